What follows belongs to an exercise in optimizing a design on an open flow for small area, a short achievable clock period and few clock cycles per item; a production flow would make more cautious choices.
Only simulation tests tie the RTL to the original design; equivalence was not proved.
Order is by start time. A run may have started before the one above it ended, and the first run may already hold edits.
Not every run is shown, and edits may drop behaviour that the tests do not exercise.

--- config.mk ---
export PLATFORM = sky130hd
export DESIGN_NAME = catmull_rom_point_evaluator_unit
export DESIGN_NICKNAME = catmull_rom_point_evaluator_unit
export VERILOG_FILES = /design/flow/design.v
export SDC_FILE = /design/flow/constraint.sdc
export NUM_CORES = 4
export LEC_CHECK = 0
export CAP_MARGIN = 20
export CORE_MARGIN = 2
export CORE_UTILIZATION = 40
export SLEW_MARGIN = 20
--- constraint.sdc ---
create_clock -name core_clock -period 10.0 [get_ports {clk}]
set_input_delay 2.0000 -clock core_clock [delete_from_list [all_inputs] [get_ports {clk}]]
set_output_delay 2.0000 -clock core_clock [all_outputs]
set_load 0.01 [all_outputs]
--- design.v ---
package crpe_pkg;
  localparam int COORD_WIDTH = 16;
  localparam int T_FRAC_BITS = 16;
  localparam int NUM_REGS   = 8;
  localparam int REG_IDX_W  = $clog2(NUM_REGS);
  localparam int CFG_AW     = REG_IDX_W + 2;
  localparam int CFG_DW     = 32;
  localparam int UU_W   = 2 * T_FRAC_BITS;
  localparam int Q_W    = T_FRAC_BITS + 3;
  localparam int PROD_W = COORD_WIDTH + Q_W;
  localparam int PAIR_W = PROD_W + 1;
  localparam int SUM_W  = PROD_W + 2;
  localparam int SHIFT  = T_FRAC_BITS + 1;
  localparam int NUM_STG = 7;
  typedef logic signed [COORD_WIDTH-1:0] coord_t;
  typedef logic        [T_FRAC_BITS-1:0] frac_t;
  typedef logic signed [Q_W-1:0]         q_t;
  typedef logic signed [PROD_W-1:0]      prod_t;
  typedef logic signed [PAIR_W-1:0]      pair_t;
  typedef logic signed [SUM_W-1:0]       sum_t;
  typedef logic        [REG_IDX_W-1:0]   reg_idx_t;
  typedef struct packed {
    logic signed [Q_W-1:0] q0;
    logic signed [Q_W-1:0] q1;
    logic signed [Q_W-1:0] q2;
    logic signed [Q_W-1:0] q3;
  } wgt_t;
  typedef struct packed {
    logic signed [COORD_WIDTH-1:0] p0;
    logic signed [COORD_WIDTH-1:0] p1;
    logic signed [COORD_WIDTH-1:0] p2;
    logic signed [COORD_WIDTH-1:0] p3;
  } axis_pts_t;
  typedef struct packed {
    logic [NUM_STG-1:0] load;
  } pipe_ctrl_t;
  localparam reg_idx_t REG_P0_X = reg_idx_t'(0);
  localparam reg_idx_t REG_P0_Y = reg_idx_t'(1);
  localparam reg_idx_t REG_P1_X = reg_idx_t'(2);
  localparam reg_idx_t REG_P1_Y = reg_idx_t'(3);
  localparam reg_idx_t REG_P2_X = reg_idx_t'(4);
  localparam reg_idx_t REG_P2_Y = reg_idx_t'(5);
  localparam reg_idx_t REG_P3_X = reg_idx_t'(6);
  localparam reg_idx_t REG_P3_Y = reg_idx_t'(7);
  function automatic coord_t reset_pt(input int idx);
    case (idx)
      0:       reset_pt = coord_t'(10);
      1:       reset_pt = coord_t'(30);
      2:       reset_pt = coord_t'(140);
      3:       reset_pt = coord_t'(70);
      4:       reset_pt = coord_t'(140);
      5:       reset_pt = coord_t'(110);
      6:       reset_pt = coord_t'(40);
      default: reset_pt = coord_t'(50);
    endcase
  endfunction
  localparam q_t     Q_TWO     = q_t'(64'd1 << SHIFT);
  localparam sum_t   TRUNC_BIAS = sum_t'((64'd1 << SHIFT) - 64'd1);
  localparam coord_t COORD_MAX = coord_t'((64'd1 << (COORD_WIDTH - 1)) - 64'd1);
  localparam coord_t COORD_MIN = coord_t'(64'd1 << (COORD_WIDTH - 1));
endpackage
module crpe_weights (
  input  logic                 clk,
  input  crpe_pkg::pipe_ctrl_t ctrl,
  input  crpe_pkg::frac_t      t_frac,
  output crpe_pkg::wgt_t       wgt
);
  crpe_pkg::frac_t u1_r, tt1_r;
  crpe_pkg::frac_t u2_r, tt2_r, ttt2_r;
  crpe_pkg::wgt_t  wgt_r;
  logic [crpe_pkg::UU_W-1:0] uu;
  logic [crpe_pkg::UU_W-1:0] tuu;
  crpe_pkg::frac_t           tt_nxt;
  crpe_pkg::frac_t           ttt_nxt;
  crpe_pkg::q_t              u_s, tt_s, ttt_s;
  crpe_pkg::wgt_t            wgt_nxt;
  always_comb begin
    uu      = crpe_pkg::UU_W'(t_frac) * crpe_pkg::UU_W'(t_frac);
    tt_nxt  = uu[crpe_pkg::UU_W-1:crpe_pkg::T_FRAC_BITS];
    tuu     = crpe_pkg::UU_W'(tt1_r) * crpe_pkg::UU_W'(u1_r);
    ttt_nxt = tuu[crpe_pkg::UU_W-1:crpe_pkg::T_FRAC_BITS];
  end
  always_comb begin
    u_s   = crpe_pkg::q_t'(u2_r);
    tt_s  = crpe_pkg::q_t'(tt2_r);
    ttt_s = crpe_pkg::q_t'(ttt2_r);
    wgt_nxt.q0 = (tt_s <<< 1) - ttt_s - u_s;
    wgt_nxt.q1 = (ttt_s <<< 1) + ttt_s - (tt_s <<< 2) - tt_s + crpe_pkg::Q_TWO;
    wgt_nxt.q2 = u_s + (tt_s <<< 2) - (ttt_s <<< 1) - ttt_s;
    wgt_nxt.q3 = ttt_s - tt_s;
  end
  always_ff @(posedge clk) begin
    if (ctrl.load[0]) begin
      u1_r  <= t_frac;
      tt1_r <= tt_nxt;
    end
    if (ctrl.load[1]) begin
      u2_r   <= u1_r;
      tt2_r  <= tt1_r;
      ttt2_r <= ttt_nxt;
    end
    if (ctrl.load[2]) begin
      wgt_r <= wgt_nxt;
    end
  end
  assign wgt = wgt_r;
endmodule
module crpe_blend (
  input  logic                 clk,
  input  crpe_pkg::pipe_ctrl_t ctrl,
  input  crpe_pkg::wgt_t       wgt,
  input  crpe_pkg::axis_pts_t  pts,
  output crpe_pkg::coord_t     coord
);
  crpe_pkg::prod_t  prod0_r, prod1_r, prod2_r, prod3_r;
  crpe_pkg::pair_t  pair0_r, pair1_r;
  crpe_pkg::sum_t   total_r;
  crpe_pkg::coord_t coord_r;
  crpe_pkg::sum_t   adj;
  crpe_pkg::sum_t   quo;
  crpe_pkg::coord_t coord_nxt;
  always_comb begin
    adj = total_r + (total_r[crpe_pkg::SUM_W-1] ? crpe_pkg::TRUNC_BIAS : '0);
    quo = adj >>> crpe_pkg::SHIFT;
    if (quo > crpe_pkg::sum_t'(crpe_pkg::COORD_MAX)) begin
      coord_nxt = crpe_pkg::COORD_MAX;
    end else if (quo < crpe_pkg::sum_t'(crpe_pkg::COORD_MIN)) begin
      coord_nxt = crpe_pkg::COORD_MIN;
    end else begin
      coord_nxt = crpe_pkg::coord_t'(quo);
    end
  end
  always_ff @(posedge clk) begin
    if (ctrl.load[3]) begin
      prod0_r <= crpe_pkg::prod_t'(pts.p0) * crpe_pkg::prod_t'(wgt.q0);
      prod1_r <= crpe_pkg::prod_t'(pts.p1) * crpe_pkg::prod_t'(wgt.q1);
      prod2_r <= crpe_pkg::prod_t'(pts.p2) * crpe_pkg::prod_t'(wgt.q2);
      prod3_r <= crpe_pkg::prod_t'(pts.p3) * crpe_pkg::prod_t'(wgt.q3);
    end
    if (ctrl.load[4]) begin
      pair0_r <= crpe_pkg::pair_t'(prod0_r) + crpe_pkg::pair_t'(prod1_r);
      pair1_r <= crpe_pkg::pair_t'(prod2_r) + crpe_pkg::pair_t'(prod3_r);
    end
    if (ctrl.load[5]) begin
      total_r <= crpe_pkg::sum_t'(pair0_r) + crpe_pkg::sum_t'(pair1_r);
    end
    if (ctrl.load[6]) begin
      coord_r <= coord_nxt;
    end
  end
  assign coord = coord_r;
endmodule
module catmull_rom_point_evaluator_unit (
  input  logic                          clk,
  input  logic                          rst_n,
  input  logic                          in_valid,
  output logic                          in_ready,
  input  logic [crpe_pkg::T_FRAC_BITS-1:0] in_t_frac,
  output logic                          out_valid,
  input  logic                          out_ready,
  output logic [crpe_pkg::COORD_WIDTH-1:0] curve_x,
  output logic [crpe_pkg::COORD_WIDTH-1:0] curve_y,
  input  logic                          psel,
  input  logic                          penable,
  input  logic                          pwrite,
  input  logic [crpe_pkg::CFG_AW-1:0]   paddr,
  input  logic [crpe_pkg::CFG_DW-1:0]   pwdata,
  output logic [crpe_pkg::CFG_DW-1:0]   prdata,
  output logic                          pready
);
  crpe_pkg::coord_t pt_r [crpe_pkg::NUM_REGS];
  logic [crpe_pkg::NUM_STG-1:0] valid_r;
  logic [crpe_pkg::NUM_STG-1:0] valid_nxt;
  logic [crpe_pkg::NUM_STG:0]   stg_rdy;
  logic [crpe_pkg::NUM_STG-1:0] prev_valid;
  crpe_pkg::pipe_ctrl_t         ctrl;
  crpe_pkg::reg_idx_t  reg_idx;
  logic                cfg_wr;
  crpe_pkg::wgt_t      wgt;
  crpe_pkg::axis_pts_t pts_x, pts_y;
  crpe_pkg::coord_t    coord_x, coord_y;
  assign reg_idx = paddr[crpe_pkg::CFG_AW-1:2];
  assign cfg_wr  = psel && penable && pwrite;
  assign pready  = 1'b1;
  assign prdata  = {{(crpe_pkg::CFG_DW - crpe_pkg::COORD_WIDTH){1'b0}}, pt_r[reg_idx]};
  always_ff @(posedge clk) begin
    if (!rst_n) begin
      for (int i = 0; i < crpe_pkg::NUM_REGS; i++) begin
        pt_r[i] <= crpe_pkg::reset_pt(i);
      end
    end else if (cfg_wr) begin
      pt_r[reg_idx] <= crpe_pkg::coord_t'(pwdata[crpe_pkg::COORD_WIDTH-1:0]);
    end
  end
  always_comb begin
    prev_valid = {valid_r[crpe_pkg::NUM_STG-2:0], in_valid};
    stg_rdy[crpe_pkg::NUM_STG] = out_ready;
    for (int k = crpe_pkg::NUM_STG - 1; k >= 0; k--) begin
      stg_rdy[k] = !valid_r[k] || stg_rdy[k+1];
    end
    for (int k = 0; k < crpe_pkg::NUM_STG; k++) begin
      ctrl.load[k] = stg_rdy[k] && prev_valid[k];
      valid_nxt[k] = stg_rdy[k] ? prev_valid[k] : valid_r[k];
    end
  end
  always_ff @(posedge clk) begin
    if (!rst_n) begin
      valid_r <= '0;
    end else begin
      valid_r <= valid_nxt;
    end
  end
  assign pts_x = {pt_r[crpe_pkg::REG_P0_X], pt_r[crpe_pkg::REG_P1_X],
                   pt_r[crpe_pkg::REG_P2_X], pt_r[crpe_pkg::REG_P3_X]};
  assign pts_y = {pt_r[crpe_pkg::REG_P0_Y], pt_r[crpe_pkg::REG_P1_Y],
                   pt_r[crpe_pkg::REG_P2_Y], pt_r[crpe_pkg::REG_P3_Y]};
  crpe_weights u_weights (
    .clk    (clk),
    .ctrl   (ctrl),
    .t_frac (in_t_frac),
    .wgt    (wgt)
  );
  crpe_blend u_blend_x (
    .clk   (clk),
    .ctrl  (ctrl),
    .wgt   (wgt),
    .pts   (pts_x),
    .coord (coord_x)
  );
  crpe_blend u_blend_y (
    .clk   (clk),
    .ctrl  (ctrl),
    .wgt   (wgt),
    .pts   (pts_y),
    .coord (coord_y)
  );
  assign in_ready  = stg_rdy[0];
  assign out_valid = valid_r[crpe_pkg::NUM_STG-1];
  assign curve_x   = coord_x;
  assign curve_y   = coord_y;
endmodule
--- run.sh ---
#!/bin/bash
# synth_recipe.tcl (not shown) runs the flow's synth.tcl, then flattens the netlist and writes it again
# the make line also repeats each setting of config.mk as NAME=value (left out here)
make -C /OpenROAD-flow-scripts/flow DESIGN_CONFIG=/design/flow/config.mk WORK_HOME=/design/flow/orfs CLKGATE_MAP_FILE= SYNTH_SCRIPT=/design/flow/synth_recipe.tcl finish
==> summary.txt, run 1 <==
Status
  • Status: complete, no violations

Drt
  • First-pass DRT Iterations: 6
  • Post-route ant nets: 0
  • Drt total wl: 398000 um
  • # DRC: 0
  • Drt wl/cell: 20.1 um
  • Via/cell ratio: 5.17
  • Via count: 102000
  • DRC marker count from the first detailed-route iteration: 7504

Critical path
  • R2R cell count: 21
  • Worst r2r dst: u_blend_x.prod2_r[28]
  • Crit path DAT: 8680 ps
  • Worst setup path category: input pin to register
  • Critical Path End Type: register
  • R2R Setup Slk: 2060 ps
  • Startpoint types: input pin
  • Critical path data required time: 10530 ps
  • Reg2reg start: u_weights.wgt_r[24]
  • CP max FO: 15

STA
  • Max Fclk: 123 MHz
  • Final Critical Period: 8160 ps
  • Final setup violating endpoints: 0
  • Final clock skew: 148 ps
  • Final hold vios: 0
  • RSZ-0062 raised after global routing: no
  • Slew Limit Fails: 0
  • Crit share post-route: 81.6%
  • Slew margin rel.: 19.3%
  • Final TNS setup: 0 ps
  • Worst slew pin tran: 1210 ps

Worst hold path
  • Hold EP: valid_r[4]
  • HP Start: valid_r[3]
  • Worst hold path class: register to register
  • Worst hold path depth: 2

Synth
  • Sequential share of the synthesized area: 16.6%
  • Syn Std Cell Area: 147000 sq um
  • Prevailing post-synth register cell: edfxtp_1
  • Synth Warn #: 3
  • Yosys reg bits: 817
  • Post-synth EDFFs: 810
  • FFs w/ async S/R, synth: 0%
  • Cell count after synthesis: 15100
  • Netlist cell types: 97
  • Avg Cell Area, Syn: 9.79 sq um

Finish
  • Final core occ: 42.9%
  • Commonest non-fill, non-tap cell in the layout: inv_1
  • FILL cells: 35500
  • NumNets Final: 19000
  • Share of cells above drive strength 1: 2.77%
  • Most frequent cells in the layout: inv_1 (3286), fa_1 (2807), nand2_1 (1593)
  • Synth-to-Final Area Change: 6.65%
  • Fin cells: 19800

CTS
  • CTS tree: built
  • Clock Root Buffer: clkbuf_16
  • TritonCTS Sinks: 817
  • Worst-skew pair later-pin latency: 910 ps
  • PostCTS Resize Cnt: 0
  • CTS buffer count: 104
  • Postcts setup bufs: 0
  • H-tree depth: 3
  • Worst-path clk slew: 60 ps
  • Clock Path Buffers: 4
  • # hold bufs at CTS: 0

Global routing
  • Total gr overflow: 0
  • Largest net degree at the start of global routing: 92
  • Vias in the first global route: 106000
  • First-pass GRT wire length: 624000 um
  • GRT Total Usage: 21.8%
  • Initial antenna violation count: 48

Place
  • Post-DP HPWL: 321000 um
  • Placed insts: 19600
  • PortBufs: 91
  • Gpl congestion: 0.934

Floorplanning
  • Ports: 127
  • Die Width: 611 um
  • Core region area: 366000 sq um
  • Die ar.: 373000 sq um
  • Die Span Y: 611 um
  • Row Count: 222
  • Initial Util: 40.2%

Flow run
  • Max-Cap Viols: 0
[how the worst max path moves through the flow]
stage,startpoint,endpoint,cells after the start,slack (ps)
2_1_floorplan,out_ready,u_blend_x.pair0_r[0],3,290
3_3_place_gp,in_t_frac[1],u_weights.tt1_r[13],22,900
3_5_place_dp,in_t_frac[1],u_weights.tt1_r[13],22,970
4_1_cts,in_t_frac[1],u_weights.tt1_r[13],22,1810
5_1_grt,in_t_frac[1],u_weights.tt1_r[13],22,1410
6_report,in_t_frac[1],u_weights.tt1_r[13],22,1840
[cell usage after synthesis, types with 156 or more instances]
cell type,count,area (sq um)
a21o_1,212,1590
a21oi_1,437,2190
and2_1,1299,8130
and3_1,157,982
clkbuf_1,541,2030
edfxtp_1,810,24300
fa_1,2807,56200
ha_1,1273,15900
inv_1,3286,12300
nand2_1,1593,5980
nor2_1,449,1690
o21ai_0,211,1060
xnor2_1,439,3840
xor2_1,156,1370
[layer usage]
layer / vias up / global-route usage [%] / routed length, um
met3: 611 / 3.22 / 27400
met1: 52300 / 29.2 / 167000
met5: - / 0 / 51
met2: 3034 / 35.0 / 182000
met4: 6 / 10.0 / 21800
li1: 46300 / - / -
[stage by stage]
stage	area, sq um	hold slack (ps)	worst slack, ps
after floorplan	148000	447	290
after global placement	154000	492	899
after detailed placement	154000	488	970
after CTS	157000	520	1810
after global routing	157000	549	1410
final	157000	516	1840
[kinds of logic after synthesis]
group / count (synthesis) / synth area share, %
fa+ha+maj: 4080 / 48.9
buf+inv: 3864 / 9.88
xor+xnor: 595 / 3.53
simple gates: 4121 / 13.9
compound gates: 1577 / 7.10
mux: 12 / 0.0823
flops: 817 / 16.6
other cells: 2 / 0.00509
[registers in the layout, indices dropped and copies added (netlist names), 35 cells and up]
name / cells
u_blend_x.prod3_r: 35
u_blend_y.prod0_r: 35
u_blend_x.prod1_r: 35
u_blend_x.prod0_r: 35
u_blend_x.pair0_r: 36
u_blend_y.prod1_r: 35
u_weights.wgt_r: 72
u_blend_y.pair0_r: 36
u_blend_x.prod2_r: 35
u_blend_y.pair1_r: 36
u_blend_x.pair1_r: 36
u_blend_y.total_r: 37
pt_r: 128
u_blend_y.prod2_r: 35
u_blend_x.total_r: 37
u_blend_y.prod3_r: 35
[layout make-up]
type	instances	area, sq um	share of cell area (%)
well taps	4816	6030	3.83
inverters	3286	12300	7.84
clock inverters	67	778	0.495
clock buffers	117	2670	1.70
flip-flops and latches	817	24500	15.6
diodes	6	15.0	0.00955
repair buffers	278	2390	1.52
multi-input cells	10400	109000	69.0
[critical path, stage by stage]
cell,delay [ps]
clkdlybuf4s50_1,760
and2_1,370
fa_1,500
inv_1,60
fa_1,520
inv_1,50
fa_1,410
fa_1,490
fa_1,540
inv_1,50
fa_1,470
inv_1,40
ha_1,300
a21oi_1,150
o211ai_1,120
or3_1,330
o211ai_1,340
o211ai_1,210
o41ai_1,520
o21bai_1,170
a21oi_1,200
xnor2_1,80
Testbench counts, summed over its fixed seeds: cycles 9,664, items 8,192.
Power of run 1 is not shown: default switching activity piles up to over one toggle a cycle in this logic, so the estimate is an artifact.
==> run 2: too many edits to list; what changed since run 1 <==
design.v: 241 -> 6386 lines; modules unchanged: 0
  crpe_weights: edited, 46 -> 1892 lines, not shown
  crpe_blend: edited, 45 -> 4356 lines, shown in part
  catmull_rom_point_evaluator_unit: edited, 89 -> 115 lines
  code outside the modules changed too, not shown
==> module crpe_blend, changes in run 2, first 78 of 4397 lines <==
@@ -1,45 +1,4356 @@
 module crpe_blend (
-  input  logic                 clk,
-  input  crpe_pkg::pipe_ctrl_t ctrl,
-  input  crpe_pkg::wgt_t       wgt,
-  input  crpe_pkg::axis_pts_t  pts,
-  output crpe_pkg::coord_t     coord
+  input  logic        clk,
+  input  logic        en,
+  input  logic [24:0] eu1,
+  input  logic [15:0] tt1,
+  input  logic [15:0] ttt2,
+  input  logic [18:0] ca,
+  input  logic [19:0] cb,
+  input  logic [16:0] cc,
+  input  logic [15:0] p1,
+  output logic [15:0] coord
 );
-  crpe_pkg::prod_t  prod0_r, prod1_r, prod2_r, prod3_r;
-  crpe_pkg::pair_t  pair0_r, pair1_r;
-  crpe_pkg::sum_t   total_r;
-  crpe_pkg::coord_t coord_r;
-  crpe_pkg::sum_t   adj;
-  crpe_pkg::sum_t   quo;
-  crpe_pkg::coord_t coord_nxt;
-  always_comb begin
-    adj = total_r + (total_r[crpe_pkg::SUM_W-1] ? crpe_pkg::TRUNC_BIAS : '0);
-    quo = adj >>> crpe_pkg::SHIFT;
-    if (quo > crpe_pkg::sum_t'(crpe_pkg::COORD_MAX)) begin
-      coord_nxt = crpe_pkg::COORD_MAX;
-    end else if (quo < crpe_pkg::sum_t'(crpe_pkg::COORD_MIN)) begin
-      coord_nxt = crpe_pkg::COORD_MIN;
-    end else begin
-      coord_nxt = crpe_pkg::coord_t'(quo);
-    end
-  end
+  logic b_0;
+  logic b_1;
+  logic b_2;
+  logic b_3;
+  logic b_4;
+  logic b_5;
+  logic b_6;
+  logic b_7;
+  logic b_8;
+  logic b_9;
+  logic b_10;
+  logic b_11;
+  logic b_12;
+  logic b_13;
+  logic b_14;
+  logic b_15;
+  logic b_16;
+  logic b_17;
+  logic b_18;
+  logic b_19;
+  logic b_20;
+  logic b_21;
+  logic b_22;
+  logic b_23;
+  logic b_24;
+  logic b_25;
+  logic b_26;
+  logic b_27;
+  logic b_28;
+  logic b_29;
+  logic b_30;
+  logic b_31;
+  logic b_32;
+  logic b_33;
+  logic b_34;
+  logic b_35;
+  logic b_36;
+  logic b_37;
+  logic b_38;
+  logic b_39;
+  logic b_40;
+  logic b_41;
==> module catmull_rom_point_evaluator_unit as of run 2 <==
module catmull_rom_point_evaluator_unit (
  input  logic                          clk,
  input  logic                          rst_n,
  input  logic                          in_valid,
  output logic                          in_ready,
  input  logic [crpe_pkg::T_FRAC_BITS-1:0] in_t_frac,
  output logic                          out_valid,
  input  logic                          out_ready,
  output logic [crpe_pkg::COORD_WIDTH-1:0] curve_x,
  output logic [crpe_pkg::COORD_WIDTH-1:0] curve_y,
  input  logic                          psel,
  input  logic                          penable,
  input  logic                          pwrite,
  input  logic [crpe_pkg::CFG_AW-1:0]   paddr,
  input  logic [crpe_pkg::CFG_DW-1:0]   pwdata,
  output logic [crpe_pkg::CFG_DW-1:0]   prdata,
  output logic                          pready
);
  crpe_pkg::coord_t pt_r [crpe_pkg::NUM_REGS];
  crpe_pkg::reg_idx_t reg_idx;
  logic [15:0] rd_r;
  assign reg_idx = paddr[crpe_pkg::CFG_AW-1:2];
  assign pready  = 1'b1;
  assign prdata  = {16'd0, rd_r};
  always_ff @(posedge clk) begin
    if (!rst_n) begin
      for (int i = 0; i < crpe_pkg::NUM_REGS; i++) begin
        pt_r[i] <= crpe_pkg::reset_pt(i);
      end
    end else if (psel && penable && pwrite) begin
      pt_r[reg_idx] <= crpe_pkg::coord_t'(pwdata[crpe_pkg::COORD_WIDTH-1:0]);
    end
  end
  always_ff @(posedge clk) begin
    rd_r <= pt_r[reg_idx];
  end
  logic signed [18:0] ca_x, ca_y;
  logic signed [19:0] cb_x, cb_y;
  logic signed [16:0] cc_x, cc_y;
  function automatic logic signed [18:0] coef_a(input logic signed [15:0] p0, p1, p2, p3);
    coef_a = 19'(p3) - 19'(p0) + 19'(3) * (19'(p1) - 19'(p2));
  endfunction
  function automatic logic signed [19:0] coef_b(input logic signed [15:0] p0, p1, p2, p3);
    coef_b = 20'(2) * 20'(p0) - 20'(5) * 20'(p1) + 20'(4) * 20'(p2) - 20'(p3);
  endfunction
  always_ff @(posedge clk) begin
    ca_x <= coef_a(pt_r[0], pt_r[2], pt_r[4], pt_r[6]);
    ca_y <= coef_a(pt_r[1], pt_r[3], pt_r[5], pt_r[7]);
    cb_x <= coef_b(pt_r[0], pt_r[2], pt_r[4], pt_r[6]);
    cb_y <= coef_b(pt_r[1], pt_r[3], pt_r[5], pt_r[7]);
    cc_x <= 17'(pt_r[4]) - 17'(pt_r[0]);
    cc_y <= 17'(pt_r[5]) - 17'(pt_r[1]);
  end
  logic [crpe_pkg::NUM_STG-1:0] vld_r;
  logic        en;
  logic        acc;
  logic        skid_v;
  logic [15:0] skid_t;
  logic [15:0] u0;
  assign en  = !vld_r[crpe_pkg::NUM_STG-1] || out_ready;
  assign acc = in_valid && !skid_v;
  always_ff @(posedge clk) begin
    if (!rst_n) begin
      vld_r  <= '0;
      skid_v <= 1'b0;
    end else if (en) begin
      vld_r  <= {vld_r[crpe_pkg::NUM_STG-2:0], skid_v || acc};
      skid_v <= 1'b0;
    end else if (acc) begin
      skid_v <= 1'b1;
    end
  end
  always_ff @(posedge clk) begin
    if (!en && !skid_v) skid_t <= in_t_frac;
  end
  always_ff @(posedge clk) begin
    if (en) u0 <= skid_v ? skid_t : in_t_frac;
  end
  logic [15:0] tt1, ttt2;
  logic [24:0] eu1;
  crpe_weights u_weights (
    .clk  (clk),
    .en   (en),
    .u0   (u0),
    .tt1  (tt1),
    .eu1  (eu1),
    .ttt2 (ttt2)
  );
  crpe_blend u_blend_x (
    .clk   (clk),
    .en    (en),
    .eu1   (eu1),
    .tt1   (tt1),
    .ttt2  (ttt2),
    .ca    (ca_x),
    .cb    (cb_x),
    .cc    (cc_x),
    .p1    (pt_r[2]),
    .coord (curve_x)
  );
  crpe_blend u_blend_y (
    .clk   (clk),
    .en    (en),
    .eu1   (eu1),
    .tt1   (tt1),
    .ttt2  (ttt2),
    .ca    (ca_y),
    .cb    (cb_y),
    .cc    (cc_y),
    .p1    (pt_r[3]),
    .coord (curve_y)
  );
  assign in_ready  = !skid_v;
  assign out_valid = vld_r[crpe_pkg::NUM_STG-1];
endmodule
--- a/config.mk
+++ b/config.mk
@@ -7,2 +7,3 @@
 export LEC_CHECK = 0
+export ABC_AREA = 1
 export CAP_MARGIN = 20
==> run 2 against run 1 <==
Still clean. Synthesized area fell by 39%. Clock skew is 50 ps lower. Final cell count down 35%. Critical endpoint is now u_blend_y.s2b[20].
==> summary.txt, run 2 <==
Flow run
  • Max-Cap Viols: 0

Critical path
  • Crit path DAT: 7220 ps
  • Worst setup path start: u_weights.tt1[3]
  • Critical Path End Type: register
  • CP most frequent cell: fa_1
  • Reg2reg start: u_weights.tt1[3]
  • CP max FO: 33
  • Critical path data required time: 10470 ps
  • Largest stage delay on the critical path: 730 ps
  • Cell family with most CP delay: adder cells
  • Crit-path slowest cell: buf_4
  • Worst setup path category: register to register
  • Buf/Inv on CP: 5
  • Startpoint types: register
  • Worst-path cell chain: buf_4 > inv_2 > buf_4 > nand2_1 > o21ai_4 > buf_4 > o22ai_1 > xor2_1 > fa_1 > fa_1 > fa_1 > fa_1 > fa_1 > fa_1 > inv_1

Global routing
  • Vias in the first global route: 74200
  • First-pass GRT wire length: 467000 um
  • Largest net degree at the start of global routing: 161
  • GRT Total Usage: 27.0%
  • Initial antenna violation count: 20
  • Total gr overflow: 0

Status
  • Status: complete, no violations

STA
  • Final Critical Period: 6750 ps
  • Hold Slack: 473 ps
  • Final TNS setup: 0 ps
  • Max Fclk: 148 MHz
  • Slew Limit Fails: 0
  • Slew margin rel.: 19.1%
  • Worst slew pin tran: 1210 ps
  • Crit share post-route: 67.5%
  • Final clock skew: 98.3 ps
  • Final setup violating endpoints: 0
  • RSZ-0062 raised after global routing: no
  • Final hold vios: 0

Synth
  • Yosys reg bits: 654
  • Syn Std Cell Area: 90100 sq um
  • Prevailing post-synth register cell: edfxtp_1
  • Yosys top cell area share: 29.7%
  • Sequential share of the synthesized area: 20.3%
  • Synth top area cells: fa_1 (30%), edfxtp_1 (17%), xor2_1 (12%)
  • Cell count after synthesis: 9971
  • Synth Warn #: 3
  • Largest area contributor in the netlist: fa_1
  • Most numerous cell in the Yosys netlist: inv_1
  • Netlist cell types: 53
  • Avg Cell Area, Syn: 9.04 sq um
  • Post-synth EDFFs: 520
  • FFs w/ async S/R, synth: 0%
  • Synth top cells by count: inv_1 (1992), nand2_1 (1360), fa_1 (1338)

Drt
  • # DRC: 0
  • Drt total wl: 313000 um
  • First-pass DRT Iterations: 8
  • Via count: 72000
  • Via/cell ratio: 5.62
  • Drt wl/cell: 24.4 um
  • DRC marker count from the first detailed-route iteration: 8300
  • Post-route ant nets: 0

Place
  • Gpl congestion: 1.01
  • PortBufs: 91
  • Placed insts: 12600
  • Post-DP HPWL: 233000 um

CTS
  • # hold bufs at CTS: 0
  • TritonCTS Sinks: 654
  • Worst-path clk slew: 70 ps
  • Worst-skew pair later-pin latency: 800 ps
  • PostCTS Resize Cnt: 0
  • Clock Path Buffers: 3
  • Postcts setup bufs: 0
  • H-tree depth: 3
  • CTS buffer count: 82
  • Clock Root Buffer: clkbuf_16
  • CTS tree: built

Finish
  • Most frequent cells in the layout: inv_1 (1989), nand2_1 (1356), fa_1 (1338)
  • Commonest non-fill, non-tap cell in the layout: inv_1
  • Share of cells above drive strength 1: 4.15%
  • NumNets Final: 11600
  • Synth-to-Final Area Change: 7.17%
  • Fin cells: 12800
  • Max reg flops: 128
  • Top reg by flops: pt_r

Worst hold path
  • HP Start: vld_r[3]
  • Worst hold path class: register to register

Floorplanning
  • Initial Util: 40.2%
  • Die Width: 479 um
  • Ports: 127
  • Die Span Y: 479 um
  • Row Count: 174
  • Die ar.: 229000 sq um
  • Core region area: 224000 sq um
[run 2: cell types whose count changed after synthesis, moves of 157 or more]
cell,previous run,this run
xnor2_1,439,74
inv_1,3286,1992
and2_1,1299,5
a21oi_1,437,247
edfxtp_1,810,520
ha_1,1273,504
fa_1,2807,1338
a21o_1,212,9
and3_1,157,0
nand2_1,1593,1360
o22ai_1,3,954
xor2_1,156,1185
[run 2: area by class of cell]
cell class / count / area, sq um
Fill cell: 21800 / 128000
Multi-Input combinational cell: 6758 / 62200
Sequential cell: 654 / 18300
Inverter: 2039 / 7670
Tap cell: 2992 / 3740
Clock buffer: 103 / 2200
Timing Repair Buffer: 206 / 1790
Clock inverter: 48 / 629
Antenna cell: 8 / 20.0
[run 2: worst min-delay path, delay by kind of cell (launching register included)]
kind | cells | cell delay, ps
AOI/OAI and AO/OA | 1 | 60
buffers and inverters | 1 | 60
DFF | 1 | 300
[run 2: cells by family (layout without fill, tap and decap cells)]
| logic type | after synthesis | after routing | share of synthesized area (%) |
|---|---|---|---|
| compound gates | 1564 | 1564 | 10.5 |
| xor+xnor | 1259 | 1259 | 12.2 |
| fa+ha+maj | 1842 | 1842 | 36.7 |
| buf+inv | 2574 | 2396 | 10.8 |
| flops | 654 | 654 | 20.3 |
| other cells | 2 | 25 | 0.00833 |
| simple gates | 2076 | 2076 | 9.44 |
[run 2: routing by layer]
| metal | vias up | routed length (um) | GRT usage [%] |
|---|---|---|---|
| li1 | 31100 | - | - |
| met1 | 35300 | 121000 | 34.7 |
| met2 | 4489 | 133000 | 40.0 |
| met3 | 1095 | 36800 | 8.31 |
| met4 | 20 | 22200 | 15.5 |
| met5 | - | 197 | 0.539 |
[run 2: worst paths after layout]
path / end / slack [ps] / cells after the start
setup / recovery: u_blend_y.s2b[20] / 3250 / 15
hold / removal: vld_r[4] / 470 / 2
setup reg to reg: u_blend_y.s2b[20] / 3250 / 15
hold reg to reg: vld_r[4] / 470 / 2
[run 2: per-stage QoR]
step | worst slack [ps] | utilization, % | area, sq um
2_1_floorplan | 1460 | - | 90200
3_3_place_gp | 3380 | 41.8 | 93700
3_5_place_dp | 3500 | 41.8 | 93800
4_1_cts | 3380 | 43.0 | 96600
5_1_grt | 3190 | 43.0 | 96600
6_report | 3250 | 43.0 | 96600
Testbench counts for the RTL of run 2, summed over its fixed seeds: cycles 9,536, items 8,192.
Power of run 2 is left out for the same reason.
==> run 3, diff against run 2 <==
--- a/config.mk
+++ b/config.mk
@@ -11,2 +11,3 @@
 export CORE_UTILIZATION = 40
+export SETUP_SLACK_MARGIN = 5
 export SLEW_MARGIN = 20
==> run 3 against run 2 <==
Clock skew shrank 12 ps. Still clean on timing, DRC and antenna. Sequential share of layout area fell by 0.93 points. Critical path type is now input pin to register. Die area stayed put. Count of clock-buffer cells in the layout is 2 lower.
==> summary.txt, run 3 <==
Status
  • Status: complete, no violations

STA
  • Slew margin rel.: 18.0%
  • Slew Limit Fails: 0
  • RSZ-0062 raised after global routing: yes
  • Final clock skew: 86.0 ps
  • Worst slew pin tran: 1230 ps
  • Crit share post-route: 50.1%
  • Final hold vios: 0
  • Final TNS setup: 0 ps
  • Final Critical Period: 5010 ps
  • Final setup violating endpoints: 0
  • Max Fclk: 200 MHz

Drt
  • Drt wl/cell: 25.4 um
  • Via/cell ratio: 5.65
  • Drt total wl: 332000 um
  • # DRC: 0
  • Post-route ant nets: 0
  • Via count: 73900
  • DRC marker count from the first detailed-route iteration: 8480
  • First-pass DRT Iterations: 10

Critical path
  • Worst setup path category: input pin to register
  • Critical path data required time: 10430 ps
  • Largest stage delay on the critical path: 760 ps
  • CP max FO: 16
  • Worst-path cell chain: clkdlybuf4s50_1 > inv_1 > nor3_1 > inv_1 > nor2_1 > inv_1 > nand2_2
  • Crit path DAT: 5430 ps
  • Startpoint types: input pin
  • Critical Path End Type: register
  • CP most frequent cell: inv_1
  • Crit-path slowest cell: nor3_1

Worst hold path
  • Worst hold path class: register to register

Synth
  • Cell count after synthesis: 9971
  • Sequential share of the synthesized area: 20.3%
  • Yosys top cell area share: 29.7%
  • Prevailing post-synth register cell: edfxtp_1
  • Largest area contributor in the netlist: fa_1
  • Syn Std Cell Area: 90100 sq um
  • Most numerous cell in the Yosys netlist: inv_1
  • Post-synth EDFFs: 520
  • Synth top area cells: fa_1 (30%), edfxtp_1 (17%), xor2_1 (12%)
  • Netlist cell types: 53
  • FFs w/ async S/R, synth: 0%
  • Yosys reg bits: 654
  • Synth Warn #: 3
  • Avg Cell Area, Syn: 9.04 sq um
  • Synth top cells by count: inv_1 (1992), nand2_1 (1360), fa_1 (1338)

Floorplanning
  • Row Count: 174
  • Die Span Y: 479 um
  • Initial Util: 40.2%
  • Ports: 127
  • Core region area: 224000 sq um
  • Die Width: 479 um
  • Die ar.: 229000 sq um

Finish
  • Max reg flops: 128
  • Synth-to-Final Area Change: 12.7%
  • Most frequent cells in the layout: inv_1 (1950), fa_1 (1331), nand2_1 (1327)
  • Commonest non-fill, non-tap cell in the layout: inv_1
  • NumNets Final: 11900
  • FILL cells: 21400
  • Share of cells above drive strength 1: 8.89%
  • Top reg by flops: pt_r

Global routing
  • Most Crowded Layer GR: met2
  • Vias in the first global route: 75000
  • Grt met1 use: 35.5%
  • Total gr overflow: 0
  • Initial antenna violation count: 12
  • Met3 Usage GRT: 8.28%
  • First-pass GRT wire length: 479000 um
  • Met2 usage: 41.8%
  • Largest net degree at the start of global routing: 142
  • GRT Total Usage: 27.9%

CTS
  • CTS tree: built
  • Worst-skew pair later-pin latency: 780 ps
  • Clock Root Buffer: clkbuf_16
  • Worst-path clk slew: 60 ps
  • H-tree depth: 3
  • CTS buffer count: 82
  • Clock Path Buffers: 3
  • TritonCTS Sinks: 654

Flow run
  • Max-Cap Viols: 0

Place
  • PortBufs: 91
  • Post-DP HPWL: 235000 um
  • Gpl congestion: 0.995
==> run 3: cells by family after synthesis <==
| group | after synthesis | synth area share (%) |
|---|---|---|
| simple gates | 2076 | 9.44 |
| compound gates | 1564 | 10.5 |
| fa+ha+maj | 1842 | 36.7 |
| buf+inv | 2574 | 10.8 |
| other cells | 2 | 0.00833 |
| flops | 654 | 20.3 |
| xor+xnor | 1259 | 12.2 |
==> run 3: metal layers <==
metal | routed length (um) | vias up
met5 | 410 | -
met4 | 25400 | 24
met3 | 39200 | 1314
met2 | 142000 | 4723
met1 | 126000 | 36100
li1 | - | 31700
==> run 3: per-stage QoR <==
step | instance area [sq um] | instances | setup WS (ps) | utilization, % | hold WS [ps]
2_1_floorplan | 90200 | 9986 | 5000 | - | 429
3_3_place_gp | 93700 | 12600 | 3380 | 41.7 | 439
3_5_place_dp | 93700 | 12600 | 3530 | 41.7 | 452
4_1_cts | 98900 | 12900 | 4900 | 44.1 | 461
5_1_grt | 102000 | 13100 | 4820 | 45.3 | 510
6_report | 102000 | 13100 | 4990 | 45.3 | 467
==> run 3: worst max-delay path: cells and delay by family <==
kind	cells	cell delay (ps)
simple gates	3	1630
buf+inv	4	1780
==> run 3: timing repair <==
item,in CTS,in global routing
pin swaps,29,72
hold buffers,0,0
gates resized for setup,269,269
setup buffers,113,144
gates cloned,14,15
endpoints found under the setup margin,205,147
==> run 3: final cells by class <==
cell class / instances / area (sq um) / share of cell area (%)
inverter: 2039 / 7890 / 7.77
timing repair buffer: 478 / 5260 / 5.18
clock buffer: 101 / 2200 / 2.17
antenna: 7 / 17.5 / 0.0172
timing repair inverter: 3 / 23.8 / 0.0234
sequential: 654 / 18300 / 18.0
clock inverter: 51 / 656 / 0.645
tap: 2992 / 3740 / 3.68
multi-input combinational: 6762 / 63500 / 62.5
==> run 3: worst paths after layout <==
check | from | end | slack, ps | cells past startpoint
setup / recovery | paddr[4] | pt_r[4][11] | 4990 | 7
hold / removal | vld_r[3] | vld_r[3] | 470 | 2
setup reg to reg | u_weights.tt1[15] | u_blend_y.s2b[19] | 5000 | 13
hold reg to reg | vld_r[3] | vld_r[3] | 470 | 2
Power of run 3 is left out for the same reason.
## Run 4: large edit since run 3, in outline
design.v: 6386 -> 9125 lines; modules unchanged: 0
  crpe_weights: edited, 1892 -> 3032 lines, not shown
  crpe_coef: new, 1578 lines, not shown
  crpe_blend: edited, 4356 -> 4343 lines, shown in part
  catmull_rom_point_evaluator_unit: edited, 115 -> 149 lines
==> module crpe_blend, changes in run 4, first 49 of 4365 lines <==
@@ -3,9 +3,10 @@
   input  logic        en,
-  input  logic [24:0] eu1,
-  input  logic [15:0] tt1,
-  input  logic [15:0] ttt2,
+  input  logic [15:0] e1_2,
+  input  logic [23:0] ee2,
+  input  logic [23:0] eu2,
   input  logic [18:0] ca,
-  input  logic [19:0] cb,
+  input  logic [17:0] cb,
   input  logic [16:0] cc,
   input  logic [15:0] p1,
+  input  logic [15:0] p2,
   output logic [15:0] coord
@@ -2171,2183 +2172,2169 @@
   logic b_2158;
-  logic b_2159;
-  logic b_2160;
-  logic b_2161;
-  logic b_2162;
-  assign b_0 = tt1[0];
-  assign b_1 = tt1[1] & ~tt1[0];
-  assign b_2 = tt1[1];
-  assign b_3 = tt1[2] ^ tt1[1];
-  assign b_4 = (tt1[3] & ~tt1[2] & ~tt1[1]) | (~tt1[3] & tt1[2] & tt1[1]);
-  assign b_5 = tt1[3];
-  assign b_6 = tt1[4] ^ tt1[3];
-  assign b_7 = (tt1[5] & ~tt1[4] & ~tt1[3]) | (~tt1[5] & tt1[4] & tt1[3]);
-  assign b_8 = tt1[5];
-  assign b_9 = tt1[6] ^ tt1[5];
-  assign b_10 = (tt1[7] & ~tt1[6] & ~tt1[5]) | (~tt1[7] & tt1[6] & tt1[5]);
-  assign b_11 = tt1[7];
-  assign b_12 = tt1[8] ^ tt1[7];
-  assign b_13 = (tt1[9] & ~tt1[8] & ~tt1[7]) | (~tt1[9] & tt1[8] & tt1[7]);
-  assign b_14 = tt1[9];
-  assign b_15 = tt1[10] ^ tt1[9];
-  assign b_16 = (tt1[11] & ~tt1[10] & ~tt1[9]) | (~tt1[11] & tt1[10] & tt1[9]);
-  assign b_17 = tt1[11];
-  assign b_18 = tt1[12] ^ tt1[11];
-  assign b_19 = (tt1[13] & ~tt1[12] & ~tt1[11]) | (~tt1[13] & tt1[12] & tt1[11]);
-  assign b_20 = tt1[13];
-  assign b_21 = tt1[14] ^ tt1[13];
-  assign b_22 = (tt1[15] & ~tt1[14] & ~tt1[13]) | (~tt1[15] & tt1[14] & tt1[13]);
-  assign b_23 = tt1[15];
-  assign b_24 = (b_0 & cb[0]) ^ b_2;
-  assign b_25 = ((b_0 & cb[1]) | (b_1 & cb[0])) ^ b_2;
-  assign b_26 = ((b_0 & cb[2]) | (b_1 & cb[1])) ^ b_2;
-  assign b_27 = ((b_0 & cb[3]) | (b_1 & cb[2])) ^ b_2;
==> module catmull_rom_point_evaluator_unit as of run 4 <==
module catmull_rom_point_evaluator_unit (
  input  logic                          clk,
  input  logic                          rst_n,
  input  logic                          in_valid,
  output logic                          in_ready,
  input  logic [crpe_pkg::T_FRAC_BITS-1:0] in_t_frac,
  output logic                          out_valid,
  input  logic                          out_ready,
  output logic [crpe_pkg::COORD_WIDTH-1:0] curve_x,
  output logic [crpe_pkg::COORD_WIDTH-1:0] curve_y,
  input  logic                          psel,
  input  logic                          penable,
  input  logic                          pwrite,
  input  logic [crpe_pkg::CFG_AW-1:0]   paddr,
  input  logic [crpe_pkg::CFG_DW-1:0]   pwdata,
  output logic [crpe_pkg::CFG_DW-1:0]   prdata,
  output logic                          pready
);
  crpe_pkg::coord_t pt_r [crpe_pkg::NUM_REGS];
  crpe_pkg::reg_idx_t reg_idx;
  logic [15:0] rd_r;
  logic               wr_v;
  crpe_pkg::reg_idx_t wr_idx;
  crpe_pkg::coord_t   wr_data;
  logic               rst_r;
  assign reg_idx = paddr[crpe_pkg::CFG_AW-1:2];
  assign pready  = 1'b1;
  assign prdata  = {16'd0, rd_r};
  always_ff @(posedge clk) begin
    wr_v    <= psel && penable && pwrite;
    wr_idx  <= reg_idx;
    wr_data <= crpe_pkg::coord_t'(pwdata[crpe_pkg::COORD_WIDTH-1:0]);
    rst_r   <= !rst_n;
  end
  always_ff @(posedge clk) begin
    if (rst_r) begin
      for (int i = 0; i < crpe_pkg::NUM_REGS; i++) begin
        pt_r[i] <= crpe_pkg::reset_pt(i);
      end
    end else if (wr_v) begin
      pt_r[wr_idx] <= wr_data;
    end
  end
  always_ff @(posedge clk) begin
    if (rst_r) begin
      rd_r <= crpe_pkg::reset_pt(int'(reg_idx));
    end else if (wr_v && wr_idx == reg_idx) begin
      rd_r <= wr_data;
    end else begin
      rd_r <= pt_r[reg_idx];
    end
  end
  logic [crpe_pkg::NUM_STG-1:0] vld_r;
  logic        en;
  logic        acc;
  logic        skid_v;
  logic [15:0] skid_t;
  logic [15:0] u0;
  assign en  = !vld_r[crpe_pkg::NUM_STG-1] || out_ready;
  assign acc = in_valid && !skid_v;
  logic in_ready_r, out_valid_r;
  always_ff @(posedge clk) begin
    if (!rst_n) begin
      vld_r       <= '0;
      out_valid_r <= 1'b0;
      skid_v      <= 1'b0;
      in_ready_r  <= 1'b1;
    end else if (en) begin
      vld_r       <= {vld_r[crpe_pkg::NUM_STG-2:0], skid_v || acc};
      out_valid_r <= vld_r[crpe_pkg::NUM_STG-2];
      skid_v      <= 1'b0;
      in_ready_r  <= 1'b1;
    end else if (acc) begin
      skid_v      <= 1'b1;
      in_ready_r  <= 1'b0;
    end
  end
  always_ff @(posedge clk) begin
    if (!en && !skid_v) skid_t <= in_t_frac;
  end
  always_ff @(posedge clk) begin
    if (en) u0 <= skid_v ? skid_t : in_t_frac;
  end
  logic        sel_y;
  logic [15:0] q0, q1, q2, q3;
  logic [18:0] ca_x, ca_y;
  logic [17:0] cb_x, cb_y;
  logic [16:0] cc_x, cc_y;
  always_ff @(posedge clk) begin
    if (!rst_n) sel_y <= 1'b0;
    else        sel_y <= !sel_y;
  end
  assign q0 = sel_y ? pt_r[1] : pt_r[0];
  assign q1 = sel_y ? pt_r[3] : pt_r[2];
  assign q2 = sel_y ? pt_r[5] : pt_r[4];
  assign q3 = sel_y ? pt_r[7] : pt_r[6];
  crpe_coef u_coef (
    .clk   (clk),
    .sel_y (sel_y),
    .q0    (q0),
    .q1    (q1),
    .q2    (q2),
    .q3    (q3),
    .ca_x  (ca_x),
    .cb_x  (cb_x),
    .cc_x  (cc_x),
    .ca_y  (ca_y),
    .cb_y  (cb_y),
    .cc_y  (cc_y)
  );
  logic [15:0] e1_2;
  logic [23:0] ee2, eu2;
  crpe_weights u_weights (
    .clk  (clk),
    .en   (en),
    .u0   (u0),
    .e1_2 (e1_2),
    .ee2  (ee2),
    .eu2  (eu2)
  );
  crpe_blend u_blend_x (
    .clk   (clk),
    .en    (en),
    .e1_2  (e1_2),
    .ee2   (ee2),
    .eu2   (eu2),
    .ca    (ca_x),
    .cb    (cb_x),
    .cc    (cc_x),
    .p1    (pt_r[2]),
    .p2    (pt_r[4]),
    .coord (curve_x)
  );
  crpe_blend u_blend_y (
    .clk   (clk),
    .en    (en),
    .e1_2  (e1_2),
    .ee2   (ee2),
    .eu2   (eu2),
    .ca    (ca_y),
    .cb    (cb_y),
    .cc    (cc_y),
    .p1    (pt_r[3]),
    .p2    (pt_r[5]),
    .coord (curve_y)
  );
  assign in_ready  = in_ready_r;
  assign out_valid = out_valid_r;
endmodule
==> run 4 against run 3 <==
Non-clock buffer count is 25 higher. Core utilization is 0.48 points higher. Via count is 15% lower. Final cell count is 16% lower. Setup slack worse by 19 ps. Fmax is 0.38% lower. Highest routed layer unchanged. Synthesized area is 12% lower. Critical path depth is 18 higher. Global-route usage is 0.99 points lower.
==> summary.txt, run 4 <==
Status
  • Status: complete, no violations

Synth
  • Largest area contributor in the netlist: fa_1
  • Netlist cell types: 64
  • Prevailing post-synth register cell: edfxtp_1
  • Synth top area cells: fa_1 (29%), edfxtp_1 (23%), xor2_1 (12%)
  • Avg Cell Area, Syn: 9.67 sq um
  • Syn Std Cell Area: 79500 sq um
  • Largest family of logic cells by synthesized area: adder cells
  • Yosys top cell area share: 29.2%
  • Synth Warn #: 4
  • Post-synth EDFFs: 614
  • Sequential share of the synthesized area: 24.3%
  • Post-synthesis mux area share: 0.113%
  • Compound-gate portion of the synthesized area: 10.5%
  • Yosys reg bits: 659
  • FFs w/ async S/R, synth: 0%
  • Adder-cell area share of the yosys netlist: 35.0%
  • Xor-xnor portion of the synthesized cell area: 12.4%
  • Simple-Gate Fraction of Synth Area: 7.35%
  • Cell count after synthesis: 8222
  • Synth top cells by count: inv_1 (1580), fa_1 (1162), xor2_1 (1083)
  • Most numerous cell in the Yosys netlist: inv_1

STA
  • RSZ-0062 raised after global routing: yes
  • Final TNS setup: 0 ps
  • Slew margin rel.: 26.6%
  • Crit share post-route: 50.2%
  • Final clock skew: 60.2 ps
  • Final setup violating endpoints: 0
  • Worst slew pin tran: 1100 ps
  • Final Critical Period: 5020 ps
  • Slew Limit Fails: 0
  • Final hold vios: 0
  • Max Fclk: 199 MHz

CTS
  • TritonCTS Sinks: 659
  • H-tree depth: 3
  • CTS tree: built
  • Clock Root Buffer: clkbuf_16
  • Worst-skew pair later-pin latency: 750 ps
  • Worst-path clk slew: 60 ps
  • CTS buffer count: 78
  • Clock Path Buffers: 3

Finish
  • Top reg by flops: pt_r
  • Commonest non-fill, non-tap cell in the layout: inv_1
  • NumNets Final: 9920
  • Multi-input logic area: 54000 sq um
  • Most frequent cells in the layout: inv_1 (1509), fa_1 (1137), xor2_1 (1070)
  • Max reg flops: 128
  • Sequential standard cell area: 19300 sq um
  • FILL cells: 18600
  • Largest registers: pt_r x128, u_blend_x.s3 x102, u_blend_y.s3 x100
  • Final Instance Area: 90300 sq um
  • Synth-to-Final Area Change: 13.6%
  • Share of cells above drive strength 1: 12.2%

Floorplanning
  • Core region area: 197000 sq um
  • Die Span Y: 450 um
  • Die Width: 450 um
  • Die ar.: 202000 sq um
  • Row Count: 163
  • Initial Util: 40.3%
  • Ports: 127

Drt
  • Post-route ant nets: 0
  • Drt total wl: 279000 um
  • DRC marker count from the first detailed-route iteration: 7334
  • # DRC: 0
  • Via count: 62700
  • Via/cell ratio: 5.68
  • Drt wl/cell: 25.3 um
  • First-pass DRT Iterations: 8

Global routing
  • Vias in the first global route: 63600
  • First-pass GRT wire length: 408000 um
  • Total gr overflow: 0
  • GRT Total Usage: 26.9%
  • Initial antenna violation count: 6
  • Largest net degree at the start of global routing: 139

Critical path
  • Critical Path End Type: register
  • Startpoint types: register
  • Critical path data required time: 10450 ps
  • CP max FO: 8
  • Worst setup path category: register to register
  • Crit path DAT: 5470 ps

Worst hold path
  • Worst hold path class: register to register

Place
  • Post-DP HPWL: 202000 um
  • PortBufs: 91
  • Cell Area, Placed: 82900 sq um
  • Gpl congestion: 1.04

Flow run
  • Max-Cap Viols: 0
==> run 4: cell count changes in the layout (fill, tap and decap cells not counted), sizes merged, moves of 33 or more <==
cell,delta
nor3,-33
fa,-176
ha,-137
buf,+45
o21ai,-39
nor2,-53
nand2,-567
xor2,-102
dfxtp,-89
inv,-435
nand3,-38
a21oi,-114
edfxtp,+94
==> run 4: per-layer routing <==
| layer | vias up | global-route usage, % | part of all wire, % |
|---|---|---|---|
| li1 | 26500 | - | - |
| met1 | 31100 | 34.8 | 38 |
| met2 | 4039 | 40.1 | 43 |
| met3 | 1007 | 7.26 | 11 |
| met4 | 6 | 16.5 | 7.8 |
| met5 | - | 0 | 0.028 |
==> run 4: final timing paths <==
check | end | startpoint | slack [ps] | depth (start not counted)
max | u_blend_x.coord[11] | u_blend_x.s3[81] | 4980 | 25
min | in_ready_r | in_ready_r | 470 | 2
max reg2reg | u_blend_x.coord[11] | u_blend_x.s3[81] | 4980 | 25
min reg2reg | in_ready_r | in_ready_r | 470 | 2
==> run 4: kinds of logic (layout without fill, tap and decap cells) <==
logic type      count (synthesis)  in the layout
buf+inv                      2144           2296
fa+ha+maj                    1529           1529
simple gates                 1387           1390
compound gates               1364           1364
xor+xnor                     1128           1128
flops                         659            659
mux                             9              9
other cells                     2             23
==> run 4: per-stage QoR <==
stage | hold WS, ps | cells | util [%] | setup WS, ps
floorplan | 441 | 8237 | - | 5000
global placement | 457 | 10600 | 42.0 | 3770
detailed placement | 459 | 10600 | 42.0 | 3760
CTS | 479 | 10900 | 44.4 | 5000
finish | 472 | 11000 | 45.7 | 4980
global route | 497 | 11000 | 45.7 | 4810
==> run 4: worst max-delay path, stage by stage (launching register included) <==
cell and delay, ps:
edfxtp_1 390, fa_1 550, ha_4 320, nand2_1 110
nor2_4 190, nand2_4 90, nor3_4 220, nand2_4 80
nand2_4 90, a21oi_4 60, fa_2 410, xnor2_2 160
xnor2_2 150, xnor2_2 180, buf_12 160, clkinvlp_4 100
a41oi_2 230, ha_2 280, ha_4 170, nand3_4 110
nor2_4 190, nand3_4 150, nand2_8 130, nand2_8 100
nand2_2 80, nand2_1 60
==> run 4: cell type report <==
cell class | instances | share of cell area (%)
Clock inverter | 39 | 0.543
Antenna cell | 6 | 0.0166
Timing Repair Buffer | 503 | 5.02
Tap cell | 2640 | 3.66
Sequential cell | 659 | 21.4
Clock buffer | 102 | 2.31
Multi-Input combinational cell | 5437 | 59.8
Timing Repair inverter | 1 | 0.00970
Inverter | 1651 | 7.25
==> run 4: what timing repair did <==
item                       4_1_cts  5_1_grt
setup endpoints to repair      178       93
setup buffers                  168      109
pin swaps                       42      140
cloned                           2        6
gates resized for setup        201      332
hold buffers                     0        0
Testbench counts for the RTL of run 4, summed over its fixed seeds: cycles 9,536, items 8,192.
Power of run 4 is left out for the same reason.
==> run 5, diff against run 4 <==
==> flow/run.sh (new file) <==
#!/bin/bash
# The standard layout (standard.sh, all steps), with Yosys's synth command
# given -noabc: the generic ABC pass before full-adder extraction is skipped,
# so that the explicit adder trees of the RTL reach extract_fa as written.
# The registers are those of the standard synthesis. Each tool's output goes
# to the ORFS logs under orfs/logs; make's output goes to standard_flow.log.
set -euo pipefail
bash standard.sh SYNTH_ARGS=-noabc finish > standard_flow.log 2>&1
==> standard.sh (new file) <==
#!/bin/bash
# synth_recipe.tcl (not shown) runs the flow's synth.tcl, then flattens the netlist and writes it again
# the make line also repeats each setting of config.mk as NAME=value (left out here)
make -C /OpenROAD-flow-scripts/flow DESIGN_CONFIG=/design/flow/config.mk WORK_HOME=/design/flow/orfs CLKGATE_MAP_FILE= SYNTH_SCRIPT=/design/flow/synth_recipe.tcl "${@:-finish}"
removed: run.sh
==> run 5 against run 4 <==
Still clean. Die area down 3.3%. Count of clock-buffer cells in the layout down 5. Synthesized cell count down 9.1%. Register-to-register slack better by 40 ps. Critical path depth down 9. Worst hold slack worse by 13 ps. Core utilization down 0.65 points. Fmax up 0.75%. First-iteration DRC count down 4.0%. Critical endpoint is now u_weights.e1_2[15].
==> summary.txt, run 5 <==
Synth
  • Synth top area cells: fa_1 (30%), edfxtp_1 (24%), xor2_1 (13%)
  • Synth top cells by count: fa_1 (1167), xor2_1 (1126), o22ai_1 (955)
  • Syn Std Cell Area: 76900 sq um
  • Prevailing post-synth register cell: edfxtp_1
  • FFs w/ async S/R, synth: 0%
  • Yosys top cell area share: 30.4%
  • Post-synth EDFFs: 614
  • Cell count after synthesis: 7471
  • Most numerous cell in the Yosys netlist: fa_1
  • Largest area contributor in the netlist: fa_1
  • Netlist cell types: 55
  • Sequential share of the synthesized area: 25.2%
  • Avg Cell Area, Syn: 10.3 sq um
  • Synth Warn #: 4
  • Yosys reg bits: 659

Critical path
  • Worst r2r dst: u_weights.e1_2[15]
  • Crit path DAT: 5450 ps
  • Buf/Inv on CP: 3
  • Worst setup path category: register to register
  • Crit-path slowest cell: fa_1
  • Critical Path End Type: register
  • CP max FO: 8
  • CP endpoint: u_weights.e1_2[15]
  • Startpoint types: register
  • CP most frequent cell: fa_1
  • Stages on worst setup path: 16
  • Largest stage delay on the critical path: 520 ps
  • Cell family with most CP delay: adder cells
  • Worst setup path start: u_weights.tt1[8]
  • R2R Setup Slk: 5010 ps
  • Critical path data required time: 10470 ps
  • R2R cell count: 16
  • Worst-path cell chain: clkinvlp_4 > buf_4 > o22ai_1 > xor2_1 > fa_1 > fa_1 > fa_1 > fa_1 > ha_1 > nand2_2 > inv_1 > a221oi_4 > nand2_4 > a211oi_2 > nand2_1 > xor2_1
  • Reg2reg start: u_weights.tt1[8]

Place
  • Post-DP HPWL: 191000 um
  • PortBufs: 91
  • Gpl congestion: 1.01

Global routing
  • First-pass GRT wire length: 393000 um
  • Total gr overflow: 0
  • Initial antenna violation count: 1
  • Largest net degree at the start of global routing: 155
  • Vias in the first global route: 60800
  • GRT Total Usage: 26.9%

CTS
  • Worst-skew pair later-pin latency: 750 ps
  • # hold bufs at CTS: 0
  • CTS buffer count: 77
  • Clock Path Buffers: 3
  • CTS tree: built
  • TritonCTS Sinks: 659
  • Clock Root Buffer: clkbuf_16
  • H-tree depth: 3
  • Worst-path clk slew: 80 ps

Flow run
  • Max-Cap Viols: 0

Finish
  • NumNets Final: 9093
  • Largest registers: pt_r x128, u_blend_x.s3 x102, u_blend_y.s3 x100
  • Top reg by flops: pt_r
  • Share of cells above drive strength 1: 10.4%
  • Commonest non-fill, non-tap cell in the layout: fa_1
  • FILL cells: 17800
  • Final core occ: 45.1%
  • Synth-to-Final Area Change: 11.8%
  • Max reg flops: 128
  • Most frequent cells in the layout: fa_1 (1154), xor2_1 (1122), o22ai_1 (950)

Floorplanning
  • Die Span Y: 442 um
  • Die Width: 442 um
  • Ports: 127
  • Row Count: 160
  • Core region area: 191000 sq um
  • Die ar.: 196000 sq um
  • Initial Util: 40.3%

Status
  • Status: complete, no violations

STA
  • Crit share post-route: 49.9%
  • Final setup violating endpoints: 0
  • RSZ-0062 raised after global routing: yes
  • Final hold vios: 0
  • Worst slew pin tran: 1210 ps
  • Final clock skew: 75.3 ps
  • Slew Limit Fails: 0
  • Final TNS setup: 0 ps
  • Final Critical Period: 4990 ps
  • Slew margin rel.: 19.3%
  • Max Fclk: 201 MHz

Drt
  • Uppermost routed layer: met4
  • # DRC: 0
  • DRC marker count from the first detailed-route iteration: 7041
  • Drt wl/cell: 26.7 um
  • Via count: 59300
  • M1 wire length: 100000 um
  • Via/cell ratio: 5.89
  • First-pass DRT Iterations: 7
  • Drt total wl: 268000 um
  • Post-route ant nets: 0
  • Metal2 WL: 118000 um
  • Met3 routed WL: 28600 um

Worst hold path
  • Worst hold path class: register to register
==> run 5: cell count changes after synthesis, sizes merged, moves of 14 or more <==
cell / delta
nor2: -44
xnor2: -18
xor2: +43
inv: -699
clkbuf: +20
a21oi: +20
nand2: -57
nand4: +14
mux2: +16
nand3: -16
==> run 5: area by class of cell <==
class | instances | area, sq um | area share [%]
antenna | 2 | 5.00 | 0.00582
clock buffer | 97 | 2080 | 2.42
clock inverter | 45 | 678 | 0.789
inverter | 949 | 3780 | 4.40
multi-input combinational | 5374 | 53000 | 61.6
sequential | 659 | 19300 | 22.5
tap | 2511 | 3140 | 3.66
timing repair buffer | 431 | 3950 | 4.60
timing repair inverter | 1 | 8.76 | 0.0102
==> run 5: how the worst min path moves through the flow <==
stage               endpoint      from  slack (ps)  cells after the start
global route        vld_r[4]  vld_r[3]         480                      2
finish              vld_r[4]  vld_r[3]         460                      2
global placement    vld_r[4]  vld_r[3]         450                      2
detailed placement  vld_r[4]  vld_r[3]         450                      2
CTS                 vld_r[4]  vld_r[3]         460                      2
floorplan           vld_r[4]  vld_r[3]         430                      2
==> run 5: per-layer routing <==
layer	up-vias	GRT usage, %
li1	24800	-
met1	29600	33.9
met2	3932	40.8
met3	956	7.30
met4	0	16.9
met5	-	0
==> run 5: repair_timing <==
action	4_1_cts	5_1_grt
gates resized for setup	133	187
pin swaps	22	73
setup endpoints to repair	210	105
cloned	4	2
endpoints found under the hold margin	0	0
setup buffers	130	84
==> run 5: worst reg2reg max path, stage by stage, from the launching register on <==
cell and delay (ps):
edfxtp_1 480, clkinvlp_4 250, buf_4 210, o22ai_1 170
xor2_1 230, fa_1 490, fa_1 460, fa_1 430
fa_1 520, ha_1 410, nand2_2 120, inv_1 80
a221oi_4 300, nand2_4 130, a211oi_2 230, nand2_1 90
xor2_1 140
==> run 5: logic make-up after synthesis <==
family / after synthesis / share of synthesized area (%)
AOI/OAI and AO/OA: 1368 / 10.9
muxes: 19 / 0.273
and+or+nand+nor: 1274 / 6.83
other: 2 / 0.00977
buffers and inverters: 1456 / 7.26
xor gates and xnor gates: 1153 / 13.1
DFF: 659 / 25.2
adders and majority gates: 1540 / 36.5
==> run 5: through the flow <==
stage                     instances  worst slack [ps]  area (sq um)  hold slack (ps)
after floorplan                7486               939         77000              432
after global placement         9705              3740         80000              450
after detailed placement       9705              3720         80000              448
after CTS                      9981              4900         84500              463
after global routing          10100              4850         85900              482
final                         10100              5010         85900              458
Power of run 5 is left out for the same reason.
==> run 6, diff against run 5 <==
--- a/design.v
+++ b/design.v
@@ -6759,2 +6759,4 @@
   logic b_2112;
+  logic [16:0] s4hi;
+  logic nz;
   logic b_2113;
@@ -6805,4 +6807,8 @@
   logic b_2158;
-  logic [16:0] s4hi;
-  logic nz;
+  logic b_2159;
+  logic b_2160;
+  logic b_2161;
+  logic b_2162;
+  logic b_2163;
+  logic [16:0] q;
   assign b_0 = e1_2[0] ^ 1'b0;
@@ -8817,157 +8823,161 @@
   assign b_2009 = b_1975 & b_1973;
-  assign b_2010 = b_1912 | (b_1913 & b_1976);
-  assign b_2011 = b_1913 & b_1977;
-  assign b_2012 = b_1978 | (b_1979 & b_1976);
-  assign b_2013 = b_1979 & b_1977;
-  assign b_2014 = b_1920 | (b_1921 & b_1980);
-  assign b_2015 = b_1921 & b_1981;
-  assign b_2016 = b_1982 | (b_1983 & b_1980);
-  assign b_2017 = b_1983 & b_1981;
-  assign b_2018 = b_1928 | (b_1929 & b_1984);
-  assign b_2019 = b_1929 & b_1985;
-  assign b_2020 = b_1986 | (b_1987 & b_1984);
-  assign b_2021 = b_1987 & b_1985;
-  assign b_2022 = b_1936 | (b_1937 & b_1988);
-  assign b_2023 = b_1937 & b_1989;
-  assign b_2024 = b_1990 | (b_1991 & b_1988);
-  assign b_2025 = b_1991 & b_1989;
-  assign b_2026 = b_1944 | (b_1945 & b_1992);
-  assign b_2027 = b_1945 & b_1993;
-  assign b_2028 = b_1994 | (b_1995 & b_1992);
-  assign b_2029 = b_1995 & b_1993;
-  assign b_2030 = b_1952 | (b_1953 & b_1996);
-  assign b_2031 = b_1953 & b_1997;
-  assign b_2032 = b_1998 | (b_1999 & b_1996);
-  assign b_2033 = b_1999 & b_1997;
-  assign b_2034 = b_1960 | (b_1961 & b_2000);
-  assign b_2035 = b_1961 & b_2001;
-  assign b_2036 = b_2002 | (b_2003 & b_2000);
-  assign b_2037 = b_2003 & b_2001;
-  assign b_2038 = b_1968 | (b_1969 & b_2004);
-  assign b_2039 = b_1969 & b_2005;
-  assign b_2040 = b_2006 | (b_2007 & b_2004);
-  assign b_2041 = b_2007 & b_2005;
-  assign b_2042 = b_1916 | (b_1917 & b_2012);
-  assign b_2043 = b_1917 & b_2013;
-  assign b_2044 = b_1980 | (b_1981 & b_2012);
-  assign b_2045 = b_1981 & b_2013;
-  assign b_2046 = b_2014 | (b_2015 & b_2012);
-  assign b_2047 = b_2015 & b_2013;
-  assign b_2048 = b_2016 | (b_2017 & b_2012);
-  assign b_2049 = b_2017 & b_2013;
-  assign b_2050 = b_1932 | (b_1933 & b_2020);
-  assign b_2051 = b_1933 & b_2021;
-  assign b_2052 = b_1988 | (b_1989 & b_2020);
-  assign b_2053 = b_1989 & b_2021;
-  assign b_2054 = b_2022 | (b_2023 & b_2020);
-  assign b_2055 = b_2023 & b_2021;
-  assign b_2056 = b_2024 | (b_2025 & b_2020);
-  assign b_2057 = b_2025 & b_2021;
-  assign b_2058 = b_1948 | (b_1949 & b_2028);
-  assign b_2059 = b_1949 & b_2029;
-  assign b_2060 = b_1996 | (b_1997 & b_2028);
-  assign b_2061 = b_1997 & b_2029;
-  assign b_2062 = b_2030 | (b_2031 & b_2028);
-  assign b_2063 = b_2031 & b_2029;
-  assign b_2064 = b_2032 | (b_2033 & b_2028);
-  assign b_2065 = b_2033 & b_2029;
-  assign b_2066 = b_1964 | (b_1965 & b_2036);
-  assign b_2067 = b_1965 & b_2037;
-  assign b_2068 = b_2004 | (b_2005 & b_2036);
-  assign b_2069 = b_2005 & b_2037;
-  assign b_2070 = b_2038 | (b_2039 & b_2036);
-  assign b_2071 = b_2039 & b_2037;
-  assign b_2072 = b_2040 | (b_2041 & b_2036);
-  assign b_2073 = b_2041 & b_2037;
-  assign b_2074 = b_1924 | (b_1925 & b_2048);
-  assign b_2075 = b_1925 & b_2049;
-  assign b_2076 = b_1984 | (b_1985 & b_2048);
-  assign b_2077 = b_1985 & b_2049;
-  assign b_2078 = b_2018 | (b_2019 & b_2048);
-  assign b_2079 = b_2019 & b_2049;
-  assign b_2080 = b_2020 | (b_2021 & b_2048);
-  assign b_2081 = b_2021 & b_2049;
-  assign b_2082 = b_2050 | (b_2051 & b_2048);
-  assign b_2083 = b_2051 & b_2049;
-  assign b_2084 = b_2052 | (b_2053 & b_2048);
-  assign b_2085 = b_2053 & b_2049;
-  assign b_2086 = b_2054 | (b_2055 & b_2048);
-  assign b_2087 = b_2055 & b_2049;
-  assign b_2088 = b_2056 | (b_2057 & b_2048);
-  assign b_2089 = b_2057 & b_2049;
-  assign b_2090 = b_1956 | (b_1957 & b_2064);
-  assign b_2091 = b_1957 & b_2065;
-  assign b_2092 = b_2000 | (b_2001 & b_2064);
-  assign b_2093 = b_2001 & b_2065;
-  assign b_2094 = b_2034 | (b_2035 & b_2064);
-  assign b_2095 = b_2035 & b_2065;
-  assign b_2096 = b_2036 | (b_2037 & b_2064);
-  assign b_2097 = b_2037 & b_2065;
-  assign b_2098 = b_2066 | (b_2067 & b_2064);
-  assign b_2099 = b_2067 & b_2065;
-  assign b_2100 = b_2068 | (b_2069 & b_2064);
-  assign b_2101 = b_2069 & b_2065;
-  assign b_2102 = b_2070 | (b_2071 & b_2064);
-  assign b_2103 = b_2071 & b_2065;
-  assign b_2104 = b_2072 | (b_2073 & b_2064);
-  assign b_2105 = b_2073 & b_2065;
-  assign b_2106 = b_1940 | (b_1941 & b_2088);
-  assign b_2107 = b_1941 & b_2089;
-  assign b_2108 = b_1992 | (b_1993 & b_2088);
-  assign b_2109 = b_1993 & b_2089;
-  assign b_2110 = b_2026 | (b_2027 & b_2088);
-  assign b_2111 = b_2027 & b_2089;
-  assign b_2112 = b_2028 | (b_2029 & b_2088);
-  assign b_2113 = b_2029 & b_2089;
-  assign b_2114 = b_2058 | (b_2059 & b_2088);
-  assign b_2115 = b_2059 & b_2089;
-  assign b_2116 = b_2060 | (b_2061 & b_2088);
-  assign b_2117 = b_2061 & b_2089;
-  assign b_2118 = b_2062 | (b_2063 & b_2088);
-  assign b_2119 = b_2063 & b_2089;
-  assign b_2120 = b_2064 | (b_2065 & b_2088);
-  assign b_2121 = b_2065 & b_2089;
-  assign b_2122 = b_2090 | (b_2091 & b_2088);
-  assign b_2123 = b_2091 & b_2089;
-  assign b_2124 = b_2092 | (b_2093 & b_2088);
-  assign b_2125 = b_2093 & b_2089;
-  assign b_2126 = b_2094 | (b_2095 & b_2088);
-  assign b_2127 = b_2095 & b_2089;
-  assign b_2128 = b_2096 | (b_2097 & b_2088);
-  assign b_2129 = b_2097 & b_2089;
-  assign b_2130 = b_2098 | (b_2099 & b_2088);
-  assign b_2131 = b_2099 & b_2089;
-  assign b_2132 = b_2100 | (b_2101 & b_2088);
-  assign b_2133 = b_2101 & b_2089;
-  assign b_2134 = b_2102 | (b_2103 & b_2088);
-  assign b_2135 = b_2103 & b_2089;
-  assign b_2136 = b_2104 | (b_2105 & b_2088);
-  assign b_2137 = b_2105 & b_2089;
-  assign b_2138 = b_1972 | (b_1973 & b_2136);
-  assign b_2139 = b_1973 & b_2137;
-  assign b_2140 = b_2008 | (b_2009 & b_2136);
-  assign b_2141 = b_2009 & b_2137;
-  assign b_2142 = b_1943 ^ b_2106;
-  assign b_2143 = b_1945 ^ b_2108;
-  assign b_2144 = b_1947 ^ b_2110;
-  assign b_2145 = b_1949 ^ b_2112;
-  assign b_2146 = b_1951 ^ b_2114;
-  assign b_2147 = b_1953 ^ b_2116;
-  assign b_2148 = b_1955 ^ b_2118;
-  assign b_2149 = b_1957 ^ b_2120;
-  assign b_2150 = b_1959 ^ b_2122;
-  assign b_2151 = b_1961 ^ b_2124;
-  assign b_2152 = b_1963 ^ b_2126;
-  assign b_2153 = b_1965 ^ b_2128;
-  assign b_2154 = b_1967 ^ b_2130;
-  assign b_2155 = b_1969 ^ b_2132;
-  assign b_2156 = b_1971 ^ b_2134;
-  assign b_2157 = b_1973 ^ b_2136;
-  assign b_2158 = b_1975 ^ b_2138;
-  assign s4hi = {b_2158, b_2157, b_2156, b_2155, b_2154, b_2153, b_2152, b_2151, b_2150, b_2149, b_2148, b_2147, b_2146, b_2145, b_2144, b_2143, b_2142};
+  assign b_2010 = b_1978 | (b_1979 & b_1976);
+  assign b_2011 = b_1979 & b_1977;
+  assign b_2012 = b_1982 | (b_1983 & b_1980);
+  assign b_2013 = b_1983 & b_1981;
+  assign b_2014 = b_1986 | (b_1987 & b_1984);
+  assign b_2015 = b_1987 & b_1985;
+  assign b_2016 = b_1990 | (b_1991 & b_1988);
+  assign b_2017 = b_1991 & b_1989;
+  assign b_2018 = b_1994 | (b_1995 & b_1992);
+  assign b_2019 = b_1995 & b_1993;
+  assign b_2020 = b_1998 | (b_1999 & b_1996);
+  assign b_2021 = b_1999 & b_1997;
+  assign b_2022 = b_2002 | (b_2003 & b_2000);
+  assign b_2023 = b_2003 & b_2001;
+  assign b_2024 = b_2006 | (b_2007 & b_2004);
+  assign b_2025 = b_2007 & b_2005;
+  assign b_2026 = b_2012 | (b_2013 & b_2010);
+  assign b_2027 = b_2013 & b_2011;
+  assign b_2028 = b_2016 | (b_2017 & b_2014);
+  assign b_2029 = b_2017 & b_2015;
+  assign b_2030 = b_2020 | (b_2021 & b_2018);
+  assign b_2031 = b_2021 & b_2019;
+  assign b_2032 = b_2024 | (b_2025 & b_2022);
+  assign b_2033 = b_2025 & b_2023;
+  assign b_2034 = b_2028 | (b_2029 & b_2026);
+  assign b_2035 = b_2029 & b_2027;
+  assign b_2036 = b_2032 | (b_2033 & b_2030);
+  assign b_2037 = b_2033 & b_2031;
+  assign b_2038 = b_2036 | (b_2037 & b_2034);
+  assign b_2039 = b_2037 & b_2035;
+  assign b_2040 = b_2030 | (b_2031 & b_2034);
+  assign b_2041 = b_2031 & b_2035;
+  assign b_2042 = b_2014 | (b_2015 & b_2026);
+  assign b_2043 = b_2015 & b_2027;
+  assign b_2044 = b_2018 | (b_2019 & b_2034);
+  assign b_2045 = b_2019 & b_2035;
+  assign b_2046 = b_2022 | (b_2023 & b_2040);
+  assign b_2047 = b_2023 & b_2041;
+  assign b_2048 = b_1980 | (b_1981 & b_2010);
+  assign b_2049 = b_1981 & b_2011;
+  assign b_2050 = b_1984 | (b_1985 & b_2026);
+  assign b_2051 = b_1985 & b_2027;
+  assign b_2052 = b_1988 | (b_1989 & b_2042);
+  assign b_2053 = b_1989 & b_2043;
+  assign b_2054 = b_1992 | (b_1993 & b_2034);
+  assign b_2055 = b_1993 & b_2035;
+  assign b_2056 = b_1996 | (b_1997 & b_2044);
+  assign b_2057 = b_1997 & b_2045;
+  assign b_2058 = b_2000 | (b_2001 & b_2040);
+  assign b_2059 = b_2001 & b_2041;
+  assign b_2060 = b_2004 | (b_2005 & b_2046);
+  assign b_2061 = b_2005 & b_2047;
+  assign b_2062 = b_2008 | (b_2009 & b_2038);
+  assign b_2063 = b_2009 & b_2039;
+  assign b_2064 = b_1912 | (b_1913 & b_1976);
+  assign b_2065 = b_1913 & b_1977;
+  assign b_2066 = b_1916 | (b_1917 & b_2010);
+  assign b_2067 = b_1917 & b_2011;
+  assign b_2068 = b_1920 | (b_1921 & b_2048);
+  assign b_2069 = b_1921 & b_2049;
+  assign b_2070 = b_1924 | (b_1925 & b_2026);
+  assign b_2071 = b_1925 & b_2027;
+  assign b_2072 = b_1928 | (b_1929 & b_2050);
+  assign b_2073 = b_1929 & b_2051;
+  assign b_2074 = b_1932 | (b_1933 & b_2042);
+  assign b_2075 = b_1933 & b_2043;
+  assign b_2076 = b_1936 | (b_1937 & b_2052);
+  assign b_2077 = b_1937 & b_2053;
+  assign b_2078 = b_1940 | (b_1941 & b_2034);
+  assign b_2079 = b_1941 & b_2035;
+  assign b_2080 = b_1944 | (b_1945 & b_2054);
+  assign b_2081 = b_1945 & b_2055;
+  assign b_2082 = b_1948 | (b_1949 & b_2044);
+  assign b_2083 = b_1949 & b_2045;
+  assign b_2084 = b_1952 | (b_1953 & b_2056);
+  assign b_2085 = b_1953 & b_2057;
+  assign b_2086 = b_1956 | (b_1957 & b_2040);
+  assign b_2087 = b_1957 & b_2041;
+  assign b_2088 = b_1960 | (b_1961 & b_2058);
+  assign b_2089 = b_1961 & b_2059;
+  assign b_2090 = b_1964 | (b_1965 & b_2046);
+  assign b_2091 = b_1965 & b_2047;
+  assign b_2092 = b_1968 | (b_1969 & b_2060);
+  assign b_2093 = b_1969 & b_2061;
+  assign b_2094 = b_1972 | (b_1973 & b_2038);
+  assign b_2095 = b_1973 & b_2039;
+  assign b_2096 = b_1943 ^ b_2078;
+  assign b_2097 = b_1945 ^ b_2054;
+  assign b_2098 = b_1947 ^ b_2080;
+  assign b_2099 = b_1949 ^ b_2044;
+  assign b_2100 = b_1951 ^ b_2082;
+  assign b_2101 = b_1953 ^ b_2056;
+  assign b_2102 = b_1955 ^ b_2084;
+  assign b_2103 = b_1957 ^ b_2040;
+  assign b_2104 = b_1959 ^ b_2086;
+  assign b_2105 = b_1961 ^ b_2058;
+  assign b_2106 = b_1963 ^ b_2088;
+  assign b_2107 = b_1965 ^ b_2046;
+  assign b_2108 = b_1967 ^ b_2090;
+  assign b_2109 = b_1969 ^ b_2060;
+  assign b_2110 = b_1971 ^ b_2092;
+  assign b_2111 = b_1973 ^ b_2038;
+  assign b_2112 = b_1975 ^ b_2094;
+  assign s4hi = {b_2112, b_2111, b_2110, b_2109, b_2108, b_2107, b_2106, b_2105, b_2104, b_2103, b_2102, b_2101, b_2100, b_2099, b_2098, b_2097, b_2096};
   assign nz = ~(b_1875 & b_1877 & b_1879 & b_1881 & b_1883 & b_1885 & b_1887 & b_1889 & b_1891 & b_1893 & b_1895 & b_1897 & b_1899 & b_1901 & b_1903 & b_1905 & b_1907);
+  assign b_2113 = s4hi[16] & nz;
+  assign b_2114 = s4hi[1] & s4hi[0];
+  assign b_2115 = s4hi[3] & s4hi[2];
+  assign b_2116 = s4hi[5] & s4hi[4];
+  assign b_2117 = s4hi[7] & s4hi[6];
+  assign b_2118 = s4hi[9] & s4hi[8];
+  assign b_2119 = s4hi[11] & s4hi[10];
+  assign b_2120 = s4hi[13] & s4hi[12];
+  assign b_2121 = s4hi[15] & s4hi[14];
+  assign b_2122 = s4hi[2] & b_2114;
+  assign b_2123 = b_2115 & b_2114;
+  assign b_2124 = s4hi[6] & b_2116;
+  assign b_2125 = b_2117 & b_2116;
+  assign b_2126 = s4hi[10] & b_2118;
+  assign b_2127 = b_2119 & b_2118;
+  assign b_2128 = s4hi[14] & b_2120;
+  assign b_2129 = b_2121 & b_2120;
+  assign b_2130 = s4hi[4] & b_2123;
+  assign b_2131 = b_2116 & b_2123;
+  assign b_2132 = b_2124 & b_2123;
+  assign b_2133 = b_2125 & b_2123;
+  assign b_2134 = s4hi[12] & b_2127;
+  assign b_2135 = b_2120 & b_2127;
+  assign b_2136 = b_2128 & b_2127;
+  assign b_2137 = b_2129 & b_2127;
+  assign b_2138 = s4hi[8] & b_2133;
+  assign b_2139 = b_2118 & b_2133;
+  assign b_2140 = b_2126 & b_2133;
+  assign b_2141 = b_2127 & b_2133;
+  assign b_2142 = b_2134 & b_2133;
+  assign b_2143 = b_2135 & b_2133;
+  assign b_2144 = b_2136 & b_2133;
+  assign b_2145 = b_2137 & b_2133;
+  assign b_2146 = s4hi[16] & b_2145;
+  assign b_2147 = s4hi[0] ^ b_2113;
+  assign b_2148 = s4hi[1] ^ (b_2113 & s4hi[0]);
+  assign b_2149 = s4hi[2] ^ (b_2113 & b_2114);
+  assign b_2150 = s4hi[3] ^ (b_2113 & b_2122);
+  assign b_2151 = s4hi[4] ^ (b_2113 & b_2123);
+  assign b_2152 = s4hi[5] ^ (b_2113 & b_2130);
+  assign b_2153 = s4hi[6] ^ (b_2113 & b_2131);
+  assign b_2154 = s4hi[7] ^ (b_2113 & b_2132);
+  assign b_2155 = s4hi[8] ^ (b_2113 & b_2133);
+  assign b_2156 = s4hi[9] ^ (b_2113 & b_2138);
+  assign b_2157 = s4hi[10] ^ (b_2113 & b_2139);
+  assign b_2158 = s4hi[11] ^ (b_2113 & b_2140);
+  assign b_2159 = s4hi[12] ^ (b_2113 & b_2141);
+  assign b_2160 = s4hi[13] ^ (b_2113 & b_2142);
+  assign b_2161 = s4hi[14] ^ (b_2113 & b_2143);
+  assign b_2162 = s4hi[15] ^ (b_2113 & b_2144);
+  assign b_2163 = s4hi[16] ^ (b_2113 & b_2145);
+  assign q = {b_2163, b_2162, b_2161, b_2160, b_2159, b_2158, b_2157, b_2156, b_2155, b_2154, b_2153, b_2152, b_2151, b_2150, b_2149, b_2148, b_2147};
   logic [101:0] s3;
   always_ff @(posedge clk) if (en) s3 <= {b_1671, b_1771, b_1769, b_1665, b_1768, b_1766, b_1664, b_1765, b_1763, b_1658, b_1762, b_1760, b_1647, b_1759, b_1757, b_1646, b_1756, b_1754, b_1640, b_1753, b_1751, b_1634, b_1750, b_1748, b_1628, b_1747, b_1745, b_1622, b_1744, b_1742, b_1616, b_1741, b_1739, b_1610, b_1738, b_1736, b_1604, b_1735, b_1733, b_1598, b_1732, b_1730, b_1592, b_1729, b_1727, b_1586, b_1726, b_1724, b_1580, b_1723, b_1721, b_1574, b_1720, b_1718, b_1568, b_1717, b_1715, b_1562, b_1714, b_1712, b_1556, b_1711, b_1709, b_1550, b_1708, b_1706, b_1544, b_1705, b_1703, b_1538, b_1702, b_1700, b_1532, b_1699, b_1697, b_1526, b_1696, b_1694, b_1520, b_1693, b_1691, b_1514, b_1690, b_1688, b_1508, b_1687, b_1685, b_1502, b_1684, b_1682, b_1496, b_1681, b_1679, b_1491, b_1678, b_1676, b_25, b_1675, b_1673, b_24, b_184, b_1672};
-  logic [16:0] q;
-  assign q = s4hi + {16'd0, s4hi[16] & nz};
   always_ff @(posedge clk) begin
@@ -9059,3 +9069,3 @@
   end
-  logic        sel_y;
+  logic        sel_y, sel_m;
   logic [15:0] q0, q1, q2, q3;
@@ -9065,9 +9075,14 @@
   always_ff @(posedge clk) begin
-    if (!rst_n) sel_y <= 1'b0;
-    else        sel_y <= !sel_y;
+    if (!rst_n) begin
+      sel_y <= 1'b0;
+      sel_m <= 1'b0;
+    end else begin
+      sel_y <= !sel_y;
+      sel_m <= !sel_m;
+    end
   end
-  assign q0 = sel_y ? pt_r[1] : pt_r[0];
-  assign q1 = sel_y ? pt_r[3] : pt_r[2];
-  assign q2 = sel_y ? pt_r[5] : pt_r[4];
-  assign q3 = sel_y ? pt_r[7] : pt_r[6];
+  assign q0 = sel_m ? pt_r[1] : pt_r[0];
+  assign q1 = sel_m ? pt_r[3] : pt_r[2];
+  assign q2 = sel_m ? pt_r[5] : pt_r[4];
+  assign q3 = sel_m ? pt_r[7] : pt_r[6];
   crpe_coef u_coef (
==> run 6 against run 5 <==
Final area decreased by 0.97%. Critical path depth down 6. Non-clock buffer count down 30. Sequential share of layout area is 0.25 points higher. Worst hold slack better by 13 ps. Routed wire length down 0.61%. Synthesized area is 0.50% lower. Setup slack got worse by 14 ps. First-iteration DRC count increased by 4.9%.
==> summary.txt, run 6 <==
Status
  • Status: complete, no violations

Synth
  • Yosys reg bits: 660
  • Largest area contributor in the netlist: fa_1
  • Sequential share of the synthesized area: 25.3%
  • Most numerous cell in the Yosys netlist: fa_1
  • Syn Std Cell Area: 76500 sq um
  • Yosys top cell area share: 30.9%
  • Synth top area cells: fa_1 (31%), edfxtp_1 (24%), xor2_1 (13%)
  • Post-synth EDFFs: 614
  • Avg Cell Area, Syn: 10.5 sq um
  • FFs w/ async S/R, synth: 0%
  • Cell count after synthesis: 7295
  • Synth top cells by count: fa_1 (1181), xor2_1 (1108), o22ai_1 (958)
  • Synth Warn #: 4
  • Prevailing post-synth register cell: edfxtp_1
  • Netlist cell types: 58

Finish
  • FILL cells: 17500
  • Most frequent cells in the layout: fa_1 (1167), xor2_1 (1099), o22ai_1 (948)
  • Top reg by flops: pt_r
  • Largest registers: pt_r x128, u_blend_x.s3 x102, u_blend_y.s3 x100
  • Share of cells above drive strength 1: 9.64%
  • NumNets Final: 8910
  • Final Instance Area: 85100 sq um
  • Commonest non-fill, non-tap cell in the layout: fa_1
  • Max reg flops: 128
  • Synth-to-Final Area Change: 11.3%

Place
  • Post-DP HPWL: 190000 um
  • PortBufs: 91
  • Gpl congestion: 1.05
  • Cell Area, Placed: 79600 sq um

STA
  • Final hold vios: 0
  • Final setup violating endpoints: 0
  • Final clock skew: 80.5 ps
  • Worst slew pin tran: 1230 ps
  • Max Fclk: 200 MHz
  • Final TNS setup: 0 ps
  • RSZ-0062 raised after global routing: yes
  • Slew margin rel.: 17.2%
  • Crit share post-route: 50.0%
  • Slew Limit Fails: 0
  • Final Critical Period: 5000 ps

Critical path
  • Critical path data required time: 10420 ps
  • CP max FO: 19
  • Startpoint types: register
  • Crit path DAT: 5420 ps
  • Worst setup path category: register to register
  • Critical Path End Type: register

Global routing
  • Vias in the first global route: 59900
  • Initial antenna violation count: 3
  • Total gr overflow: 0
  • GRT Total Usage: 27.1%
  • Largest net degree at the start of global routing: 146
  • First-pass GRT wire length: 389000 um

Floorplanning
  • Row Count: 160
  • Initial Util: 40.3%
  • Ports: 127
  • Die Width: 441 um
  • Die ar.: 195000 sq um
  • Core region area: 190000 sq um
  • Die Span Y: 441 um

Drt
  • Drt wl/cell: 27.0 um
  • Via/cell ratio: 5.95
  • Via count: 58700
  • First-pass DRT Iterations: 8
  • Uppermost routed layer: met5
  • # DRC: 0
  • Met3 routed WL: 30700 um
  • DRC marker count from the first detailed-route iteration: 7384
  • Post-route ant nets: 0
  • Drt total wl: 267000 um
  • Metal2 WL: 117000 um
  • M1 wire length: 97300 um

CTS
  • # hold bufs at CTS: 0
  • H-tree depth: 3
  • Worst-skew pair later-pin latency: 750 ps
  • TritonCTS Sinks: 660
  • CTS tree: built
  • CTS buffer count: 78
  • Clock Root Buffer: clkbuf_16
  • Worst-path clk slew: 70 ps
  • Clock Path Buffers: 3

Worst hold path
  • Worst hold path class: register to register

Flow run
  • Max-Cap Viols: 0
-- run 6: final timing paths --
path / slack (ps) / end / cells past startpoint / start
min reg2reg: 470 / in_ready_r / 2 / in_ready_r
min: 470 / in_ready_r / 2 / in_ready_r
max: 5000 / u_blend_y.s3[52] / 10 / u_weights.ee2[9]
max reg2reg: 5000 / u_blend_y.s3[52] / 10 / u_weights.ee2[9]
-- run 6: routing by layer --
metal / up-vias / track usage [%]
li1: 24300 / -
met1: 29400 / 33.5
met2: 4001 / 41.2
met3: 1061 / 8.52
met4: 4 / 16.7
met5: - / 0
-- run 6: area by class of cell --
class	instances	area [sq um]	area share (%)
diodes	1	2.50	0.00294
clock buffers	97	2090	2.45
clock inverters	47	588	0.691
inverters	961	3810	4.48
multi-input cells	5195	52400	61.6
flip-flops and latches	660	19400	22.8
well taps	2511	3140	3.69
repair buffers	401	3660	4.30
repair inverters	1	7.51	0.00882
-- run 6: logic make-up after synthesis --
kind of cell,after synthesis,synth area share [%]
fa+ha+maj,1552,37.0
xor+xnor,1143,13.1
other cells,2,0.00982
compound gates,1374,11.0
buf+inv,1458,7.32
simple gates,1084,5.93
flops,660,25.3
mux,22,0.324
-- run 6: timing repair --
action | in CTS | in global routing
pin swaps | 13 | 65
setup endpoints to repair | 160 | 144
gates resized for setup | 131 | 167
endpoints found under the hold margin | 0 | 0
gates cloned | 5 | 1
setup buffers | 104 | 84
-- run 6: stage by stage --
stage	setup slack, ps	util, %	hold WS, ps	cells
floorplan	939	-	432	7310
global placement	4030	41.9	461	9534
detailed placement	3950	41.9	461	9534
CTS	4890	44.0	473	9787
global route	4860	44.8	488	9873
finish	5000	44.8	472	9874
-- run 6: critical path, cell delays in order (launching register included) --
cell and delay [ps]:
edfxtp_1 540, clkinv_4 260, buf_4 360, o22ai_1 130
xor2_1 210, fa_1 620, fa_1 500, fa_1 570
fa_1 540, fa_1 460, fa_1 450
Testbench counts for the RTL of run 6, summed over its fixed seeds: cycles 9,536, items 8,192.
Power of run 6 is left out for the same reason.
==> run 7, diff against run 6 <==
--- a/config.mk
+++ b/config.mk
@@ -11,2 +11,4 @@
 export CORE_UTILIZATION = 40
+export CTS_CLUSTER_DIAMETER = 120
+export CTS_CLUSTER_SIZE = 20
 export SETUP_SLACK_MARGIN = 5
==> run 7 against run 6 <==
Synthesized cell count stayed put. Register-to-register slack worse by 30 ps. Critical path depth is 1 lower. Core utilization is 0.57 points lower. Still clean on timing, DRC and antenna.
==> summary.txt, run 7 <==
Drt
  • Via/cell ratio: 5.96
  • DRC marker count from the first detailed-route iteration: 7524
  • Via count: 58600
  • Drt wl/cell: 27.2 um
  • Post-route ant nets: 0
  • First-pass DRT Iterations: 9
  • Drt total wl: 267000 um
  • # DRC: 0

Critical path
  • Critical path data required time: 10400 ps
  • Startpoint types: register
  • Worst setup path category: register to register
  • CP most frequent cell: fa_1
  • Cell family with most CP delay: adder cells
  • Buf/Inv on CP: 1
  • Critical Path End Type: register
  • Crit-path slowest cell: inv_1
  • Worst-path cell chain: inv_1 > o22ai_1 > xor2_1 > fa_1 > fa_1 > fa_1 > fa_1 > fa_1 > fa_1
  • CP max FO: 16
  • Crit path DAT: 5430 ps
  • Largest stage delay on the critical path: 740 ps

STA
  • Final Critical Period: 5030 ps
  • Max Fclk: 199 MHz
  • Final setup violating endpoints: 0
  • Slew Limit Fails: 0
  • Final clock skew: 78.3 ps
  • Hold Slack: 474 ps
  • Final hold vios: 0
  • Final TNS setup: 0 ps
  • Crit share post-route: 50.3%
  • Worst slew pin tran: 1080 ps
  • Slew margin rel.: 28.0%
  • RSZ-0062 raised after global routing: yes

Global routing
  • Most Crowded Layer GR: met2
  • GRT Total Usage: 26.9%
  • Met2 usage: 41.1%
  • Initial antenna violation count: 1
  • Largest net degree at the start of global routing: 146
  • First-pass GRT wire length: 388000 um
  • Met3 Usage GRT: 7.82%
  • Grt met1 use: 33.6%
  • Vias in the first global route: 59800
  • Total gr overflow: 0

CTS
  • Worst-skew pair later-pin latency: 710 ps
  • Clock Path Buffers: 3
  • TritonCTS Sinks: 660
  • CTS buffer count: 42
  • Clock Root Buffer: clkbuf_16
  • Worst-path clk slew: 90 ps
  • CTS tree: built
  • H-tree depth: 2
  • # hold bufs at CTS: 0

Floorplanning
  • Die Width: 441 um
  • Core region area: 190000 sq um
  • Row Count: 160
  • Ports: 127
  • Initial Util: 40.3%
  • Die Span Y: 441 um
  • Die ar.: 195000 sq um

Finish
  • Final core occ: 44.2%
  • Synth-to-Final Area Change: 9.86%
  • Share of cells above drive strength 1: 9.26%
  • Largest registers: pt_r x128, u_blend_x.s3 x102, u_blend_y.s3 x100
  • Most frequent cells in the layout: fa_1 (1163), xor2_1 (1096), o22ai_1 (946)
  • Top reg by flops: pt_r
  • Fin cells: 9825
  • Max reg flops: 128
  • Commonest non-fill, non-tap cell in the layout: fa_1
  • NumNets Final: 8886

Synth
  • FFs w/ async S/R, synth: 0%
  • Synth Warn #: 4
  • Avg Cell Area, Syn: 10.5 sq um
  • Post-synth EDFFs: 614
  • Syn Std Cell Area: 76500 sq um
  • Largest area contributor in the netlist: fa_1
  • Sequential share of the synthesized area: 25.3%
  • Yosys reg bits: 660
  • Synth top area cells: fa_1 (31%), edfxtp_1 (24%), xor2_1 (13%)
  • Yosys top cell area share: 30.9%
  • Synth top cells by count: fa_1 (1181), xor2_1 (1108), o22ai_1 (958)
  • Cell count after synthesis: 7295
  • Most numerous cell in the Yosys netlist: fa_1
  • Prevailing post-synth register cell: edfxtp_1
  • Netlist cell types: 58

Place
  • PortBufs: 91
  • Post-DP HPWL: 190000 um
  • Placed insts: 9534
  • Gpl congestion: 1.05

Status
  • Status: complete, no violations

Worst hold path
  • Worst hold path class: register to register

Flow run
  • Max-Cap Viols: 0
[run 7: cell counts after synthesis]
Identical to the previous run, type by type.
[run 7: path summary, 6_finish.rpt]
kind | start | endpoint | slack (ps) | cells past startpoint
max | u_coef.cb_y[10] | u_blend_y.s3[52] | 4970 | 9
min | in_ready_r | in_ready_r | 470 | 2
max reg2reg | u_coef.cb_y[10] | u_blend_y.s3[52] | 4970 | 9
min reg2reg | in_ready_r | in_ready_r | 470 | 2
[run 7: routing by layer]
layer | share of wire (%) | vias up
met2 | 44 | 3948
met5 | 0.062 | -
met1 | 37 | 29400
li1 | - | 24200
met3 | 11 | 1060
met4 | 8.0 | 4
[run 7: layout make-up]
cell class	count	area [sq um]
timing repair buffer	413	3760
tap	2511	3140
clock inverter	11	178
timing repair inverter	1	7.51
antenna	11	27.5
inverter	961	3820
sequential	660	19400
clock buffer	62	1150
multi-input combinational	5195	52600
fill	17600	106000
[run 7: cell families after synthesis]
family | Yosys count | synth area share, %
other cells | 2 | 0.00982
simple gates | 1084 | 5.93
buf+inv | 1458 | 7.32
mux | 22 | 0.324
compound gates | 1374 | 11.0
fa+ha+maj | 1552 | 37.0
flops | 660 | 25.3
xor+xnor | 1143 | 13.1
[run 7: repair_timing]
item / CTS / global route
setup endpoints to repair: 160 / 142
setup buffers: 108 / 90
gates cloned: 6 / 2
resized for setup: 148 / 184
pin swaps: 13 / 79
[run 7: worst reg2reg max path, delay by kind of cell (launching register included)]
family                     cells  cell delay, ps
AOI/OAI and AO/OA              1             250
xor gates and xnor gates       1             230
adders and majority gates      6            3140
buffers and inverters          1             740
DFF                            1             380
[run 7: per-stage QoR]
stage,cell area (sq um),worst slack [ps]
2_1_floorplan,76600,939
3_3_place_gp,79600,4030
3_5_place_dp,79600,3950
4_1_cts,82400,4920
5_1_grt,84000,4810
6_report,84000,4970
Power of run 7 is left out for the same reason.
==> run 8, diff against run 7 <==
==> flow/run.sh (replaced) <==
#!/bin/bash
# The standard layout (standard.sh, all steps), with Yosys's synth command
# given -noabc: the generic ABC pass before full-adder extraction is skipped,
# so that the explicit adder trees of the RTL reach extract_fa as written.
# The buffers that ABC inserts are removed at floorplan (REMOVE_ABC_BUFFERS),
# leaving buffering to OpenROAD's repair. The registers are those of the
# standard synthesis. Each tool's output goes to the ORFS logs under
# orfs/logs; make's output goes to standard_flow.log.
set -euo pipefail
bash standard.sh SYNTH_ARGS=-noabc REMOVE_ABC_BUFFERS=1 finish > standard_flow.log 2>&1
==> run 8 against run 7 <==
Clock skew fell by 26 ps. Sequential share of layout area fell by 0.052 points. Count of clock-buffer cells in the layout fell by 2. Critical path depth rose by 12. Die area did not move. Sequential cell count did not move. Highest routed layer unchanged. Routed wire length fell by 1.1%. Final area rose by 0.23%. Synthesized cell count did not move.
==> summary.txt, run 8 <==
Synth
  • Simple-Gate Fraction of Synth Area: 5.93%
  • Synth top area cells: fa_1 (31%), edfxtp_1 (24%), xor2_1 (13%)
  • Synth Warn #: 4
  • Adder-cell area share of the yosys netlist: 37.0%
  • Largest family of logic cells by synthesized area: adder cells
  • FFs w/ async S/R, synth: 0%
  • Post-synth EDFFs: 614
  • Xor-xnor portion of the synthesized cell area: 13.1%
  • Yosys reg bits: 660
  • Synth top cells by count: fa_1 (1181), xor2_1 (1108), o22ai_1 (958)
  • Compound-gate portion of the synthesized area: 11.0%
  • Sequential share of the synthesized area: 25.3%
  • Syn Std Cell Area: 76500 sq um
  • Cell count after synthesis: 7295
  • Avg Cell Area, Syn: 10.5 sq um
  • Yosys top cell area share: 30.9%
  • Prevailing post-synth register cell: edfxtp_1
  • Netlist cell types: 58
  • Largest area contributor in the netlist: fa_1
  • Post-synthesis mux area share: 0.324%
  • Most numerous cell in the Yosys netlist: fa_1

Global routing
  • Largest net degree at the start of global routing: 129
  • First-pass GRT wire length: 386000 um
  • Vias in the first global route: 59900
  • Initial antenna violation count: 14
  • Total gr overflow: 0
  • GRT Total Usage: 26.7%

Finish
  • Multi-input logic area: 52600 sq um
  • Max reg flops: 128
  • FILL cells: 17700
  • Synth-to-Final Area Change: 10.1%
  • Final Instance Area: 84200 sq um
  • NumNets Final: 8894
  • Share of cells above drive strength 1: 9.47%
  • Top reg by flops: pt_r
  • Largest registers: pt_r x128, u_blend_x.s3 x102, u_blend_y.s3 x100
  • Sequential standard cell area: 19400 sq um
  • Most frequent cells in the layout: fa_1 (1161), xor2_1 (1098), o22ai_1 (940)
  • Commonest non-fill, non-tap cell in the layout: fa_1

Drt
  • Via count: 58300
  • Drt wl/cell: 26.9 um
  • Via/cell ratio: 5.94
  • Post-route ant nets: 0
  • # DRC: 0
  • DRC marker count from the first detailed-route iteration: 7438
  • Uppermost routed layer: met5
  • First-pass DRT Iterations: 7
  • Met3 routed WL: 30700 um
  • Drt total wl: 264000 um
  • Metal2 WL: 115000 um
  • M1 wire length: 99500 um

Floorplanning
  • Die ar.: 195000 sq um
  • Initial Util: 40.3%
  • Die Width: 441 um
  • Ports: 127
  • Die Span Y: 441 um
  • Row Count: 160
  • Core region area: 190000 sq um

CTS
  • Clock Root Buffer: clkbuf_16
  • Clock Path Buffers: 3
  • Worst-path clk slew: 90 ps
  • CTS buffer count: 43
  • H-tree depth: 2
  • CTS tree: built
  • Worst-skew pair later-pin latency: 700 ps
  • TritonCTS Sinks: 660
  • # hold bufs at CTS: 0

STA
  • Final Critical Period: 5030 ps
  • Crit share post-route: 50.3%
  • Final clock skew: 52.8 ps
  • Worst slew pin tran: 1190 ps
  • Slew Limit Fails: 0
  • Final TNS setup: 0 ps
  • RSZ-0062 raised after global routing: yes
  • Max Fclk: 199 MHz
  • Final setup violating endpoints: 0
  • Final hold vios: 0
  • Hold Slack: 455 ps
  • Slew margin rel.: 20.8%

Flow run
  • Max-Cap Viols: 0

Place
  • Post-DP HPWL: 190000 um
  • PortBufs: 91
  • Cell Area, Placed: 79500 sq um
  • Gpl congestion: 1.01

Critical path
  • Critical path data required time: 10440 ps
  • CP max FO: 5
  • Reg2reg start: u_weights.tt1[14]
  • Worst setup path category: register to register
  • Critical Path End Type: register
  • Crit path DAT: 5470 ps
  • Worst setup path start: u_weights.tt1[14]
  • Startpoint types: register

Worst hold path
  • Worst hold path class: register to register
  • HP Start: vld_r[3]

Status
  • Status: complete, no violations
==> run 8: kinds of logic after synthesis <==
kind of cell | Yosys count
flops | 660
mux | 22
other cells | 2
fa+ha+maj | 1552
xor+xnor | 1143
simple gates | 1084
compound gates | 1374
buf+inv | 1458
==> run 8: worst paths after layout <==
path	to	slack [ps]	cells after the start
max	u_weights.e1_2[15]	4970	21
min reg2reg	vld_r[4]	450	2
max reg2reg	u_weights.e1_2[15]	4970	21
min	vld_r[4]	450	2
==> run 8: worst max-delay path, cell delays in order (launching register included) <==
cell and delay [ps]:
edfxtp_1 450, clkinvlp_4 210, o22ai_2 250, xor2_2 210, ha_1 290, fa_1 530, inv_1 50, fa_2 340
fa_1 550, fa_1 450, ha_4 320, inv_6 50, nor2_4 70, nor2_2 60, nor2_2 170, nor2_4 70
o21ai_4 270, inv_2 120, nor3_2 140, nor3_2 70, nand3_1 80, nand2_1 60
==> run 8: what timing repair did <==
| action | 4_1_cts | 5_1_grt |
|---|---|---|
| resized for setup | 170 | 186 |
| setup buffers | 83 | 122 |
| setup endpoints to repair | 211 | 128 |
| pin swaps | 21 | 89 |
| gates cloned | 5 | 5 |
==> run 8: per-stage QoR <==
stage | utilization (%) | setup slack [ps] | instances
2_1_floorplan | - | -2230 | 6813
3_3_place_gp | 41.9 | 3520 | 9533
3_5_place_dp | 41.9 | 3420 | 9533
4_1_cts | 43.3 | 4930 | 9693
5_1_grt | 44.3 | 4830 | 9821
6_report | 44.3 | 4970 | 9822
==> run 8: cell type report <==
cell class / count / share of cell area (%)
inverters: 961 / 4.58
multi-input cells: 5196 / 62.4
repair buffers: 418 / 4.65
diodes: 2 / 0.00594
clock buffers: 60 / 1.35
flip-flops and latches: 660 / 23.0
clock inverters: 12 / 0.218
repair inverters: 2 / 0.0178
well taps: 2511 / 3.73
==> run 8: per-layer routing <==
| layer | GRT usage (%) | vias up |
|---|---|---|
| met1 | 34.5 | 29200 |
| li1 | - | 24200 |
| met4 | 15.6 | 14 |
| met3 | 7.10 | 972 |
| met5 | 0 | - |
| met2 | 40.4 | 3951 |
Power of run 8 is left out for the same reason.
==> run 9, diff against run 8 <==
--- a/design.v
+++ b/design.v
@@ -6759,5 +6759,5 @@
   logic b_2112;
-  logic [16:0] s4hi;
-  logic nz;
   logic b_2113;
+  logic nz;
+  logic [16:0] s4hi;
   logic b_2114;
@@ -6812,2 +6812,3 @@
   logic b_2163;
+  logic b_2164;
   logic [16:0] q;
@@ -8586,398 +8587,403 @@
   assign b_1772 = (b_335 & b_183) | (b_1770 & b_1668);
-  assign b_1773 = s3[0] ^ s3[1];
-  assign b_1774 = s3[0] & s3[1];
-  assign b_1775 = s3[3] ^ s3[4];
-  assign b_1776 = b_1775 ^ s3[5];
-  assign b_1777 = (s3[3] & s3[4]) | (b_1775 & s3[5]);
-  assign b_1778 = s3[6] ^ s3[7];
-  assign b_1779 = b_1778 ^ s3[8];
-  assign b_1780 = (s3[6] & s3[7]) | (b_1778 & s3[8]);
-  assign b_1781 = s3[9] ^ s3[10];
-  assign b_1782 = b_1781 ^ s3[11];
-  assign b_1783 = (s3[9] & s3[10]) | (b_1781 & s3[11]);
-  assign b_1784 = s3[12] ^ s3[13];
-  assign b_1785 = b_1784 ^ s3[14];
-  assign b_1786 = (s3[12] & s3[13]) | (b_1784 & s3[14]);
-  assign b_1787 = s3[15] ^ s3[16];
-  assign b_1788 = b_1787 ^ s3[17];
-  assign b_1789 = (s3[15] & s3[16]) | (b_1787 & s3[17]);
-  assign b_1790 = s3[18] ^ s3[19];
-  assign b_1791 = b_1790 ^ s3[20];
-  assign b_1792 = (s3[18] & s3[19]) | (b_1790 & s3[20]);
-  assign b_1793 = s3[21] ^ s3[22];
-  assign b_1794 = b_1793 ^ s3[23];
-  assign b_1795 = (s3[21] & s3[22]) | (b_1793 & s3[23]);
-  assign b_1796 = s3[24] ^ s3[25];
-  assign b_1797 = b_1796 ^ s3[26];
-  assign b_1798 = (s3[24] & s3[25]) | (b_1796 & s3[26]);
-  assign b_1799 = s3[27] ^ s3[28];
-  assign b_1800 = b_1799 ^ s3[29];
-  assign b_1801 = (s3[27] & s3[28]) | (b_1799 & s3[29]);
-  assign b_1802 = s3[30] ^ s3[31];
-  assign b_1803 = b_1802 ^ s3[32];
-  assign b_1804 = (s3[30] & s3[31]) | (b_1802 & s3[32]);
-  assign b_1805 = s3[33] ^ s3[34];
-  assign b_1806 = b_1805 ^ s3[35];
-  assign b_1807 = (s3[33] & s3[34]) | (b_1805 & s3[35]);
-  assign b_1808 = s3[36] ^ s3[37];
-  assign b_1809 = b_1808 ^ s3[38];
-  assign b_1810 = (s3[36] & s3[37]) | (b_1808 & s3[38]);
-  assign b_1811 = s3[39] ^ s3[40];
-  assign b_1812 = b_1811 ^ s3[41];
-  assign b_1813 = (s3[39] & s3[40]) | (b_1811 & s3[41]);
-  assign b_1814 = s3[42] ^ s3[43];
-  assign b_1815 = b_1814 ^ s3[44];
-  assign b_1816 = (s3[42] & s3[43]) | (b_1814 & s3[44]);
-  assign b_1817 = s3[45] ^ s3[46];
-  assign b_1818 = b_1817 ^ s3[47];
-  assign b_1819 = (s3[45] & s3[46]) | (b_1817 & s3[47]);
-  assign b_1820 = s3[48] ^ s3[49];
-  assign b_1821 = b_1820 ^ s3[50];
-  assign b_1822 = (s3[48] & s3[49]) | (b_1820 & s3[50]);
-  assign b_1823 = s3[51] ^ s3[52];
-  assign b_1824 = b_1823 ^ s3[53];
-  assign b_1825 = (s3[51] & s3[52]) | (b_1823 & s3[53]);
-  assign b_1826 = s3[54] ^ s3[55];
-  assign b_1827 = b_1826 ^ s3[56];
-  assign b_1828 = (s3[54] & s3[55]) | (b_1826 & s3[56]);
-  assign b_1829 = s3[57] ^ s3[58];
-  assign b_1830 = b_1829 ^ s3[59];
-  assign b_1831 = (s3[57] & s3[58]) | (b_1829 & s3[59]);
-  assign b_1832 = s3[60] ^ s3[61];
-  assign b_1833 = b_1832 ^ s3[62];
-  assign b_1834 = (s3[60] & s3[61]) | (b_1832 & s3[62]);
-  assign b_1835 = s3[63] ^ s3[64];
-  assign b_1836 = b_1835 ^ s3[65];
-  assign b_1837 = (s3[63] & s3[64]) | (b_1835 & s3[65]);
-  assign b_1838 = s3[66] ^ s3[67];
-  assign b_1839 = b_1838 ^ s3[68];
-  assign b_1840 = (s3[66] & s3[67]) | (b_1838 & s3[68]);
-  assign b_1841 = s3[69] ^ s3[70];
-  assign b_1842 = b_1841 ^ s3[71];
-  assign b_1843 = (s3[69] & s3[70]) | (b_1841 & s3[71]);
-  assign b_1844 = s3[72] ^ s3[73];
-  assign b_1845 = b_1844 ^ s3[74];
-  assign b_1846 = (s3[72] & s3[73]) | (b_1844 & s3[74]);
-  assign b_1847 = s3[75] ^ s3[76];
-  assign b_1848 = b_1847 ^ s3[77];
-  assign b_1849 = (s3[75] & s3[76]) | (b_1847 & s3[77]);
-  assign b_1850 = s3[78] ^ s3[79];
-  assign b_1851 = b_1850 ^ s3[80];
-  assign b_1852 = (s3[78] & s3[79]) | (b_1850 & s3[80]);
-  assign b_1853 = s3[81] ^ s3[82];
-  assign b_1854 = b_1853 ^ s3[83];
-  assign b_1855 = (s3[81] & s3[82]) | (b_1853 & s3[83]);
-  assign b_1856 = s3[84] ^ s3[85];
-  assign b_1857 = b_1856 ^ s3[86];
-  assign b_1858 = (s3[84] & s3[85]) | (b_1856 & s3[86]);
-  assign b_1859 = s3[87] ^ s3[88];
-  assign b_1860 = b_1859 ^ s3[89];
-  assign b_1861 = (s3[87] & s3[88]) | (b_1859 & s3[89]);
-  assign b_1862 = s3[90] ^ s3[91];
-  assign b_1863 = b_1862 ^ s3[92];
-  assign b_1864 = (s3[90] & s3[91]) | (b_1862 & s3[92]);
-  assign b_1865 = s3[93] ^ s3[94];
-  assign b_1866 = b_1865 ^ s3[95];
-  assign b_1867 = (s3[93] & s3[94]) | (b_1865 & s3[95]);
-  assign b_1868 = s3[96] ^ s3[97];
-  assign b_1869 = b_1868 ^ s3[98];
-  assign b_1870 = (s3[96] & s3[97]) | (b_1868 & s3[98]);
-  assign b_1871 = s3[99] ^ s3[100];
-  assign b_1872 = b_1871 ^ s3[101];
-  assign b_1873 = (s3[99] & s3[100]) | (b_1871 & s3[101]);
-  assign b_1874 = b_1773 ^ s3[2];
-  assign b_1875 = ~b_1874;
-  assign b_1876 = b_1774 ^ b_1776;
-  assign b_1877 = ~(b_1876 ^ (b_1773 | s3[2]));
-  assign b_1878 = b_1777 ^ b_1779;
-  assign b_1879 = ~(b_1878 ^ (b_1774 | b_1776));
-  assign b_1880 = b_1780 ^ b_1782;
-  assign b_1881 = ~(b_1880 ^ (b_1777 | b_1779));
-  assign b_1882 = b_1783 ^ b_1785;
-  assign b_1883 = ~(b_1882 ^ (b_1780 | b_1782));
-  assign b_1884 = b_1786 ^ b_1788;
-  assign b_1885 = ~(b_1884 ^ (b_1783 | b_1785));
-  assign b_1886 = b_1789 ^ b_1791;
-  assign b_1887 = ~(b_1886 ^ (b_1786 | b_1788));
-  assign b_1888 = b_1792 ^ b_1794;
-  assign b_1889 = ~(b_1888 ^ (b_1789 | b_1791));
-  assign b_1890 = b_1795 ^ b_1797;
-  assign b_1891 = ~(b_1890 ^ (b_1792 | b_1794));
-  assign b_1892 = b_1798 ^ b_1800;
-  assign b_1893 = ~(b_1892 ^ (b_1795 | b_1797));
-  assign b_1894 = b_1801 ^ b_1803;
-  assign b_1895 = ~(b_1894 ^ (b_1798 | b_1800));
-  assign b_1896 = b_1804 ^ b_1806;
-  assign b_1897 = ~(b_1896 ^ (b_1801 | b_1803));
-  assign b_1898 = b_1807 ^ b_1809;
-  assign b_1899 = ~(b_1898 ^ (b_1804 | b_1806));
-  assign b_1900 = b_1810 ^ b_1812;
-  assign b_1901 = ~(b_1900 ^ (b_1807 | b_1809));
-  assign b_1902 = b_1813 ^ b_1815;
-  assign b_1903 = ~(b_1902 ^ (b_1810 | b_1812));
-  assign b_1904 = b_1816 ^ b_1818;
-  assign b_1905 = ~(b_1904 ^ (b_1813 | b_1815));
-  assign b_1906 = b_1819 ^ b_1821;
-  assign b_1907 = ~(b_1906 ^ (b_1816 | b_1818));
-  assign b_1908 = b_1773 & s3[2];
-  assign b_1909 = b_1773 ^ s3[2];
-  assign b_1910 = b_1774 & b_1776;
-  assign b_1911 = b_1774 ^ b_1776;
-  assign b_1912 = b_1777 & b_1779;
-  assign b_1913 = b_1777 ^ b_1779;
-  assign b_1914 = b_1780 & b_1782;
-  assign b_1915 = b_1780 ^ b_1782;
-  assign b_1916 = b_1783 & b_1785;
-  assign b_1917 = b_1783 ^ b_1785;
-  assign b_1918 = b_1786 & b_1788;
-  assign b_1919 = b_1786 ^ b_1788;
-  assign b_1920 = b_1789 & b_1791;
-  assign b_1921 = b_1789 ^ b_1791;
-  assign b_1922 = b_1792 & b_1794;
-  assign b_1923 = b_1792 ^ b_1794;
-  assign b_1924 = b_1795 & b_1797;
-  assign b_1925 = b_1795 ^ b_1797;
-  assign b_1926 = b_1798 & b_1800;
-  assign b_1927 = b_1798 ^ b_1800;
-  assign b_1928 = b_1801 & b_1803;
-  assign b_1929 = b_1801 ^ b_1803;
-  assign b_1930 = b_1804 & b_1806;
-  assign b_1931 = b_1804 ^ b_1806;
-  assign b_1932 = b_1807 & b_1809;
-  assign b_1933 = b_1807 ^ b_1809;
-  assign b_1934 = b_1810 & b_1812;
-  assign b_1935 = b_1810 ^ b_1812;
-  assign b_1936 = b_1813 & b_1815;
-  assign b_1937 = b_1813 ^ b_1815;
-  assign b_1938 = b_1816 & b_1818;
-  assign b_1939 = b_1816 ^ b_1818;
-  assign b_1940 = b_1819 & b_1821;
-  assign b_1941 = b_1819 ^ b_1821;
-  assign b_1942 = b_1822 & b_1824;
-  assign b_1943 = b_1822 ^ b_1824;
-  assign b_1944 = b_1825 & b_1827;
-  assign b_1945 = b_1825 ^ b_1827;
-  assign b_1946 = b_1828 & b_1830;
-  assign b_1947 = b_1828 ^ b_1830;
-  assign b_1948 = b_1831 & b_1833;
-  assign b_1949 = b_1831 ^ b_1833;
-  assign b_1950 = b_1834 & b_1836;
-  assign b_1951 = b_1834 ^ b_1836;
-  assign b_1952 = b_1837 & b_1839;
-  assign b_1953 = b_1837 ^ b_1839;
-  assign b_1954 = b_1840 & b_1842;
-  assign b_1955 = b_1840 ^ b_1842;
-  assign b_1956 = b_1843 & b_1845;
-  assign b_1957 = b_1843 ^ b_1845;
-  assign b_1958 = b_1846 & b_1848;
-  assign b_1959 = b_1846 ^ b_1848;
-  assign b_1960 = b_1849 & b_1851;
-  assign b_1961 = b_1849 ^ b_1851;
-  assign b_1962 = b_1852 & b_1854;
-  assign b_1963 = b_1852 ^ b_1854;
-  assign b_1964 = b_1855 & b_1857;
-  assign b_1965 = b_1855 ^ b_1857;
-  assign b_1966 = b_1858 & b_1860;
-  assign b_1967 = b_1858 ^ b_1860;
-  assign b_1968 = b_1861 & b_1863;
-  assign b_1969 = b_1861 ^ b_1863;
-  assign b_1970 = b_1864 & b_1866;
-  assign b_1971 = b_1864 ^ b_1866;
-  assign b_1972 = b_1867 & b_1869;
-  assign b_1973 = b_1867 ^ b_1869;
-  assign b_1974 = b_1870 & b_1872;
-  assign b_1975 = b_1870 ^ b_1872;
-  assign b_1976 = b_1910 | (b_1911 & b_1908);
-  assign b_1977 = b_1911 & b_1909;
-  assign b_1978 = b_1914 | (b_1915 & b_1912);
-  assign b_1979 = b_1915 & b_1913;
-  assign b_1980 = b_1918 | (b_1919 & b_1916);
-  assign b_1981 = b_1919 & b_1917;
-  assign b_1982 = b_1922 | (b_1923 & b_1920);
-  assign b_1983 = b_1923 & b_1921;
-  assign b_1984 = b_1926 | (b_1927 & b_1924);
-  assign b_1985 = b_1927 & b_1925;
-  assign b_1986 = b_1930 | (b_1931 & b_1928);
-  assign b_1987 = b_1931 & b_1929;
-  assign b_1988 = b_1934 | (b_1935 & b_1932);
-  assign b_1989 = b_1935 & b_1933;
-  assign b_1990 = b_1938 | (b_1939 & b_1936);
-  assign b_1991 = b_1939 & b_1937;
-  assign b_1992 = b_1942 | (b_1943 & b_1940);
-  assign b_1993 = b_1943 & b_1941;
-  assign b_1994 = b_1946 | (b_1947 & b_1944);
-  assign b_1995 = b_1947 & b_1945;
-  assign b_1996 = b_1950 | (b_1951 & b_1948);
-  assign b_1997 = b_1951 & b_1949;
-  assign b_1998 = b_1954 | (b_1955 & b_1952);
-  assign b_1999 = b_1955 & b_1953;
-  assign b_2000 = b_1958 | (b_1959 & b_1956);
-  assign b_2001 = b_1959 & b_1957;
-  assign b_2002 = b_1962 | (b_1963 & b_1960);
-  assign b_2003 = b_1963 & b_1961;
-  assign b_2004 = b_1966 | (b_1967 & b_1964);
-  assign b_2005 = b_1967 & b_1965;
-  assign b_2006 = b_1970 | (b_1971 & b_1968);
-  assign b_2007 = b_1971 & b_1969;
-  assign b_2008 = b_1974 | (b_1975 & b_1972);
-  assign b_2009 = b_1975 & b_1973;
-  assign b_2010 = b_1978 | (b_1979 & b_1976);
-  assign b_2011 = b_1979 & b_1977;
-  assign b_2012 = b_1982 | (b_1983 & b_1980);
-  assign b_2013 = b_1983 & b_1981;
-  assign b_2014 = b_1986 | (b_1987 & b_1984);
-  assign b_2015 = b_1987 & b_1985;
-  assign b_2016 = b_1990 | (b_1991 & b_1988);
-  assign b_2017 = b_1991 & b_1989;
-  assign b_2018 = b_1994 | (b_1995 & b_1992);
-  assign b_2019 = b_1995 & b_1993;
-  assign b_2020 = b_1998 | (b_1999 & b_1996);
-  assign b_2021 = b_1999 & b_1997;
-  assign b_2022 = b_2002 | (b_2003 & b_2000);
-  assign b_2023 = b_2003 & b_2001;
-  assign b_2024 = b_2006 | (b_2007 & b_2004);
-  assign b_2025 = b_2007 & b_2005;
-  assign b_2026 = b_2012 | (b_2013 & b_2010);
-  assign b_2027 = b_2013 & b_2011;
-  assign b_2028 = b_2016 | (b_2017 & b_2014);
-  assign b_2029 = b_2017 & b_2015;
-  assign b_2030 = b_2020 | (b_2021 & b_2018);
-  assign b_2031 = b_2021 & b_2019;
-  assign b_2032 = b_2024 | (b_2025 & b_2022);
-  assign b_2033 = b_2025 & b_2023;
-  assign b_2034 = b_2028 | (b_2029 & b_2026);
-  assign b_2035 = b_2029 & b_2027;
-  assign b_2036 = b_2032 | (b_2033 & b_2030);
-  assign b_2037 = b_2033 & b_2031;
-  assign b_2038 = b_2036 | (b_2037 & b_2034);
-  assign b_2039 = b_2037 & b_2035;
-  assign b_2040 = b_2030 | (b_2031 & b_2034);
-  assign b_2041 = b_2031 & b_2035;
-  assign b_2042 = b_2014 | (b_2015 & b_2026);
-  assign b_2043 = b_2015 & b_2027;
-  assign b_2044 = b_2018 | (b_2019 & b_2034);
-  assign b_2045 = b_2019 & b_2035;
-  assign b_2046 = b_2022 | (b_2023 & b_2040);
-  assign b_2047 = b_2023 & b_2041;
-  assign b_2048 = b_1980 | (b_1981 & b_2010);
-  assign b_2049 = b_1981 & b_2011;
-  assign b_2050 = b_1984 | (b_1985 & b_2026);
-  assign b_2051 = b_1985 & b_2027;
-  assign b_2052 = b_1988 | (b_1989 & b_2042);
-  assign b_2053 = b_1989 & b_2043;
-  assign b_2054 = b_1992 | (b_1993 & b_2034);
-  assign b_2055 = b_1993 & b_2035;
-  assign b_2056 = b_1996 | (b_1997 & b_2044);
-  assign b_2057 = b_1997 & b_2045;
-  assign b_2058 = b_2000 | (b_2001 & b_2040);
-  assign b_2059 = b_2001 & b_2041;
-  assign b_2060 = b_2004 | (b_2005 & b_2046);
-  assign b_2061 = b_2005 & b_2047;
-  assign b_2062 = b_2008 | (b_2009 & b_2038);
-  assign b_2063 = b_2009 & b_2039;
-  assign b_2064 = b_1912 | (b_1913 & b_1976);
-  assign b_2065 = b_1913 & b_1977;
-  assign b_2066 = b_1916 | (b_1917 & b_2010);
-  assign b_2067 = b_1917 & b_2011;
-  assign b_2068 = b_1920 | (b_1921 & b_2048);
-  assign b_2069 = b_1921 & b_2049;
-  assign b_2070 = b_1924 | (b_1925 & b_2026);
-  assign b_2071 = b_1925 & b_2027;
-  assign b_2072 = b_1928 | (b_1929 & b_2050);
-  assign b_2073 = b_1929 & b_2051;
-  assign b_2074 = b_1932 | (b_1933 & b_2042);
-  assign b_2075 = b_1933 & b_2043;
-  assign b_2076 = b_1936 | (b_1937 & b_2052);
-  assign b_2077 = b_1937 & b_2053;
-  assign b_2078 = b_1940 | (b_1941 & b_2034);
-  assign b_2079 = b_1941 & b_2035;
-  assign b_2080 = b_1944 | (b_1945 & b_2054);
-  assign b_2081 = b_1945 & b_2055;
-  assign b_2082 = b_1948 | (b_1949 & b_2044);
-  assign b_2083 = b_1949 & b_2045;
-  assign b_2084 = b_1952 | (b_1953 & b_2056);
-  assign b_2085 = b_1953 & b_2057;
-  assign b_2086 = b_1956 | (b_1957 & b_2040);
-  assign b_2087 = b_1957 & b_2041;
-  assign b_2088 = b_1960 | (b_1961 & b_2058);
-  assign b_2089 = b_1961 & b_2059;
-  assign b_2090 = b_1964 | (b_1965 & b_2046);
-  assign b_2091 = b_1965 & b_2047;
-  assign b_2092 = b_1968 | (b_1969 & b_2060);
-  assign b_2093 = b_1969 & b_2061;
-  assign b_2094 = b_1972 | (b_1973 & b_2038);
-  assign b_2095 = b_1973 & b_2039;
-  assign b_2096 = b_1943 ^ b_2078;
-  assign b_2097 = b_1945 ^ b_2054;
-  assign b_2098 = b_1947 ^ b_2080;
-  assign b_2099 = b_1949 ^ b_2044;
-  assign b_2100 = b_1951 ^ b_2082;
-  assign b_2101 = b_1953 ^ b_2056;
-  assign b_2102 = b_1955 ^ b_2084;
-  assign b_2103 = b_1957 ^ b_2040;
-  assign b_2104 = b_1959 ^ b_2086;
-  assign b_2105 = b_1961 ^ b_2058;
-  assign b_2106 = b_1963 ^ b_2088;
-  assign b_2107 = b_1965 ^ b_2046;
-  assign b_2108 = b_1967 ^ b_2090;
-  assign b_2109 = b_1969 ^ b_2060;
-  assign b_2110 = b_1971 ^ b_2092;
-  assign b_2111 = b_1973 ^ b_2038;
-  assign b_2112 = b_1975 ^ b_2094;
-  assign s4hi = {b_2112, b_2111, b_2110, b_2109, b_2108, b_2107, b_2106, b_2105, b_2104, b_2103, b_2102, b_2101, b_2100, b_2099, b_2098, b_2097, b_2096};
-  assign nz = ~(b_1875 & b_1877 & b_1879 & b_1881 & b_1883 & b_1885 & b_1887 & b_1889 & b_1891 & b_1893 & b_1895 & b_1897 & b_1899 & b_1901 & b_1903 & b_1905 & b_1907);
-  assign b_2113 = s4hi[16] & nz;
-  assign b_2114 = s4hi[1] & s4hi[0];
-  assign b_2115 = s4hi[3] & s4hi[2];
-  assign b_2116 = s4hi[5] & s4hi[4];
-  assign b_2117 = s4hi[7] & s4hi[6];
-  assign b_2118 = s4hi[9] & s4hi[8];
-  assign b_2119 = s4hi[11] & s4hi[10];
-  assign b_2120 = s4hi[13] & s4hi[12];
-  assign b_2121 = s4hi[15] & s4hi[14];
-  assign b_2122 = s4hi[2] & b_2114;
-  assign b_2123 = b_2115 & b_2114;
-  assign b_2124 = s4hi[6] & b_2116;
-  assign b_2125 = b_2117 & b_2116;
-  assign b_2126 = s4hi[10] & b_2118;
-  assign b_2127 = b_2119 & b_2118;
-  assign b_2128 = s4hi[14] & b_2120;
-  assign b_2129 = b_2121 & b_2120;
-  assign b_2130 = s4hi[4] & b_2123;
-  assign b_2131 = b_2116 & b_2123;
-  assign b_2132 = b_2124 & b_2123;
-  assign b_2133 = b_2125 & b_2123;
-  assign b_2134 = s4hi[12] & b_2127;
-  assign b_2135 = b_2120 & b_2127;
-  assign b_2136 = b_2128 & b_2127;
-  assign b_2137 = b_2129 & b_2127;
-  assign b_2138 = s4hi[8] & b_2133;
-  assign b_2139 = b_2118 & b_2133;
-  assign b_2140 = b_2126 & b_2133;
-  assign b_2141 = b_2127 & b_2133;
-  assign b_2142 = b_2134 & b_2133;
-  assign b_2143 = b_2135 & b_2133;
-  assign b_2144 = b_2136 & b_2133;
-  assign b_2145 = b_2137 & b_2133;
-  assign b_2146 = s4hi[16] & b_2145;
-  assign b_2147 = s4hi[0] ^ b_2113;
-  assign b_2148 = s4hi[1] ^ (b_2113 & s4hi[0]);
-  assign b_2149 = s4hi[2] ^ (b_2113 & b_2114);
-  assign b_2150 = s4hi[3] ^ (b_2113 & b_2122);
-  assign b_2151 = s4hi[4] ^ (b_2113 & b_2123);
-  assign b_2152 = s4hi[5] ^ (b_2113 & b_2130);
-  assign b_2153 = s4hi[6] ^ (b_2113 & b_2131);
-  assign b_2154 = s4hi[7] ^ (b_2113 & b_2132);
-  assign b_2155 = s4hi[8] ^ (b_2113 & b_2133);
-  assign b_2156 = s4hi[9] ^ (b_2113 & b_2138);
-  assign b_2157 = s4hi[10] ^ (b_2113 & b_2139);
-  assign b_2158 = s4hi[11] ^ (b_2113 & b_2140);
-  assign b_2159 = s4hi[12] ^ (b_2113 & b_2141);
-  assign b_2160 = s4hi[13] ^ (b_2113 & b_2142);
-  assign b_2161 = s4hi[14] ^ (b_2113 & b_2143);
-  assign b_2162 = s4hi[15] ^ (b_2113 & b_2144);
-  assign b_2163 = s4hi[16] ^ (b_2113 & b_2145);
-  assign q = {b_2163, b_2162, b_2161, b_2160, b_2159, b_2158, b_2157, b_2156, b_2155, b_2154, b_2153, b_2152, b_2151, b_2150, b_2149, b_2148, b_2147};
-  logic [101:0] s3;
-  always_ff @(posedge clk) if (en) s3 <= {b_1671, b_1771, b_1769, b_1665, b_1768, b_1766, b_1664, b_1765, b_1763, b_1658, b_1762, b_1760, b_1647, b_1759, b_1757, b_1646, b_1756, b_1754, b_1640, b_1753, b_1751, b_1634, b_1750, b_1748, b_1628, b_1747, b_1745, b_1622, b_1744, b_1742, b_1616, b_1741, b_1739, b_1610, b_1738, b_1736, b_1604, b_1735, b_1733, b_1598, b_1732, b_1730, b_1592, b_1729, b_1727, b_1586, b_1726, b_1724, b_1580, b_1723, b_1721, b_1574, b_1720, b_1718, b_1568, b_1717, b_1715, b_1562, b_1714, b_1712, b_1556, b_1711, b_1709, b_1550, b_1708, b_1706, b_1544, b_1705, b_1703, b_1538, b_1702, b_1700, b_1532, b_1699, b_1697, b_1526, b_1696, b_1694, b_1520, b_1693, b_1691, b_1514, b_1690, b_1688, b_1508, b_1687, b_1685, b_1502, b_1684, b_1682, b_1496, b_1681, b_1679, b_1491, b_1678, b_1676, b_25, b_1675, b_1673, b_24, b_184, b_1672};
+  assign b_1773 = b_1672 ^ b_184;
+  assign b_1774 = b_1672 & b_184;
+  assign b_1775 = b_1673 ^ b_25;
+  assign b_1776 = b_1775 ^ b_1675;
+  assign b_1777 = (b_1673 & b_25) | (b_1775 & b_1675);
+  assign b_1778 = b_1676 ^ b_1491;
+  assign b_1779 = b_1778 ^ b_1678;
+  assign b_1780 = (b_1676 & b_1491) | (b_1778 & b_1678);
+  assign b_1781 = b_1496 ^ b_1679;
+  assign b_1782 = b_1781 ^ b_1681;
+  assign b_1783 = (b_1496 & b_1679) | (b_1781 & b_1681);
+  assign b_1784 = b_1682 ^ b_1502;
+  assign b_1785 = b_1784 ^ b_1684;
+  assign b_1786 = (b_1682 & b_1502) | (b_1784 & b_1684);
+  assign b_1787 = b_1685 ^ b_1508;
+  assign b_1788 = b_1787 ^ b_1687;
+  assign b_1789 = (b_1685 & b_1508) | (b_1787 & b_1687);
+  assign b_1790 = b_1688 ^ b_1514;
+  assign b_1791 = b_1790 ^ b_1690;
+  assign b_1792 = (b_1688 & b_1514) | (b_1790 & b_1690);
+  assign b_1793 = b_1691 ^ b_1520;
+  assign b_1794 = b_1793 ^ b_1693;
+  assign b_1795 = (b_1691 & b_1520) | (b_1793 & b_1693);
+  assign b_1796 = b_1773 & b_24;
+  assign b_1797 = b_1773 ^ b_24;
+  assign b_1798 = b_1774 & b_1776;
+  assign b_1799 = b_1774 ^ b_1776;
+  assign b_1800 = b_1777 & b_1779;
+  assign b_1801 = b_1777 ^ b_1779;
+  assign b_1802 = b_1780 & b_1782;
+  assign b_1803 = b_1780 ^ b_1782;
+  assign b_1804 = b_1783 & b_1785;
+  assign b_1805 = b_1783 ^ b_1785;
+  assign b_1806 = b_1786 & b_1788;
+  assign b_1807 = b_1786 ^ b_1788;
+  assign b_1808 = b_1789 & b_1791;
+  assign b_1809 = b_1789 ^ b_1791;
+  assign b_1810 = b_1792 & b_1794;
+  assign b_1811 = b_1792 ^ b_1794;
+  assign b_1812 = b_1798 | (b_1799 & b_1796);
+  assign b_1813 = b_1799 & b_1797;
+  assign b_1814 = b_1802 | (b_1803 & b_1800);
+  assign b_1815 = b_1803 & b_1801;
+  assign b_1816 = b_1806 | (b_1807 & b_1804);
+  assign b_1817 = b_1807 & b_1805;
+  assign b_1818 = b_1810 | (b_1811 & b_1808);
+  assign b_1819 = b_1811 & b_1809;
+  assign b_1820 = b_1800 | (b_1801 & b_1812);
+  assign b_1821 = b_1801 & b_1813;
+  assign b_1822 = b_1814 | (b_1815 & b_1812);
+  assign b_1823 = b_1815 & b_1813;
+  assign b_1824 = b_1808 | (b_1809 & b_1816);
+  assign b_1825 = b_1809 & b_1817;
+  assign b_1826 = b_1818 | (b_1819 & b_1816);
+  assign b_1827 = b_1819 & b_1817;
+  assign b_1828 = b_1804 | (b_1805 & b_1822);
+  assign b_1829 = b_1805 & b_1823;
+  assign b_1830 = b_1816 | (b_1817 & b_1822);
+  assign b_1831 = b_1817 & b_1823;
+  assign b_1832 = b_1824 | (b_1825 & b_1822);
+  assign b_1833 = b_1825 & b_1823;
+  assign b_1834 = b_1826 | (b_1827 & b_1822);
+  assign b_1835 = b_1827 & b_1823;
+  assign b_1836 = b_1799 ^ b_1796;
+  assign b_1837 = b_1801 ^ b_1812;
+  assign b_1838 = b_1803 ^ b_1820;
+  assign b_1839 = b_1805 ^ b_1822;
+  assign b_1840 = b_1807 ^ b_1828;
+  assign b_1841 = b_1809 ^ b_1830;
+  assign b_1842 = b_1811 ^ b_1832;
+  assign b_1843 = s3[0] ^ s3[1];
+  assign b_1844 = s3[0] & s3[1];
+  assign b_1845 = s3[4] ^ s3[5];
+  assign b_1846 = s3[4] & s3[5];
+  assign b_1847 = s3[7] ^ s3[8];
+  assign b_1848 = s3[7] & s3[8];
+  assign b_1849 = s3[10] ^ s3[11];
+  assign b_1850 = s3[10] & s3[11];
+  assign b_1851 = s3[13] ^ s3[14];
+  assign b_1852 = s3[13] & s3[14];
+  assign b_1853 = s3[16] ^ s3[17];
+  assign b_1854 = s3[16] & s3[17];
+  assign b_1855 = s3[19] ^ s3[20];
+  assign b_1856 = s3[19] & s3[20];
+  assign b_1857 = s3[22] ^ s3[23];
+  assign b_1858 = s3[22] & s3[23];
+  assign b_1859 = s3[25] ^ s3[26];
+  assign b_1860 = s3[25] & s3[26];
+  assign b_1861 = s3[28] ^ s3[29];
+  assign b_1862 = s3[28] & s3[29];
+  assign b_1863 = s3[31] ^ s3[32];
+  assign b_1864 = s3[31] & s3[32];
+  assign b_1865 = s3[34] ^ s3[35];
+  assign b_1866 = s3[34] & s3[35];
+  assign b_1867 = s3[37] ^ s3[38];
+  assign b_1868 = s3[37] & s3[38];
+  assign b_1869 = s3[40] ^ s3[41];
+  assign b_1870 = s3[40] & s3[41];
+  assign b_1871 = s3[43] ^ s3[44];
+  assign b_1872 = s3[43] & s3[44];
+  assign b_1873 = s3[46] ^ s3[47];
+  assign b_1874 = s3[46] & s3[47];
+  assign b_1875 = s3[49] ^ s3[50];
+  assign b_1876 = s3[49] & s3[50];
+  assign b_1877 = s3[52] ^ s3[53];
+  assign b_1878 = s3[52] & s3[53];
+  assign b_1879 = s3[55] ^ s3[56];
+  assign b_1880 = s3[55] & s3[56];
+  assign b_1881 = s3[58] ^ s3[59];
+  assign b_1882 = s3[58] & s3[59];
+  assign b_1883 = s3[61] ^ s3[62];
+  assign b_1884 = s3[61] & s3[62];
+  assign b_1885 = s3[64] ^ s3[65];
+  assign b_1886 = s3[64] & s3[65];
+  assign b_1887 = s3[67] ^ s3[68];
+  assign b_1888 = s3[67] & s3[68];
+  assign b_1889 = s3[70] ^ s3[71];
+  assign b_1890 = s3[70] & s3[71];
+  assign b_1891 = s3[73] ^ s3[74];
+  assign b_1892 = s3[73] & s3[74];
+  assign b_1893 = s3[76] ^ s3[77];
+  assign b_1894 = s3[76] & s3[77];
+  assign b_1895 = s3[2] ^ s3[3];
+  assign b_1896 = s3[2] & s3[3];
+  assign b_1897 = s3[6] ^ b_1844;
+  assign b_1898 = b_1897 ^ b_1845;
+  assign b_1899 = (s3[6] & b_1844) | (b_1897 & b_1845);
+  assign b_1900 = s3[9] ^ b_1846;
+  assign b_1901 = b_1900 ^ b_1847;
+  assign b_1902 = (s3[9] & b_1846) | (b_1900 & b_1847);
+  assign b_1903 = s3[12] ^ b_1848;
+  assign b_1904 = b_1903 ^ b_1849;
+  assign b_1905 = (s3[12] & b_1848) | (b_1903 & b_1849);
+  assign b_1906 = s3[15] ^ b_1850;
+  assign b_1907 = b_1906 ^ b_1851;
+  assign b_1908 = (s3[15] & b_1850) | (b_1906 & b_1851);
+  assign b_1909 = s3[18] ^ b_1852;
+  assign b_1910 = b_1909 ^ b_1853;
+  assign b_1911 = (s3[18] & b_1852) | (b_1909 & b_1853);
+  assign b_1912 = s3[21] ^ b_1854;
+  assign b_1913 = b_1912 ^ b_1855;
+  assign b_1914 = (s3[21] & b_1854) | (b_1912 & b_1855);
+  assign b_1915 = s3[24] ^ b_1856;
+  assign b_1916 = b_1915 ^ b_1857;
+  assign b_1917 = (s3[24] & b_1856) | (b_1915 & b_1857);
+  assign b_1918 = s3[27] ^ b_1858;
+  assign b_1919 = b_1918 ^ b_1859;
+  assign b_1920 = (s3[27] & b_1858) | (b_1918 & b_1859);
+  assign b_1921 = s3[30] ^ b_1860;
+  assign b_1922 = b_1921 ^ b_1861;
+  assign b_1923 = (s3[30] & b_1860) | (b_1921 & b_1861);
+  assign b_1924 = s3[33] ^ b_1862;
+  assign b_1925 = b_1924 ^ b_1863;
+  assign b_1926 = (s3[33] & b_1862) | (b_1924 & b_1863);
+  assign b_1927 = s3[36] ^ b_1864;
+  assign b_1928 = b_1927 ^ b_1865;
+  assign b_1929 = (s3[36] & b_1864) | (b_1927 & b_1865);
+  assign b_1930 = s3[39] ^ b_1866;
+  assign b_1931 = b_1930 ^ b_1867;
+  assign b_1932 = (s3[39] & b_1866) | (b_1930 & b_1867);
+  assign b_1933 = s3[42] ^ b_1868;
+  assign b_1934 = b_1933 ^ b_1869;
+  assign b_1935 = (s3[42] & b_1868) | (b_1933 & b_1869);
+  assign b_1936 = s3[45] ^ b_1870;
+  assign b_1937 = b_1936 ^ b_1871;
+  assign b_1938 = (s3[45] & b_1870) | (b_1936 & b_1871);
+  assign b_1939 = s3[48] ^ b_1872;
+  assign b_1940 = b_1939 ^ b_1873;
+  assign b_1941 = (s3[48] & b_1872) | (b_1939 & b_1873);
+  assign b_1942 = s3[51] ^ b_1874;
+  assign b_1943 = b_1942 ^ b_1875;
+  assign b_1944 = (s3[51] & b_1874) | (b_1942 & b_1875);
+  assign b_1945 = s3[54] ^ b_1876;
+  assign b_1946 = b_1945 ^ b_1877;
+  assign b_1947 = (s3[54] & b_1876) | (b_1945 & b_1877);
+  assign b_1948 = s3[57] ^ b_1878;
+  assign b_1949 = b_1948 ^ b_1879;
+  assign b_1950 = (s3[57] & b_1878) | (b_1948 & b_1879);
+  assign b_1951 = s3[60] ^ b_1880;
+  assign b_1952 = b_1951 ^ b_1881;
+  assign b_1953 = (s3[60] & b_1880) | (b_1951 & b_1881);
+  assign b_1954 = s3[63] ^ b_1882;
+  assign b_1955 = b_1954 ^ b_1883;
+  assign b_1956 = (s3[63] & b_1882) | (b_1954 & b_1883);
+  assign b_1957 = s3[66] ^ b_1884;
+  assign b_1958 = b_1957 ^ b_1885;
+  assign b_1959 = (s3[66] & b_1884) | (b_1957 & b_1885);
+  assign b_1960 = s3[69] ^ b_1886;
+  assign b_1961 = b_1960 ^ b_1887;
+  assign b_1962 = (s3[69] & b_1886) | (b_1960 & b_1887);
+  assign b_1963 = s3[72] ^ b_1888;
+  assign b_1964 = b_1963 ^ b_1889;
+  assign b_1965 = (s3[72] & b_1888) | (b_1963 & b_1889);
+  assign b_1966 = s3[75] ^ b_1890;
+  assign b_1967 = b_1966 ^ b_1891;
+  assign b_1968 = (s3[75] & b_1890) | (b_1966 & b_1891);
+  assign b_1969 = s3[78] ^ b_1892;
+  assign b_1970 = b_1969 ^ b_1893;
+  assign b_1971 = (s3[78] & b_1892) | (b_1969 & b_1893);
+  assign b_1972 = b_1895 & b_1843;
+  assign b_1973 = b_1895 ^ b_1843;
+  assign b_1974 = b_1896 & b_1898;
+  assign b_1975 = b_1896 ^ b_1898;
+  assign b_1976 = b_1899 & b_1901;
+  assign b_1977 = b_1899 ^ b_1901;
+  assign b_1978 = b_1902 & b_1904;
+  assign b_1979 = b_1902 ^ b_1904;
+  assign b_1980 = b_1905 & b_1907;
+  assign b_1981 = b_1905 ^ b_1907;
+  assign b_1982 = b_1908 & b_1910;
+  assign b_1983 = b_1908 ^ b_1910;
+  assign b_1984 = b_1911 & b_1913;
+  assign b_1985 = b_1911 ^ b_1913;
+  assign b_1986 = b_1914 & b_1916;
+  assign b_1987 = b_1914 ^ b_1916;
+  assign b_1988 = b_1917 & b_1919;
+  assign b_1989 = b_1917 ^ b_1919;
+  assign b_1990 = b_1920 & b_1922;
+  assign b_1991 = b_1920 ^ b_1922;
+  assign b_1992 = b_1923 & b_1925;
+  assign b_1993 = b_1923 ^ b_1925;
+  assign b_1994 = b_1926 & b_1928;
+  assign b_1995 = b_1926 ^ b_1928;
+  assign b_1996 = b_1929 & b_1931;
+  assign b_1997 = b_1929 ^ b_1931;
+  assign b_1998 = b_1932 & b_1934;
+  assign b_1999 = b_1932 ^ b_1934;
+  assign b_2000 = b_1935 & b_1937;
+  assign b_2001 = b_1935 ^ b_1937;
+  assign b_2002 = b_1938 & b_1940;
+  assign b_2003 = b_1938 ^ b_1940;
+  assign b_2004 = b_1941 & b_1943;
+  assign b_2005 = b_1941 ^ b_1943;
+  assign b_2006 = b_1944 & b_1946;
+  assign b_2007 = b_1944 ^ b_1946;
+  assign b_2008 = b_1947 & b_1949;
+  assign b_2009 = b_1947 ^ b_1949;
+  assign b_2010 = b_1950 & b_1952;
+  assign b_2011 = b_1950 ^ b_1952;
+  assign b_2012 = b_1953 & b_1955;
+  assign b_2013 = b_1953 ^ b_1955;
+  assign b_2014 = b_1956 & b_1958;
+  assign b_2015 = b_1956 ^ b_1958;
+  assign b_2016 = b_1959 & b_1961;
+  assign b_2017 = b_1959 ^ b_1961;
+  assign b_2018 = b_1962 & b_1964;
+  assign b_2019 = b_1962 ^ b_1964;
+  assign b_2020 = b_1965 & b_1967;
+  assign b_2021 = b_1965 ^ b_1967;
+  assign b_2022 = b_1968 & b_1970;
+  assign b_2023 = b_1968 ^ b_1970;
+  assign b_2024 = b_1972 | (b_1973 & s3c[0]);
+  assign b_2025 = b_1976 | (b_1977 & b_1974);
+  assign b_2026 = b_1977 & b_1975;
+  assign b_2027 = b_1980 | (b_1981 & b_1978);
+  assign b_2028 = b_1981 & b_1979;
+  assign b_2029 = b_1984 | (b_1985 & b_1982);
+  assign b_2030 = b_1985 & b_1983;
+  assign b_2031 = b_1988 | (b_1989 & b_1986);
+  assign b_2032 = b_1989 & b_1987;
+  assign b_2033 = b_1992 | (b_1993 & b_1990);
+  assign b_2034 = b_1993 & b_1991;
+  assign b_2035 = b_1996 | (b_1997 & b_1994);
+  assign b_2036 = b_1997 & b_1995;
+  assign b_2037 = b_2000 | (b_2001 & b_1998);
+  assign b_2038 = b_2001 & b_1999;
+  assign b_2039 = b_2004 | (b_2005 & b_2002);
+  assign b_2040 = b_2005 & b_2003;
+  assign b_2041 = b_2008 | (b_2009 & b_2006);
+  assign b_2042 = b_2009 & b_2007;
+  assign b_2043 = b_2012 | (b_2013 & b_2010);
+  assign b_2044 = b_2013 & b_2011;
+  assign b_2045 = b_2016 | (b_2017 & b_2014);
+  assign b_2046 = b_2017 & b_2015;
+  assign b_2047 = b_2020 | (b_2021 & b_2018);
+  assign b_2048 = b_2021 & b_2019;
+  assign b_2049 = b_2025 | (b_2026 & b_2024);
+  assign b_2050 = b_2029 | (b_2030 & b_2027);
+  assign b_2051 = b_2030 & b_2028;
+  assign b_2052 = b_2033 | (b_2034 & b_2031);
+  assign b_2053 = b_2034 & b_2032;
+  assign b_2054 = b_2037 | (b_2038 & b_2035);
+  assign b_2055 = b_2038 & b_2036;
+  assign b_2056 = b_2041 | (b_2042 & b_2039);
+  assign b_2057 = b_2042 & b_2040;
+  assign b_2058 = b_2045 | (b_2046 & b_2043);
+  assign b_2059 = b_2046 & b_2044;
+  assign b_2060 = b_2050 | (b_2051 & b_2049);
+  assign b_2061 = b_2054 | (b_2055 & b_2052);
+  assign b_2062 = b_2055 & b_2053;
+  assign b_2063 = b_2058 | (b_2059 & b_2056);
+  assign b_2064 = b_2059 & b_2057;
+  assign b_2065 = b_2061 | (b_2062 & b_2060);
+  assign b_2066 = b_2063 | (b_2064 & b_2065);
+  assign b_2067 = b_2052 | (b_2053 & b_2060);
+  assign b_2068 = b_2056 | (b_2057 & b_2065);
+  assign b_2069 = b_2027 | (b_2028 & b_2049);
+  assign b_2070 = b_2031 | (b_2032 & b_2060);
+  assign b_2071 = b_2035 | (b_2036 & b_2067);
+  assign b_2072 = b_2039 | (b_2040 & b_2065);
+  assign b_2073 = b_2043 | (b_2044 & b_2068);
+  assign b_2074 = b_2047 | (b_2048 & b_2066);
+  assign b_2075 = b_1974 | (b_1975 & b_2024);
+  assign b_2076 = b_1978 | (b_1979 & b_2049);
+  assign b_2077 = b_1982 | (b_1983 & b_2069);
+  assign b_2078 = b_1986 | (b_1987 & b_2060);
+  assign b_2079 = b_1990 | (b_1991 & b_2070);
+  assign b_2080 = b_1994 | (b_1995 & b_2067);
+  assign b_2081 = b_1998 | (b_1999 & b_2071);
+  assign b_2082 = b_2002 | (b_2003 & b_2065);
+  assign b_2083 = b_2006 | (b_2007 & b_2072);
+  assign b_2084 = b_2010 | (b_2011 & b_2068);
+  assign b_2085 = b_2014 | (b_2015 & b_2073);
+  assign b_2086 = b_2018 | (b_2019 & b_2066);
+  assign b_2087 = b_2022 | (b_2023 & b_2074);
+  assign b_2088 = b_1973 ^ s3c[0];
+  assign b_2089 = b_1975 ^ b_2024;
+  assign b_2090 = b_1977 ^ b_2075;
+  assign b_2091 = b_1979 ^ b_2049;
+  assign b_2092 = b_1981 ^ b_2076;
+  assign b_2093 = b_1983 ^ b_2069;
+  assign b_2094 = b_1985 ^ b_2077;
+  assign b_2095 = b_1987 ^ b_2060;
+  assign b_2096 = b_1989 ^ b_2078;
+  assign b_2097 = b_1991 ^ b_2070;
+  assign b_2098 = b_1993 ^ b_2079;
+  assign b_2099 = b_1995 ^ b_2067;
+  assign b_2100 = b_1997 ^ b_2080;
+  assign b_2101 = b_1999 ^ b_2071;
+  assign b_2102 = b_2001 ^ b_2081;
+  assign b_2103 = b_2003 ^ b_2065;
+  assign b_2104 = b_2005 ^ b_2082;
+  assign b_2105 = b_2007 ^ b_2072;
+  assign b_2106 = b_2009 ^ b_2083;
+  assign b_2107 = b_2011 ^ b_2068;
+  assign b_2108 = b_2013 ^ b_2084;
+  assign b_2109 = b_2015 ^ b_2073;
+  assign b_2110 = b_2017 ^ b_2085;
+  assign b_2111 = b_2019 ^ b_2066;
+  assign b_2112 = b_2021 ^ b_2086;
+  assign b_2113 = b_2023 ^ b_2074;
+  assign nz = s3lo[0] | s3lo[1] | s3lo[2] | s3lo[3] | s3lo[4] | s3lo[5] | s3lo[6] | s3lo[7] | b_2088 | b_2089 | b_2090 | b_2091 | b_2092 | b_2093 | b_2094 | b_2095 | b_2096;
+  assign s4hi = {b_2113, b_2112, b_2111, b_2110, b_2109, b_2108, b_2107, b_2106, b_2105, b_2104, b_2103, b_2102, b_2101, b_2100, b_2099, b_2098, b_2097};
+  assign b_2114 = s4hi[16] & nz;
+  assign b_2115 = s4hi[1] & s4hi[0];
+  assign b_2116 = s4hi[3] & s4hi[2];
+  assign b_2117 = s4hi[5] & s4hi[4];
+  assign b_2118 = s4hi[7] & s4hi[6];
+  assign b_2119 = s4hi[9] & s4hi[8];
+  assign b_2120 = s4hi[11] & s4hi[10];
+  assign b_2121 = s4hi[13] & s4hi[12];
+  assign b_2122 = s4hi[15] & s4hi[14];
+  assign b_2123 = s4hi[2] & b_2115;
+  assign b_2124 = b_2116 & b_2115;
+  assign b_2125 = s4hi[6] & b_2117;
+  assign b_2126 = b_2118 & b_2117;
+  assign b_2127 = s4hi[10] & b_2119;
+  assign b_2128 = b_2120 & b_2119;
+  assign b_2129 = s4hi[14] & b_2121;
+  assign b_2130 = b_2122 & b_2121;
+  assign b_2131 = s4hi[4] & b_2124;
+  assign b_2132 = b_2117 & b_2124;
+  assign b_2133 = b_2125 & b_2124;
+  assign b_2134 = b_2126 & b_2124;
+  assign b_2135 = s4hi[12] & b_2128;
+  assign b_2136 = b_2121 & b_2128;
+  assign b_2137 = b_2129 & b_2128;
+  assign b_2138 = b_2130 & b_2128;
+  assign b_2139 = s4hi[8] & b_2134;
+  assign b_2140 = b_2119 & b_2134;
+  assign b_2141 = b_2127 & b_2134;
+  assign b_2142 = b_2128 & b_2134;
+  assign b_2143 = b_2135 & b_2134;
+  assign b_2144 = b_2136 & b_2134;
+  assign b_2145 = b_2137 & b_2134;
+  assign b_2146 = b_2138 & b_2134;
+  assign b_2147 = s4hi[16] & b_2146;
+  assign b_2148 = s4hi[0] ^ b_2114;
+  assign b_2149 = s4hi[1] ^ (b_2114 & s4hi[0]);
+  assign b_2150 = s4hi[2] ^ (b_2114 & b_2115);
+  assign b_2151 = s4hi[3] ^ (b_2114 & b_2123);
+  assign b_2152 = s4hi[4] ^ (b_2114 & b_2124);
+  assign b_2153 = s4hi[5] ^ (b_2114 & b_2131);
+  assign b_2154 = s4hi[6] ^ (b_2114 & b_2132);
+  assign b_2155 = s4hi[7] ^ (b_2114 & b_2133);
+  assign b_2156 = s4hi[8] ^ (b_2114 & b_2134);
+  assign b_2157 = s4hi[9] ^ (b_2114 & b_2139);
+  assign b_2158 = s4hi[10] ^ (b_2114 & b_2140);
+  assign b_2159 = s4hi[11] ^ (b_2114 & b_2141);
+  assign b_2160 = s4hi[12] ^ (b_2114 & b_2142);
+  assign b_2161 = s4hi[13] ^ (b_2114 & b_2143);
+  assign b_2162 = s4hi[14] ^ (b_2114 & b_2144);
+  assign b_2163 = s4hi[15] ^ (b_2114 & b_2145);
+  assign b_2164 = s4hi[16] ^ (b_2114 & b_2146);
+  assign q = {b_2164, b_2163, b_2162, b_2161, b_2160, b_2159, b_2158, b_2157, b_2156, b_2155, b_2154, b_2153, b_2152, b_2151, b_2150, b_2149, b_2148};
+  logic [78:0] s3;
+  always_ff @(posedge clk) if (en) s3 <= {b_1671, b_1771, b_1769, b_1665, b_1768, b_1766, b_1664, b_1765, b_1763, b_1658, b_1762, b_1760, b_1647, b_1759, b_1757, b_1646, b_1756, b_1754, b_1640, b_1753, b_1751, b_1634, b_1750, b_1748, b_1628, b_1747, b_1745, b_1622, b_1744, b_1742, b_1616, b_1741, b_1739, b_1610, b_1738, b_1736, b_1604, b_1735, b_1733, b_1598, b_1732, b_1730, b_1592, b_1729, b_1727, b_1586, b_1726, b_1724, b_1580, b_1723, b_1721, b_1574, b_1720, b_1718, b_1568, b_1717, b_1715, b_1562, b_1714, b_1712, b_1556, b_1711, b_1709, b_1550, b_1708, b_1706, b_1544, b_1705, b_1703, b_1538, b_1702, b_1700, b_1532, b_1699, b_1697, b_1795, b_1526, b_1696, b_1694};
+  logic [7:0] s3lo;
+  always_ff @(posedge clk) if (en) s3lo <= {b_1842, b_1841, b_1840, b_1839, b_1838, b_1837, b_1836, b_1797};
+  logic [0:0] s3c;
+  always_ff @(posedge clk) if (en) s3c <= b_1834;
   always_ff @(posedge clk) begin
==> run 9 against run 8 <==
Still clean on timing, DRC and antenna. Synthesized cell count barely moved. Routed wire length grew 1.8%. Sequential cell count shrank 26. Critical endpoint is now u_blend_y.s3[50]. Highest routed layer is now met4.
==> summary.txt, run 9 <==
CTS
  • CTS buffer count: 41
  • H-tree depth: 2
  • TritonCTS Sinks: 634
  • Worst-path clk slew: 90 ps
  • CTS tree: built
  • Clock Path Buffers: 3
  • Clock Root Buffer: clkbuf_16
  • Worst-skew pair later-pin latency: 720 ps

Finish
  • Multi-input logic area: 52700 sq um
  • NumNets Final: 8910
  • Final core occ: 43.9%
  • Most frequent cells in the layout: fa_1 (1184), xor2_1 (1084), o22ai_1 (948)
  • FILL cells: 17800
  • Top reg by flops: pt_r
  • Largest registers: pt_r x128, u_blend_x.s3 x79, u_blend_y.s3 x79
  • Share of cells above drive strength 1: 8.39%
  • Max reg flops: 128
  • Synth-to-Final Area Change: 9.33%
  • Sequential standard cell area: 18600 sq um
  • Final Instance Area: 83200 sq um
  • Commonest non-fill, non-tap cell in the layout: fa_1

Critical path
  • Worst r2r dst: u_blend_y.s3[50]
  • Reg2reg start: u_weights.eu2[20]
  • Critical Path End Type: register
  • Startpoint types: register
  • CP most frequent cell: fa_1
  • R2R Setup Slk: 4950 ps
  • Critical path data required time: 10440 ps
  • Largest stage delay on the critical path: 790 ps
  • Crit-path slowest cell: inv_1
  • Worst setup path start: u_weights.eu2[20]
  • Worst setup path category: register to register
  • Worst-path cell chain: buf_4 > inv_1 > xor2_1 > fa_1 > inv_1 > fa_1 > fa_1 > fa_1 > fa_1
  • CP endpoint: u_blend_y.s3[50]
  • R2R cell count: 9
  • Crit path DAT: 5480 ps
  • CP max FO: 27

Drt
  • First-pass DRT Iterations: 8
  • Via count: 58800
  • DRC marker count from the first detailed-route iteration: 7724
  • Post-route ant nets: 0
  • Drt total wl: 269000 um
  • Drt wl/cell: 27.4 um
  • Via/cell ratio: 5.99
  • # DRC: 0

Worst hold path
  • Worst hold path class: register to register

Synth
  • FFs w/ async S/R, synth: 0%
  • Netlist cell types: 56
  • Synth Warn #: 4
  • Prevailing post-synth register cell: edfxtp_1
  • Largest area contributor in the netlist: fa_1
  • Sequential share of the synthesized area: 24.4%
  • Synth top cells by count: fa_1 (1195), xor2_1 (1090), o22ai_1 (954)
  • Post-synth EDFFs: 588
  • Most numerous cell in the Yosys netlist: fa_1
  • Yosys reg bits: 634
  • Cell count after synthesis: 7299
  • Synth top area cells: fa_1 (31%), edfxtp_1 (23%), xor2_1 (13%)
  • Yosys top cell area share: 31.4%
  • Syn Std Cell Area: 76100 sq um
  • Avg Cell Area, Syn: 10.4 sq um

STA
  • Crit share post-route: 50.5%
  • Final Critical Period: 5050 ps
  • Worst slew pin tran: 1260 ps
  • Final hold vios: 0
  • Slew margin rel.: 15.2%
  • RSZ-0062 raised after global routing: yes
  • Slew Limit Fails: 0
  • Max Fclk: 198 MHz
  • Final TNS setup: 0 ps
  • Final clock skew: 49.0 ps
  • Final setup violating endpoints: 0
  • Fin worst setup slack: 4950 ps

Flow run
  • Max-Cap Viols: 0

Place
  • Gpl congestion: 0.994
  • Cell Area, Placed: 79200 sq um
  • PortBufs: 91
  • Post-DP HPWL: 192000 um
  • Pre-CTS WS: 3900 ps

Floorplanning
  • Initial Util: 40.2%
  • Die ar.: 194000 sq um
  • Die Width: 440 um
  • Die Span Y: 440 um
  • Row Count: 160
  • Ports: 127
  • Core region area: 190000 sq um

Global routing
  • First-pass GRT wire length: 394000 um
  • Total gr overflow: 0
  • Initial antenna violation count: 6
  • GRT Total Usage: 27.4%
  • Vias in the first global route: 60400
  • Largest net degree at the start of global routing: 86

Status
  • Status: complete, no violations
==> run 9: critical path, delay by kind of cell, from the launching register on <==
family / cells / cell delay (ps)
buf+inv: 3 / 1480
xor+xnor: 1 / 380
fa+ha+maj: 5 / 2540
flops: 1 / 330
==> run 9: logic make-up (layout without fill, tap and decap cells) <==
logic type	Yosys count	count (layout)	share of synthesized area, %
mux	22	22	0.324
simple gates	1179	1179	6.47
compound gates	1357	1357	11.0
xor+xnor	1119	1119	12.9
fa+ha+maj	1584	1584	37.8
flops	634	634	24.4
buf+inv	1402	1381	7.07
other cells	2	25	0.00987
==> run 9: timing repair <==
item	CTS	global route
endpoints found under the hold margin	0	0
setup buffers	118	72
hold buffers	0	0
cloned	3	1
gates resized for setup	125	125
endpoints found under the setup margin	207	139
pin swaps	10	30
==> run 9: through the flow <==
step | hold WS (ps) | instances
after global routing | 501 | 9806
after floorplan | 437 | 6815
after CTS | 468 | 9731
after detailed placement | 455 | 9540
final | 463 | 9812
after global placement | 459 | 9540
==> run 9: worst min path at each step <==
stage                       endpoint       start  cells after the start
final                       vld_r[4]    vld_r[3]                      2
after detailed placement    vld_r[4]    vld_r[3]                      2
after CTS                   vld_r[4]    vld_r[3]                      2
after floorplan             vld_r[4]    vld_r[3]                      2
after global placement    in_ready_r  in_ready_r                      2
after global routing        vld_r[2]    vld_r[2]                      2
==> run 9: layer usage <==
metal	wire (um)	vias to the layer above	global-route usage, %
li1	-	24300	-
met1	101000	29500	35.0
met2	117000	4039	41.4
met3	31400	1014	7.95
met4	19500	0	15.8
met5	0	-	0.0496
==> run 9: layout make-up <==
cell class,count,share of cell area [%]
sequential,634,22.3
antenna,8,0.0241
multi-input combinational,5278,63.3
inverter,903,4.35
timing repair buffer,407,4.69
timing repair inverter,1,0.00902
clock inverter,11,0.167
tap,2511,3.77
clock buffer,59,1.35
Testbench counts for the RTL of run 9, summed over its fixed seeds: cycles 9,536, items 8,192.
Power of run 9 is left out for the same reason.
==> run 10, diff against run 9 <==
--- a/config.mk
+++ b/config.mk
@@ -13,2 +13,3 @@
 export CTS_CLUSTER_SIZE = 20
+export GPL_ROUTABILITY_DRIVEN = 0
 export SETUP_SLACK_MARGIN = 5
==> run 10 against run 9 <==
Still clean on timing, DRC and antenna. Clock skew is 24 ps lower. Setup slack improved by 89 ps. Fmax up 1.8%. Worst hold slack worse by 2.5 ps. Routed wire length down 1.2%. Non-clock buffer count rose by 4. Critical path depth rose by 2. Critical path type unchanged.
==> summary.txt, run 10 <==
Status
  • Status: complete, no violations

Critical path
  • Startpoint types: register
  • Largest stage delay on the critical path: 620 ps
  • CP most frequent cell: fa_1
  • R2R cell count: 11
  • Reg2reg start: u_weights.ee2[12]
  • R2R Setup Slk: 5040 ps
  • Crit path DAT: 5400 ps
  • Critical path data required time: 10440 ps
  • Worst r2r dst: u_blend_y.s3[38]
  • CP max FO: 18
  • Critical Path End Type: register
  • Worst setup path category: register to register
  • Crit-path slowest cell: fa_1
  • Cell family with most CP delay: adder cells
  • Worst-path cell chain: buf_12 > clkinv_4 > buf_4 > o22ai_1 > xor2_1 > fa_1 > fa_1 > fa_1 > fa_1 > fa_1 > fa_1
  • Buf/Inv on CP: 3

Synth
  • Cell count after synthesis: 7299
  • Most numerous cell in the Yosys netlist: fa_1
  • Synth top cells by count: fa_1 (1195), xor2_1 (1090), o22ai_1 (954)
  • Yosys top cell area share: 31.4%
  • Prevailing post-synth register cell: edfxtp_1
  • Largest area contributor in the netlist: fa_1
  • Syn Std Cell Area: 76100 sq um
  • Netlist cell types: 56
  • FFs w/ async S/R, synth: 0%
  • Synth top area cells: fa_1 (31%), edfxtp_1 (23%), xor2_1 (13%)
  • Synth Warn #: 4
  • Avg Cell Area, Syn: 10.4 sq um
  • Sequential share of the synthesized area: 24.4%
  • Yosys reg bits: 634
  • Post-synth EDFFs: 588

CTS
  • Clock Path Buffers: 3
  • CTS tree: built
  • # hold bufs at CTS: 0
  • TritonCTS Sinks: 634
  • CTS buffer count: 40
  • H-tree depth: 2
  • Worst-path clk slew: 90 ps
  • Worst-skew pair later-pin latency: 700 ps
  • Clock Root Buffer: clkbuf_16

STA
  • Max Fclk: 202 MHz
  • Final TNS setup: 0 ps
  • Final hold vios: 0
  • Final Critical Period: 4960 ps
  • Slew margin rel.: 19.5%
  • Final setup violating endpoints: 0
  • Worst slew pin tran: 1200 ps
  • RSZ-0062 raised after global routing: yes
  • Crit share post-route: 49.6%
  • Slew Limit Fails: 0
  • Final clock skew: 24.8 ps

Finish
  • NumNets Final: 8912
  • Commonest non-fill, non-tap cell in the layout: fa_1
  • Multi-input logic area: 52700 sq um
  • Top reg by flops: pt_r
  • Most frequent cells in the layout: fa_1 (1183), xor2_1 (1081), o22ai_1 (948)
  • Largest registers: pt_r x128, u_blend_x.s3 x79, u_blend_y.s3 x79
  • Max reg flops: 128
  • Share of cells above drive strength 1: 8.38%
  • Final Instance Area: 83100 sq um
  • Synth-to-Final Area Change: 9.23%
  • FILL cells: 17800
  • Sequential standard cell area: 18600 sq um

Drt
  • Drt total wl: 266000 um
  • # DRC: 0
  • Via/cell ratio: 6.04
  • First-pass DRT Iterations: 8
  • Post-route ant nets: 0
  • Via count: 59300
  • Drt wl/cell: 27.1 um
  • DRC marker count from the first detailed-route iteration: 7344

Floorplanning
  • Ports: 127
  • Die Span Y: 440 um
  • Core region area: 190000 sq um
  • Row Count: 160
  • Die ar.: 194000 sq um
  • Initial Util: 40.2%
  • Die Width: 440 um

Global routing
  • First-pass GRT wire length: 390000 um
  • Largest net degree at the start of global routing: 97
  • Vias in the first global route: 60800
  • Initial antenna violation count: 7
  • Total gr overflow: 0
  • GRT Total Usage: 27.0%

Place
  • PortBufs: 91
  • Post-DP HPWL: 189000 um
  • Cell Area, Placed: 79300 sq um

Worst hold path
  • Worst hold path depth: 2
  • HP Start: vld_r[3]
  • Hold EP: vld_r[4]
  • Worst hold path class: register to register

Flow run
  • Max-Cap Viols: 0
[run 10: how the worst max path moves through the flow]
stage	start	depth (start not counted)	endpoint	slack, ps
3_5_place_dp	sel_m	16	u_coef.ca_y[16]	4080
3_3_place_gp	sel_m	16	u_coef.ca_x[16]	4140
2_1_floorplan	out_ready	3	skid_t[0]	-1550
6_report	u_weights.ee2[12]	11	u_blend_y.s3[38]	5040
5_1_grt	u_blend_y.s3[25]	20	u_blend_y.coord[14]	4950
4_1_cts	u_weights.ee2[12]	10	u_blend_y.s3[38]	5000
[run 10: area by class of cell]
cell class | instances | area share [%]
antenna | 11 | 0.0331
tap | 2511 | 3.78
sequential | 634 | 22.3
multi-input combinational | 5278 | 63.4
timing repair buffer | 411 | 4.66
clock inverter | 11 | 0.155
clock buffer | 58 | 1.31
inverter | 903 | 4.34
[run 10: kinds of logic (layout without fill, tap and decap cells)]
family	Yosys count	after routing	share of synthesized area, %
multiplexers	22	22	0.324
other	2	28	0.00987
AO/OA/AOI/OAI	1357	1357	11.0
adder cells (fa/ha/maj)	1584	1584	37.8
XOR/XNOR	1119	1119	12.9
flip-flops	634	634	24.4
buffers and inverters	1402	1383	7.07
AND/OR/NAND/NOR	1179	1179	6.47
[run 10: what timing repair did]
action                     in CTS  in global routing
setup endpoints to repair     206                139
pin swaps                      16                 37
resized for setup             127                129
setup buffers                  80                107
hold endpoints to repair        0                  0
cloned                          1                  1
[run 10: through the flow]
step,hold WS [ps],utilization [%],setup slack [ps],std cells
6_report,461,43.9,5040,9817
5_1_grt,509,43.8,4950,9806
4_1_cts,470,43.1,5000,9698
3_5_place_dp,460,41.8,4080,9548
3_3_place_gp,459,41.8,4140,9548
2_1_floorplan,437,-,-1550,6815
[run 10: routing by layer]
layer  share of wire [%]  vias to the layer above  track usage (%)
met4                 7.5                        8             16.2
met2                  43                     4200             40.5
met3                  12                     1085             8.72
met5               0.053                        -            0.347
met1                  37                    29700             33.9
li1                    -                    24300                -
[run 10: worst reg2reg max path: cells and delay by family (launching register included)]
kind | cells | cell delay [ps]
adder cells (fa/ha/maj) | 6 | 3190
buffers and inverters | 3 | 710
flip-flops | 1 | 430
XOR/XNOR | 1 | 210
AO/OA/AOI/OAI | 1 | 160
Power of run 10 is left out for the same reason.
==> run 11, diff against run 10 <==
--- a/config.mk
+++ b/config.mk
@@ -13,4 +13,4 @@
 export CTS_CLUSTER_SIZE = 20
-export GPL_ROUTABILITY_DRIVEN = 0
 export SETUP_SLACK_MARGIN = 5
 export SLEW_MARGIN = 20
+export TNS_END_PERCENT = 0
==> run 11 against run 10 <==
Critical path type unchanged. Routed wire length rose by 0.21%. Final cell count is 0.30% lower. Register-to-register slack worse by 190 ps. First-iteration DRC count increased by 2.7%. Highest routed layer unchanged. Largest cell class unchanged. Via count decreased by 1.0%. Worst hold slack better by 4.0 ps. Synthesized area is the same. Final area shrank 0.49%. Core utilization down 0.22 points. Still clean. Setup slack got worse by 190 ps.
==> summary.txt, run 11 <==
Finish
  • Top reg by flops: pt_r
  • Most frequent cells in the layout: fa_1 (1187), xor2_1 (1085), o22ai_1 (950)
  • FILL cells: 17800
  • Commonest non-fill, non-tap cell in the layout: fa_1
  • Synth-to-Final Area Change: 8.69%
  • Largest registers: pt_r x128, u_blend_x.s3 x79, u_blend_y.s3 x79
  • Share of cells above drive strength 1: 7.76%
  • Multi-input logic area: 52600 sq um
  • Final core occ: 43.6%
  • NumNets Final: 8887
  • Max reg flops: 128
  • Sequential standard cell area: 18600 sq um

Worst hold path
  • Worst hold path class: register to register
  • HP Start: vld_r[3]
  • Hold EP: vld_r[4]
  • Worst hold path depth: 2

Global routing
  • GRT Total Usage: 27.1%
  • Largest net degree at the start of global routing: 86
  • First-pass GRT wire length: 390000 um
  • Total gr overflow: 0
  • Vias in the first global route: 59900
  • Initial antenna violation count: 6

Floorplanning
  • Die Span Y: 440 um
  • Die ar.: 194000 sq um
  • Initial Util: 40.2%
  • Core region area: 190000 sq um
  • Row Count: 160
  • Ports: 127
  • Die Width: 440 um

Critical path
  • Startpoint types: register
  • Crit path DAT: 5600 ps
  • Largest stage delay on the critical path: 760 ps
  • Worst setup path category: register to register
  • Critical path data required time: 10460 ps
  • R2R cell count: 9
  • CP most frequent cell: fa_1
  • Critical Path End Type: register
  • CP max FO: 35
  • Crit-path slowest cell: clkinv_1
  • Reg2reg start: u_weights.ee2[14]
  • Worst-path cell chain: buf_4 > clkinv_1 > xor2_1 > fa_1 > inv_1 > fa_1 > fa_1 > fa_1 > fa_1
  • Worst r2r dst: u_blend_x.s3[59]
  • R2R Setup Slk: 4850 ps

STA
  • Crit share post-route: 51.5%
  • Worst slew pin tran: 1260 ps
  • Max Fclk: 194 MHz
  • Slew margin rel.: 15.2%
  • Final Critical Period: 5150 ps
  • Final clock skew: 49.2 ps
  • RSZ-0062 raised after global routing: yes
  • Slew Limit Fails: 0
  • Final setup violating endpoints: 0
  • Final hold vios: 0

Place
  • Post-DP HPWL: 192000 um
  • Gpl congestion: 0.994
  • PortBufs: 91

Synth
  • Sequential share of the synthesized area: 24.4%
  • Yosys reg bits: 634
  • Syn Std Cell Area: 76100 sq um
  • Largest area contributor in the netlist: fa_1
  • Synth top cells by count: fa_1 (1195), xor2_1 (1090), o22ai_1 (954)
  • Synth top area cells: fa_1 (31%), edfxtp_1 (23%), xor2_1 (13%)
  • Most numerous cell in the Yosys netlist: fa_1
  • Cell count after synthesis: 7299
  • Post-synth EDFFs: 588
  • Yosys top cell area share: 31.4%
  • Netlist cell types: 56
  • FFs w/ async S/R, synth: 0%
  • Synth Warn #: 4
  • Avg Cell Area, Syn: 10.4 sq um
  • Prevailing post-synth register cell: edfxtp_1

CTS
  • Worst-path clk slew: 90 ps
  • Worst-skew pair later-pin latency: 720 ps
  • CTS buffer count: 41
  • Clock Root Buffer: clkbuf_16
  • Clock Path Buffers: 3
  • CTS tree: built
  • TritonCTS Sinks: 634
  • H-tree depth: 2

Drt
  • DRC marker count from the first detailed-route iteration: 7540
  • Post-route ant nets: 0
  • Via count: 58700
  • # DRC: 0
  • Drt total wl: 266000 um
  • Via/cell ratio: 5.99
  • First-pass DRT Iterations: 8
  • Drt wl/cell: 27.2 um

Flow run
  • Max-Cap Viols: 0

Status
  • Status: complete, no violations
[run 11: how the worst max path moves through the flow]
stage                  startpoint                 end  slack (ps)  cells past startpoint
2_1_floorplan           out_ready           skid_t[0]       -1550                      3
3_3_place_gp   u_weights.e1_2[13]    u_blend_x.s3[32]        3990                     12
3_5_place_dp   u_weights.e1_2[13]    u_blend_y.s3[38]        3900                     12
4_1_cts          u_weights.eu1[0]   u_weights.e1_2[1]        4750                     14
5_1_grt         u_weights.eu1[18]  u_weights.e1_2[14]        4810                     20
6_report        u_weights.ee2[14]    u_blend_x.s3[59]        4850                      9
[run 11: per-layer routing]
metal	routed length, um	track usage, %	vias up	part of all wire (%)
met5	51	0.0496	-	0.019
met4	19600	16.0	6	7.4
met3	29700	7.68	995	11
met2	116000	40.7	4034	44
met1	101000	34.7	29400	38
li1	-	-	24200	-
[run 11: logic make-up (layout without fill, tap and decap cells)]
| family | count (synthesis) | after routing | share of synthesized area, % |
|---|---|---|---|
| fa+ha+maj | 1584 | 1584 | 37.8 |
| simple gates | 1179 | 1179 | 6.47 |
| xor+xnor | 1119 | 1119 | 12.9 |
| mux | 22 | 22 | 0.324 |
| flops | 634 | 634 | 24.4 |
| compound gates | 1357 | 1357 | 11.0 |
| other cells | 2 | 24 | 0.00987 |
| buf+inv | 1402 | 1358 | 7.07 |
[run 11: worst max-delay path: cells and delay by family, from the launching register on]
kind	cells	cell delay, ps
adder cells (fa/ha/maj)	5	2600
buffers and inverters	3	1560
XOR/XNOR	1	380
flip-flops	1	330
[run 11: area by class of cell]
class	count	share of cell area (%)
Tap cell	2511	3.80
Clock inverter	11	0.168
Multi-Input combinational cell	5278	63.5
Inverter	903	4.33
Antenna cell	7	0.0212
Sequential cell	634	22.5
Clock buffer	59	1.36
Timing Repair inverter	2	0.0121
Timing Repair Buffer	383	4.31
[run 11: through the flow]
stage	TNS [ps]	hold WS [ps]	std cells	area (sq um)	setup WS, ps
after CTS	0	468	9637	80900	4750
after floorplan	-24730	437	6815	74200	-1550
after detailed placement	0	455	9540	79200	3900
final	0	465	9788	82700	4850
after global routing	0	501	9782	82700	4810
after global placement	0	459	9540	79200	3990
[run 11: repair_timing]
item / 4_1_cts / 5_1_grt
setup buffers: 27 / 139
cloned: 0 / 4
pin swaps: 0 / 32
hold buffers: 0 / 0
gates resized for setup: 58 / 130
endpoints found under the setup margin: 207 / 173
Power of run 11 is left out for the same reason.

## static timing again, ports no longer ideal
The results above use ideal ports. As a check the final layouts listed here were re-extracted and re-timed, cells and wires unchanged. Step 1: set_driving_cell puts a clkbuf_16 on clk and a buf_2 on each other input, an assumption about the parent block. Step 2 adds t to the input delays and takes it off the output delays; t is the mean of the earliest and latest rising clock arrival at the registers after step 1. Input paths then give back, and output paths get back, about the clock's delay inside the block. a / b / c = no drivers / after step 1 / after step 2; a / b = the first two.
run | t, ns | setup WS [ns] | worst data-port slew with drivers (ns) | pins driven straight from the clock port
run 1 | 0.936 | 1.845 / 1.916 / 0.979 | 0.09 | 1
run 2 | 0.853 | 3.252 / 3.252 / 3.252 | 0.11 | 1
run 3 | 0.841 | 4.995 / 4.998 / 4.218 | 0.07 | 1
run 4 | 0.816 | 4.976 / 4.976 / 4.976 | 0.06 | 1
run 5 | 0.796 | 5.013 / 5.013 / 5.010 | 0.04 | 1
run 6 | 0.804 | 4.999 / 4.999 / 4.999 | 0.04 | 1
run 7 | 0.756 | 4.968 / 4.968 / 4.968 | 0.04 | 1
run 8 | 0.766 | 4.972 / 4.972 / 4.570 | 0.04 | 1
run 9 | 0.768 | 4.954 / 4.954 / 4.808 | 0.04 | 1
run 10 | 0.768 | 5.043 / 5.043 / 4.984 | 0.05 | 1
run 11 | 0.776 | 4.855 / 4.855 / 4.814 | 0.04 | 1
After both steps every run listed still meets setup and hold. The setup slack of run 1, which loses most, moves by +0.071 ns with the drivers and by -0.866 ns with both steps.
